What follows belongs to an exercise in optimizing a design on an open flow for small area, a short achievable clock period and few clock cycles per item; a production flow would make more cautious choices.
The RTL was checked by simulation tests, not by an equivalence proof against the original design.
Runs are listed by start time; runs that overlapped did not see each other's results, and the first one shown may already differ from the original design.
Not every run is shown, and edits may drop behaviour that the tests do not exercise.

**run.sh**
```bash
#!/bin/bash
# synth_recipe.tcl (not shown) runs the flow's synth.tcl, then flattens the netlist and writes it again
# the make line also repeats each setting of config.mk as NAME=value (left out here)
make -C /OpenROAD-flow-scripts/flow DESIGN_CONFIG=/design/flow/config.mk WORK_HOME=/design/flow/orfs CLKGATE_MAP_FILE= SYNTH_SCRIPT=/design/flow/synth_recipe.tcl finish
```
**config.mk**
```make
export PLATFORM = sky130hd
export DESIGN_NAME = face_track_associator
export DESIGN_NICKNAME = face_track_associator
export VERILOG_FILES = /design/flow/design.v
export SDC_FILE = /design/flow/constraint.sdc
export NUM_CORES = 4
export LEC_CHECK = 0
export CAP_MARGIN = 20
export CORE_MARGIN = 2
export CORE_UTILIZATION = 40
export SLEW_MARGIN = 20
```
**design.v**
```verilog
package fta_pkg;
  localparam int unsigned COORD_W  = 12;
  localparam int unsigned THRESH_W = 8;
  localparam int unsigned TRACK_W  = 5;
  localparam int unsigned MAX_FACES_DEF = 16;
  localparam int unsigned PROD_W   = 2 * COORD_W;
  localparam int unsigned DIST_W   = PROD_W + 1;
  localparam int unsigned NW_W     = THRESH_W + COORD_W;
  localparam int unsigned LIMIT_W  = THRESH_W + 2 * COORD_W;
  localparam int unsigned SCALED_W = DIST_W + THRESH_W;
  localparam int unsigned PIPE_LAT = 4;
  localparam int unsigned DRAIN_W  = $clog2(PIPE_LAT);
  localparam int unsigned APB_AW = 3;
  localparam int unsigned APB_DW = 32;
  localparam logic REG_THRESH_NUM = 1'b0;
  localparam logic REG_THRESH_DEN = 1'b1;
  localparam logic [THRESH_W-1:0] THRESH_NUM_RST = 8'd1;
  localparam logic [THRESH_W-1:0] THRESH_DEN_RST = 8'd5;
  localparam logic FUNC_DETECT    = 1'b0;
  localparam logic FUNC_FRAME_END = 1'b1;
  localparam logic KIND_VERDICT   = 1'b0;
  localparam logic KIND_FRAME_END = 1'b1;
  typedef enum logic [1:0] {
    ST_IDLE,
    ST_SCAN,
    ST_DRAIN,
    ST_COMMIT
  } fta_state_e;
  typedef struct packed {
    logic in_ready;
    logic load;
    logic issue;
    logic commit;
  } fta_cmd_t;
  typedef struct packed {
    logic in_valid;
    logic in_frame_end;
    logic scan_last;
    logic out_free;
  } fta_status_t;
endpackage
module fta_ram #(
  parameter int unsigned WIDTH = 24,
  parameter int unsigned DEPTH = 32
) (
  input  logic                     clk_i,
  input  logic                     we_i,
  input  logic [$clog2(DEPTH)-1:0] waddr_i,
  input  logic [WIDTH-1:0]         wdata_i,
  input  logic [$clog2(DEPTH)-1:0] raddr_i,
  output logic [WIDTH-1:0]         rdata_o
);
  logic [WIDTH-1:0] mem_q [DEPTH];
  always_ff @(posedge clk_i) begin
    if (we_i) begin
      mem_q[waddr_i] <= wdata_i;
    end
    rdata_o <= mem_q[raddr_i];
  end
endmodule
module fta_ctrl (
  input  logic                 clk_i,
  input  logic                 rst_ni,
  input  fta_pkg::fta_status_t status_i,
  output fta_pkg::fta_cmd_t    cmd_o
);
  fta_pkg::fta_state_e          state_q, state_d;
  logic [fta_pkg::DRAIN_W-1:0]  drain_q, drain_d;
  logic                         drain_last;
  assign drain_last = (drain_q == fta_pkg::DRAIN_W'(fta_pkg::PIPE_LAT - 1));
  always_comb begin
    state_d = state_q;
    drain_d = drain_q;
    case (state_q)
      fta_pkg::ST_IDLE: begin
        drain_d = '0;
        if (status_i.in_valid) begin
          state_d = status_i.in_frame_end ? fta_pkg::ST_COMMIT : fta_pkg::ST_SCAN;
        end
      end
      fta_pkg::ST_SCAN: begin
        if (status_i.scan_last) begin
          state_d = fta_pkg::ST_DRAIN;
        end
      end
      fta_pkg::ST_DRAIN: begin
        drain_d = drain_q + 1'b1;
        if (drain_last) begin
          state_d = fta_pkg::ST_COMMIT;
        end
      end
      fta_pkg::ST_COMMIT: begin
        if (status_i.out_free) begin
          state_d = fta_pkg::ST_IDLE;
        end
      end
      default: state_d = fta_pkg::ST_IDLE;
    endcase
  end
  always_comb begin
    cmd_o = '0;
    case (state_q)
      fta_pkg::ST_IDLE: begin
        cmd_o.in_ready = 1'b1;
        cmd_o.load     = status_i.in_valid;
      end
      fta_pkg::ST_SCAN:   cmd_o.issue  = 1'b1;
      fta_pkg::ST_DRAIN:  cmd_o        = '0;
      fta_pkg::ST_COMMIT: cmd_o.commit = status_i.out_free;
      default:            cmd_o        = '0;
    endcase
  end
  always_ff @(posedge clk_i or negedge rst_ni) begin
    if (!rst_ni) begin
      state_q <= fta_pkg::ST_IDLE;
      drain_q <= '0;
    end else begin
      state_q <= state_d;
      drain_q <= drain_d;
    end
  end
endmodule
module fta_dp #(
  parameter int unsigned MAX_FACES = fta_pkg::MAX_FACES_DEF
) (
  input  logic                          clk_i,
  input  logic                          rst_ni,
  input  fta_pkg::fta_cmd_t             cmd_i,
  input  logic [fta_pkg::THRESH_W-1:0]  thresh_num_i,
  input  logic [fta_pkg::THRESH_W-1:0]  thresh_den_i,
  input  logic                          in_valid_i,
  output logic                          in_ready_o,
  input  logic                          in_func_i,
  input  logic [fta_pkg::COORD_W-1:0]   in_det_x_i,
  input  logic [fta_pkg::COORD_W-1:0]   in_det_y_i,
  input  logic [fta_pkg::COORD_W-1:0]   in_det_width_i,
  input  logic [fta_pkg::COORD_W-1:0]   in_det_height_i,
  input  logic                          in_passes_check_i,
  output logic                          out_valid_o,
  input  logic                          out_ready_i,
  output logic                          out_result_kind_o,
  output logic                          out_matched_o,
  output logic [fta_pkg::COORD_W-1:0]   out_kept_x_o,
  output logic [fta_pkg::COORD_W-1:0]   out_kept_y_o,
  output logic                          out_stored_o,
  output logic                          out_overflow_o,
  output logic [fta_pkg::TRACK_W-1:0]   out_tracked_count_o,
  output logic                          scan_last_o,
  output logic                          out_free_o
);
  localparam int unsigned DEPTH = 2 * MAX_FACES;
  localparam int unsigned AW    = $clog2(DEPTH);
  localparam int unsigned IDX_W = (MAX_FACES > 1) ? $clog2(MAX_FACES) : 1;
  localparam int unsigned CNT_W = $clog2(MAX_FACES + 1);
  localparam int unsigned CW    = fta_pkg::COORD_W;
  logic                        func_q, check_q;
  logic [CW-1:0]               x_q, y_q, w_q, h_q;
  logic [fta_pkg::NW_W-1:0]    nw_q;
  logic [fta_pkg::LIMIT_W-1:0] limit_q;
  logic [DEPTH-1:0]            live_q, live_d;
  logic                        bank_q, bank_d;
  logic [CNT_W-1:0]            cnt_q, cnt_d;
  logic [IDX_W-1:0]            idx_q;
  logic                        v1_q, v2_q, v3_q, v4_q;
  logic [IDX_W-1:0]            idx1_q, idx2_q, idx3_q, idx4_q;
  logic [CW-1:0]               sx2_q, sy2_q, sx3_q, sy3_q, sx4_q, sy4_q;
  logic [fta_pkg::PROD_W-1:0]  p1_d, p2_d, p1_q, p2_q;
  logic [fta_pkg::DIST_W-1:0]  d3_q, d4_q;
  logic [fta_pkg::SCALED_W-1:0] sc4_d, sc4_q;
  logic [CW-1:0]               dx, dy, sx1, sy1;
  logic                        found_q, hit;
  logic [fta_pkg::DIST_W-1:0]  bestd_q;
  logic [IDX_W-1:0]            best_q;
  logic [CW-1:0]               bestx_q, besty_q;
  logic [AW-1:0]               raddr, waddr, best_addr;
  logic [2*CW-1:0]             rdata, wdata;
  logic                        we;
  logic                        take, full;
  logic [CW-1:0]               kx, ky;
  logic                        out_valid_q;
  logic                        kind_q, matched_q, stored_q, ovf_q;
  logic [CW-1:0]               kept_x_q, kept_y_q;
  logic [fta_pkg::TRACK_W-1:0] track_q;
  assign in_ready_o = cmd_i.in_ready;
  assign scan_last_o   = (idx_q == IDX_W'(MAX_FACES - 1));
  assign out_free_o    = !out_valid_q || out_ready_i;
  assign raddr     = bank_q ? AW'(MAX_FACES) + AW'(idx_q) : AW'(idx_q);
  assign best_addr = bank_q ? AW'(MAX_FACES) + AW'(best_q) : AW'(best_q);
  assign waddr     = bank_q ? AW'(cnt_q) : AW'(MAX_FACES) + AW'(cnt_q);
  fta_ram #(
    .WIDTH (2 * CW),
    .DEPTH (DEPTH)
  ) u_ram (
    .clk_i   (clk_i),
    .we_i    (we),
    .waddr_i (waddr),
    .wdata_i (wdata),
    .raddr_i (raddr),
    .rdata_o (rdata)
  );
  assign sx1  = rdata[CW-1:0];
  assign sy1  = rdata[2*CW-1:CW];
  assign dx   = (x_q >= sx1) ? x_q - sx1 : sx1 - x_q;
  assign dy   = (y_q >= sy1) ? y_q - sy1 : sy1 - y_q;
  assign p1_d = dx * h_q;
  assign p2_d = dy * w_q;
  assign sc4_d = d3_q * thresh_den_i;
  assign hit = v4_q && (sc4_q < fta_pkg::SCALED_W'(limit_q)) &&
               (!found_q || (d4_q < bestd_q));
  assign take  = found_q || check_q;
  assign full  = (cnt_q >= CNT_W'(MAX_FACES));
  assign kx    = found_q ? bestx_q : x_q;
  assign ky    = found_q ? besty_q : y_q;
  assign wdata = {ky, kx};
  assign we    = cmd_i.commit && (func_q == fta_pkg::FUNC_DETECT) && take && !full;
  always_comb begin
    live_d = live_q;
    bank_d = bank_q;
    cnt_d  = cnt_q;
    if (cmd_i.commit) begin
      if (func_q == fta_pkg::FUNC_FRAME_END) begin
        for (int i = 0; i < DEPTH; i++) begin
          if ((i >= MAX_FACES) == bank_q) begin
            live_d[i] = 1'b0;
          end
        end
        bank_d = ~bank_q;
        cnt_d  = '0;
      end else begin
        if (found_q) begin
          live_d[best_addr] = 1'b0;
        end
        if (take && !full) begin
          live_d[waddr] = 1'b1;
          cnt_d         = cnt_q + 1'b1;
        end
      end
    end
  end
  always_ff @(posedge clk_i or negedge rst_ni) begin
    if (!rst_ni) begin
      live_q      <= '0;
      bank_q      <= 1'b0;
      cnt_q       <= '0;
      idx_q       <= '0;
      v1_q        <= 1'b0;
      v2_q        <= 1'b0;
      v3_q        <= 1'b0;
      v4_q        <= 1'b0;
      found_q     <= 1'b0;
      out_valid_q <= 1'b0;
    end else begin
      live_q <= live_d;
      bank_q <= bank_d;
      cnt_q  <= cnt_d;
      if (cmd_i.load) begin
        idx_q <= '0;
      end else if (cmd_i.issue) begin
        idx_q <= idx_q + 1'b1;
      end
      v1_q <= cmd_i.issue && live_q[raddr];
      v2_q <= v1_q;
      v3_q <= v2_q;
      v4_q <= v3_q;
      if (cmd_i.load) begin
        found_q <= 1'b0;
      end else if (hit) begin
        found_q <= 1'b1;
      end
      if (cmd_i.commit) begin
        out_valid_q <= 1'b1;
      end else if (out_ready_i) begin
        out_valid_q <= 1'b0;
      end
    end
  end
  always_ff @(posedge clk_i) begin
    if (cmd_i.load) begin
      func_q  <= in_func_i;
      check_q <= in_passes_check_i;
      x_q     <= in_det_x_i;
      y_q     <= in_det_y_i;
      w_q     <= in_det_width_i;
      h_q     <= in_det_height_i;
    end
    nw_q    <= thresh_num_i * w_q;
    limit_q <= nw_q * h_q;
    idx1_q <= idx_q;
    idx2_q <= idx1_q;
    idx3_q <= idx2_q;
    idx4_q <= idx3_q;
    sx2_q  <= sx1;
    sy2_q  <= sy1;
    sx3_q  <= sx2_q;
    sy3_q  <= sy2_q;
    sx4_q  <= sx3_q;
    sy4_q  <= sy3_q;
    p1_q   <= p1_d;
    p2_q   <= p2_d;
    d3_q   <= fta_pkg::DIST_W'(p1_q) + fta_pkg::DIST_W'(p2_q);
    d4_q   <= d3_q;
    sc4_q  <= sc4_d;
    if (hit) begin
      bestd_q <= d4_q;
      best_q  <= idx4_q;
      bestx_q <= sx4_q;
      besty_q <= sy4_q;
    end
    if (cmd_i.commit) begin
      if (func_q == fta_pkg::FUNC_FRAME_END) begin
        kind_q    <= fta_pkg::KIND_FRAME_END;
        matched_q <= 1'b0;
        kept_x_q  <= '0;
        kept_y_q  <= '0;
        stored_q  <= 1'b0;
        ovf_q     <= 1'b0;
        track_q   <= fta_pkg::TRACK_W'(cnt_q);
      end else begin
        kind_q    <= fta_pkg::KIND_VERDICT;
        matched_q <= found_q;
        kept_x_q  <= kx;
        kept_y_q  <= ky;
        stored_q  <= take && !full;
        ovf_q     <= take && full;
        track_q   <= fta_pkg::TRACK_W'(cnt_d);
      end
    end
  end
  assign out_valid_o       = out_valid_q;
  assign out_result_kind_o = kind_q;
  assign out_matched_o     = matched_q;
  assign out_kept_x_o      = kept_x_q;
  assign out_kept_y_o      = kept_y_q;
  assign out_stored_o      = stored_q;
  assign out_overflow_o    = ovf_q;
  assign out_tracked_count_o = track_q;
endmodule
module face_track_associator #(
  parameter int unsigned MAX_FACES = fta_pkg::MAX_FACES_DEF
) (
  input  logic                        clk_i,
  input  logic                        rst_ni,
  input  logic                        in_valid,
  output logic                        in_ready,
  input  logic                        in_func,
  input  logic [fta_pkg::COORD_W-1:0] in_det_x,
  input  logic [fta_pkg::COORD_W-1:0] in_det_y,
  input  logic [fta_pkg::COORD_W-1:0] in_det_width,
  input  logic [fta_pkg::COORD_W-1:0] in_det_height,
  input  logic                        in_passes_check,
  output logic                        out_valid,
  input  logic                        out_ready,
  output logic                        out_result_kind,
  output logic                        out_matched,
  output logic [fta_pkg::COORD_W-1:0] out_kept_x,
  output logic [fta_pkg::COORD_W-1:0] out_kept_y,
  output logic                        out_stored,
  output logic                        out_overflow,
  output logic [fta_pkg::TRACK_W-1:0] out_tracked_count,
  input  logic                        psel,
  input  logic                        penable,
  input  logic                        pwrite,
  input  logic [fta_pkg::APB_AW-1:0]  paddr,
  input  logic [fta_pkg::APB_DW-1:0]  pwdata,
  output logic [fta_pkg::APB_DW-1:0]  prdata,
  output logic                        pready
);
  logic [fta_pkg::THRESH_W-1:0] thresh_num_q, thresh_den_q;
  logic                         cfg_we;
  fta_pkg::fta_cmd_t            cmd;
  fta_pkg::fta_status_t         status;
  logic                         scan_last, out_free;
  assign pready = 1'b1;
  assign cfg_we = psel && penable && pwrite;
  always_ff @(posedge clk_i or negedge rst_ni) begin
    if (!rst_ni) begin
      thresh_num_q <= fta_pkg::THRESH_NUM_RST;
      thresh_den_q <= fta_pkg::THRESH_DEN_RST;
    end else if (cfg_we) begin
      case (paddr[2])
        fta_pkg::REG_THRESH_NUM: thresh_num_q <= pwdata[fta_pkg::THRESH_W-1:0];
        fta_pkg::REG_THRESH_DEN: thresh_den_q <= pwdata[fta_pkg::THRESH_W-1:0];
        default: ;
      endcase
    end
  end
  always_comb begin
    case (paddr[2])
      fta_pkg::REG_THRESH_NUM: prdata = fta_pkg::APB_DW'(thresh_num_q);
      fta_pkg::REG_THRESH_DEN: prdata = fta_pkg::APB_DW'(thresh_den_q);
      default:                 prdata = '0;
    endcase
  end
  assign status.in_valid     = in_valid;
  assign status.in_frame_end = (in_func == fta_pkg::FUNC_FRAME_END);
  assign status.scan_last    = scan_last;
  assign status.out_free     = out_free;
  fta_ctrl u_ctrl (
    .clk_i    (clk_i),
    .rst_ni   (rst_ni),
    .status_i (status),
    .cmd_o    (cmd)
  );
  fta_dp #(
    .MAX_FACES (MAX_FACES)
  ) u_dp (
    .clk_i        (clk_i),
    .rst_ni       (rst_ni),
    .cmd_i        (cmd),
    .thresh_num_i (thresh_num_q),
    .thresh_den_i (thresh_den_q),
    .in_valid_i          (in_valid),
    .in_ready_o          (in_ready),
    .in_func_i           (in_func),
    .in_det_x_i          (in_det_x),
    .in_det_y_i          (in_det_y),
    .in_det_width_i      (in_det_width),
    .in_det_height_i     (in_det_height),
    .in_passes_check_i   (in_passes_check),
    .out_valid_o         (out_valid),
    .out_ready_i         (out_ready),
    .out_result_kind_o   (out_result_kind),
    .out_matched_o       (out_matched),
    .out_kept_x_o        (out_kept_x),
    .out_kept_y_o        (out_kept_y),
    .out_stored_o        (out_stored),
    .out_overflow_o      (out_overflow),
    .out_tracked_count_o (out_tracked_count),
    .scan_last_o  (scan_last),
    .out_free_o   (out_free)
  );
endmodule
```
**constraint.sdc**
```tcl
create_clock -name core_clock -period 8.5 [get_ports {clk_i}]
set_input_delay 1.7000 -clock core_clock [delete_from_list [all_inputs] [get_ports {clk_i}]]
set_output_delay 1.7000 -clock core_clock [all_outputs]
set_load 0.01 [all_outputs]
```
==> implementation parameters, run 1 <==
Parameter                              Value

Synthesis
  Leading post-synthesis cells by instance count ... edfxtp_1, inv_1, nand2_1, fa_1, ha_1
  Share of synthesized area occupied by flip-flops and latches ... 47.2%
  Number of flops mapped to enable cells by yosys ... 904
  Cell count after synthesis ... 5695
  Seq cells post-synth ... 1267
  Cell Area, Synth ... 73700 µm²
  Top cell type's share of synthesized area ... 36.9%
  Dominant synthesized flop cell ... edfxtp_1
  Top cells by area in the synthesized netlist ... edfxtp_1, fa_1, dfxtp_1
  Distinct cell type count of the synthesized netlist ... 80
  Synthesized area per cell ... 12.9 µm²
  Cell with the most instances after synthesis ... edfxtp_1
  FFs w/ async S/R, synth ... 5.37%
  Cell taking the most area after synthesis ... edfxtp_1
  Warnings from Yosys ... 4

Status
  Run status ... timing/DRC/antenna clean

GRT
  Antenna violations before repair ... 4
  Global-route wire length before repair ... 274000 µm
  Overall overflow remaining after global route ... 0
  Gr usage total ... 19.1%
  Via count of the first global-routing pass ... 46500
  Largest net degree at the start of global routing ... 145

Worst setup path
  Family with the most delay on the worst path ... adder cells
  Slowest stage cell on the critical path ... fa_1
  Critical R2R Launch ... u_dp.x_q[0]$_DFFE_PP_
  Worst EP arrival ... 8.66 ns
  Slowest Stage Delay on Critical Path ... 0.58 ns
  Most numerous cell on the critical path ... fa_1
  Class of the most critical setup path ... flop to flop
  Number of cell instances on the worst register-to-register path ... 30
  Crit. End Element ... flop
  Worst setup SP type ... flop
  Endpoint of the worst-slack reg-to-reg timing path ... u_dp.p1_q[21]$_DFF_P_
  Data required time of the worst path ... 9.16 ns
  Slack of the worst reg-to-reg path ... 0.50 ns
  Count of buffer and inverter cells on the critical path ... 5
  Largest fanout of any net on the critical path ... 10

Detailed routing
  DRC violations left ... 0
  ANT nets after route ... 0
  Iter 0 DRT Violations ... 2819
  Wirelength per Cell ... 20.9 µm
  Total number of vias ... 43400
  Detailed-routing iteration count for the pre-antenna-repair pass ... 5
  Via density per instance ... 5.18
  Total routed wirelength ... 175000 µm

Layout
  Sequential Area ... 34800 µm²
  Net count, final ... 6907
  Fillcell total ... 16500
  Area growth from synthesis to layout ... 12.5%
  Proportion of layout cells with a drive suffix above 1 ... 12.2%
  Area taken by multi-input logic gates ... 35500 µm²

STA
  Actual slew at the worst max-slew pin ... 1.06 ns
  Final number of setup-violating endpoints ... 0
  Final-layout setup total negative slack ... 0 ns
  Highest achievable clock rate ... 125 MHz
  Final period demand of the worst path ... 8.00 ns
  Setup repair after global routing missed its margin ... no
  Hold Vio Cnt, Final ... 0
  Final number of max-transition violations ... 0
  Slew Limit Headroom ... 29.3%
  Final Skew ... 0.0622 ns
  Final critical-path share of the clock period ... 94.1%

Clocking
  Clock-pin slew of the registers on the worst-case setup and hold paths ... 0.06 ns
  Clock latency at the later pin of the worst-skew pair ... 0.78 ns
  TritonCTS Buffers ... 135
  Bufs on Longest Clock Path ... 3
  Hold Buf Count CTS ... 0
  Total number of H-tree levels ... 4
  TritonCTS sink count ... 1267
  CTS tree ... done
  CTS root buffer ... clkbuf_16
  Setup Buffers After CTS ... 0
  Number of cells upsized or downsized after cts ... 0

Hold path
  Hold path endpoint ... u_dp.sx3_q[5]$_DFF_P_
  Worst Hold Class ... flop to flop
  Startpoint of the most critical hold path ... u_dp.sx2_q[5]$_DFF_P_
  Count of cells along the worst hold path ... 0

Floorplan
  Initial core utilization ... 40.2%
  Vertical extent of the die ... 433 µm
  Ports ... 160
  Placeable Area ... 183000 µm²
  Die Area ... 188000 µm²
  Std-Cell Rows ... 157
  Width of the chip ... 433 µm

Flow run
  Maximum capacitance violations ... 0

Place
  PortBufs ... 108
  Final HPWL DP ... 123000 µm
  Weighted congestion reported at the end of routability-driven placement ... 0.847
cell type report:
cell class                      count  share of cell area, %
Multi-Input combinational cell   3444                   42.8
Tap cell                         2464                   3.72
Sequential cell                  1267                   42.0
Inverter                          744                   3.37
Clock buffer                      183                   4.59
Timing Repair Buffer              213                   2.49
Antenna cell                        5                 0.0151
Clock inverter                     66                   1.01
metal layers:
layer | GRT usage (%) | share of wire [%] | vias up
met5 | 0 | 0 | -
met4 | 6.95 | 3.5 | 0
met3 | 2.53 | 4.2 | 277
met2 | 34.5 | 52 | 997
met1 | 23.3 | 40 | 22500
li1 | - | - | 19600
metrics by stage:
stage | util (%) | cells | cell area, µm² | hold slack (ns) | worst slack [ns]
6_report | 45.3 | 8386 | 82900 | 0.318 | 0.504
5_1_grt | 45.3 | 8386 | 82900 | 0.322 | 0.0262
4_1_cts | 45.2 | 8376 | 82700 | 0.312 | 0.285
3_5_place_dp | 42.6 | 8127 | 78000 | 0.312 | 0.301
3_3_place_gp | 42.5 | 8122 | 77900 | 0.310 | 0.319
2_1_floorplan | - | 5718 | 73700 | 0.310 | 1.27
cell usage in the layout (no fill, tap or decap), drive strengths merged, types with 36 or more instances in the layout:
cell,instances
a21o,80
a21oi,169
and2,318
buf,106
clkbuf,183
clkdlybuf4s50,107
clkinv,42
dfrtp,65
dfxtp,295
edfxtp,904
fa,583
ha,427
inv,753
mux2,68
mux4,250
nand2,618
nand2b,52
nand3,44
nor2,143
nor2b,56
o21ai,157
xnor2,110
xor2,36
flip-flops by register name, summed over array words and instances (netlist names), 20 cells and up:
name / cells
u_dp.sc4_q: 33
u_dp.d4_q: 25
u_dp.p1_q: 24
u_dp.u_ram.mem_q: 768
u_dp.u_ram.rdata_o: 24
u_dp.d3_q: 25
u_dp.live_q: 32
u_dp.bestd_q: 25
u_dp.limit_q: 32
u_dp.nw_q: 20
u_dp.p2_q: 24
worst max-delay path by stage:
stage / startpoint / to / slack (ns) / cells past startpoint
2_1_floorplan: u_dp.y_q[0]$_DFFE_PP_ / u_dp.p2_q[21]$_DFF_P_ / 1.27 / 32
3_3_place_gp: u_dp.y_q[0]$_DFFE_PP_ / u_dp.p2_q[21]$_DFF_P_ / 0.32 / 29
3_5_place_dp: u_dp.y_q[0]$_DFFE_PP_ / u_dp.p2_q[21]$_DFF_P_ / 0.30 / 30
4_1_cts: u_dp.y_q[0]$_DFFE_PP_ / u_dp.p2_q[21]$_DFF_P_ / 0.29 / 30
5_1_grt: u_dp.x_q[0]$_DFFE_PP_ / u_dp.p1_q[21]$_DFF_P_ / 0.03 / 30
6_report: u_dp.x_q[0]$_DFFE_PP_ / u_dp.p1_q[21]$_DFF_P_ / 0.50 / 30
worst reg2reg max path: cells and delay by family, from the launching register on:
| family | cells | cell delay, ns |
|---|---|---|
| compound gates | 10 | 2.26 |
| xor+xnor | 2 | 0.66 |
| fa+ha+maj | 8 | 3.36 |
| buf+inv | 5 | 0.31 |
| flops | 1 | 0.39 |
| mux | 1 | 0.30 |
| simple gates | 4 | 0.60 |
cells by family after synthesis:
| family | after synthesis | share of synthesized area [%] |
|---|---|---|
| simple gates | 1341 | 8.73 |
| flops | 1267 | 47.2 |
| fa+ha+maj | 1010 | 23.1 |
| buf+inv | 1007 | 5.30 |
| compound gates | 581 | 4.93 |
| mux | 341 | 9.00 |
| xor+xnor | 146 | 1.74 |
| other cells | 2 | 0.0102 |
Testbench counts, summed over its fixed seeds: cycles 82,628, items 3,950.
Power of run 1 is not shown: default switching activity piles up to over one toggle a cycle in this logic, so the estimate is an artifact.
==> run 2, diff against run 1 <==
==> design.v (replaced) <==
package fta_pkg;
  localparam int unsigned COORD_W  = 12;
  localparam int unsigned THRESH_W = 8;
  localparam int unsigned TRACK_W  = 5;
  localparam int unsigned MAX_FACES_DEF = 16;
  localparam int unsigned PROD_W   = 2 * COORD_W;
  localparam int unsigned DIST_W   = PROD_W + 1;
  localparam int unsigned NW_W     = THRESH_W + COORD_W;
  localparam int unsigned LIMIT_W  = THRESH_W + 2 * COORD_W;
  localparam int unsigned SCALED_W = DIST_W + THRESH_W;
  localparam int unsigned PIPE_LAT = 4;
  localparam int unsigned DRAIN_W  = $clog2(PIPE_LAT);
  localparam int unsigned APB_AW = 3;
  localparam int unsigned APB_DW = 32;
  localparam logic REG_THRESH_NUM = 1'b0;
  localparam logic REG_THRESH_DEN = 1'b1;
  localparam logic [THRESH_W-1:0] THRESH_NUM_RST = 8'd1;
  localparam logic [THRESH_W-1:0] THRESH_DEN_RST = 8'd5;
  localparam logic FUNC_DETECT    = 1'b0;
  localparam logic FUNC_FRAME_END = 1'b1;
  localparam logic KIND_VERDICT   = 1'b0;
  localparam logic KIND_FRAME_END = 1'b1;
  typedef enum logic [1:0] {
    ST_IDLE,
    ST_SCAN,
    ST_DRAIN,
    ST_COMMIT
  } fta_state_e;
  typedef struct packed {
    logic in_ready;
    logic load;
    logic issue;
    logic commit;
  } fta_cmd_t;
  typedef struct packed {
    logic in_valid;
    logic in_frame_end;
    logic scan_last;
    logic out_free;
  } fta_status_t;
endpackage
module face_track_associator #(
  parameter int unsigned MAX_FACES = fta_pkg::MAX_FACES_DEF
) (
  input  logic                        clk_i,
  input  logic                        rst_ni,
  input  logic                        in_valid,
  output logic                        in_ready,
  input  logic                        in_func,
  input  logic [fta_pkg::COORD_W-1:0] in_det_x,
  input  logic [fta_pkg::COORD_W-1:0] in_det_y,
  input  logic [fta_pkg::COORD_W-1:0] in_det_width,
  input  logic [fta_pkg::COORD_W-1:0] in_det_height,
  input  logic                        in_passes_check,
  output logic                        out_valid,
  input  logic                        out_ready,
  output logic                        out_result_kind,
  output logic                        out_matched,
  output logic [fta_pkg::COORD_W-1:0] out_kept_x,
  output logic [fta_pkg::COORD_W-1:0] out_kept_y,
  output logic                        out_stored,
  output logic                        out_overflow,
  output logic [fta_pkg::TRACK_W-1:0] out_tracked_count,
  input  logic                        psel,
  input  logic                        penable,
  input  logic                        pwrite,
  input  logic [fta_pkg::APB_AW-1:0]  paddr,
  input  logic [fta_pkg::APB_DW-1:0]  pwdata,
  output logic [fta_pkg::APB_DW-1:0]  prdata,
  output logic                        pready
);
  localparam int unsigned N  = 16;
  localparam int unsigned CW = fta_pkg::COORD_W;
  localparam int unsigned TW = fta_pkg::THRESH_W;
  localparam int unsigned FB = 8;                
  localparam int unsigned RW = 1 + 1 + CW + CW + 1 + 1 + fta_pkg::TRACK_W;
  logic [TW-1:0] num_q, den_q;
  assign pready = 1'b1;
  always_ff @(posedge clk_i or negedge rst_ni) begin
    if (!rst_ni) begin
      num_q <= fta_pkg::THRESH_NUM_RST;
      den_q <= fta_pkg::THRESH_DEN_RST;
    end else if (psel && penable && pwrite) begin
      if (paddr[2]) den_q <= pwdata[TW-1:0];
      else          num_q <= pwdata[TW-1:0];
    end
  end
  assign prdata = {{(fta_pkg::APB_DW-TW){1'b0}}, paddr[2] ? den_q : num_q};
  logic [N-1:0][CW-1:0] ox_q, oy_q;    
  logic [N-1:0][CW-1:0] nx_q, ny_q;    
  logic [N-1:0]         olive_q;       
  logic [4:0]           cnt_q;         
  function automatic logic [3:0] msb_of(input logic [CW-1:0] v);
    msb_of = '0;
    for (int b = 0; b < CW; b++) if (v[b]) msb_of = 4'(b);
  endfunction
  function automatic logic [FB-1:0] bound_mask(input logic [3:0] mn, input logic [3:0] mv,
                                               input logic [3:0] md);
    for (int b = 0; b < FB; b++)
      bound_mask[b] = (b >= 1) && (6'(b) + 6'(md) + 6'd1 >= 6'(mn) + 6'(mv));
  endfunction
  logic [3:0]    mnum, mden;
  logic [FB-1:0] hmx_in, hmy_in;
  logic          den_zero, nocand_in;
  assign mnum      = msb_of(CW'(num_q));
  assign mden      = msb_of(CW'(den_q));
  assign den_zero  = (den_q == '0);
  assign nocand_in = (num_q == '0) || (in_det_width == '0) || (in_det_height == '0);
  assign hmx_in    = den_zero ? '0 : bound_mask(mnum, msb_of(in_det_width), mden);
  assign hmy_in    = den_zero ? '0 : bound_mask(mnum, msb_of(in_det_height), mden);
  logic          a_v_q, a_func_q, a_pass_q, a_first_q, a_nocand_q;
  logic [CW-1:0] a_x_q, a_y_q, a_w_q, a_h_q;
  logic [FB-1:0] a_hmx_q, a_hmy_q;
  logic [N-1:0]  a_iss_q;
  localparam int unsigned LW = fta_pkg::LIMIT_W;        
  localparam int unsigned SW = CW + CW + TW + 1;          
  localparam int unsigned MW = SW + 1;                    
  logic          e1_v_q, e1_sv_q, e1_first_q, e1_last_q, e1_func_q, e1_pass_q;
  logic [3:0]    e1_idx_q;
  logic [CW-1:0] e1_tx_q, e1_ty_q, e1_x_q, e1_y_q, e1_w_q, e1_h_q;
  logic [TW+CW-1:0] e1_nw_q;
  logic          e2_v_q, e2_sv_q, e2_first_q, e2_last_q, e2_func_q, e2_pass_q;
  logic [3:0]    e2_idx_q;
  logic [CW-1:0] e2_tx_q, e2_ty_q, e2_x_q, e2_y_q, e2_dx_q, e2_dy_q;
  logic [CW+TW-1:0] e2_hd_q, e2_wd_q;
  logic [LW-1:0] e2_lim_q;
  logic          e3_v_q, e3_cand_q, e3_first_q, e3_last_q, e3_func_q, e3_pass_q;
  logic [3:0]    e3_idx_q;
  logic [CW-1:0] e3_px_q, e3_py_q;
  logic [MW-1:0] e3_m_q;
  logic          found_q;
  logic [3:0]    bidx_q;
  logic [CW-1:0] bx_q, by_q;
  logic [MW-1:0] bm_q;
  logic          out_v_q, sk_v_q;
  logic [RW-1:0] out_q, sk_q, res;
  logic          adv;
  assign adv = !sk_v_q;
  logic [N-1:0]  pass, sv, rem, sel, pend;
  logic          fe_inflight, blk, can_issue, slot_last, a_done;
  logic [3:0]    sel_idx;
  logic [CW-1:0] sel_x, sel_y;
  always_comb begin
    for (int i = 0; i < N; i++) begin
      logic [FB:0]   ddx, ddy;
      logic [FB-1:0] ux, uy;
      ddx = {1'b0, a_x_q[CW-1 -: FB]} - {1'b0, ox_q[i][CW-1 -: FB]};
      ddy = {1'b0, a_y_q[CW-1 -: FB]} - {1'b0, oy_q[i][CW-1 -: FB]};
      ux  = ddx[FB-1:0] ^ {FB{ddx[FB]}};
      uy  = ddy[FB-1:0] ^ {FB{ddy[FB]}};
      pass[i] = olive_q[i] && ((ux & a_hmx_q) == '0) && ((uy & a_hmy_q) == '0);
    end
  end
  assign sv  = (a_func_q || a_nocand_q) ? '0 : pass;
  assign rem = sv & ~a_iss_q;
  always_comb begin
    pend = '0;
    if (e1_v_q && e1_sv_q) pend[e1_idx_q] = 1'b1;
    if (e2_v_q && e2_sv_q) pend[e2_idx_q] = 1'b1;
    if (e3_v_q && e3_cand_q) pend[e3_idx_q] = 1'b1;
    if (found_q) pend[bidx_q] = 1'b1;
  end
  assign fe_inflight = (e1_v_q && e1_func_q) || (e2_v_q && e2_func_q) || (e3_v_q && e3_func_q);
  assign blk         = (!a_func_q && fe_inflight) || ((rem & pend) != '0);
  assign can_issue   = a_v_q && adv && !blk;
  always_comb begin
    logic seen;
    seen = 1'b0;
    sel  = '0;
    for (int i = 0; i < N; i++) begin
      sel[i] = rem[i] && !seen;
      seen   = seen || rem[i];
    end
  end
  always_comb begin
    sel_idx = '0;
    sel_x   = '0;
    sel_y   = '0;
    for (int i = 0; i < N; i++) begin
      if (sel[i]) sel_idx = sel_idx | 4'(i);
      sel_x = sel_x | (ox_q[i] & {CW{sel[i]}});
      sel_y = sel_y | (oy_q[i] & {CW{sel[i]}});
    end
  end
  assign slot_last = ((rem & ~sel) == '0);
  assign a_done    = can_issue && slot_last;
  assign in_ready  = !a_v_q || a_done;
  always_ff @(posedge clk_i or negedge rst_ni) begin
    if (!rst_ni) begin
      a_v_q <= 1'b0;
    end else if (in_ready) begin
      a_v_q <= in_valid;
    end
  end
  always_ff @(posedge clk_i) begin
    if (in_valid && in_ready) begin
      a_func_q   <= in_func;
      a_pass_q   <= in_passes_check;
      a_x_q      <= in_det_x;
      a_y_q      <= in_det_y;
      a_w_q      <= in_det_width;
      a_h_q      <= in_det_height;
      a_hmx_q    <= hmx_in;
      a_hmy_q    <= hmy_in;
      a_nocand_q <= nocand_in;
      a_iss_q    <= '0;
      a_first_q  <= 1'b1;
    end else if (can_issue) begin
      a_iss_q    <= a_iss_q | sel;
      a_first_q  <= 1'b0;
    end
  end
  logic [CW-1:0]    dx1, dy1;
  logic [TW-1:0]    den1;
  logic [CW+TW-1:0] hd1, wd1;
  logic [LW-1:0]    lim1;
  assign dx1  = (e1_x_q >= e1_tx_q) ? e1_x_q - e1_tx_q : e1_tx_q - e1_x_q;
  assign dy1  = (e1_y_q >= e1_ty_q) ? e1_y_q - e1_ty_q : e1_ty_q - e1_y_q;
  assign den1 = den_zero ? TW'(1) : den_q;
  assign hd1  = (CW+TW)'(e1_h_q) * (CW+TW)'(den1);
  assign wd1  = (CW+TW)'(e1_w_q) * (CW+TW)'(den1);
  assign lim1 = LW'(e1_nw_q) * LW'(e1_h_q);
  logic [MW-1:0] m2;
  logic          cand2;
  assign m2    = MW'(e2_lim_q) - MW'(e2_dx_q) * MW'(e2_hd_q) - MW'(e2_dy_q) * MW'(e2_wd_q)
               - MW'(1);
  assign cand2 = e2_sv_q && (den_zero || !m2[MW-1]);
  always_ff @(posedge clk_i or negedge rst_ni) begin
    if (!rst_ni) begin
      e1_v_q <= 1'b0;
      e2_v_q <= 1'b0;
      e3_v_q <= 1'b0;
    end else if (adv) begin
      e1_v_q <= can_issue;
      e2_v_q <= e1_v_q;
      e3_v_q <= e2_v_q;
    end
  end
  always_ff @(posedge clk_i) begin
    if (adv) begin
      e1_sv_q    <= (rem != '0);
      e1_first_q <= a_first_q;
      e1_last_q  <= slot_last;
      e1_func_q  <= a_func_q;
      e1_pass_q  <= a_pass_q;
      e1_idx_q   <= sel_idx;
      e1_tx_q    <= sel_x;
      e1_ty_q    <= sel_y;
      e1_x_q     <= a_x_q;
      e1_y_q     <= a_y_q;
      e1_w_q     <= a_w_q;
      e1_h_q     <= a_h_q;
      e1_nw_q    <= (TW+CW)'(num_q) * (TW+CW)'(a_w_q);
      e2_sv_q    <= e1_sv_q;
      e2_first_q <= e1_first_q;
      e2_last_q  <= e1_last_q;
      e2_func_q  <= e1_func_q;
      e2_pass_q  <= e1_pass_q;
      e2_idx_q   <= e1_idx_q;
      e2_tx_q    <= e1_tx_q;
      e2_ty_q    <= e1_ty_q;
      e2_x_q     <= e1_x_q;
      e2_y_q     <= e1_y_q;
      e2_dx_q    <= dx1;
      e2_dy_q    <= dy1;
      e2_hd_q    <= hd1;
      e2_wd_q    <= wd1;
      e2_lim_q   <= lim1;
      e3_cand_q  <= cand2;
      e3_first_q <= e2_first_q;
      e3_last_q  <= e2_last_q;
      e3_func_q  <= e2_func_q;
      e3_pass_q  <= e2_pass_q;
      e3_idx_q   <= e2_idx_q;
      e3_px_q    <= cand2 ? e2_tx_q : e2_x_q;
      e3_py_q    <= cand2 ? e2_ty_q : e2_y_q;
      e3_m_q     <= m2;
    end
  end
  logic          acc_found, hit, nfound, commit, take, full, stored;
  logic [3:0]    nidx;
  logic [CW-1:0] kx, ky;
  logic [4:0]    cnt_d;
  assign acc_found = found_q && !e3_first_q;
  assign hit       = e3_cand_q && (!acc_found || ({~e3_m_q[MW-1], e3_m_q[MW-2:0]} > {~bm_q[MW-1], bm_q[MW-2:0]}));
  assign nfound    = acc_found || hit;
  assign nidx      = hit ? e3_idx_q : bidx_q;
  assign kx        = (acc_found && !hit) ? bx_q : e3_px_q;
  assign ky        = (acc_found && !hit) ? by_q : e3_py_q;
  assign commit    = adv && e3_v_q && e3_last_q;
  assign take      = nfound || e3_pass_q;
  assign full      = cnt_q[4];
  assign stored    = take && !full;
  assign cnt_d     = cnt_q + 5'(stored);
  assign res = e3_func_q ? {fta_pkg::KIND_FRAME_END, 1'b0, CW'(0), CW'(0), 1'b0, 1'b0, cnt_q}
                         : {fta_pkg::KIND_VERDICT, nfound, kx, ky, stored, take && full, cnt_d};
  always_ff @(posedge clk_i or negedge rst_ni) begin
    if (!rst_ni) begin
      found_q <= 1'b0;
      olive_q <= '0;
      cnt_q   <= '0;
    end else if (adv && e3_v_q) begin
      if (e3_last_q) begin
        found_q <= 1'b0;
        if (e3_func_q) begin
          for (int i = 0; i < N; i++) olive_q[i] <= (5'(i) < cnt_q);
          cnt_q <= '0;
        end else begin
          if (nfound) olive_q[nidx] <= 1'b0;
          cnt_q <= cnt_d;
        end
      end else begin
        found_q <= nfound;
      end
    end
  end
  always_ff @(posedge clk_i) begin
    if (adv && e3_v_q && !e3_last_q && hit) begin
      bidx_q <= e3_idx_q;
      bx_q   <= e3_px_q;
      by_q   <= e3_py_q;
      bm_q   <= e3_m_q;
    end
  end
  always_ff @(posedge clk_i) begin
    for (int i = 0; i < N; i++) begin
      if (commit && e3_func_q) begin
        ox_q[i] <= nx_q[i];
        oy_q[i] <= ny_q[i];
      end
      if (commit && !e3_func_q && stored && (cnt_q[3:0] == 4'(i))) begin
        nx_q[i] <= kx;
        ny_q[i] <= ky;
      end
    end
  end
  always_ff @(posedge clk_i or negedge rst_ni) begin
    if (!rst_ni) begin
      out_v_q <= 1'b0;
      sk_v_q  <= 1'b0;
    end else if (!out_v_q || out_ready) begin
      out_v_q <= sk_v_q || commit;
      sk_v_q  <= 1'b0;
    end else if (commit) begin
      sk_v_q  <= 1'b1;
    end
  end
  always_ff @(posedge clk_i) begin
    if (!out_v_q || out_ready) begin
      if (sk_v_q)      out_q <= sk_q;
      else if (commit) out_q <= res;
    end else if (commit) begin
      sk_q <= res;
    end
  end
  assign out_valid = out_v_q;
  assign {out_result_kind, out_matched, out_kept_x, out_kept_y, out_stored, out_overflow,
          out_tracked_count} = out_q;
endmodule
==> run 2 against run 1 <==
  * Still clean
  * Fmax shrank 4.3%
  * Non-clock buffer count up 251
  * Critical path depth shrank 13
  * Clock-buffer cell count down 5
  * Sequential cell count grew 76
  * Critical path type is now flop to output pin
==> implementation parameters, run 2 <==
Parameter                              Value

Status
  Run status ... timing/DRC/antenna clean

STA
  Final Skew ... 0.111 ns (+0.0484 ns)
  Final critical-path share of the clock period ... 98.3% (+4.2 points)
  Final number of max-transition violations ... 0 (unchanged)
  Setup repair after global routing missed its margin ... no
  Hold Vio Cnt, Final ... 0 (unchanged)
  Final number of setup-violating endpoints ... 0 (unchanged)
  Highest achievable clock rate ... 120 MHz (-4.3%)
  Actual slew at the worst max-slew pin ... 1.12 ns (+0.0584 ns)
  Final period demand of the worst path ... 8.35 ns (+0.356 ns)
  Slew Limit Headroom ... 23.5% (-5.9 points)
  Setup slack of the critical path after layout ... 0.148 ns (-0.356 ns)

Synthesis
  Main combinational cell family by area after synthesis ... adder cells
  Distinct cell type count of the synthesized netlist ... 123 (+54%)
  Synthesized area per cell ... 10.8 µm² (-17%)
  Cell taking the most area after synthesis ... edfxtp_1
  Leading post-synthesis cells by instance count ... inv_1, edfxtp_1, nand2_1, fa_1, ha_1
  Xor-xnor portion of the synthesized cell area ... 3.97% (+2.2 points)
  FFs w/ async S/R, synth ... 3.28% (-2.1 points)
  Dominant synthesized flop cell ... edfxtp_1
  Cell with the most instances after synthesis ... inv_1
  Synthesized-area fraction occupied by and/or/nand/nor cells ... 12.8% (+4.0 points)
  Top cells by area in the synthesized netlist ... edfxtp_1, fa_1, ha_1
  Cell Area, Synth ... 102000 µm² (+38%)
  Seq cells post-synth ... 1343 (+6.0%)
  Cell count after synthesis ... 9436 (+66%)
  Number of flops mapped to enable cells by yosys ... 1282 (+42%)
  Top cell type's share of synthesized area ... 37.8% (+0.97 points)
  Share of synthesized area occupied by flip-flops and latches ... 39.2% (-7.9 points)
  Synthesized-area fraction occupied by ao, oa, aoi and oai cells ... 11.1% (+6.2 points)
  Warnings from Yosys ... 1 (-3)
  Portion of netlist area occupied by mux cells ... 1.69% (-7.3 points)
  Adder and majority cell fraction of the synthesized area ... 24.8% (+1.7 points)

Worst setup path
  Slowest stage cell on the critical path ... edfxtp_1
  Worst EP arrival ... 6.65 ns (-2.01 ns)
  Crit. End Element ... output pin
  Critical Path, Cell by Cell ... buf_4, nand2b_1, fa_1, a21o_1, a22o_1, o31ai_4, xor2_1, xnor2_1, a222oi_1, and4bb_2, nor4_1, and3_1, a31oi_1, a311o_1, o31ai_1, buf_4, clkdlybuf4s50_1
  Worst setup SP type ... flop
  Critical R2R Launch ... e2_dx_q[3]$_DFFE_PN_
  Largest fanout of any net on the critical path ... 10 (unchanged)
  Beginning of the critical path ... a_x_q[4]$_DFFE_PP_
  Slowest Stage Delay on Critical Path ... 0.58 ns (about the same)
  Number of cell instances on the worst register-to-register path ... 31 (+3.3%)
  Slack of the worst reg-to-reg path ... 0.30 ns (-0.20 ns)
  Crit path to ... in_ready
  Endpoint of the worst-slack reg-to-reg timing path ... e3_py_q[1]$_DFFE_PN_
  Data required time of the worst path ... 6.80 ns (-2.36 ns)
  Most numerous cell on the critical path ... buf_4
  Class of the most critical setup path ... flop to output pin

Detailed routing
  Via density per instance ... 5.51 (+6.5%)
  DRC violations left ... 0 (unchanged)
  ANT nets after route ... 0 (unchanged)
  Total number of vias ... 72800 (+68%)
  Total routed wirelength ... 304000 µm (+74%)
  Iter 0 DRT Violations ... 6605 (+130%)
  Detailed-routing iteration count for the pre-antenna-repair pass ... 7 (+2)
  Wirelength per Cell ... 23.0 µm (+10%)

Place
  Final HPWL DP ... 231000 µm (+87%)
  Post-place setup slack ... -0.177 ns (-0.478 ns)
  PortBufs ... 108 (unchanged)
  Weighted congestion reported at the end of routability-driven placement ... 0.938 (+11%)

Hold path
  Startpoint of the most critical hold path ... nx_q[47]$_DFFE_PP_
  Worst Hold Class ... flop to flop

Layout
  Net count, final ... 11300 (+64%)
  Fillcell total ... 23400 (+42%)
  Most frequent cells in the layout ... inv_1, edfxtp_1, nand2_1
  Area growth from synthesis to layout ... 12.6%
  Most common library cell in the layout ignoring fill and taps ... inv_1
  Proportion of layout cells with a drive suffix above 1 ... 8.98% (-3.3 points)

Clocking
  Bufs on Longest Clock Path ... 3 (unchanged)
  TritonCTS Buffers ... 151 (+12%)
  TritonCTS sink count ... 1343 (+6.0%)
  Clock latency at the later pin of the worst-skew pair ... 0.88 ns (+0.10 ns)
  CTS tree ... done
  Clock-pin slew of the registers on the worst-case setup and hold paths ... 0.07 ns (about the same)
  Total number of H-tree levels ... 4 (unchanged)
  CTS root buffer ... clkbuf_16

Floorplan
  Width of the chip ... 508 µm (+17%)
  Initial core utilization ... 40.2% (-0.078 points)
  Ports ... 160 (unchanged)
  Die Area ... 258000 µm² (+38%)
  Std-Cell Rows ... 185 (+18%)
  Placeable Area ... 253000 µm² (+38%)
  Vertical extent of the die ... 508 µm (+17%)

GRT
  Via count of the first global-routing pass ... 74400 (+60%)
  Antenna violations before repair ... 24 (+20)
  Gr usage total ... 23.4% (+4.3 points)
  Largest net degree at the start of global routing ... 163 (+12%)
  Global-route wire length before repair ... 454000 µm (+66%)
  Overall overflow remaining after global route ... 0 (unchanged)

Flow run
  Maximum capacitance violations ... 0 (unchanged)
==> run 2: timing repair <==
item,CTS,global route
resized for setup,15,81
hold buffers,0,0
pin swaps,2,43
endpoints found under the hold margin,0,0
cloned,1,2
setup buffers,12,30
endpoints found under the setup margin,25,26
==> run 2: worst min path at each step <==
stage / slack, ns / cells past startpoint / to
6_report: 0.37 / 0 / ox_q[47]$_DFFE_PP_
2_1_floorplan: 0.40 / 0 / e1_h_q[0]$_DFFE_PN_
3_5_place_dp: 0.40 / 0 / ox_q[0]$_DFFE_PP_
5_1_grt: 0.39 / 0 / ox_q[147]$_DFFE_PP_
4_1_cts: 0.36 / 0 / ox_q[29]$_DFFE_PP_
3_3_place_gp: 0.40 / 0 / ox_q[131]$_DFFE_PP_
==> run 2: cell families (layout without fill, tap and decap cells) <==
group | after synthesis | count (layout)
adder cells (fa/ha/maj) | 1543 | 1543
AO/OA/AOI/OAI | 1617 | 1617
XOR/XNOR | 450 | 450
multiplexers | 163 | 163
other | 2 | 30
flip-flops | 1343 | 1343
buffers and inverters | 1707 | 2090
AND/OR/NAND/NOR | 2611 | 2611
==> run 2: final cells by class <==
type	instances	area (µm²)	share of cell area, %
multi-input combinational	6409	56000	48.8
sequential	1343	39900	34.8
inverter	1349	5090	4.44
tap	3366	4210	3.67
timing repair buffer	464	4010	3.49
clock buffer	178	3970	3.47
clock inverter	99	1410	1.23
antenna	5	12.5	0.0109
==> run 2: routing by layer <==
metal / routed length (µm) / track usage (%) / vias to the layer above / part of all wire, %
met4: 16400 / 11.2 / 2 / 5.4
met2: 148000 / 40.0 / 2432 / 49
met3: 18100 / 3.03 / 612 / 5.9
met5: 13 / 0 / - / 0.0043
li1: - / - / 33000 / -
met1: 122000 / 29.2 / 36800 / 40
==> run 2: critical path: cells and delay by family (launching register included) <==
family | cells | cell delay [ns]
and+or+nand+nor | 4 | 1.18
buffers and inverters | 3 | 1.03
xor gates and xnor gates | 2 | 0.62
AOI/OAI and AO/OA | 7 | 1.97
DFF | 1 | 0.58
adders and majority gates | 1 | 0.41
==> run 2: metrics by stage <==
| stage | instance area (µm²) | cells | hold WS (ns) | TNS [ns] | util (%) |
|---|---|---|---|---|---|
| 2_1_floorplan | 102000 | 9459 | 0.400 | 0 | - |
| 3_3_place_gp | 108000 | 12900 | 0.400 | -3.60 | 42.7 |
| 3_5_place_dp | 108000 | 12900 | 0.405 | -3.79 | 42.8 |
| 4_1_cts | 114000 | 13200 | 0.362 | -0.00392 | 44.9 |
| 5_1_grt | 115000 | 13200 | 0.386 | 0 | 45.2 |
| 6_report | 115000 | 13200 | 0.370 | 0 | 45.2 |
Testbench counts for the RTL of run 2, summed over its fixed seeds: cycles 5,441, items 3,950.
Power of run 2 is left out for the same reason.
==> run 3, diff against run 2 <==
--- a/design.v
+++ b/design.v
@@ -112,26 +112,26 @@
   logic [CW-1:0] a_x_q, a_y_q, a_w_q, a_h_q;
   logic [FB-1:0] a_hmx_q, a_hmy_q;
   logic [N-1:0]  a_iss_q;
-  localparam int unsigned LW = fta_pkg::LIMIT_W;        
-  localparam int unsigned SW = CW + CW + TW + 1;          
-  localparam int unsigned MW = SW + 1;                    
   logic          e1_v_q, e1_sv_q, e1_first_q, e1_last_q, e1_func_q, e1_pass_q;
   logic [3:0]    e1_idx_q;
   logic [CW-1:0] e1_tx_q, e1_ty_q, e1_x_q, e1_y_q, e1_w_q, e1_h_q;
-  logic [TW+CW-1:0] e1_nw_q;
   logic          e2_v_q, e2_sv_q, e2_first_q, e2_last_q, e2_func_q, e2_pass_q;
   logic [3:0]    e2_idx_q;
-  logic [CW-1:0] e2_tx_q, e2_ty_q, e2_x_q, e2_y_q, e2_dx_q, e2_dy_q;
-  logic [CW+TW-1:0] e2_hd_q, e2_wd_q;
-  logic [LW-1:0] e2_lim_q;
-  logic          e3_v_q, e3_cand_q, e3_first_q, e3_last_q, e3_func_q, e3_pass_q;
+  logic [CW-1:0] e2_tx_q, e2_ty_q, e2_x_q, e2_y_q, e2_w_q, e2_h_q, e2_dx_q, e2_dy_q;
+  logic [2*CW-1:0] e2_wh_q;
+  logic          e3_v_q, e3_sv_q, e3_first_q, e3_last_q, e3_func_q, e3_pass_q;
   logic [3:0]    e3_idx_q;
-  logic [CW-1:0] e3_px_q, e3_py_q;
-  logic [MW-1:0] e3_m_q;
+  logic [CW-1:0] e3_tx_q, e3_ty_q, e3_x_q, e3_y_q;
+  logic [fta_pkg::DIST_W-1:0]  e3_d_q;
+  logic [2*CW-1:0] e3_wh_q;
+  logic          c_v_q, c_cand_q, c_first_q, c_last_q, c_func_q, c_pass_q;
+  logic [3:0]    c_idx_q;
+  logic [CW-1:0] c_px_q, c_py_q;
+  logic [fta_pkg::DIST_W-1:0]  c_d_q;
   logic          found_q;
   logic [3:0]    bidx_q;
   logic [CW-1:0] bx_q, by_q;
-  logic [MW-1:0] bm_q;
+  logic [fta_pkg::DIST_W-1:0]  bd_q;
   logic          out_v_q, sk_v_q;
   logic [RW-1:0] out_q, sk_q, res;
   logic          adv;
@@ -157,10 +157,12 @@
     pend = '0;
     if (e1_v_q && e1_sv_q) pend[e1_idx_q] = 1'b1;
     if (e2_v_q && e2_sv_q) pend[e2_idx_q] = 1'b1;
-    if (e3_v_q && e3_cand_q) pend[e3_idx_q] = 1'b1;
+    if (e3_v_q && e3_sv_q) pend[e3_idx_q] = 1'b1;
+    if (c_v_q && c_cand_q) pend[c_idx_q] = 1'b1;
     if (found_q) pend[bidx_q] = 1'b1;
   end
-  assign fe_inflight = (e1_v_q && e1_func_q) || (e2_v_q && e2_func_q) || (e3_v_q && e3_func_q);
+  assign fe_inflight = (e1_v_q && e1_func_q) || (e2_v_q && e2_func_q) || (e3_v_q && e3_func_q) ||
+                       (c_v_q && c_func_q);
   assign blk         = (!a_func_q && fe_inflight) || ((rem & pend) != '0);
   assign can_issue   = a_v_q && adv && !blk;
   always_comb begin
@@ -210,30 +212,39 @@
       a_first_q  <= 1'b0;
     end
   end
-  logic [CW-1:0]    dx1, dy1;
-  logic [TW-1:0]    den1;
-  logic [CW+TW-1:0] hd1, wd1;
-  logic [LW-1:0]    lim1;
-  assign dx1  = (e1_x_q >= e1_tx_q) ? e1_x_q - e1_tx_q : e1_tx_q - e1_x_q;
-  assign dy1  = (e1_y_q >= e1_ty_q) ? e1_y_q - e1_ty_q : e1_ty_q - e1_y_q;
-  assign den1 = den_zero ? TW'(1) : den_q;
-  assign hd1  = (CW+TW)'(e1_h_q) * (CW+TW)'(den1);
-  assign wd1  = (CW+TW)'(e1_w_q) * (CW+TW)'(den1);
-  assign lim1 = LW'(e1_nw_q) * LW'(e1_h_q);
-  logic [MW-1:0] m2;
-  logic          cand2;
-  assign m2    = MW'(e2_lim_q) - MW'(e2_dx_q) * MW'(e2_hd_q) - MW'(e2_dy_q) * MW'(e2_wd_q)
-               - MW'(1);
-  assign cand2 = e2_sv_q && (den_zero || !m2[MW-1]);
+  logic [CW-1:0]   dx1, dy1;
+  logic [2*CW-1:0] wh1;
+  assign dx1 = (e1_x_q >= e1_tx_q) ? e1_x_q - e1_tx_q : e1_tx_q - e1_x_q;
+  assign dy1 = (e1_y_q >= e1_ty_q) ? e1_y_q - e1_ty_q : e1_ty_q - e1_y_q;
+  assign wh1 = (2*CW)'(e1_w_q) * (2*CW)'(e1_h_q);
+  logic [fta_pkg::DIST_W-1:0] d2;
+  logic [fta_pkg::DIST_W-1:0] dx2, dy2, w2, h2;
+  assign dx2 = fta_pkg::DIST_W'(e2_dx_q);
+  assign dy2 = fta_pkg::DIST_W'(e2_dy_q);
+  assign w2  = fta_pkg::DIST_W'(e2_w_q);
+  assign h2  = fta_pkg::DIST_W'(e2_h_q);
+  assign d2  = dx2 * h2 + dy2 * w2;
+  logic [fta_pkg::SCALED_W+1:0] diff3;
+  logic cand3;
+  localparam int unsigned SW2 = fta_pkg::SCALED_W + 2;
+  logic [SW2-1:0] wh3, d3, num3, den3;
+  assign wh3   = SW2'(e3_wh_q);
+  assign d3    = SW2'(e3_d_q);
+  assign num3  = SW2'(num_q);
+  assign den3  = SW2'(den_q);
+  assign diff3 = wh3 * num3 - d3 * den3 - SW2'(1);
+  assign cand3 = e3_sv_q && !diff3[fta_pkg::SCALED_W+1];
   always_ff @(posedge clk_i or negedge rst_ni) begin
     if (!rst_ni) begin
       e1_v_q <= 1'b0;
       e2_v_q <= 1'b0;
       e3_v_q <= 1'b0;
+      c_v_q  <= 1'b0;
     end else if (adv) begin
       e1_v_q <= can_issue;
       e2_v_q <= e1_v_q;
       e3_v_q <= e2_v_q;
+      c_v_q  <= e3_v_q;
     end
   end
   always_ff @(posedge clk_i) begin
@@ -250,7 +261,6 @@
       e1_y_q     <= a_y_q;
       e1_w_q     <= a_w_q;
       e1_h_q     <= a_h_q;
-      e1_nw_q    <= (TW+CW)'(num_q) * (TW+CW)'(a_w_q);
       e2_sv_q    <= e1_sv_q;
       e2_first_q <= e1_first_q;
       e2_last_q  <= e1_last_q;
@@ -261,48 +271,60 @@
       e2_ty_q    <= e1_ty_q;
       e2_x_q     <= e1_x_q;
       e2_y_q     <= e1_y_q;
+      e2_w_q     <= e1_w_q;
+      e2_h_q     <= e1_h_q;
       e2_dx_q    <= dx1;
       e2_dy_q    <= dy1;
-      e2_hd_q    <= hd1;
-      e2_wd_q    <= wd1;
-      e2_lim_q   <= lim1;
-      e3_cand_q  <= cand2;
+      e2_wh_q    <= wh1;
+      e3_sv_q    <= e2_sv_q;
       e3_first_q <= e2_first_q;
       e3_last_q  <= e2_last_q;
       e3_func_q  <= e2_func_q;
       e3_pass_q  <= e2_pass_q;
       e3_idx_q   <= e2_idx_q;
-      e3_px_q    <= cand2 ? e2_tx_q : e2_x_q;
-      e3_py_q    <= cand2 ? e2_ty_q : e2_y_q;
-      e3_m_q     <= m2;
+      e3_tx_q    <= e2_tx_q;
+      e3_ty_q    <= e2_ty_q;
+      e3_x_q     <= e2_x_q;
+      e3_y_q     <= e2_y_q;
+      e3_d_q     <= d2;
+      e3_wh_q    <= e2_wh_q;
+      c_cand_q   <= cand3;
+      c_first_q  <= e3_first_q;
+      c_last_q   <= e3_last_q;
+      c_func_q   <= e3_func_q;
+      c_pass_q   <= e3_pass_q;
+      c_idx_q    <= e3_idx_q;
+      c_px_q     <= cand3 ? e3_tx_q : e3_x_q;
+      c_py_q     <= cand3 ? e3_ty_q : e3_y_q;
+      c_d_q      <= e3_d_q;
     end
   end
   logic          acc_found, hit, nfound, commit, take, full, stored;
   logic [3:0]    nidx;
   logic [CW-1:0] kx, ky;
   logic [4:0]    cnt_d;
-  assign acc_found = found_q && !e3_first_q;
-  assign hit       = e3_cand_q && (!acc_found || ({~e3_m_q[MW-1], e3_m_q[MW-2:0]} > {~bm_q[MW-1], bm_q[MW-2:0]}));
+  assign acc_found = found_q && !c_first_q;
+  assign hit       = c_cand_q && (!acc_found || (c_d_q < bd_q));
   assign nfound    = acc_found || hit;
-  assign nidx      = hit ? e3_idx_q : bidx_q;
-  assign kx        = (acc_found && !hit) ? bx_q : e3_px_q;
-  assign ky        = (acc_found && !hit) ? by_q : e3_py_q;
-  assign commit    = adv && e3_v_q && e3_last_q;
-  assign take      = nfound || e3_pass_q;
+  assign nidx      = hit ? c_idx_q : bidx_q;
+  assign kx        = (acc_found && !hit) ? bx_q : c_px_q;
+  assign ky        = (acc_found && !hit) ? by_q : c_py_q;
+  assign commit    = adv && c_v_q && c_last_q;
+  assign take      = nfound || c_pass_q;
   assign full      = cnt_q[4];
   assign stored    = take && !full;
   assign cnt_d     = cnt_q + 5'(stored);
-  assign res = e3_func_q ? {fta_pkg::KIND_FRAME_END, 1'b0, CW'(0), CW'(0), 1'b0, 1'b0, cnt_q}
+  assign res = c_func_q ? {fta_pkg::KIND_FRAME_END, 1'b0, CW'(0), CW'(0), 1'b0, 1'b0, cnt_q}
                          : {fta_pkg::KIND_VERDICT, nfound, kx, ky, stored, take && full, cnt_d};
   always_ff @(posedge clk_i or negedge rst_ni) begin
     if (!rst_ni) begin
       found_q <= 1'b0;
       olive_q <= '0;
       cnt_q   <= '0;
-    end else if (adv && e3_v_q) begin
-      if (e3_last_q) begin
+    end else if (adv && c_v_q) begin
+      if (c_last_q) begin
         found_q <= 1'b0;
-        if (e3_func_q) begin
+        if (c_func_q) begin
           for (int i = 0; i < N; i++) olive_q[i] <= (5'(i) < cnt_q);
           cnt_q <= '0;
         end else begin
@@ -315,20 +337,20 @@
     end
   end
   always_ff @(posedge clk_i) begin
-    if (adv && e3_v_q && !e3_last_q && hit) begin
-      bidx_q <= e3_idx_q;
-      bx_q   <= e3_px_q;
-      by_q   <= e3_py_q;
-      bm_q   <= e3_m_q;
+    if (adv && c_v_q && !c_last_q && hit) begin
+      bidx_q <= c_idx_q;
+      bx_q   <= c_px_q;
+      by_q   <= c_py_q;
+      bd_q   <= c_d_q;
     end
   end
   always_ff @(posedge clk_i) begin
     for (int i = 0; i < N; i++) begin
-      if (commit && e3_func_q) begin
+      if (commit && c_func_q) begin
         ox_q[i] <= nx_q[i];
         oy_q[i] <= ny_q[i];
       end
-      if (commit && !e3_func_q && stored && (cnt_q[3:0] == 4'(i))) begin
+      if (commit && !c_func_q && stored && (cnt_q[3:0] == 4'(i))) begin
         nx_q[i] <= kx;
         ny_q[i] <= ky;
       end
==> run 3 against run 2 <==
  * Critical path type unchanged
  * Non-clock buffer count is 151 lower
  * Largest cell class unchanged
  * Core utilization is 0.35 points lower
  * Cell count is 12% lower
  * Still clean on timing, DRC and antenna
  * Critical endpoint unchanged
  * Highest routed layer unchanged
  * Clock-buffer cell count is 6 higher
  * Sequential share of layout area is 4.3 points higher
  * Sequential cell count is 45 higher
  * Die area is 7.1% lower
  * Synthesized cell count is 13% lower
  * Via count is 12% lower
  * Final area is 8.0% lower
==> implementation parameters, run 3 <==
Parameter                              Value

Synthesis
  FFs w/ async S/R, synth ... 3.24% (-0.034 points)
  Seq cells post-synth ... 1388 (+3.4%)
  Synthesized area per cell ... 11.5 µm² (+6.5%)
  Synthesized-area fraction occupied by ao, oa, aoi and oai cells ... 10.9% (-0.23 points)
  Adder and majority cell fraction of the synthesized area ... 23.4% (-1.4 points)
  Cell count after synthesis ... 8227 (-13%)
  Portion of netlist area occupied by mux cells ... 1.82% (+0.12 points)
  Cell taking the most area after synthesis ... edfxtp_1
  Share of synthesized area occupied by flip-flops and latches ... 43.7% (+4.5 points)
  Cell Area, Synth ... 94500 µm² (-7.2%)
  Dominant synthesized flop cell ... edfxtp_1
  Distinct cell type count of the synthesized netlist ... 125 (+1.6%)
  Synthesized-area fraction occupied by and/or/nand/nor cells ... 10.4% (-2.4 points)
  Cell with the most instances after synthesis ... edfxtp_1
  Number of flops mapped to enable cells by yosys ... 1326 (+3.4%)
  Top cells by area in the synthesized netlist ... edfxtp_1, fa_1, ha_1
  Main combinational cell family by area after synthesis ... adder cells
  Top cell type's share of synthesized area ... 42.1% (+4.3 points)
  Xor-xnor portion of the synthesized cell area ... 3.54% (-0.44 points)
  Warnings from Yosys ... 1 (unchanged)
  Leading post-synthesis cells by instance count ... edfxtp_1, inv_1, nand2_1, fa_1, ha_1

GRT
  Via count of the first global-routing pass ... 65300 (-12%)
  Largest net degree at the start of global routing ... 148 (-9.2%)
  Global-route wire length before repair ... 418000 µm (-7.9%)
  Gr usage total ... 23.3% (-0.10 points)
  Overall overflow remaining after global route ... 0 (unchanged)
  Antenna violations before repair ... 14 (-42%)

STA
  Final critical-path share of the clock period ... 98.1% (-0.12 points)
  Final number of max-transition violations ... 0 (unchanged)
  Highest achievable clock rate ... 120 MHz (+0.12%)
  Actual slew at the worst max-slew pin ... 1.26 ns (+0.140 ns)
  Final period demand of the worst path ... 8.34 ns (-0.0103 ns)
  Hold Vio Cnt, Final ... 0 (unchanged)
  Final Skew ... 0.0809 ns (-0.0297 ns)
  Slew Limit Headroom ... 16.2% (-7.2 points)
  Setup slack of the critical path after layout ... 0.158 ns (+0.0103 ns)
  Final number of setup-violating endpoints ... 0 (unchanged)

Detailed routing
  Wirelength per Cell ... 24.2 µm (+5.0%)
  Detailed-routing iteration count for the pre-antenna-repair pass ... 6 (-1)
  Total number of vias ... 64100 (-12%)
  Via density per instance ... 5.48 (-0.54%)
  DRC violations left ... 0 (unchanged)
  Total routed wirelength ... 283000 µm (-7.1%)
  Iter 0 DRT Violations ... 5770 (-13%)
  ANT nets after route ... 0 (unchanged)

Place
  Number of instances in the placed design ... 11400 (-12%)
  Post-place setup slack ... 0.156 ns (+0.333 ns)
  PortBufs ... 108 (unchanged)
  Weighted congestion reported at the end of routability-driven placement ... 0.935 (-0.37%)
  Final HPWL DP ... 210000 µm (-9.1%)

Clocking
  Bufs on Longest Clock Path ... 3 (unchanged)
  Clock latency at the later pin of the worst-skew pair ... 0.84 ns (-0.04 ns)
  Hold Buf Count CTS ... 0 (unchanged)
  Clock-pin slew of the registers on the worst-case setup and hold paths ... 0.06 ns (about the same)
  TritonCTS Buffers ... 154 (+2.0%)
  Total number of H-tree levels ... 4 (unchanged)
  TritonCTS sink count ... 1388 (+3.4%)
  CTS tree ... done
  CTS root buffer ... clkbuf_16

Worst setup path
  Largest fanout of any net on the critical path ... 12 (+2)
  Data required time of the worst path ... 6.80 ns (about the same)
  Worst EP arrival ... 6.64 ns (about the same)
  Class of the most critical setup path ... flop to output pin
  Worst setup SP type ... flop
  Crit. End Element ... output pin

Layout
  Net count, final ... 9832 (-13%)
  Most frequent cells in the layout ... edfxtp_1, inv_1, nand2_1
  Fin cells ... 11700 (-12%)
  Most common library cell in the layout ignoring fill and taps ... edfxtp_1
  Area growth from synthesis to layout ... 11.6%
  Proportion of layout cells with a drive suffix above 1 ... 7.84% (-1.1 points)
  Final core occ ... 44.9% (-0.35 points)

Flow run
  Maximum capacitance violations ... 0 (unchanged)

Floorplan
  Die Area ... 240000 µm² (-7.1%)
  Initial core utilization ... 40.2% (+0.060 points)
  Std-Cell Rows ... 178 (-3.8%)
  Placeable Area ... 235000 µm² (-7.3%)
  Vertical extent of the die ... 490 µm (-3.6%)
  Ports ... 160 (unchanged)
  Width of the chip ... 490 µm (-3.6%)

Hold path
  Worst Hold Class ... flop to flop

Status
  Run status ... timing/DRC/antenna clean
[run 3: cell count changes in the layout (fill, tap and decap cells not counted), moves of 38 or more]
cell and change:
and2_1 -96, nand2_1 -203, edfxtp_1 +44, nand3_1 -63
xnor2_1 -45, inv_1 -122, ha_1 -116, buf_4 -145
a21oi_1 -73, o21ai_0 -64, fa_1 -69, nor2_1 -38
[run 3: layout make-up]
class / instances / area (µm²)
fill: 21600 / 130000
multi-input combinational: 5316 / 47500
sequential: 1388 / 41300
inverter: 1231 / 4630
clock buffer: 184 / 3990
tap: 3150 / 3940
timing repair buffer: 313 / 2890
clock inverter: 97 / 1140
antenna: 7 / 17.5
[run 3: per-layer routing]
layer / vias to the layer above / GRT usage, % / routed length [µm]
met2: 2283 / 38.1 / 133000
met1: 32400 / 30.1 / 116000
met5: - / 0 / 60
met3: 550 / 3.75 / 18200
li1: 28800 / - / -
met4: 10 / 11.2 / 15200
[run 3: path summary, 6_finish.rpt]
path,from,endpoint,slack [ns],depth (start not counted)
worst max-delay path,a_y_q[8]$_DFFE_PP_,in_ready,0.16,16
worst min-delay path,e2_wh_q[23]$_DFFE_PN_,e3_wh_q[23]$_DFFE_PN_,0.38,0
worst max register to register,num_q[4]$_DFFE_PN0P_,c_py_q[0]$_DFFE_PN_,0.45,24
worst min register to register,e2_wh_q[23]$_DFFE_PN_,e3_wh_q[23]$_DFFE_PN_,0.38,0
max in group asynchronous,rst_ni,sk_v_q$_DFFE_PN0P_,6.90,2
min in group asynchronous,rst_ni,out_v_q$_DFFE_PN0N_,0.98,2
[run 3: cells by family after synthesis]
family	Yosys count
and+or+nand+nor	2002
buffers and inverters	1546
AOI/OAI and AO/OA	1412
DFF	1388
adders and majority gates	1338
xor gates and xnor gates	380
muxes	159
other	2
[run 3: through the flow]
step | hold WS (ns) | area (µm²) | setup TNS [ns]
2_1_floorplan | 0.400 | 94600 | 0
3_3_place_gp | 0.400 | 100000 | 0
3_5_place_dp | 0.405 | 100000 | 0
4_1_cts | 0.363 | 105000 | 0
5_1_grt | 0.372 | 105000 | -0.00118
6_report | 0.375 | 105000 | 0
[run 3: worst max-delay path, cell delays in order (launching register included)]
cell             delay [ns]
edfxtp_1               0.74
buf_12                 0.32
ha_1                   0.38
o21ai_0                0.14
o21a_1                 0.21
or2_1                  0.31
xnor2_1                0.16
a222oi_1               0.66
o2111ai_1              0.19
or4_1                  0.77
nand2_1                0.32
maj3_1                 0.22
nor3_1                 0.04
o21ai_0                0.45
o31ai_1                0.14
buf_4                  0.20
clkdlybuf4s50_1        0.49
[run 3: timing repair]
item	CTS	global route
pin swaps	0	3
endpoints found under the setup margin	1	25
gates resized for setup	0	14
setup buffers	2	6
Testbench counts for the RTL of run 3, summed over its fixed seeds: cycles 5,825, items 3,950.
Power of run 3 is left out for the same reason.
==> run 4, diff against run 3 <==
--- a/design.v
+++ b/design.v
@@ -74,15 +74,23 @@
   localparam int unsigned TW = fta_pkg::THRESH_W;
   localparam int unsigned FB = 8;                
   localparam int unsigned RW = 1 + 1 + CW + CW + 1 + 1 + fta_pkg::TRACK_W;
-  logic [TW-1:0] num_q, den_q;
+  logic [TW-1:0] num_q, den_q, den1_q;
+  logic          den_zero_q;
   assign pready = 1'b1;
   always_ff @(posedge clk_i or negedge rst_ni) begin
     if (!rst_ni) begin
-      num_q <= fta_pkg::THRESH_NUM_RST;
-      den_q <= fta_pkg::THRESH_DEN_RST;
+      num_q      <= fta_pkg::THRESH_NUM_RST;
+      den_q      <= fta_pkg::THRESH_DEN_RST;
+      den1_q     <= fta_pkg::THRESH_DEN_RST;
+      den_zero_q <= 1'b0;
     end else if (psel && penable && pwrite) begin
-      if (paddr[2]) den_q <= pwdata[TW-1:0];
-      else          num_q <= pwdata[TW-1:0];
+      if (paddr[2]) begin
+        den_q      <= pwdata[TW-1:0];
+        den1_q     <= (pwdata[TW-1:0] == '0) ? TW'(1) : pwdata[TW-1:0];
+        den_zero_q <= (pwdata[TW-1:0] == '0);
+      end else begin
+        num_q      <= pwdata[TW-1:0];
+      end
     end
   end
   assign prdata = {{(fta_pkg::APB_DW-TW){1'b0}}, paddr[2] ? den_q : num_q};
@@ -104,7 +112,7 @@
   logic          den_zero, nocand_in;
   assign mnum      = msb_of(CW'(num_q));
   assign mden      = msb_of(CW'(den_q));
-  assign den_zero  = (den_q == '0);
+  assign den_zero  = den_zero_q;
   assign nocand_in = (num_q == '0) || (in_det_width == '0) || (in_det_height == '0);
   assign hmx_in    = den_zero ? '0 : bound_mask(mnum, msb_of(in_det_width), mden);
   assign hmy_in    = den_zero ? '0 : bound_mask(mnum, msb_of(in_det_height), mden);
@@ -112,26 +120,27 @@
   logic [CW-1:0] a_x_q, a_y_q, a_w_q, a_h_q;
   logic [FB-1:0] a_hmx_q, a_hmy_q;
   logic [N-1:0]  a_iss_q;
+  localparam int unsigned LW = fta_pkg::LIMIT_W;        
+  localparam int unsigned DW = fta_pkg::DIST_W;          
+  localparam int unsigned MW = DW + TW + 1;               
   logic          e1_v_q, e1_sv_q, e1_first_q, e1_last_q, e1_func_q, e1_pass_q;
   logic [3:0]    e1_idx_q;
-  logic [CW-1:0] e1_tx_q, e1_ty_q, e1_x_q, e1_y_q, e1_w_q, e1_h_q;
+  logic [CW-1:0] e1_x_q, e1_y_q, e1_w_q, e1_h_q;
+  logic [CW:0]   e1_dx_q, e1_dy_q;
   logic          e2_v_q, e2_sv_q, e2_first_q, e2_last_q, e2_func_q, e2_pass_q;
   logic [3:0]    e2_idx_q;
-  logic [CW-1:0] e2_tx_q, e2_ty_q, e2_x_q, e2_y_q, e2_w_q, e2_h_q, e2_dx_q, e2_dy_q;
+  logic [CW-1:0] e2_x_q, e2_y_q;
+  logic [CW:0]   e2_dx_q, e2_dy_q;
+  logic [DW-1:0] e2_d_q;
   logic [2*CW-1:0] e2_wh_q;
-  logic          e3_v_q, e3_sv_q, e3_first_q, e3_last_q, e3_func_q, e3_pass_q;
+  logic          e3_v_q, e3_cand_q, e3_first_q, e3_last_q, e3_func_q, e3_pass_q;
   logic [3:0]    e3_idx_q;
-  logic [CW-1:0] e3_tx_q, e3_ty_q, e3_x_q, e3_y_q;
-  logic [fta_pkg::DIST_W-1:0]  e3_d_q;
-  logic [2*CW-1:0] e3_wh_q;
-  logic          c_v_q, c_cand_q, c_first_q, c_last_q, c_func_q, c_pass_q;
-  logic [3:0]    c_idx_q;
-  logic [CW-1:0] c_px_q, c_py_q;
-  logic [fta_pkg::DIST_W-1:0]  c_d_q;
+  logic [CW-1:0] e3_px_q, e3_py_q;
+  logic [DW-1:0] e3_d_q;
   logic          found_q;
   logic [3:0]    bidx_q;
   logic [CW-1:0] bx_q, by_q;
-  logic [fta_pkg::DIST_W-1:0]  bd_q;
+  logic [DW-1:0] bd_q;
   logic          out_v_q, sk_v_q;
   logic [RW-1:0] out_q, sk_q, res;
   logic          adv;
@@ -140,6 +149,7 @@
   logic          fe_inflight, blk, can_issue, slot_last, a_done;
   logic [3:0]    sel_idx;
   logic [CW-1:0] sel_x, sel_y;
+  logic [CW:0]   sel_dx, sel_dy;            
   always_comb begin
     for (int i = 0; i < N; i++) begin
       logic [FB:0]   ddx, ddy;
@@ -157,12 +167,10 @@
     pend = '0;
     if (e1_v_q && e1_sv_q) pend[e1_idx_q] = 1'b1;
     if (e2_v_q && e2_sv_q) pend[e2_idx_q] = 1'b1;
-    if (e3_v_q && e3_sv_q) pend[e3_idx_q] = 1'b1;
-    if (c_v_q && c_cand_q) pend[c_idx_q] = 1'b1;
+    if (e3_v_q && e3_cand_q) pend[e3_idx_q] = 1'b1;
     if (found_q) pend[bidx_q] = 1'b1;
   end
-  assign fe_inflight = (e1_v_q && e1_func_q) || (e2_v_q && e2_func_q) || (e3_v_q && e3_func_q) ||
-                       (c_v_q && c_func_q);
+  assign fe_inflight = (e1_v_q && e1_func_q) || (e2_v_q && e2_func_q) || (e3_v_q && e3_func_q);
   assign blk         = (!a_func_q && fe_inflight) || ((rem & pend) != '0);
   assign can_issue   = a_v_q && adv && !blk;
   always_comb begin
@@ -184,6 +192,8 @@
       sel_y = sel_y | (oy_q[i] & {CW{sel[i]}});
     end
   end
+  assign sel_dx    = {1'b0, a_x_q} - {1'b0, sel_x};
+  assign sel_dy    = {1'b0, a_y_q} - {1'b0, sel_y};
   assign slot_last = ((rem & ~sel) == '0);
   assign a_done    = can_issue && slot_last;
   assign in_ready  = !a_v_q || a_done;
@@ -212,39 +222,35 @@
       a_first_q  <= 1'b0;
     end
   end
-  logic [CW-1:0]   dx1, dy1;
+  logic          sx1, sy1;
+  logic [DW-1:0] ax1, ay1, w1, h1, cx1, cy1, d1;
   logic [2*CW-1:0] wh1;
-  assign dx1 = (e1_x_q >= e1_tx_q) ? e1_x_q - e1_tx_q : e1_tx_q - e1_x_q;
-  assign dy1 = (e1_y_q >= e1_ty_q) ? e1_y_q - e1_ty_q : e1_ty_q - e1_y_q;
-  assign wh1 = (2*CW)'(e1_w_q) * (2*CW)'(e1_h_q);
-  logic [fta_pkg::DIST_W-1:0] d2;
-  logic [fta_pkg::DIST_W-1:0] dx2, dy2, w2, h2;
-  assign dx2 = fta_pkg::DIST_W'(e2_dx_q);
-  assign dy2 = fta_pkg::DIST_W'(e2_dy_q);
-  assign w2  = fta_pkg::DIST_W'(e2_w_q);
-  assign h2  = fta_pkg::DIST_W'(e2_h_q);
-  assign d2  = dx2 * h2 + dy2 * w2;
-  logic [fta_pkg::SCALED_W+1:0] diff3;
-  logic cand3;
-  localparam int unsigned SW2 = fta_pkg::SCALED_W + 2;
-  logic [SW2-1:0] wh3, d3, num3, den3;
-  assign wh3   = SW2'(e3_wh_q);
-  assign d3    = SW2'(e3_d_q);
-  assign num3  = SW2'(num_q);
-  assign den3  = SW2'(den_q);
-  assign diff3 = wh3 * num3 - d3 * den3 - SW2'(1);
-  assign cand3 = e3_sv_q && !diff3[fta_pkg::SCALED_W+1];
+  assign sx1  = e1_dx_q[CW];
+  assign sy1  = e1_dy_q[CW];
+  assign ax1  = DW'(e1_dx_q[CW-1:0] ^ {CW{sx1}});
+  assign ay1  = DW'(e1_dy_q[CW-1:0] ^ {CW{sy1}});
+  assign w1   = DW'(e1_w_q);
+  assign h1   = DW'(e1_h_q);
+  assign cx1  = sx1 ? h1 : '0;
+  assign cy1  = sy1 ? w1 : '0;
+  assign d1   = ax1 * h1 + cx1 + ay1 * w1 + cy1;
+  assign wh1  = (2*CW)'(e1_w_q) * (2*CW)'(e1_h_q);
+  logic [MW-1:0] m2;
+  logic          cand2;
+  logic [CW-1:0] tx2, ty2;
+  assign tx2   = e2_x_q - e2_dx_q[CW-1:0];
+  assign ty2   = e2_y_q - e2_dy_q[CW-1:0];
+  assign m2    = MW'(e2_wh_q) * MW'(num_q) - MW'(e2_d_q) * MW'(den1_q) - MW'(1);
+  assign cand2 = e2_sv_q && (den_zero || !m2[MW-1]);
   always_ff @(posedge clk_i or negedge rst_ni) begin
     if (!rst_ni) begin
       e1_v_q <= 1'b0;
       e2_v_q <= 1'b0;
       e3_v_q <= 1'b0;
-      c_v_q  <= 1'b0;
     end else if (adv) begin
       e1_v_q <= can_issue;
       e2_v_q <= e1_v_q;
       e3_v_q <= e2_v_q;
-      c_v_q  <= e3_v_q;
     end
   end
   always_ff @(posedge clk_i) begin
@@ -255,8 +261,8 @@
       e1_func_q  <= a_func_q;
       e1_pass_q  <= a_pass_q;
       e1_idx_q   <= sel_idx;
-      e1_tx_q    <= sel_x;
-      e1_ty_q    <= sel_y;
+      e1_dx_q    <= sel_dx;
+      e1_dy_q    <= sel_dy;
       e1_x_q     <= a_x_q;
       e1_y_q     <= a_y_q;
       e1_w_q     <= a_w_q;
@@ -267,64 +273,49 @@
       e2_func_q  <= e1_func_q;
       e2_pass_q  <= e1_pass_q;
       e2_idx_q   <= e1_idx_q;
-      e2_tx_q    <= e1_tx_q;
-      e2_ty_q    <= e1_ty_q;
+      e2_dx_q    <= e1_dx_q;
+      e2_dy_q    <= e1_dy_q;
       e2_x_q     <= e1_x_q;
       e2_y_q     <= e1_y_q;
-      e2_w_q     <= e1_w_q;
-      e2_h_q     <= e1_h_q;
-      e2_dx_q    <= dx1;
-      e2_dy_q    <= dy1;
+      e2_d_q     <= d1;
       e2_wh_q    <= wh1;
-      e3_sv_q    <= e2_sv_q;
+      e3_cand_q  <= cand2;
       e3_first_q <= e2_first_q;
       e3_last_q  <= e2_last_q;
       e3_func_q  <= e2_func_q;
       e3_pass_q  <= e2_pass_q;
       e3_idx_q   <= e2_idx_q;
-      e3_tx_q    <= e2_tx_q;
-      e3_ty_q    <= e2_ty_q;
-      e3_x_q     <= e2_x_q;
-      e3_y_q     <= e2_y_q;
-      e3_d_q     <= d2;
-      e3_wh_q    <= e2_wh_q;
-      c_cand_q   <= cand3;
-      c_first_q  <= e3_first_q;
-      c_last_q   <= e3_last_q;
-      c_func_q   <= e3_func_q;
-      c_pass_q   <= e3_pass_q;
-      c_idx_q    <= e3_idx_q;
-      c_px_q     <= cand3 ? e3_tx_q : e3_x_q;
-      c_py_q     <= cand3 ? e3_ty_q : e3_y_q;
-      c_d_q      <= e3_d_q;
+      e3_px_q    <= cand2 ? tx2 : e2_x_q;
+      e3_py_q    <= cand2 ? ty2 : e2_y_q;
+      e3_d_q     <= e2_d_q;
     end
   end
   logic          acc_found, hit, nfound, commit, take, full, stored;
   logic [3:0]    nidx;
   logic [CW-1:0] kx, ky;
   logic [4:0]    cnt_d;
-  assign acc_found = found_q && !c_first_q;
-  assign hit       = c_cand_q && (!acc_found || (c_d_q < bd_q));
+  assign acc_found = found_q && !e3_first_q;
+  assign hit       = e3_cand_q && (!acc_found || (e3_d_q < bd_q));
   assign nfound    = acc_found || hit;
-  assign nidx      = hit ? c_idx_q : bidx_q;
-  assign kx        = (acc_found && !hit) ? bx_q : c_px_q;
-  assign ky        = (acc_found && !hit) ? by_q : c_py_q;
-  assign commit    = adv && c_v_q && c_last_q;
-  assign take      = nfound || c_pass_q;
+  assign nidx      = hit ? e3_idx_q : bidx_q;
+  assign kx        = (acc_found && !hit) ? bx_q : e3_px_q;
+  assign ky        = (acc_found && !hit) ? by_q : e3_py_q;
+  assign commit    = adv && e3_v_q && e3_last_q;
+  assign take      = nfound || e3_pass_q;
   assign full      = cnt_q[4];
   assign stored    = take && !full;
   assign cnt_d     = cnt_q + 5'(stored);
-  assign res = c_func_q ? {fta_pkg::KIND_FRAME_END, 1'b0, CW'(0), CW'(0), 1'b0, 1'b0, cnt_q}
+  assign res = e3_func_q ? {fta_pkg::KIND_FRAME_END, 1'b0, CW'(0), CW'(0), 1'b0, 1'b0, cnt_q}
                          : {fta_pkg::KIND_VERDICT, nfound, kx, ky, stored, take && full, cnt_d};
   always_ff @(posedge clk_i or negedge rst_ni) begin
     if (!rst_ni) begin
       found_q <= 1'b0;
       olive_q <= '0;
       cnt_q   <= '0;
-    end else if (adv && c_v_q) begin
-      if (c_last_q) begin
+    end else if (adv && e3_v_q) begin
+      if (e3_last_q) begin
         found_q <= 1'b0;
-        if (c_func_q) begin
+        if (e3_func_q) begin
           for (int i = 0; i < N; i++) olive_q[i] <= (5'(i) < cnt_q);
           cnt_q <= '0;
         end else begin
@@ -337,20 +328,20 @@
     end
   end
   always_ff @(posedge clk_i) begin
-    if (adv && c_v_q && !c_last_q && hit) begin
-      bidx_q <= c_idx_q;
-      bx_q   <= c_px_q;
-      by_q   <= c_py_q;
-      bd_q   <= c_d_q;
+    if (adv && e3_v_q && !e3_last_q && hit) begin
+      bidx_q <= e3_idx_q;
+      bx_q   <= e3_px_q;
+      by_q   <= e3_py_q;
+      bd_q   <= e3_d_q;
     end
   end
   always_ff @(posedge clk_i) begin
     for (int i = 0; i < N; i++) begin
-      if (commit && c_func_q) begin
+      if (commit && e3_func_q) begin
         ox_q[i] <= nx_q[i];
         oy_q[i] <= ny_q[i];
       end
-      if (commit && !c_func_q && stored && (cnt_q[3:0] == 4'(i))) begin
+      if (commit && !e3_func_q && stored && (cnt_q[3:0] == 4'(i))) begin
         nx_q[i] <= kx;
         ny_q[i] <= ky;
       end
==> run 4 against run 3 <==
  * Die area fell by 2.5%
  * Worst setup slack improved by 0.036 ns
  * Clock-buffer cell count fell by 15
  * Worst hold slack improved by 0.0032 ns
  * Clock skew rose by 0.0090 ns
  * Final area fell by 2.2%
  * Synthesized cell count rose by 0.95%
  * Largest cell class unchanged
  * Critical path depth rose by 1
  * Core utilization rose by 0.067 points
  * Register-to-register slack got worse by 0.12 ns
  * First-iteration DRC count rose by 13%
==> implementation parameters, run 4 <==
Parameter                              Value

GRT
  Global-route wire length before repair ... 431000 µm (+3.1%)
  Antenna violations before repair ... 25 (+11)
  Largest net degree at the start of global routing ... 172 (+16%)
  Via count of the first global-routing pass ... 66100 (+1.3%)
  Gr usage total ... 24.8% (+1.5 points)
  Overall overflow remaining after global route ... 0 (unchanged)

Worst setup path
  Worst EP arrival ... 6.61 ns (-0.03 ns)
  Crit. End Element ... output pin
  Largest fanout of any net on the critical path ... 12 (unchanged)
  Beginning of the critical path ... a_x_q[4]$_DFFE_PP_
  Critical R2R Launch ... a_x_q[4]$_DFFE_PP_
  Worst setup SP type ... flop
  Data required time of the worst path ... 6.80 ns (about the same)
  Class of the most critical setup path ... flop to output pin

Clocking
  CTS root buffer ... clkbuf_16
  Bufs on Longest Clock Path ... 3 (unchanged)
  Clock-pin slew of the registers on the worst-case setup and hold paths ... 0.06 ns (about the same)
  Clock latency at the later pin of the worst-skew pair ... 0.82 ns (-0.02 ns)
  Hold Buf Count CTS ... 0 (unchanged)
  TritonCTS Buffers ... 141 (-8.4%)
  CTS tree ... done
  TritonCTS sink count ... 1269 (-8.6%)
  Total number of H-tree levels ... 4 (unchanged)

Layout
  Area growth from synthesis to layout ... 11.9%
  Proportion of layout cells with a drive suffix above 1 ... 8.28% (+0.43 points)
  Net count, final ... 10000 (+1.9%)
  Most frequent cells in the layout ... edfxtp_1, inv_1, nand2_1
  Most common library cell in the layout ignoring fill and taps ... edfxtp_1

Detailed routing
  DRC violations left ... 0 (unchanged)
  ANT nets after route ... 0 (unchanged)
  Wirelength per Cell ... 25.0 µm (+3.5%)
  Total number of vias ... 65700 (+2.6%)
  Iter 0 DRT Violations ... 6530 (+13%)
  Total routed wirelength ... 293000 µm (+3.8%)
  Via density per instance ... 5.61 (+2.3%)
  Detailed-routing iteration count for the pre-antenna-repair pass ... 7 (+1)

Floorplan
  Initial core utilization ... 40.2% (-0.059 points)
  Std-Cell Rows ... 176 (-1.1%)
  Width of the chip ... 484 µm (-1.2%)
  Vertical extent of the die ... 484 µm (-1.2%)
  Die Area ... 234000 µm² (-2.5%)
  Placeable Area ... 229000 µm² (-2.3%)
  Ports ... 160 (unchanged)

Place
  Final HPWL DP ... 223000 µm (+6.3%)
  Weighted congestion reported at the end of routability-driven placement ... 0.992 (+6.1%)
  PortBufs ... 108 (unchanged)

Synthesis
  Share of synthesized area occupied by flip-flops and latches ... 40.9% (-2.8 points)
  Adder and majority cell fraction of the synthesized area ... 24.5% (+1.1 points)
  Warnings from Yosys ... 1 (unchanged)
  Main combinational cell family by area after synthesis ... adder cells
  Number of flops mapped to enable cells by yosys ... 1199 (-9.6%)
  Synthesized area per cell ... 11.1 µm² (-3.4%)
  Synthesized-area fraction occupied by and/or/nand/nor cells ... 12.6% (+2.2 points)
  Xor-xnor portion of the synthesized cell area ... 3.66% (+0.12 points)
  Cell count after synthesis ... 8305 (+0.95%)
  Leading post-synthesis cells by instance count ... edfxtp_1, inv_1, nand2_1, fa_1, ha_1
  Synthesized-area fraction occupied by ao, oa, aoi and oai cells ... 11.1% (+0.23 points)
  FFs w/ async S/R, synth ... 4.18% (+0.93 points)
  Cell taking the most area after synthesis ... edfxtp_1
  Dominant synthesized flop cell ... edfxtp_1
  Portion of netlist area occupied by mux cells ... 1.23% (-0.59 points)
  Distinct cell type count of the synthesized netlist ... 123 (-1.6%)
  Cell Area, Synth ... 92100 µm² (-2.5%)
  Cell with the most instances after synthesis ... edfxtp_1
  Top cells by area in the synthesized netlist ... edfxtp_1, fa_1, ha_1
  Seq cells post-synth ... 1269 (-8.6%)
  Top cell type's share of synthesized area ... 39.1% (-3.1 points)

Hold path
  Worst Hold Class ... flop to flop
  Startpoint of the most critical hold path ... nx_q[17]$_DFFE_PP_

Status
  Run status ... timing/DRC/antenna clean

STA
  Setup repair after global routing missed its margin ... no
  Final critical-path share of the clock period ... 97.7% (-0.42 points)
  Final number of setup-violating endpoints ... 0 (unchanged)
  Final-layout setup total negative slack ... 0 ns (unchanged)
  Slew Limit Headroom ... 23.2% (+6.9 points)
  Final period demand of the worst path ... 8.31 ns (-0.0357 ns)
  Final number of max-transition violations ... 0 (unchanged)
  Hold Vio Cnt, Final ... 0 (unchanged)
  Actual slew at the worst max-slew pin ... 1.15 ns (-0.105 ns)
  Highest achievable clock rate ... 120 MHz (+0.43%)
  Final Skew ... 0.0900 ns (+0.00904 ns)

Flow run
  Maximum capacitance violations ... 0 (unchanged)
[run 4: timing repair]
action | CTS | global route
setup endpoints to repair | 0 | 1
gates resized for setup | 0 | 2
setup buffers | 0 | 4
[run 4: final timing paths]
check | endpoint | slack (ns) | cells past startpoint
hold reg to reg | ox_q[17]$_DFFE_PP_ | 0.38 | 0
min in group asynchronous | out_v_q$_DFFE_PN0N_ | 1.04 | 2
setup reg to reg | e1_dx_q[11]$_DFFE_PN_ | 0.33 | 29
hold / removal | ox_q[17]$_DFFE_PP_ | 0.38 | 0
setup / recovery | in_ready | 0.19 | 17
max in group asynchronous | den1_q[6]$_DFFE_PN0P_ | 6.72 | 2
[run 4: kinds of logic (layout without fill, tap and decap cells)]
kind of cell | count (synthesis) | in the layout
and+or+nand+nor | 2306 | 2306
muxes | 109 | 109
xor gates and xnor gates | 380 | 380
other | 2 | 35
DFF | 1269 | 1269
buffers and inverters | 1445 | 1802
adders and majority gates | 1365 | 1365
AOI/OAI and AO/OA | 1429 | 1429
[run 4: final cells by class]
class | instances | area, µm²
Multi-Input combinational cell | 5614 | 49100
Timing Repair Buffer | 417 | 3670
Antenna cell | 10 | 25.0
Clock buffer | 169 | 3690
Sequential cell | 1269 | 37700
Tap cell | 3026 | 3790
Clock inverter | 91 | 907
Inverter | 1125 | 4230
Fill cell | 21000 | 126000
[run 4: routing by layer]
metal | wire length, µm | global-route usage (%) | vias up
li1 | - | - | 29300
met1 | 117000 | 31.7 | 33200
met2 | 138000 | 40.9 | 2638
met3 | 21100 | 3.74 | 651
met4 | 17700 | 12.7 | 6
met5 | 41 | 0 | -
[run 4: per-stage QoR]
stage	setup WS, ns	util, %	hold slack [ns]	instances	cell area (µm²)
global placement	0.520	42.9	0.400	11400	98400
floorplan	0.144	-	0.400	8328	92200
global route	0.0517	44.9	0.389	11700	103000
CTS	0.0858	44.9	0.376	11700	103000
finish	0.194	44.9	0.378	11700	103000
detailed placement	0.473	42.9	0.405	11400	98400
[run 4: worst max-delay path: stages, from the launching register on]
cell	delay, ns
edfxtp_1	0.49
buf_4	0.31
nand2b_1	0.24
fa_1	0.45
a211oi_2	0.44
o21ai_1	0.22
o31ai_4	0.36
mux2_2	0.40
o211ai_1	0.10
nor4_1	0.08
and4_1	0.23
a2111oi_2	0.56
nand4b_4	0.21
buf_12	0.21
buf_4	0.20
o22ai_2	0.22
a41o_1	0.40
clkdlybuf4s50_1	0.61
Testbench counts for the RTL of run 4, summed over its fixed seeds: cycles 5,441, items 3,950.
Power of run 4 is left out for the same reason.
==> run 5, diff against run 4 <==
--- a/design.v
+++ b/design.v
@@ -108,7 +108,7 @@
       bound_mask[b] = (b >= 1) && (6'(b) + 6'(md) + 6'd1 >= 6'(mn) + 6'(mv));
   endfunction
   logic [3:0]    mnum, mden;
-  logic [FB-1:0] hmx_in, hmy_in;
+  logic [FB-1:0] hmx_in, hmy_in, lox_in, hix_in, loy_in, hiy_in;
   logic          den_zero, nocand_in;
   assign mnum      = msb_of(CW'(num_q));
   assign mden      = msb_of(CW'(den_q));
@@ -116,9 +116,20 @@
   assign nocand_in = (num_q == '0) || (in_det_width == '0) || (in_det_height == '0);
   assign hmx_in    = den_zero ? '0 : bound_mask(mnum, msb_of(in_det_width), mden);
   assign hmy_in    = den_zero ? '0 : bound_mask(mnum, msb_of(in_det_height), mden);
+  function automatic logic [2*FB-1:0] window(input logic [FB-1:0] c, input logic [FB-1:0] hm);
+    logic [FB-1:0] p;
+    logic [FB+1:0] lo, hi;
+    p  = hm & ~{hm[FB-2:0], 1'b0};           
+    lo = (FB+2)'(c) + (FB+2)'(1) - (FB+2)'(p);
+    hi = (FB+2)'(c) + (FB+2)'(p);
+    if (p == '0) window = {{FB{1'b1}}, {FB{1'b0}}};
+    else window = {hi[FB] ? {FB{1'b1}} : hi[FB-1:0], lo[FB+1] ? {FB{1'b0}} : lo[FB-1:0]};
+  endfunction
+  assign {hix_in, lox_in} = window(in_det_x[CW-1 -: FB], hmx_in);
+  assign {hiy_in, loy_in} = window(in_det_y[CW-1 -: FB], hmy_in);
   logic          a_v_q, a_func_q, a_pass_q, a_first_q, a_nocand_q;
   logic [CW-1:0] a_x_q, a_y_q, a_w_q, a_h_q;
-  logic [FB-1:0] a_hmx_q, a_hmy_q;
+  logic [FB-1:0] a_lox_q, a_hix_q, a_loy_q, a_hiy_q;
   logic [N-1:0]  a_iss_q;
   localparam int unsigned LW = fta_pkg::LIMIT_W;        
   localparam int unsigned DW = fta_pkg::DIST_W;          
@@ -152,13 +163,11 @@
   logic [CW:0]   sel_dx, sel_dy;            
   always_comb begin
     for (int i = 0; i < N; i++) begin
-      logic [FB:0]   ddx, ddy;
-      logic [FB-1:0] ux, uy;
-      ddx = {1'b0, a_x_q[CW-1 -: FB]} - {1'b0, ox_q[i][CW-1 -: FB]};
-      ddy = {1'b0, a_y_q[CW-1 -: FB]} - {1'b0, oy_q[i][CW-1 -: FB]};
-      ux  = ddx[FB-1:0] ^ {FB{ddx[FB]}};
-      uy  = ddy[FB-1:0] ^ {FB{ddy[FB]}};
-      pass[i] = olive_q[i] && ((ux & a_hmx_q) == '0) && ((uy & a_hmy_q) == '0);
+      logic [FB-1:0] tx, ty;
+      tx = ox_q[i][CW-1 -: FB];
+      ty = oy_q[i][CW-1 -: FB];
+      pass[i] = olive_q[i] && (tx >= a_lox_q) && (tx <= a_hix_q) &&
+                (ty >= a_loy_q) && (ty <= a_hiy_q);
     end
   end
   assign sv  = (a_func_q || a_nocand_q) ? '0 : pass;
@@ -212,8 +221,10 @@
       a_y_q      <= in_det_y;
       a_w_q      <= in_det_width;
       a_h_q      <= in_det_height;
-      a_hmx_q    <= hmx_in;
-      a_hmy_q    <= hmy_in;
+      a_lox_q    <= lox_in;
+      a_hix_q    <= hix_in;
+      a_loy_q    <= loy_in;
+      a_hiy_q    <= hiy_in;
       a_nocand_q <= nocand_in;
       a_iss_q    <= '0;
       a_first_q  <= 1'b1;
==> run 5 against run 4 <==
  * Still clean
  * Die area shrank 4.9%
  * Critical path depth rose by 9
  * Wire length down 17%
  * Synthesized area fell by 4.9%
  * First-iteration DRC count is 28% lower
  * Clock-buffer cell count grew 10
  * Non-clock buffer count fell by 120
  * Critical endpoint is now e1_dx_q[12]$_DFFE_PN_
==> implementation parameters, run 5 <==
Parameter                              Value

Layout
  Most common library cell in the layout ignoring fill and taps ... edfxtp_1
  Proportion of layout cells with a drive suffix above 1 ... 6.54% (-1.7 points)
  Net count, final ... 9377 (-6.4%)
  Most frequent cells in the layout ... edfxtp_1, ha_1, inv_1
  Fillcell total ... 19800 (-6.0%)
  Area growth from synthesis to layout ... 11.6%

Synthesis
  Cell taking the most area after synthesis ... edfxtp_1
  Share of synthesized area occupied by flip-flops and latches ... 43.6% (+2.7 points)
  Adder and majority cell fraction of the synthesized area ... 29.8% (+5.3 points)
  Portion of netlist area occupied by mux cells ... 0.884% (-0.34 points)
  Main combinational cell family by area after synthesis ... adder cells
  Cell with the most instances after synthesis ... edfxtp_1
  Dominant synthesized flop cell ... edfxtp_1
  Synthesized-area fraction occupied by ao, oa, aoi and oai cells ... 7.80% (-3.3 points)
  Synthesized area per cell ... 11.8 µm² (+6.5%)
  Leading post-synthesis cells by instance count ... edfxtp_1, ha_1, inv_1, nand2_1, fa_1
  Cell Area, Synth ... 87600 µm² (-4.9%)
  Seq cells post-synth ... 1287 (+1.4%)
  Number of flops mapped to enable cells by yosys ... 1217 (+1.5%)
  Top cell type's share of synthesized area ... 41.7% (+2.7 points)
  Xor-xnor portion of the synthesized cell area ... 1.28% (-2.4 points)
  Warnings from Yosys ... 1 (unchanged)
  Cell count after synthesis ... 7413 (-11%)
  Synthesized-area fraction occupied by and/or/nand/nor cells ... 11.3% (-1.3 points)
  Top cells by area in the synthesized netlist ... edfxtp_1, fa_1, ha_1
  Distinct cell type count of the synthesized netlist ... 92 (-25%)
  FFs w/ async S/R, synth ... 4.12% (-0.058 points)

Flow run
  Maximum capacitance violations ... 0 (unchanged)

Worst setup path
  Critical R2R Launch ... a_lox_q[0]$_SDFFCE_PP0P_
  Endpoint of the worst-slack reg-to-reg timing path ... e1_dx_q[12]$_DFFE_PN_
  Class of the most critical setup path ... flop to flop
  Largest fanout of any net on the critical path ... 10 (-2)
  Slack of the worst reg-to-reg path ... 0.45 ns (+0.12 ns)
  Data required time of the worst path ... 8.99 ns (+2.19 ns)
  Worst EP arrival ... 8.53 ns (+1.92 ns)
  Crit. End Element ... flop
  Worst setup SP type ... flop
  Number of cell instances on the worst register-to-register path ... 26 (-10%)

Floorplan
  Initial core utilization ... 40.3% (+0.13 points)
  Die Area ... 223000 µm² (-4.9%)
  Placeable Area ... 217000 µm² (-5.3%)
  Ports ... 160 (unchanged)
  Width of the chip ... 472 µm (-2.5%)
  Std-Cell Rows ... 171 (-2.8%)
  Vertical extent of the die ... 472 µm (-2.5%)

GRT
  Global-route wire length before repair ... 369000 µm (-14%)
  Via count of the first global-routing pass ... 60300 (-8.8%)
  Largest net degree at the start of global routing ... 147 (-15%)
  Gr usage total ... 22.0% (-2.9 points)
  Overall overflow remaining after global route ... 0 (unchanged)
  Antenna violations before repair ... 5 (-80%)

Clocking
  Total number of H-tree levels ... 4 (unchanged)
  Clock-pin slew of the registers on the worst-case setup and hold paths ... 0.06 ns (about the same)
  CTS root buffer ... clkbuf_16
  TritonCTS Buffers ... 142 (+0.71%)
  TritonCTS sink count ... 1287 (+1.4%)
  CTS tree ... done
  Setup Buffers After CTS ... 0 (unchanged)
  Number of cells upsized or downsized after cts ... 0 (unchanged)
  Clock latency at the later pin of the worst-skew pair ... 0.81 ns (about the same)
  Hold Buf Count CTS ... 0 (unchanged)
  Bufs on Longest Clock Path ... 3 (unchanged)

Detailed routing
  Total number of vias ... 57800 (-12%)
  Detailed-routing iteration count for the pre-antenna-repair pass ... 8 (+1)
  Wirelength per Cell ... 23.1 µm (-7.8%)
  Detail Route met3 WL ... 13000 µm (-38%)
  Iter 0 DRT Violations ... 4725 (-28%)
  Met2 routed WL ... 119000 µm (-14%)
  Met1 WL ... 99400 µm (-15%)
  ANT nets after route ... 0 (unchanged)
  Total routed wirelength ... 245000 µm (-17%)
  Via density per instance ... 5.46 (-2.7%)
  Top layer in use ... met4
  DRC violations left ... 0 (unchanged)

STA
  Actual slew at the worst max-slew pin ... 1.17 ns (+0.0234 ns)
  Setup repair after global routing missed its margin ... no
  Final-layout setup total negative slack ... 0 ns (unchanged)
  Highest achievable clock rate ... 124 MHz (+3.2%)
  Final critical-path share of the clock period ... 94.7% (-3.1 points)
  Final period demand of the worst path ... 8.05 ns (-0.260 ns)
  Hold Vio Cnt, Final ... 0 (unchanged)
  Slew Limit Headroom ... 21.7% (-1.5 points)
  Final Skew ... 0.0633 ns (-0.0266 ns)
  Final number of max-transition violations ... 0 (unchanged)
  Final number of setup-violating endpoints ... 0 (unchanged)

Hold path
  Worst Hold Class ... flop to flop
  Hold path endpoint ... ox_q[131]$_DFFE_PP_
  Count of cells along the worst hold path ... 0 (unchanged)
  Startpoint of the most critical hold path ... nx_q[131]$_DFFE_PP_

Place
  PortBufs ... 108 (unchanged)
  Weighted congestion reported at the end of routability-driven placement ... 0.933 (-6.0%)
  Final HPWL DP ... 188000 µm (-16%)

Status
  Run status ... timing/DRC/antenna clean
==> run 5: changes by cell type in the layout (fill, tap and decap cells not counted), moves of 31 or more <==
cell and delta:
xnor2_1 -170, xor2_1 -79, ha_1 +326, mux2i_1 -53
nand2b_1 -31, a21o_1 -65, inv_1 -185, nor2_1 -55
nand3b_1 -31, nor2b_1 +31, and2_1 -78, buf_4 -106
a22oi_1 -58
==> run 5: kinds of logic after synthesis <==
group,count (synthesis)
xor+xnor,128
simple gates,2048
other cells,2
buf+inv,1189
flops,1287
fa+ha+maj,1664
mux,72
compound gates,1023
==> run 5: worst max path at each step <==
stage	depth (start not counted)	start	endpoint	slack, ns
6_report	26	a_lox_q[0]$_SDFFCE_PP0P_	e1_dx_q[12]$_DFFE_PN_	0.45
3_5_place_dp	23	e1_dy_q[12]$_DFFE_PN_	e2_d_q[23]$_DFFE_PN_	0.59
5_1_grt	23	e1_dy_q[12]$_DFFE_PN_	e2_d_q[23]$_DFFE_PN_	0.16
3_3_place_gp	23	e1_dy_q[12]$_DFFE_PN_	e2_d_q[23]$_DFFE_PN_	0.65
2_1_floorplan	6	sk_v_q$_DFFE_PN0P_	ox_q[0]$_DFFE_PP_	0.49
4_1_cts	16	a_hix_q[5]$_SDFFCE_PP1P_	in_ready	0.45
==> run 5: area by class of cell <==
type	instances	area [µm²]	share of cell area, %
Inverter	935	3520	3.60
Timing Repair Buffer	297	2570	2.64
Multi-Input combinational cell	4960	45100	46.1
Tap cell	2854	3570	3.65
Sequential cell	1287	38200	39.1
Clock buffer	179	3790	3.88
Antenna cell	3	7.51	0.00768
Clock inverter	74	985	1.01
==> run 5: worst max-delay path, cell delays in order, from the launching register on <==
cell and delay [ns]:
edfxtp_1 0.60, buf_4 0.28, ha_1 0.28, nor3b_1 0.05, o21ai_0 0.47, a21oi_1 0.27, a211o_1 0.31, nor4_2 0.83
or2_1 0.27, or4_1 0.57, nor2b_1 0.16, a2111oi_1 0.99, nand3_1 0.69, ha_1 0.44, inv_1 0.08, fa_1 0.20
a21o_1 0.12, a21oi_1 0.09, o21bai_1 0.14, a21oi_1 0.12, nor2b_1 0.13, o21a_1 0.13, o21ai_0 0.09, nand2b_1 0.10
a21oi_1 0.10, nor2_1 0.12, a211oi_1 0.08
==> run 5: metrics by stage <==
| step | hold slack (ns) | setup slack (ns) | std cells | util, % | cell area [µm²] |
|---|---|---|---|---|---|
| floorplan | 0.400 | 0.491 | 7436 | - | 87700 |
| global route | 0.396 | 0.155 | 10600 | 45.0 | 97700 |
| CTS | 0.380 | 0.449 | 10600 | 44.9 | 97700 |
| finish | 0.380 | 0.454 | 10600 | 45.0 | 97700 |
| global placement | 0.400 | 0.652 | 10300 | 42.7 | 92900 |
| detailed placement | 0.405 | 0.591 | 10300 | 42.7 | 92900 |
==> run 5: routing by layer <==
layer  vias up  GRT usage (%)
met5         -              0
met1     29300           27.7
li1      26100              -
met4         0           10.7
met2      1859           37.2
met3       518           2.90
Testbench counts for the RTL of run 5, summed over its fixed seeds: cycles 5,441, items 3,950.
Power of run 5 is left out for the same reason.
==> run 6, diff against run 5 <==
--- a/design.v
+++ b/design.v
@@ -156,7 +156,7 @@
   logic [RW-1:0] out_q, sk_q, res;
   logic          adv;
   assign adv = !sk_v_q;
-  logic [N-1:0]  pass, sv, rem, sel, pend;
+  logic [N-1:0]  pass, sv, rem, rdy, sel, pend;
   logic          fe_inflight, blk, can_issue, slot_last, a_done;
   logic [3:0]    sel_idx;
   logic [CW-1:0] sel_x, sel_y;
@@ -180,15 +180,16 @@
     if (found_q) pend[bidx_q] = 1'b1;
   end
   assign fe_inflight = (e1_v_q && e1_func_q) || (e2_v_q && e2_func_q) || (e3_v_q && e3_func_q);
-  assign blk         = (!a_func_q && fe_inflight) || ((rem & pend) != '0);
+  assign rdy         = rem & ~pend;
+  assign blk         = (!a_func_q && fe_inflight) || ((rem != '0) && (rdy == '0));
   assign can_issue   = a_v_q && adv && !blk;
   always_comb begin
     logic seen;
     seen = 1'b0;
     sel  = '0;
     for (int i = 0; i < N; i++) begin
-      sel[i] = rem[i] && !seen;
-      seen   = seen || rem[i];
+      sel[i] = rdy[i] && !seen;
+      seen   = seen || rdy[i];
     end
   end
   always_comb begin
@@ -306,7 +307,8 @@
   logic [CW-1:0] kx, ky;
   logic [4:0]    cnt_d;
   assign acc_found = found_q && !e3_first_q;
-  assign hit       = e3_cand_q && (!acc_found || (e3_d_q < bd_q));
+  assign hit       = e3_cand_q && (!acc_found || (e3_d_q < bd_q) ||
+                                    ((e3_d_q == bd_q) && (e3_idx_q < bidx_q)));
   assign nfound    = acc_found || hit;
   assign nidx      = hit ? e3_idx_q : bidx_q;
   assign kx        = (acc_found && !hit) ? bx_q : e3_px_q;
--- a/config.mk
+++ b/config.mk
@@ -7,5 +7,5 @@
 export LEC_CHECK = 0
 export CAP_MARGIN = 20
 export CORE_MARGIN = 2
-export CORE_UTILIZATION = 40
+export CORE_UTILIZATION = 60
 export SLEW_MARGIN = 20
==> run 6 against run 5 <==
  * Register-to-register slack improved by 0.03 ns
  * Cell count decreased by 7.3%
  * Global-route usage increased by 12 points
  * Synthesized cell count increased by 1.7%
  * First-iteration DRC count increased by 16%
  * Wire length increased by 4.2%
  * Critical path type is now flop to output pin
==> implementation parameters, run 6 <==
Parameter                              Value

Hold path
  Worst Hold Class ... flop to flop
  Count of cells along the worst hold path ... 0 (unchanged)
  Startpoint of the most critical hold path ... ny_q[175]$_DFFE_PP_
  Hold path endpoint ... oy_q[175]$_DFFE_PP_

Detailed routing
  Iter 0 DRT Violations ... 5502 (+16%)
  Detailed-routing iteration count for the pre-antenna-repair pass ... 7 (-1)
  Via density per instance ... 6.06 (+11%)
  Total routed wirelength ... 255000 µm (+4.2%)
  Total number of vias ... 59500 (+3.0%)
  DRC violations left ... 0 (unchanged)
  ANT nets after route ... 0 (unchanged)
  Wirelength per Cell ... 26.0 µm (+12%)

Layout
  Area growth from synthesis to layout ... 10.7%
  Proportion of layout cells with a drive suffix above 1 ... 7.22% (+0.67 points)
  Net count, final ... 9534 (+1.7%)
  Most frequent cells in the layout ... edfxtp_1, inv_1, ha_1
  Final core occ ... 67.0% (+22 points)
  Fillcell total ... 11100 (-44%)
  Most common library cell in the layout ignoring fill and taps ... edfxtp_1

STA
  Final-layout setup total negative slack ... 0 ns (unchanged)
  Hold Vio Cnt, Final ... 0 (unchanged)
  Final number of setup-violating endpoints ... 0 (unchanged)
  Final critical-path share of the clock period ... 97.5% (+2.8 points)
  Slew Limit Headroom ... 20.8% (-0.87 points)
  Final period demand of the worst path ... 8.29 ns (+0.240 ns)
  Highest achievable clock rate ... 121 MHz (-2.9%)
  Final number of max-transition violations ... 0 (unchanged)
  Hold Worst Slack ... 0.399 ns (+0.0189 ns)
  Setup repair after global routing missed its margin ... no
  Final Skew ... 0.0744 ns (+0.0110 ns)
  Actual slew at the worst max-slew pin ... 1.18 ns (+0.0105 ns)

GRT
  Global-route wire length before repair ... 381000 µm (+3.3%)
  Gr usage total ... 34.4% (+12 points)
  Overall overflow remaining after global route ... 0 (unchanged)
  Largest net degree at the start of global routing ... 151 (+2.7%)
  Via count of the first global-routing pass ... 60500 (+0.23%)
  Antenna violations before repair ... 7 (+2)

Synthesis
  FFs w/ async S/R, synth ... 4.12% (unchanged)
  Warnings from Yosys ... 1 (unchanged)
  Dominant synthesized flop cell ... edfxtp_1
  Cell Area, Synth ... 88500 µm² (+1.1%)
  Number of flops mapped to enable cells by yosys ... 1217 (unchanged)
  Distinct cell type count of the synthesized netlist ... 98 (+6.5%)
  Cell count after synthesis ... 7542 (+1.7%)
  Synthesized area per cell ... 11.7 µm² (-0.68%)
  Seq cells post-synth ... 1287 (unchanged)
  Share of synthesized area occupied by flip-flops and latches ... 43.2% (-0.45 points)
  Cell taking the most area after synthesis ... edfxtp_1
  Leading post-synthesis cells by instance count ... edfxtp_1, inv_1, ha_1, nand2_1, fa_1
  Top cell type's share of synthesized area ... 41.3% (-0.43 points)
  Top cells by area in the synthesized netlist ... edfxtp_1, fa_1, ha_1
  Cell with the most instances after synthesis ... edfxtp_1

Clocking
  Clock latency at the later pin of the worst-skew pair ... 0.83 ns (+0.02 ns)
  Bufs on Longest Clock Path ... 3 (unchanged)
  Number of cells upsized or downsized after cts ... 0 (unchanged)
  CTS tree ... done
  Setup Buffers After CTS ... 0 (unchanged)
  Hold Buf Count CTS ... 0 (unchanged)
  TritonCTS Buffers ... 142 (unchanged)
  CTS root buffer ... clkbuf_16
  TritonCTS sink count ... 1287 (unchanged)
  Total number of H-tree levels ... 4 (unchanged)
  Clock-pin slew of the registers on the worst-case setup and hold paths ... 0.07 ns (about the same)

Worst setup path
  Worst EP arrival ... 6.59 ns (-1.94 ns)
  Endpoint of the worst-slack reg-to-reg timing path ... e2_d_q[23]$_DFFE_PN_
  Slack of the worst reg-to-reg path ... 0.48 ns (+0.03 ns)
  Worst setup SP type ... flop
  Critical R2R Launch ... e1_dy_q[12]$_DFFE_PN_
  Class of the most critical setup path ... flop to output pin
  Crit. End Element ... output pin
  Largest fanout of any net on the critical path ... 11 (+1)
  Data required time of the worst path ... 6.80 ns (-2.19 ns)
  Number of cell instances on the worst register-to-register path ... 24 (-7.7%)

Floorplan
  Width of the chip ... 388 µm (-18%)
  Initial core utilization ... 60.6% (+20 points)
  Die Area ... 151000 µm² (-32%)
  Placeable Area ... 146000 µm² (-33%)
  Vertical extent of the die ... 388 µm (-18%)
  Ports ... 160 (unchanged)
  Std-Cell Rows ... 140 (-18%)

Status
  Run status ... timing/DRC/antenna clean

Place
  Weighted congestion reported at the end of routability-driven placement ... 0.990 (+6.2%)
  Final HPWL DP ... 193000 µm (+3.1%)
  PortBufs ... 108 (unchanged)

Flow run
  Maximum capacitance violations ... 0 (unchanged)
-- run 6: routing by layer --
layer  wire [µm]  global-route usage, %
met1      101000                   45.1
met2      121000                   55.7
met3       18700                   5.85
met4       14500                   17.1
met5          36                      0
-- run 6: final cells by class --
class	instances	area (µm²)	area share [%]
multi-input cells	5025	45600	46.6
flip-flops and latches	1287	38200	39.0
inverters	987	3720	3.79
clock buffers	160	3630	3.71
repair buffers	334	2910	2.98
well taps	1917	2400	2.45
clock inverters	103	1430	1.46
diodes	2	5.00	0.00511
-- run 6: worst max-delay path by stage --
stage,slack [ns],depth (start not counted),start,end
5_1_grt,0.09,13,a_loy_q[7]$_SDFFCE_PP0P_,in_ready
3_3_place_gp,0.52,24,e1_dy_q[12]$_DFFE_PN_,e2_d_q[23]$_DFFE_PN_
3_5_place_dp,0.51,24,e1_dy_q[12]$_DFFE_PN_,e2_d_q[23]$_DFFE_PN_
6_report,0.21,16,a_loy_q[7]$_SDFFCE_PP0P_,in_ready
4_1_cts,0.32,13,a_loy_q[7]$_SDFFCE_PP0P_,in_ready
2_1_floorplan,0.50,3,sk_v_q$_DFFE_PN0P_,out_q[0]$_DFFE_PP_
-- run 6: worst max-delay path, stage by stage, from the launching register on --
cell and delay (ns):
edfxtp_1 0.36, inv_1 0.69, ha_1 0.38, o22ai_1 0.49, nor4_1 0.10, buf_4 0.19
o311ai_0 0.10, a221oi_1 0.12, nand4b_1 0.29, buf_4 0.21, o22ai_1 0.12, o41ai_1 0.53
nand4_1 0.16, a211oi_1 0.51, nand2_1 0.14, o31ai_1 0.57, clkdlybuf4s50_1 0.82
-- run 6: per-stage QoR --
step                      setup slack, ns  cell area (µm²)  cells
final                               0.215            97900   9815
after floorplan                     0.498            88600   7565
after detailed placement            0.510            92800   9549
after CTS                           0.325            97900   9812
after global routing               0.0884            97900   9813
after global placement              0.522            92800   9549
-- run 6: cells by family (layout without fill, tap and decap cells) --
family / count (synthesis) / after routing / share of synthesized area [%]
mux: 82 / 82 / 0.967
simple gates: 2070 / 2070 / 11.4
xor+xnor: 119 / 119 / 1.18
flops: 1287 / 1287 / 43.2
fa+ha+maj: 1665 / 1665 / 29.5
buf+inv: 1253 / 1584 / 5.55
compound gates: 1064 / 1064 / 8.14
other cells: 2 / 27 / 0.00849
Testbench counts for the RTL of run 6, summed over its fixed seeds: cycles 5,335, items 3,950.
Power of run 6 is left out for the same reason.
==> run 7, diff against run 6 <==
--- a/config.mk
+++ b/config.mk
@@ -8,4 +8,5 @@
 export CAP_MARGIN = 20
 export CORE_MARGIN = 2
 export CORE_UTILIZATION = 60
+export CTS_BUF_LIST = sky130_fd_sc_hd__clkbuf_8
 export SLEW_MARGIN = 20
==> run 7 against run 6 <==
  * Via count rose by 0.65%
  * Clock-buffer cell count rose by 51
  * Still clean on timing, DRC and antenna
  * Critical path type unchanged
  * Sequential cell count did not move
  * Critical endpoint unchanged
  * Fmax barely moved
  * Global-route usage barely moved
  * Worst hold slack got worse by 0.037 ns
==> implementation parameters, run 7 <==
Parameter                              Value

Flow run
  Maximum capacitance violations ... 0 (unchanged)

Worst setup path
  Endpoint of the worst-slack reg-to-reg timing path ... e2_d_q[23]$_DFFE_PN_
  Number of cell instances on the worst register-to-register path ... 24 (unchanged)
  Worst EP arrival ... 6.58 ns (about the same)
  Largest fanout of any net on the critical path ... 11 (unchanged)
  Slack of the worst reg-to-reg path ... 0.52 ns (+0.04 ns)
  Crit. End Element ... output pin
  Worst setup SP type ... flop
  Data required time of the worst path ... 6.80 ns (about the same)
  Beginning of the critical path ... a_hiy_q[6]$_SDFFCE_PP1P_
  Class of the most critical setup path ... flop to output pin
  Critical R2R Launch ... e1_dy_q[12]$_DFFE_PN_

GRT
  Via count of the first global-routing pass ... 60800 (+0.59%)
  Antenna violations before repair ... 7 (unchanged)
  Overall overflow remaining after global route ... 0 (unchanged)
  Global-route wire length before repair ... 382000 µm (about the same)
  Largest net degree at the start of global routing ... 151 (unchanged)
  Gr usage total ... 34.4% (about the same)

STA
  Setup slack of the critical path after layout ... 0.219 ns (+0.00473 ns)
  Hold Vio Cnt, Final ... 0 (unchanged)
  Final-layout setup total negative slack ... 0 ns (unchanged)
  Final critical-path share of the clock period ... 97.4% (about the same)
  Actual slew at the worst max-slew pin ... 1.21 ns (+0.0255 ns)
  Slew Limit Headroom ... 19.3% (-1.5 points)
  Final number of max-transition violations ... 0 (unchanged)
  Setup repair after global routing missed its margin ... no
  Highest achievable clock rate ... 121 MHz (about the same)
  Final number of setup-violating endpoints ... 0 (unchanged)
  Final period demand of the worst path ... 8.28 ns (-0.00473 ns)
  Final Skew ... 0.126 ns (+0.0513 ns)

Detailed routing
  ANT nets after route ... 0 (unchanged)
  Total routed wirelength ... 255000 µm (+0.20%)
  Via density per instance ... 6.03 (-0.63%)
  DRC violations left ... 0 (unchanged)
  Wirelength per Cell ... 25.7 µm (-1.1%)
  Total number of vias ... 59900 (+0.65%)
  Detailed-routing iteration count for the pre-antenna-repair pass ... 6 (-1)
  Iter 0 DRT Violations ... 5320 (-3.3%)

Layout
  Most common library cell in the layout ignoring fill and taps ... edfxtp_1
  Net count, final ... 9599 (+0.68%)
  Final core occ ... 66.5% (-0.54 points)
  Fillcell total ... 11200 (+1.7%)
  Area growth from synthesis to layout ... 9.76%
  Most frequent cells in the layout ... edfxtp_1, inv_1, ha_1
  Proportion of layout cells with a drive suffix above 1 ... 7.84% (+0.63 points)

Synthesis
  Cell count after synthesis ... 7542 (unchanged)
  Cell taking the most area after synthesis ... edfxtp_1
  Seq cells post-synth ... 1287 (unchanged)
  Cell Area, Synth ... 88500 µm² (unchanged)
  Number of flops mapped to enable cells by yosys ... 1217 (unchanged)
  Warnings from Yosys ... 1 (unchanged)
  Top cells by area in the synthesized netlist ... edfxtp_1, fa_1, ha_1
  Top cell type's share of synthesized area ... 41.3% (unchanged)
  Distinct cell type count of the synthesized netlist ... 98 (unchanged)
  Share of synthesized area occupied by flip-flops and latches ... 43.2% (unchanged)
  Synthesized area per cell ... 11.7 µm² (unchanged)
  Dominant synthesized flop cell ... edfxtp_1
  Cell with the most instances after synthesis ... edfxtp_1
  FFs w/ async S/R, synth ... 4.12% (unchanged)
  Leading post-synthesis cells by instance count ... edfxtp_1, inv_1, ha_1, nand2_1, fa_1

Hold path
  Worst Hold Class ... flop to flop
  Startpoint of the most critical hold path ... ny_q[151]$_DFFE_PP_
  Count of cells along the worst hold path ... 0 (unchanged)
  Hold path endpoint ... oy_q[151]$_DFFE_PP_

Clocking
  Bufs on Longest Clock Path ... 3 (unchanged)
  Setup Buffers After CTS ... 0 (unchanged)
  Total number of H-tree levels ... 4 (unchanged)
  TritonCTS Buffers ... 207 (+46%)
  TritonCTS sink count ... 1287 (unchanged)
  Clock latency at the later pin of the worst-skew pair ... 1.02 ns (+0.19 ns)
  Clock-pin slew of the registers on the worst-case setup and hold paths ... 0.07 ns (about the same)
  CTS tree ... done
  CTS root buffer ... clkbuf_8

Floorplan
  Initial core utilization ... 60.6% (unchanged)
  Ports ... 160 (unchanged)
  Vertical extent of the die ... 388 µm (unchanged)
  Die Area ... 151000 µm² (unchanged)
  Placeable Area ... 146000 µm² (unchanged)
  Std-Cell Rows ... 140 (unchanged)
  Width of the chip ... 388 µm (unchanged)

Status
  Run status ... timing/DRC/antenna clean

Place
  Post-place setup slack ... 0.510 ns (unchanged)
  Weighted congestion reported at the end of routability-driven placement ... 0.990 (unchanged)
  PortBufs ... 108 (unchanged)
  Final HPWL DP ... 193000 µm (unchanged)
## run 7: changes by cell type in the layout (fill, tap and decap cells not counted), sizes merged
cell,change
bufinv,-11
inv,+54
diode,+3
clkinv,+34
clkbuf,+51
clkinvlp,-5
## run 7: final cells by class
type	instances	area, µm²	share of cell area [%]
multi-input combinational	5025	45600	47.0
sequential	1287	38200	39.3
inverter	987	3720	3.83
timing repair buffer	334	2910	3.00
clock buffer	211	2900	2.99
tap	1917	2400	2.47
clock inverter	175	1340	1.38
antenna	5	12.5	0.0129
## run 7: cell families (layout without fill, tap and decap cells)
family          count (synthesis)  count (layout)  synth area share, %
flops                        1287            1287                 43.2
other cells                     2              30              0.00849
simple gates                 2070            2070                 11.4
fa+ha+maj                    1665            1665                 29.5
xor+xnor                      119             119                 1.18
compound gates               1064            1064                 8.14
mux                            82              82                0.967
buf+inv                      1253            1707                 5.55
## run 7: worst max path at each step
| stage | to | slack (ns) | depth (start not counted) |
|---|---|---|---|
| finish | in_ready | 0.22 | 13 |
| detailed placement | e2_d_q[23]$_DFFE_PN_ | 0.51 | 24 |
| floorplan | out_q[0]$_DFFE_PP_ | 0.50 | 3 |
| global route | in_ready | 0.05 | 14 |
| global placement | e2_d_q[23]$_DFFE_PN_ | 0.52 | 24 |
| CTS | in_ready | 0.17 | 16 |
## run 7: through the flow
step / instance area [µm²] / hold WS [ns] / cells
2_1_floorplan: 88600 / 0.400 / 7565
3_3_place_gp: 92800 / 0.400 / 9549
3_5_place_dp: 92800 / 0.405 / 9549
4_1_cts: 97100 / 0.348 / 9935
5_1_grt: 97100 / 0.353 / 9937
6_report: 97100 / 0.361 / 9941
## run 7: timing repair
action / in CTS / in global routing
setup endpoints to repair: 0 / 1
hold buffers: 0 / 0
gates resized for setup: 0 / 3
## run 7: critical path: stages (launching register included)
cell	delay [ns]
edfxtp_1	0.37
inv_1	0.55
ha_1	0.38
a21o_1	0.16
a21oi_1	0.22
a21oi_1	0.09
o21ai_0	0.53
nand4_1	0.33
nor4_4	0.82
nor2_2	0.25
nand3_2	0.31
o21ai_0	0.24
o31ai_1	0.57
clkdlybuf4s50_1	0.83
## run 7: layer usage
metal	vias to the layer above	global-route usage, %	wire [µm]
li1	26700	-	-
met1	30200	45.2	101000
met2	2370	55.7	120000
met3	558	5.79	19100
met4	4	17.2	14500
met5	-	0	23
Power of run 7 is left out for the same reason.
==> run 8, diff against run 7 <==
--- a/config.mk
+++ b/config.mk
@@ -7,6 +7,7 @@
 export LEC_CHECK = 0
 export CAP_MARGIN = 20
 export CORE_MARGIN = 2
-export CORE_UTILIZATION = 60
+export CORE_UTILIZATION = 40
 export CTS_BUF_LIST = sky130_fd_sc_hd__clkbuf_8
+export SETUP_SLACK_MARGIN = 1.0
 export SLEW_MARGIN = 20
==> run 8 against run 7 <==
  * Core utilization down 21 points
  * Synthesized area unchanged
  * Clock skew down 0.018 ns
  * Fmax up 12%
  * Final area up 2.9%
  * Register-to-register slack better by 0.61 ns
  * Highest routed layer unchanged
==> implementation parameters, run 8 <==
Parameter                              Value

Worst setup path
  Class of the most critical setup path ... flop to flop
  Crit path to ... e2_d_q[23]$_DFFE_PN_
  Worst setup SP type ... flop
  Endpoint of the worst-slack reg-to-reg timing path ... e2_d_q[23]$_DFFE_PN_
  Count of buffer and inverter cells on the critical path ... 7 (+5)
  Slowest stage cell on the critical path ... fa_1
  Largest fanout of any net on the critical path ... 5 (-6)
  Family with the most delay on the worst path ... adder cells
  Number of cell instances on the worst register-to-register path ... 25 (+4.2%)
  Data required time of the worst path ... 9.23 ns (+2.43 ns)
  Worst EP arrival ... 8.10 ns (+1.52 ns)
  Crit. End Element ... flop
  Beginning of the critical path ... e1_dx_q[12]$_DFFE_PN_
  Most numerous cell on the critical path ... fa_1
  Slack of the worst reg-to-reg path ... 1.13 ns (+0.61 ns)
  Slowest Stage Delay on Critical Path ... 0.57 ns (-0.26 ns)
  Critical R2R Launch ... e1_dx_q[12]$_DFFE_PN_
  Cell count along the critical path ... 25 (+12)

Synthesis
  Synthesized area per cell ... 11.7 µm² (unchanged)
  Cell with the most instances after synthesis ... edfxtp_1
  Number of flops mapped to enable cells by yosys ... 1217 (unchanged)
  Cell taking the most area after synthesis ... edfxtp_1
  Cell Area, Synth ... 88500 µm² (unchanged)
  Distinct cell type count of the synthesized netlist ... 98 (unchanged)
  Top cells by area in the synthesized netlist ... edfxtp_1, fa_1, ha_1
  FFs w/ async S/R, synth ... 4.12% (unchanged)
  Cell count after synthesis ... 7542 (unchanged)
  Top cell type's share of synthesized area ... 41.3% (unchanged)
  Dominant synthesized flop cell ... edfxtp_1
  Leading post-synthesis cells by instance count ... edfxtp_1, inv_1, ha_1, nand2_1, fa_1
  Share of synthesized area occupied by flip-flops and latches ... 43.2% (unchanged)
  Warnings from Yosys ... 1 (unchanged)
  Seq cells post-synth ... 1287 (unchanged)

Layout
  Proportion of layout cells with a drive suffix above 1 ... 10.1% (+2.2 points)
  Sequential Area ... 38200 µm² (about the same)
  Most frequent cells in the layout ... edfxtp_1, inv_1, ha_1
  Most common library cell in the layout ignoring fill and taps ... edfxtp_1
  Final design instance area without fill ... 100000 µm² (+2.9%)
  Fin cells ... 11100 (+12%)
  Fillcell total ... 20000 (+78%)
  Area taken by multi-input logic gates ... 46100 µm² (+1.1%)
  Net count, final ... 9709 (+1.1%)
  Area growth from synthesis to layout ... 13.0%

Clocking
  TritonCTS Buffers ... 216 (+4.3%)
  Bufs on Longest Clock Path ... 3 (unchanged)
  Clock-pin slew of the registers on the worst-case setup and hold paths ... 0.07 ns (about the same)
  TritonCTS sink count ... 1287 (unchanged)
  Total number of H-tree levels ... 4 (unchanged)
  CTS root buffer ... clkbuf_8
  Clock latency at the later pin of the worst-skew pair ... 1.03 ns (about the same)
  Hold Buf Count CTS ... 0 (unchanged)
  CTS tree ... done

Status
  Run status ... timing/DRC/antenna clean

GRT
  Antenna violations before repair ... 21 (+14)
  Largest net degree at the start of global routing ... 135 (-11%)
  Gr usage total ... 23.4% (-11 points)
  Overall overflow remaining after global route ... 0 (unchanged)
  Via count of the first global-routing pass ... 61200 (+0.62%)
  Global-route wire length before repair ... 391000 µm (+2.3%)

Detailed routing
  Via density per instance ... 5.40 (-10%)
  ANT nets after route ... 0 (unchanged)
  Detailed-routing iteration count for the pre-antenna-repair pass ... 5 (-1)
  DRC violations left ... 0 (unchanged)
  Total number of vias ... 59900 (+0.047%)
  Wirelength per Cell ... 23.6 µm (-8.0%)
  Iter 0 DRT Violations ... 5008 (-5.9%)
  Total routed wirelength ... 262000 µm (+2.7%)

Floorplan
  Initial core utilization ... 40.3% (-20 points)
  Die Area ... 225000 µm² (+49%)
  Width of the chip ... 474 µm (+22%)
  Ports ... 160 (unchanged)
  Std-Cell Rows ... 172 (+23%)
  Placeable Area ... 220000 µm² (+50%)
  Vertical extent of the die ... 474 µm (+22%)

Place
  Weighted congestion reported at the end of routability-driven placement ... 0.967 (-2.3%)
  PortBufs ... 108 (unchanged)
  Area after detailed placement ... 94400 µm² (+1.7%)
  Number of instances in the placed design ... 10600 (+11%)
  Final HPWL DP ... 201000 µm (+4.0%)

Hold path
  Worst Hold Class ... flop to flop

STA
  Final Skew ... 0.107 ns (-0.0183 ns)
  Actual slew at the worst max-slew pin ... 1.15 ns (-0.0626 ns)
  Slew Limit Headroom ... 22.0% (+2.7 points)
  Final period demand of the worst path ... 7.37 ns (-0.910 ns)
  Highest achievable clock rate ... 136 MHz (+12%)
  Final-layout setup total negative slack ... 0 ns (unchanged)
  Setup repair after global routing missed its margin ... no
  Hold Vio Cnt, Final ... 0 (unchanged)
  Final number of setup-violating endpoints ... 0 (unchanged)
  Final critical-path share of the clock period ... 86.7% (-11 points)
  Final number of max-transition violations ... 0 (unchanged)

Flow run
  Maximum capacitance violations ... 0 (unchanged)
[run 8: area by class of cell]
cell class              instances  share of cell area (%)
diodes                          8                  0.0200
clock buffers                 222                    3.06
clock inverters               175                    1.20
inverters                     987                    3.74
multi-input cells            5025                    46.2
flip-flops and latches       1287                    38.3
well taps                    2958                    3.70
repair buffers                435                    3.85
[run 8: worst reg2reg max path, delay by kind of cell, from the launching register on]
family                   cells  cell delay, ns
XOR/XNOR                     2            0.26
flip-flops                   1            0.47
AO/OA/AOI/OAI                5            1.31
AND/OR/NAND/NOR              3            0.70
adder cells (fa/ha/maj)      8            3.84
buffers and inverters        7            0.60
[run 8: kinds of logic after synthesis]
kind of cell             after synthesis  synth area share, %
XOR/XNOR                             119                 1.18
buffers and inverters               1253                 5.55
AO/OA/AOI/OAI                       1064                 8.14
multiplexers                          82                0.967
other                                  2              0.00849
adder cells (fa/ha/maj)             1665                 29.5
flip-flops                          1287                 43.2
AND/OR/NAND/NOR                     2070                 11.4
[run 8: worst min path at each step]
stage | start | endpoint | slack [ns] | depth (start not counted)
after detailed placement | a_h_q[6]$_DFFE_PP_ | e1_h_q[6]$_DFFE_PN_ | 0.40 | 0
final | e1_x_q[11]$_DFFE_PN_ | e2_x_q[11]$_DFFE_PN_ | 0.36 | 0
after global routing | ny_q[83]$_DFFE_PP_ | oy_q[83]$_DFFE_PP_ | 0.37 | 0
after CTS | ny_q[83]$_DFFE_PP_ | oy_q[83]$_DFFE_PP_ | 0.36 | 0
after floorplan | a_h_q[0]$_DFFE_PP_ | e1_h_q[0]$_DFFE_PN_ | 0.40 | 0
after global placement | nx_q[145]$_DFFE_PP_ | ox_q[145]$_DFFE_PP_ | 0.40 | 0
[run 8: through the flow]
| stage | worst slack [ns] | util [%] | hold WS (ns) |
|---|---|---|---|
| 6_report | 1.13 | 45.5 | 0.359 |
| 5_1_grt | 0.971 | 45.5 | 0.375 |
| 4_1_cts | 0.892 | 45.1 | 0.361 |
| 3_5_place_dp | 0.315 | 43.0 | 0.405 |
| 3_3_place_gp | 0.349 | 43.0 | 0.400 |
| 2_1_floorplan | 1.01 | - | 0.400 |
[run 8: layer usage]
metal  vias to the layer above  GRT usage (%)  share of wire (%)
met5                         -              0              0.051
li1                      27000              -                  -
met4                         6           9.99                4.6
met2                      2077           37.2                 46
met3                       502           3.95                6.9
met1                     30400           31.5                 42
[run 8: repair_timing]
item	in CTS	in global routing
cloned	0	1
resized for setup	34	101
endpoints found under the setup margin	23	21
pin swaps	7	57
setup buffers	32	39
Power of run 8 is left out for the same reason.
==> run 9, diff against run 8 <==
--- a/config.mk
+++ b/config.mk
@@ -9,5 +9,5 @@
 export CORE_MARGIN = 2
 export CORE_UTILIZATION = 40
 export CTS_BUF_LIST = sky130_fd_sc_hd__clkbuf_8
-export SETUP_SLACK_MARGIN = 1.0
+export SETUP_SLACK_MARGIN = 2.0
 export SLEW_MARGIN = 20
==> run 9 against run 8 <==
  * Worst hold slack gained 0.030 ns
  * Critical path depth is the same
  * Synthesized area unchanged
  * Non-clock buffer count rose by 238
  * Via count up 1.8%
  * Clock skew fell by 0.047 ns
  * Register-to-register slack lost 0.07 ns
  * Largest cell class unchanged
==> implementation parameters, run 9 <==
Parameter                              Value

Synthesis
  Dominant synthesized flop cell ... edfxtp_1
  Cell count after synthesis ... 7542 (unchanged)
  Warnings from Yosys ... 1 (unchanged)
  Leading post-synthesis cells by instance count ... edfxtp_1, inv_1, ha_1, nand2_1, fa_1
  Top cells by area in the synthesized netlist ... edfxtp_1, fa_1, ha_1
  Cell with the most instances after synthesis ... edfxtp_1
  Top cell type's share of synthesized area ... 41.3% (unchanged)
  Share of synthesized area occupied by flip-flops and latches ... 43.2% (unchanged)
  FFs w/ async S/R, synth ... 4.12% (unchanged)
  Cell taking the most area after synthesis ... edfxtp_1
  Synthesized area per cell ... 11.7 µm² (unchanged)
  Distinct cell type count of the synthesized netlist ... 98 (unchanged)
  Number of flops mapped to enable cells by yosys ... 1217 (unchanged)
  Seq cells post-synth ... 1287 (unchanged)
  Cell Area, Synth ... 88500 µm² (unchanged)

Detailed routing
  Iter 0 DRT Violations ... 5233 (+4.5%)
  Total number of vias ... 61000 (+1.8%)
  Wirelength per Cell ... 23.7 µm (+0.42%)
  Detailed-routing iteration count for the pre-antenna-repair pass ... 6 (+1)
  Total routed wirelength ... 269000 µm (+2.7%)
  ANT nets after route ... 0 (unchanged)
  Via density per instance ... 5.37 (-0.50%)
  DRC violations left ... 0 (unchanged)

Floorplan
  Placeable Area ... 220000 µm² (unchanged)
  Width of the chip ... 474 µm (unchanged)
  Std-Cell Rows ... 172 (unchanged)
  Vertical extent of the die ... 474 µm (unchanged)
  Initial core utilization ... 40.3% (unchanged)
  Die Area ... 225000 µm² (unchanged)
  Ports ... 160 (unchanged)

Clocking
  Clock latency at the later pin of the worst-skew pair ... 1.00 ns (-0.03 ns)
  Total number of H-tree levels ... 4 (unchanged)
  CTS root buffer ... clkbuf_8
  TritonCTS Buffers ... 217 (+0.46%)
  Bufs on Longest Clock Path ... 3 (unchanged)
  TritonCTS sink count ... 1287 (unchanged)
  CTS tree ... done
  Clock-pin slew of the registers on the worst-case setup and hold paths ... 0.06 ns (about the same)

Layout
  Area taken by multi-input logic gates ... 47500 µm² (+2.9%)
  Net count, final ... 9948 (+2.5%)
  Area growth from synthesis to layout ... 17.6%
  Fillcell total ... 19700 (-1.6%)
  Most frequent cells in the layout ... edfxtp_1, inv_1, ha_1
  Most common library cell in the layout ignoring fill and taps ... edfxtp_1
  Sequential Area ... 38300 µm² (about the same)
  Proportion of layout cells with a drive suffix above 1 ... 15.6% (+5.5 points)

Worst setup path
  Worst EP arrival ... 8.14 ns (+0.04 ns)
  Crit. End Element ... flop
  Worst setup SP type ... flop
  Class of the most critical setup path ... flop to flop
  Data required time of the worst path ... 9.19 ns (-0.04 ns)
  Largest fanout of any net on the critical path ... 4 (-1)

Place
  Final HPWL DP ... 203000 µm (+0.75%)
  Weighted congestion reported at the end of routability-driven placement ... 0.988 (+2.2%)
  PortBufs ... 108 (unchanged)

GRT
  Gr usage total ... 23.9% (+0.51 points)
  Antenna violations before repair ... 28 (+33%)
  Via count of the first global-routing pass ... 62600 (+2.3%)
  Largest net degree at the start of global routing ... 162 (+20%)
  Global-route wire length before repair ... 398000 µm (+1.9%)
  Overall overflow remaining after global route ... 0 (unchanged)

STA
  Highest achievable clock rate ... 134 MHz (-0.95%)
  Final Skew ... 0.0607 ns (-0.0467 ns)
  Slew Limit Headroom ... 20.1% (-1.8 points)
  Final-layout setup total negative slack ... 0 ns (unchanged)
  Final period demand of the worst path ... 7.44 ns (+0.0706 ns)
  Final critical-path share of the clock period ... 87.5% (+0.83 points)
  Setup repair after global routing missed its margin ... yes
  Final number of max-transition violations ... 0 (unchanged)
  Actual slew at the worst max-slew pin ... 1.20 ns (+0.0499 ns)
  Hold Vio Cnt, Final ... 0 (unchanged)
  Final number of setup-violating endpoints ... 0 (unchanged)

Status
  Run status ... timing/DRC/antenna clean

Flow run
  Maximum capacitance violations ... 0 (unchanged)

Hold path
  Worst Hold Class ... flop to flop
-- run 9: worst paths after layout --
kind | startpoint | endpoint | slack [ns] | cells after the start
max | e1_dy_q[12]$_DFFE_PN_ | e2_d_q[23]$_DFFE_PN_ | 1.06 | 25
min | nx_q[74]$_DFFE_PP_ | ox_q[74]$_DFFE_PP_ | 0.39 | 0
max reg2reg | e1_dy_q[12]$_DFFE_PN_ | e2_d_q[23]$_DFFE_PN_ | 1.06 | 25
min reg2reg | nx_q[74]$_DFFE_PP_ | ox_q[74]$_DFFE_PP_ | 0.39 | 0
max in group asynchronous | rst_ni | num_q[3]$_DFFE_PN0P_ | 6.96 | 2
min in group asynchronous | rst_ni | den1_q[4]$_DFFE_PN0P_ | 0.91 | 2
-- run 9: layer usage --
layer	global-route usage, %	up-vias	part of all wire [%]
met1	31.3	31000	41
met4	11.2	2	5.1
li1	-	27500	-
met3	4.79	519	7.1
met5	0	-	0.0052
met2	38.0	2023	46
-- run 9: cells by family (layout without fill, tap and decap cells) --
group	after synthesis	count (layout)	synth area share [%]
AND/OR/NAND/NOR	2070	2070	11.4
adder cells (fa/ha/maj)	1665	1665	29.5
flip-flops	1287	1287	43.2
buffers and inverters	1253	2067	5.55
AO/OA/AOI/OAI	1064	1064	8.14
XOR/XNOR	119	119	1.18
multiplexers	82	82	0.967
other	2	37	0.00849
-- run 9: final cells by class --
type                       count  share of cell area [%]
clock inverter               185                    1.07
inverter                     987                    3.65
tap                         2958                    3.56
clock buffer                 222                    2.94
multi-input combinational   5025                    45.6
sequential                  1287                    36.8
timing repair buffer         673                    6.38
antenna                       12                  0.0289
-- run 9: stage by stage --
stage	instance area [µm²]	hold slack, ns	cells	util [%]	setup slack [ns]
6_report	104000	0.389	11300	47.4	1.06
5_1_grt	104000	0.395	11300	47.4	0.870
4_1_cts	102000	0.380	11300	46.6	1.08
3_5_place_dp	94700	0.405	10600	43.1	0.529
3_3_place_gp	94700	0.400	10600	43.1	0.589
2_1_floorplan	89000	0.400	7565	-	1.39
-- run 9: what timing repair did --
item	4_1_cts	5_1_grt
gates cloned	6	3
gates resized for setup	333	217
endpoints found under the hold margin	0	0
hold buffers	0	0
pin swaps	169	115
setup buffers	218	64
endpoints found under the setup margin	79	84
-- run 9: critical path: stages (launching register included) --
cell and delay, ns:
edfxtp_1 0.44, buf_6 0.14, buf_6 0.12, buf_16 0.15
xor2_4 0.26, buf_12 0.15, buf_4 0.11, nand2_1 0.07
fa_2 0.47, fa_2 0.53, inv_1 0.05, fa_1 0.47
inv_1 0.06, fa_1 0.58, fa_1 0.46, fa_1 0.55
inv_1 0.05, fa_1 0.49, ha_4 0.19, or3_4 0.39
o41a_1 0.42, a41o_1 0.22, or3b_4 0.38, a31o_4 0.24
a21oi_2 0.12, xnor2_1 0.09
Power of run 9 is left out for the same reason.
==> run 10, diff against run 9 <==
--- a/design.v
+++ b/design.v
@@ -137,7 +137,7 @@
   logic          e1_v_q, e1_sv_q, e1_first_q, e1_last_q, e1_func_q, e1_pass_q;
   logic [3:0]    e1_idx_q;
   logic [CW-1:0] e1_x_q, e1_y_q, e1_w_q, e1_h_q;
-  logic [CW:0]   e1_dx_q, e1_dy_q;
+  logic [CW:0]   e1_dx_q, e1_dy_q;          
   logic          e2_v_q, e2_sv_q, e2_first_q, e2_last_q, e2_func_q, e2_pass_q;
   logic [3:0]    e2_idx_q;
   logic [CW-1:0] e2_x_q, e2_y_q;
@@ -239,8 +239,8 @@
   logic [2*CW-1:0] wh1;
   assign sx1  = e1_dx_q[CW];
   assign sy1  = e1_dy_q[CW];
-  assign ax1  = DW'(e1_dx_q[CW-1:0] ^ {CW{sx1}});
-  assign ay1  = DW'(e1_dy_q[CW-1:0] ^ {CW{sy1}});
+  assign ax1  = DW'(e1_dx_q[CW-1:0]);
+  assign ay1  = DW'(e1_dy_q[CW-1:0]);
   assign w1   = DW'(e1_w_q);
   assign h1   = DW'(e1_h_q);
   assign cx1  = sx1 ? h1 : '0;
@@ -250,8 +250,8 @@
   logic [MW-1:0] m2;
   logic          cand2;
   logic [CW-1:0] tx2, ty2;
-  assign tx2   = e2_x_q - e2_dx_q[CW-1:0];
-  assign ty2   = e2_y_q - e2_dy_q[CW-1:0];
+  assign tx2   = e2_x_q + (e2_dx_q[CW-1:0] ^ {CW{!e2_dx_q[CW]}}) + CW'(1);
+  assign ty2   = e2_y_q + (e2_dy_q[CW-1:0] ^ {CW{!e2_dy_q[CW]}}) + CW'(1);
   assign m2    = MW'(e2_wh_q) * MW'(num_q) - MW'(e2_d_q) * MW'(den1_q) - MW'(1);
   assign cand2 = e2_sv_q && (den_zero || !m2[MW-1]);
   always_ff @(posedge clk_i or negedge rst_ni) begin
@@ -273,8 +273,8 @@
       e1_func_q  <= a_func_q;
       e1_pass_q  <= a_pass_q;
       e1_idx_q   <= sel_idx;
-      e1_dx_q    <= sel_dx;
-      e1_dy_q    <= sel_dy;
+      e1_dx_q    <= {sel_dx[CW], sel_dx[CW-1:0] ^ {CW{sel_dx[CW]}}};
+      e1_dy_q    <= {sel_dy[CW], sel_dy[CW-1:0] ^ {CW{sel_dy[CW]}}};
       e1_x_q     <= a_x_q;
       e1_y_q     <= a_y_q;
       e1_w_q     <= a_w_q;
--- a/config.mk
+++ b/config.mk
@@ -9,5 +9,5 @@
 export CORE_MARGIN = 2
 export CORE_UTILIZATION = 40
 export CTS_BUF_LIST = sky130_fd_sc_hd__clkbuf_8
-export SETUP_SLACK_MARGIN = 2.0
+export SETUP_SLACK_MARGIN = 1.5
 export SLEW_MARGIN = 20
==> run 10 against run 9 <==
  * Still clean on timing, DRC and antenna
  * Die area decreased by 0.40%
  * Global-route usage decreased by 0.21 points
  * Cell count decreased by 2.0%
  * Final area decreased by 2.0%
  * Non-clock buffer count decreased by 105
  * Critical endpoint is now e2_d_q[24]$_DFFE_PN_
  * Largest cell class unchanged
  * Highest routed layer unchanged
==> implementation parameters, run 10 <==
Parameter                              Value

Synthesis
  Dominant synthesized flop cell ... edfxtp_1
  Cell Area, Synth ... 88100 µm² (-0.40%)
  Cell with the most instances after synthesis ... edfxtp_1
  Cell taking the most area after synthesis ... edfxtp_1
  Cell count after synthesis ... 7494 (-0.64%)
  Top cell type's share of synthesized area ... 41.5% (+0.24 points)
  FFs w/ async S/R, synth ... 4.11% (-0.0064 points)
  Synthesized area per cell ... 11.8 µm² (+0.23%)
  Number of flops mapped to enable cells by yosys ... 1219 (+0.16%)
  Distinct cell type count of the synthesized netlist ... 99 (+1.0%)
  Top cells by area in the synthesized netlist ... edfxtp_1, fa_1, ha_1
  Leading post-synthesis cells by instance count ... edfxtp_1, ha_1, inv_1, nand2_1, fa_1
  Share of synthesized area occupied by flip-flops and latches ... 43.4% (+0.24 points)
  Seq cells post-synth ... 1289 (+0.16%)
  Warnings from Yosys ... 1 (unchanged)

Detailed routing
  Iter 0 DRT Violations ... 5661 (+8.2%)
  Wirelength per Cell ... 24.3 µm (+2.6%)
  Via density per instance ... 5.49 (+2.2%)
  Total number of vias ... 61100 (+0.10%)
  DRC violations left ... 0 (unchanged)
  Detailed-routing iteration count for the pre-antenna-repair pass ... 6 (unchanged)
  Total routed wirelength ... 271000 µm (+0.51%)
  ANT nets after route ... 0 (unchanged)

Clocking
  Clock-pin slew of the registers on the worst-case setup and hold paths ... 0.06 ns (about the same)
  Clock latency at the later pin of the worst-skew pair ... 1.02 ns (+0.02 ns)
  Total number of H-tree levels ... 4 (unchanged)
  Bufs on Longest Clock Path ... 3 (unchanged)
  TritonCTS Buffers ... 218 (+0.46%)
  CTS tree ... done
  Hold Buf Count CTS ... 0 (unchanged)
  TritonCTS sink count ... 1289 (+0.16%)
  CTS root buffer ... clkbuf_8

Floorplan
  Initial core utilization ... 40.2% (-0.084 points)
  Ports ... 160 (unchanged)
  Std-Cell Rows ... 172 (unchanged)
  Width of the chip ... 473 µm (-0.20%)
  Placeable Area ... 219000 µm² (-0.20%)
  Die Area ... 224000 µm² (-0.40%)
  Vertical extent of the die ... 473 µm (-0.20%)

Place
  Weighted congestion reported at the end of routability-driven placement ... 0.995 (+0.63%)
  PortBufs ... 108 (unchanged)
  Final HPWL DP ... 198000 µm (-2.1%)

GRT
  Global-route wire length before repair ... 394000 µm (-1.1%)
  Via count of the first global-routing pass ... 61500 (-1.7%)
  Largest net degree at the start of global routing ... 123 (-24%)
  Gr usage total ... 23.7% (-0.21 points)
  Antenna violations before repair ... 29 (+3.6%)
  Overall overflow remaining after global route ... 0 (unchanged)

Hold path
  Count of cells along the worst hold path ... 0 (unchanged)
  Worst Hold Class ... flop to flop

STA
  Slew Limit Headroom ... 21.9% (+1.8 points)
  Final number of setup-violating endpoints ... 0 (unchanged)
  Highest achievable clock rate ... 144 MHz (+7.4%)
  Actual slew at the worst max-slew pin ... 1.15 ns (-0.0496 ns)
  Final Skew ... 0.0849 ns (+0.0242 ns)
  Setup repair after global routing missed its margin ... yes
  Final period demand of the worst path ... 6.93 ns (-0.515 ns)
  Final-layout setup total negative slack ... 0 ns (unchanged)
  Final number of max-transition violations ... 0 (unchanged)
  Hold Vio Cnt, Final ... 0 (unchanged)
  Final critical-path share of the clock period ... 81.5% (-6.1 points)

Worst setup path
  Crit. End Element ... flop
  Data required time of the worst path ... 9.25 ns (+0.06 ns)
  Slowest Stage Delay on Critical Path ... 0.58 ns (about the same)
  Most numerous cell on the critical path ... fa_1
  Class of the most critical setup path ... flop to flop
  Worst setup SP type ... flop
  Slowest stage cell on the critical path ... fa_2
  Largest fanout of any net on the critical path ... 5 (+1)
  Number of cell instances on the worst register-to-register path ... 26 (+4.0%)
  Worst EP arrival ... 7.67 ns (-0.47 ns)

Layout
  Proportion of layout cells with a drive suffix above 1 ... 13.0% (-2.6 points)
  Most common library cell in the layout ignoring fill and taps ... edfxtp_1
  Most frequent cells in the layout ... edfxtp_1, inv_1, ha_1
  Net count, final ... 9807 (-1.4%)
  Area growth from synthesis to layout ... 15.8%

Flow run
  Maximum capacitance violations ... 0 (unchanged)

Status
  Run status ... timing/DRC/antenna clean
## run 10: changes by cell type in the layout (fill, tap and decap cells not counted), moves of 23 or more
cell / before / now
inv_1: 1026 / 952
buf_4: 423 / 357
o21ai_0: 149 / 213
a22oi_1: 17 / 70
xnor2_1: 59 / 100
nand3_1: 65 / 105
nor2_1: 217 / 249
buf_6: 55 / 24
mux2i_1: 51 / 22
a21oi_1: 236 / 259
and4_1: 28 / 5
nand2_2: 28 / 5
## run 10: worst max-delay path, delay by kind of cell (launching register included)
family,cells,cell delay [ns]
xor gates and xnor gates,1,0.08
adders and majority gates,7,3.34
and+or+nand+nor,4,0.81
AOI/OAI and AO/OA,7,1.26
buffers and inverters,7,0.77
DFF,1,0.47
## run 10: final timing paths
path / start / to / slack [ns]
worst max-delay path: e1_h_q[2]$_DFFE_PN_ / e2_d_q[24]$_DFFE_PN_ / 1.57
worst min-delay path: nx_q[11]$_DFFE_PP_ / ox_q[11]$_DFFE_PP_ / 0.36
worst max register to register: e1_h_q[2]$_DFFE_PN_ / e2_d_q[24]$_DFFE_PN_ / 1.57
worst min register to register: nx_q[11]$_DFFE_PP_ / ox_q[11]$_DFFE_PP_ / 0.36
max in group asynchronous: rst_ni / sk_v_q$_DFFE_PN0P_ / 7.00
min in group asynchronous: rst_ni / den_q[5]$_DFFE_PN0P_ / 0.88
## run 10: kinds of logic after synthesis
group           Yosys count  synth area share (%)
xor+xnor                143                  1.42
buf+inv                1174                  5.16
flops                  1289                  43.4
compound gates         1079                  8.02
mux                      59                 0.708
other cells               2               0.00852
simple gates           2083                  11.6
fa+ha+maj              1665                  29.7
## run 10: routing by layer
| layer | track usage (%) | share of wire (%) | up-vias |
|---|---|---|---|
| met5 | 0 | 0.042 | - |
| met4 | 11.1 | 5.1 | 18 |
| met3 | 3.91 | 7.4 | 586 |
| met2 | 38.1 | 47 | 2426 |
| met1 | 31.3 | 41 | 30900 |
| li1 | - | - | 27200 |
## run 10: cell type report
type	count	area [µm²]
diodes	12	30.0
clock buffers	227	3120
clock inverters	179	1330
fillers	19600	117000
inverters	919	3540
multi-input cells	5054	46500
flip-flops and latches	1289	38300
well taps	2871	3590
repair buffers	568	5620
## run 10: repair_timing
action | in CTS | in global routing
resized for setup | 123 | 182
endpoints found under the setup margin | 59 | 65
endpoints found under the hold margin | 0 | 0
pin swaps | 20 | 91
setup buffers | 122 | 113
gates cloned | 2 | 6
## run 10: per-stage QoR
stage | utilization, % | hold WS (ns) | worst slack [ns] | area [µm²] | cells
CTS | 45.6 | 0.353 | 1.46 | 99900 | 11000
global route | 46.5 | 0.367 | 1.31 | 102000 | 11100
finish | 46.5 | 0.359 | 1.57 | 102000 | 11100
global placement | 42.7 | 0.400 | 0.873 | 93700 | 10500
detailed placement | 42.8 | 0.405 | 0.777 | 93800 | 10500
floorplan | - | 0.400 | 1.54 | 88200 | 7517
Testbench counts for the RTL of run 10, summed over its fixed seeds: cycles 5,335, items 3,950.
Power of run 10 is left out for the same reason.
==> run 11, diff against run 10 <==
--- a/config.mk
+++ b/config.mk
@@ -9,5 +9,5 @@
 export CORE_MARGIN = 2
 export CORE_UTILIZATION = 40
 export CTS_BUF_LIST = sky130_fd_sc_hd__clkbuf_8
-export SETUP_SLACK_MARGIN = 1.5
+export SETUP_SLACK_MARGIN = 1.0
 export SLEW_MARGIN = 20
==> run 11 against run 10 <==
  * Register-to-register slack got worse by 0.24 ns
  * Global-route usage decreased by 0.27 points
  * Critical path depth decreased by 10
  * Via count decreased by 1.6%
  * Sequential cell count unchanged
  * Worst setup slack got worse by 0.45 ns
  * Fmax decreased by 6.1%
  * Final area decreased by 2.4%
  * Critical path type is now flop to output pin
  * Largest cell class unchanged
==> implementation parameters, run 11 <==
Parameter                              Value

Synthesis
  Synthesized-area fraction occupied by ao, oa, aoi and oai cells ... 8.02% (unchanged)
  Cell count after synthesis ... 7494 (unchanged)
  Leading post-synthesis cells by instance count ... edfxtp_1, ha_1, inv_1, nand2_1, fa_1
  Synthesized-area fraction occupied by and/or/nand/nor cells ... 11.6% (unchanged)
  Top cell type's share of synthesized area ... 41.5% (unchanged)
  Warnings from Yosys ... 1 (unchanged)
  Top cells by area in the synthesized netlist ... edfxtp_1, fa_1, ha_1
  Number of flops mapped to enable cells by yosys ... 1219 (unchanged)
  Cell with the most instances after synthesis ... edfxtp_1
  Cell taking the most area after synthesis ... edfxtp_1
  Main combinational cell family by area after synthesis ... adder cells
  Dominant synthesized flop cell ... edfxtp_1
  Share of synthesized area occupied by flip-flops and latches ... 43.4% (unchanged)
  Seq cells post-synth ... 1289 (unchanged)
  Cell Area, Synth ... 88100 µm² (unchanged)
  Portion of netlist area occupied by mux cells ... 0.708% (unchanged)
  FFs w/ async S/R, synth ... 4.11% (unchanged)
  Synthesized area per cell ... 11.8 µm² (unchanged)
  Xor-xnor portion of the synthesized cell area ... 1.42% (unchanged)
  Adder and majority cell fraction of the synthesized area ... 29.7% (unchanged)
  Distinct cell type count of the synthesized netlist ... 99 (unchanged)

STA
  Final-layout setup total negative slack ... 0 ns (unchanged)
  Highest achievable clock rate ... 136 MHz (-6.1%)
  Final period demand of the worst path ... 7.38 ns (+0.453 ns)
  Slew Limit Headroom ... 21.6% (-0.36 points)
  Hold Vio Cnt, Final ... 0 (unchanged)
  Setup slack of the critical path after layout ... 1.12 ns (-0.453 ns)
  Setup repair after global routing missed its margin ... no
  Final number of max-transition violations ... 0 (unchanged)
  Actual slew at the worst max-slew pin ... 1.15 ns (+0.00531 ns)
  Final number of setup-violating endpoints ... 0 (unchanged)
  Final Skew ... 0.0892 ns (+0.00432 ns)
  Final critical-path share of the clock period ... 86.8% (+5.3 points)

Layout
  Final core occ ... 45.4% (-1.1 points)
  Most frequent cells in the layout ... edfxtp_1, inv_1, ha_1
  Fin cells ... 11000 (-1.3%)
  Proportion of layout cells with a drive suffix above 1 ... 10.0% (-3.0 points)
  Net count, final ... 9663 (-1.5%)
  Area taken by multi-input logic gates ... 45800 µm² (-1.4%)
  Area growth from synthesis to layout ... 13.0%
  Most common library cell in the layout ignoring fill and taps ... edfxtp_1
  Fillcell total ... 19900 (+1.4%)
  Sequential Area ... 38300 µm² (about the same)

Status
  Run status ... timing/DRC/antenna clean

Detailed routing
  Via density per instance ... 5.47 (-0.33%)
  Total number of vias ... 60100 (-1.6%)
  ANT nets after route ... 0 (unchanged)
  Total routed wirelength ... 263000 µm (-2.9%)
  Wirelength per Cell ... 23.9 µm (-1.6%)
  Iter 0 DRT Violations ... 5522 (-2.5%)
  DRC violations left ... 0 (unchanged)
  Detailed-routing iteration count for the pre-antenna-repair pass ... 6 (unchanged)

GRT
  Antenna violations before repair ... 23 (-21%)
  Overall overflow remaining after global route ... 0 (unchanged)
  Global-route wire length before repair ... 390000 µm (-1.0%)
  Gr usage total ... 23.4% (-0.27 points)
  Largest net degree at the start of global routing ... 123 (unchanged)
  Via count of the first global-routing pass ... 61000 (-0.96%)

Clocking
  Clock-pin slew of the registers on the worst-case setup and hold paths ... 0.06 ns (about the same)
  Total number of H-tree levels ... 4 (unchanged)
  Clock latency at the later pin of the worst-skew pair ... 1.03 ns (about the same)
  CTS root buffer ... clkbuf_8
  TritonCTS Buffers ... 218 (unchanged)
  Hold Buf Count CTS ... 0 (unchanged)
  TritonCTS sink count ... 1289 (unchanged)
  CTS tree ... done
  Bufs on Longest Clock Path ... 3 (unchanged)

Floorplan
  Initial core utilization ... 40.2% (unchanged)
  Width of the chip ... 473 µm (unchanged)
  Std-Cell Rows ... 172 (unchanged)
  Placeable Area ... 219000 µm² (unchanged)
  Vertical extent of the die ... 473 µm (unchanged)
  Die Area ... 224000 µm² (unchanged)
  Ports ... 160 (unchanged)

Place
  Weighted congestion reported at the end of routability-driven placement ... 0.995 (unchanged)
  Post-place setup slack ... 0.777 ns (unchanged)
  Final HPWL DP ... 198000 µm (unchanged)
  PortBufs ... 108 (unchanged)
  Number of instances in the placed design ... 10500 (unchanged)

Worst setup path
  Worst EP arrival ... 5.68 ns (-1.99 ns)
  Crit. End Element ... output pin
  Worst setup SP type ... flop
  Data required time of the worst path ... 6.80 ns (-2.45 ns)
  Largest fanout of any net on the critical path ... 13 (+8)
  Class of the most critical setup path ... flop to output pin
  Slack of the worst reg-to-reg path ... 1.33 ns (-0.24 ns)

Hold path
  Worst Hold Class ... flop to flop

Flow run
  Maximum capacitance violations ... 0 (unchanged)
run 11: cell counts after synthesis:
Identical to the previous run, type by type.
run 11: cell type report:
type | instances | share of cell area, %
Antenna cell | 13 | 0.0327
Clock buffer | 227 | 3.14
Clock inverter | 179 | 1.33
Inverter | 919 | 3.54
Multi-Input combinational cell | 5054 | 46.0
Sequential cell | 1289 | 38.5
Tap cell | 2871 | 3.61
Timing Repair Buffer | 423 | 3.84
Timing Repair inverter | 1 | 0.00503
run 11: repair_timing:
item | in CTS | in global routing
pin swaps | 2 | 12
gates resized for setup | 27 | 68
gates cloned | 0 | 2
setup buffers | 39 | 57
setup endpoints to repair | 44 | 57
hold endpoints to repair | 0 | 0
run 11: logic make-up after synthesis:
kind of cell	count (synthesis)
buffers and inverters	1174
other	2
and+or+nand+nor	2083
DFF	1289
adders and majority gates	1665
AOI/OAI and AO/OA	1079
muxes	59
xor gates and xnor gates	143
run 11: layer usage:
metal	routed length [µm]	GRT usage [%]
met1	108000	31.0
met2	123000	37.6
met3	18900	3.78
met4	13400	11.0
met5	102	0
run 11: path summary, 6_finish.rpt:
kind,from,to,cells after the start
min in group asynchronous,rst_ni,den_q[5]$_DFFE_PN0P_,2
max,a_hix_q[3]$_SDFFCE_PP1P_,in_ready,16
min,nx_q[11]$_DFFE_PP_,ox_q[11]$_DFFE_PP_,0
max reg2reg,e1_h_q[3]$_DFFE_PN_,e2_d_q[23]$_DFFE_PN_,25
min reg2reg,nx_q[11]$_DFFE_PP_,ox_q[11]$_DFFE_PP_,0
max in group asynchronous,rst_ni,sk_v_q$_DFFE_PN0P_,2
run 11: stage by stage:
step                      instance area, µm²  hold WS [ns]
after floorplan                        88200         0.400
after global placement                 93700         0.400
after detailed placement               93800         0.405
after CTS                              98700         0.353
after global routing                   99600         0.367
final                                  99600         0.356
run 11: worst max-delay path, stage by stage (launching register included):
cell and delay (ns):
edfxtp_1 0.39, clkinvlp_4 0.32, ha_1 0.42, nand3_1 0.11, o221a_2 0.29, o22ai_1 0.37, a2111oi_1 0.12, nand3_2 0.23
o221ai_2 0.19, nor3_4 0.41, nand4b_4 0.24, buf_4 0.21, buf_4 0.22, nand2_1 0.09, and4_4 0.28, a21bo_2 0.21
clkdlybuf4s50_1 0.56
Power of run 11 is left out for the same reason.
==> run 12, diff against run 11 <==
--- a/design.v
+++ b/design.v
@@ -98,35 +98,32 @@
   logic [N-1:0][CW-1:0] nx_q, ny_q;    
   logic [N-1:0]         olive_q;       
   logic [4:0]           cnt_q;         
-  function automatic logic [3:0] msb_of(input logic [CW-1:0] v);
+  function automatic logic [3:0] msb_of(input logic [TW-1:0] v);
     msb_of = '0;
-    for (int b = 0; b < CW; b++) if (v[b]) msb_of = 4'(b);
+    for (int b = 0; b < TW; b++) if (v[b]) msb_of = 4'(b);
   endfunction
-  function automatic logic [FB-1:0] bound_mask(input logic [3:0] mn, input logic [3:0] mv,
-                                               input logic [3:0] md);
-    for (int b = 0; b < FB; b++)
-      bound_mask[b] = (b >= 1) && (6'(b) + 6'(md) + 6'd1 >= 6'(mn) + 6'(mv));
+  function automatic logic [2*FB-1:0] window(input logic [FB-1:0] c, input logic [TW+CW-1:0] nv,
+                                             input logic [3:0] md, input logic all);
+    logic [TW+CW-1:0] q;
+    logic [FB:0]      bnd, lo, hi;
+    q   = nv >> (md + 4'd4);
+    bnd = (q >= (TW+CW)'(1 << FB) - 1) ? {(FB+1){1'b1}} : (FB+1)'(q) + (FB+1)'(1);
+    lo  = ((FB+1)'(c) >= bnd) ? (FB+1)'(c) - bnd : '0;
+    hi  = (FB+1)'(c) + bnd;
+    if (all || bnd[FB]) window = {{FB{1'b1}}, {FB{1'b0}}};
+    else window = {hi[FB] ? {FB{1'b1}} : hi[FB-1:0], lo[FB-1:0]};
   endfunction
-  logic [3:0]    mnum, mden;
-  logic [FB-1:0] hmx_in, hmy_in, lox_in, hix_in, loy_in, hiy_in;
-  logic          den_zero, nocand_in;
-  assign mnum      = msb_of(CW'(num_q));
-  assign mden      = msb_of(CW'(den_q));
-  assign den_zero  = den_zero_q;
-  assign nocand_in = (num_q == '0) || (in_det_width == '0) || (in_det_height == '0);
-  assign hmx_in    = den_zero ? '0 : bound_mask(mnum, msb_of(in_det_width), mden);
-  assign hmy_in    = den_zero ? '0 : bound_mask(mnum, msb_of(in_det_height), mden);
-  function automatic logic [2*FB-1:0] window(input logic [FB-1:0] c, input logic [FB-1:0] hm);
-    logic [FB-1:0] p;
-    logic [FB+1:0] lo, hi;
-    p  = hm & ~{hm[FB-2:0], 1'b0};           
-    lo = (FB+2)'(c) + (FB+2)'(1) - (FB+2)'(p);
-    hi = (FB+2)'(c) + (FB+2)'(p);
-    if (p == '0) window = {{FB{1'b1}}, {FB{1'b0}}};
-    else window = {hi[FB] ? {FB{1'b1}} : hi[FB-1:0], lo[FB+1] ? {FB{1'b0}} : lo[FB-1:0]};
-  endfunction
-  assign {hix_in, lox_in} = window(in_det_x[CW-1 -: FB], hmx_in);
-  assign {hiy_in, loy_in} = window(in_det_y[CW-1 -: FB], hmy_in);
+  logic          p_v_q, p_func_q, p_pass_q;
+  logic [CW-1:0] p_x_q, p_y_q, p_w_q, p_h_q;
+  logic [TW+CW-1:0] p_nw_q, p_nh_q;              
+  logic [3:0]    mden;
+  logic [FB-1:0] lox_p, hix_p, loy_p, hiy_p;
+  logic          den_zero, nocand_p, p_take;
+  assign mden     = msb_of(den_q);
+  assign den_zero = den_zero_q;
+  assign nocand_p = (num_q == '0) || (p_w_q == '0) || (p_h_q == '0);
+  assign {hix_p, lox_p} = window(p_x_q[CW-1 -: FB], p_nw_q, mden, den_zero);
+  assign {hiy_p, loy_p} = window(p_y_q[CW-1 -: FB], p_nh_q, mden, den_zero);
   logic          a_v_q, a_func_q, a_pass_q, a_first_q, a_nocand_q;
   logic [CW-1:0] a_x_q, a_y_q, a_w_q, a_h_q;
   logic [FB-1:0] a_lox_q, a_hix_q, a_loy_q, a_hiy_q;
@@ -206,27 +203,47 @@
   assign sel_dy    = {1'b0, a_y_q} - {1'b0, sel_y};
   assign slot_last = ((rem & ~sel) == '0);
   assign a_done    = can_issue && slot_last;
-  assign in_ready  = !a_v_q || a_done;
+  assign p_take    = !a_v_q || a_done;
+  assign in_ready  = !p_v_q || p_take;
   always_ff @(posedge clk_i or negedge rst_ni) begin
     if (!rst_ni) begin
-      a_v_q <= 1'b0;
+      p_v_q <= 1'b0;
     end else if (in_ready) begin
-      a_v_q <= in_valid;
+      p_v_q <= in_valid;
     end
   end
   always_ff @(posedge clk_i) begin
     if (in_valid && in_ready) begin
-      a_func_q   <= in_func;
-      a_pass_q   <= in_passes_check;
-      a_x_q      <= in_det_x;
-      a_y_q      <= in_det_y;
-      a_w_q      <= in_det_width;
-      a_h_q      <= in_det_height;
-      a_lox_q    <= lox_in;
-      a_hix_q    <= hix_in;
-      a_loy_q    <= loy_in;
-      a_hiy_q    <= hiy_in;
-      a_nocand_q <= nocand_in;
+      p_func_q <= in_func;
+      p_pass_q <= in_passes_check;
+      p_x_q    <= in_det_x;
+      p_y_q    <= in_det_y;
+      p_w_q    <= in_det_width;
+      p_h_q    <= in_det_height;
+      p_nw_q   <= (TW+CW)'(num_q) * (TW+CW)'(in_det_width);
+      p_nh_q   <= (TW+CW)'(num_q) * (TW+CW)'(in_det_height);
+    end
+  end
+  always_ff @(posedge clk_i or negedge rst_ni) begin
+    if (!rst_ni) begin
+      a_v_q <= 1'b0;
+    end else if (p_take) begin
+      a_v_q <= p_v_q;
+    end
+  end
+  always_ff @(posedge clk_i) begin
+    if (p_v_q && p_take) begin
+      a_func_q   <= p_func_q;
+      a_pass_q   <= p_pass_q;
+      a_x_q      <= p_x_q;
+      a_y_q      <= p_y_q;
+      a_w_q      <= p_w_q;
+      a_h_q      <= p_h_q;
+      a_lox_q    <= lox_p;
+      a_hix_q    <= hix_p;
+      a_loy_q    <= loy_p;
+      a_hiy_q    <= hiy_p;
+      a_nocand_q <= nocand_p;
       a_iss_q    <= '0;
       a_first_q  <= 1'b1;
     end else if (can_issue) begin
--- a/config.mk
+++ b/config.mk
@@ -9,5 +9,5 @@
 export CORE_MARGIN = 2
 export CORE_UTILIZATION = 40
 export CTS_BUF_LIST = sky130_fd_sc_hd__clkbuf_8
-export SETUP_SLACK_MARGIN = 1.0
+export SETUP_SLACK_MARGIN = 1.5
 export SLEW_MARGIN = 20
==> run 12 against run 11 <==
  * Critical path depth is 8 higher
  * Fmax is 4.3% higher
  * Cell count rose by 10%
  * Register-to-register slack improved by 0.095 ns
  * Non-clock buffer count rose by 209
  * Clock skew is 0.0081 ns higher
  * Sequential cell count up 83
  * Worst hold slack improved by 0.0050 ns
  * Die area grew 8.7%
  * Clock-buffer cell count up 5
  * Worst setup slack improved by 0.30 ns
  * Largest cell class unchanged
  * Highest routed layer unchanged
==> implementation parameters, run 12 <==
Parameter                              Value

Place
  Final HPWL DP ... 210000 µm (+5.8%)
  PortBufs ... 108 (unchanged)
  Weighted congestion reported at the end of routability-driven placement ... 0.955 (-4.0%)

Detailed routing
  Via density per instance ... 5.40 (-1.4%)
  Iter 0 DRT Violations ... 5405 (-2.1%)
  Detailed-routing iteration count for the pre-antenna-repair pass ... 7 (+1)
  Total routed wirelength ... 279000 µm (+6.3%)
  ANT nets after route ... 0 (unchanged)
  Wirelength per Cell ... 23.1 µm (-3.5%)
  DRC violations left ... 0 (unchanged)
  Total number of vias ... 65300 (+8.6%)

Synthesis
  Top cells by area in the synthesized netlist ... edfxtp_1, fa_1, ha_1
  Cell taking the most area after synthesis ... edfxtp_1
  Share of synthesized area occupied by flip-flops and latches ... 42.5% (-0.91 points)
  FFs w/ async S/R, synth ... 3.94% (-0.18 points)
  Seq cells post-synth ... 1372 (+6.4%)
  Dominant synthesized flop cell ... edfxtp_1
  Distinct cell type count of the synthesized netlist ... 102 (+3.0%)
  Leading post-synthesis cells by instance count ... edfxtp_1, inv_1, ha_1, nand2_1, fa_1
  Cell Area, Synth ... 95900 µm² (+8.8%)
  Top cell type's share of synthesized area ... 40.7% (-0.79 points)
  Synthesized area per cell ... 11.8 µm² (about the same)
  Warnings from Yosys ... 1 (unchanged)
  Cell with the most instances after synthesis ... edfxtp_1
  Number of flops mapped to enable cells by yosys ... 1301 (+6.7%)
  Cell count after synthesis ... 8146 (+8.7%)

STA
  Final number of max-transition violations ... 0 (unchanged)
  Final period demand of the worst path ... 7.07 ns (-0.305 ns)
  Actual slew at the worst max-slew pin ... 1.10 ns (-0.0515 ns)
  Slew Limit Headroom ... 24.4% (+2.9 points)
  Final Skew ... 0.0973 ns (+0.00808 ns)
  Highest achievable clock rate ... 141 MHz (+4.3%)
  Final critical-path share of the clock period ... 83.2% (-3.6 points)
  Hold Vio Cnt, Final ... 0 (unchanged)
  Final number of setup-violating endpoints ... 0 (unchanged)
  Final-layout setup total negative slack ... 0 ns (unchanged)
  Setup repair after global routing missed its margin ... yes

Worst setup path
  Worst EP arrival ... 7.75 ns (+2.07 ns)
  Crit. End Element ... flop
  Largest fanout of any net on the critical path ... 5 (-8)
  Worst setup SP type ... flop
  Class of the most critical setup path ... flop to flop
  Data required time of the worst path ... 9.18 ns (+2.38 ns)

Layout
  Most common library cell in the layout ignoring fill and taps ... edfxtp_1
  Proportion of layout cells with a drive suffix above 1 ... 13.4% (+3.3 points)
  Net count, final ... 10600 (+10%)
  Final core occ ... 46.6% (+1.2 points)
  Most frequent cells in the layout ... edfxtp_1, inv_1, ha_1
  Area growth from synthesis to layout ... 15.6%

Clocking
  Clock latency at the later pin of the worst-skew pair ... 0.99 ns (-0.04 ns)
  CTS root buffer ... clkbuf_8
  Clock-pin slew of the registers on the worst-case setup and hold paths ... 0.06 ns (about the same)
  Total number of H-tree levels ... 4 (unchanged)
  CTS tree ... done
  TritonCTS sink count ... 1372 (+6.4%)
  Bufs on Longest Clock Path ... 3 (unchanged)
  TritonCTS Buffers ... 229 (+5.0%)

GRT
  Via count of the first global-routing pass ... 67100 (+10%)
  Overall overflow remaining after global route ... 0 (unchanged)
  Largest net degree at the start of global routing ... 180 (+46%)
  Global-route wire length before repair ... 419000 µm (+7.5%)
  Antenna violations before repair ... 12 (-48%)
  Gr usage total ... 22.9% (-0.54 points)

Status
  Run status ... timing/DRC/antenna clean

Floorplan
  Die Area ... 244000 µm² (+8.7%)
  Ports ... 160 (unchanged)
  Width of the chip ... 494 µm (+4.3%)
  Initial core utilization ... 40.3% (+0.083 points)
  Placeable Area ... 238000 µm² (+8.6%)
  Vertical extent of the die ... 494 µm (+4.3%)
  Std-Cell Rows ... 179 (+4.1%)

Hold path
  Worst Hold Class ... flop to flop

Flow run
  Maximum capacitance violations ... 0 (unchanged)
[run 12: layout make-up]
class / instances / area, µm²
diodes: 6 / 15.0
clock buffers: 232 / 3190
clock inverters: 179 / 1400
fillers: 21400 / 127000
inverters: 1034 / 3970
multi-input cells: 5471 / 51400
flip-flops and latches: 1372 / 40800
well taps: 3167 / 3960
repair buffers: 632 / 6070
[run 12: stage by stage]
stage	cells	area (µm²)	setup slack, ns	hold slack (ns)
after floorplan	8169	96000	1.40	0.400
after global placement	11400	102000	0.762	0.400
after detailed placement	11400	102000	0.781	0.405
after CTS	12000	109000	1.42	0.360
after global routing	12100	111000	1.30	0.374
final	12100	111000	1.43	0.361
[run 12: path summary, 6_finish.rpt]
check                                           from                    to  slack, ns  depth (start not counted)
worst min-delay path              nx_q[78]$_DFFE_PP_    ox_q[78]$_DFFE_PP_       0.36                          0
worst max-delay path            num_q[7]$_DFFE_PN0P_  e3_py_q[5]$_DFFE_PN_       1.43                         24
worst min register to register    nx_q[78]$_DFFE_PP_    ox_q[78]$_DFFE_PP_       0.36                          0
min in group asynchronous                     rst_ni  num_q[1]$_DFFE_PN0P_       0.55                          1
worst max register to register  num_q[7]$_DFFE_PN0P_  e3_py_q[5]$_DFFE_PN_       1.43                         24
max in group asynchronous                     rst_ni    sk_v_q$_DFFE_PN0P_       6.74                          2
[run 12: worst max-delay path, stage by stage, from the launching register on]
cell	delay, ns
dfrtp_2	0.43
buf_4	0.16
and2_4	0.16
fa_2	0.49
fa_1	0.52
inv_1	0.06
fa_1	0.57
fa_1	0.44
fa_1	0.51
inv_2	0.05
fa_1	0.52
ha_4	0.22
and3_4	0.15
a221oi_2	0.21
o21ai_1	0.14
a21oi_2	0.22
o21ai_2	0.09
a211oi_2	0.24
o21a_1	0.22
o211ai_1	0.18
mux2_4	0.36
o2111ai_4	0.11
buf_12	0.19
buf_16	0.20
mux2_4	0.31
[run 12: cells by family (layout without fill, tap and decap cells)]
logic type,Yosys count,count (layout),share of synthesized area [%]
buffers and inverters,1327,2077,5.35
and+or+nand+nor,2222,2222,11.3
other,2,31,0.00783
AOI/OAI and AO/OA,1117,1118,7.84
xor gates and xnor gates,186,186,1.70
muxes,119,119,1.32
DFF,1372,1372,42.5
adders and majority gates,1801,1801,29.9
[run 12: repair_timing]
item                       in CTS  in global routing
hold buffers                    0                  0
pin swaps                      76                104
setup buffers                 184                102
setup endpoints to repair      62                 91
gates resized for setup       205                214
gates cloned                    4                  4
[run 12: layer usage]
metal,global-route usage (%),share of wire (%)
met4,10.8,4.7
met3,3.92,6.6
met1,29.9,41
met2,37.1,47
met5,0,0.0047
Testbench counts for the RTL of run 12, summed over its fixed seeds: cycles 4,638, items 3,950.
Power of run 12 is left out for the same reason.
==> run 13, diff against run 12 <==
--- a/config.mk
+++ b/config.mk
@@ -9,5 +9,5 @@
 export CORE_MARGIN = 2
 export CORE_UTILIZATION = 40
 export CTS_BUF_LIST = sky130_fd_sc_hd__clkbuf_8
-export SETUP_SLACK_MARGIN = 1.5
+export SETUP_SLACK_MARGIN = 1.25
 export SLEW_MARGIN = 20
==> run 13 against run 12 <==
  * Still clean on timing, DRC and antenna
  * Final area fell by 1.4%
  * Sequential share of layout area rose by 0.51 points
  * Core utilization fell by 0.64 points
  * Worst hold slack improved by 0.00072 ns
  * Wire length fell by 0.56%
  * Critical path depth rose by 3
  * Cell count fell by 0.88%
  * Critical endpoint is now e3_py_q[11]$_DFFE_PN_
  * Largest cell class unchanged
  * Highest routed layer unchanged
==> implementation parameters, run 13 <==
Parameter                              Value

Floorplan
  Placeable Area ... 238000 µm² (unchanged)
  Width of the chip ... 494 µm (unchanged)
  Initial core utilization ... 40.3% (unchanged)
  Ports ... 160 (unchanged)
  Vertical extent of the die ... 494 µm (unchanged)
  Die Area ... 244000 µm² (unchanged)
  Std-Cell Rows ... 179 (unchanged)

Clocking
  TritonCTS Buffers ... 228 (-0.44%)
  TritonCTS sink count ... 1372 (unchanged)
  Total number of H-tree levels ... 4 (unchanged)
  Clock latency at the later pin of the worst-skew pair ... 1.00 ns (about the same)
  Hold Buf Count CTS ... 0 (unchanged)
  CTS tree ... done
  CTS root buffer ... clkbuf_8
  Clock-pin slew of the registers on the worst-case setup and hold paths ... 0.07 ns (about the same)
  Bufs on Longest Clock Path ... 3 (unchanged)

Worst setup path
  Crit. End Element ... flop
  Class of the most critical setup path ... flop to flop
  Slowest stage cell on the critical path ... dfstp_4
  Most numerous cell on the critical path ... fa_1
  Largest fanout of any net on the critical path ... 5 (unchanged)
  Slowest Stage Delay on Critical Path ... 0.69 ns (+0.12 ns)
  Slack of the worst reg-to-reg path ... 1.39 ns (-0.04 ns)
  Family with the most delay on the worst path ... adder cells
  Worst setup SP type ... flop
  Count of buffer and inverter cells on the critical path ... 7 (+2)
  Data required time of the worst path ... 9.21 ns (+0.03 ns)
  Worst EP arrival ... 7.82 ns (+0.07 ns)

GRT
  Global-route wire length before repair ... 413000 µm (-1.4%)
  Gr usage total ... 22.5% (-0.34 points)
  Via count of the first global-routing pass ... 66400 (-1.1%)
  Overall overflow remaining after global route ... 0 (unchanged)
  Antenna violations before repair ... 14 (+2)
  Largest net degree at the start of global routing ... 146 (-19%)

Synthesis
  Number of flops mapped to enable cells by yosys ... 1301 (unchanged)
  Cell taking the most area after synthesis ... edfxtp_1
  FFs w/ async S/R, synth ... 3.94% (unchanged)
  Warnings from Yosys ... 1 (unchanged)
  Cell count after synthesis ... 8146 (unchanged)
  Distinct cell type count of the synthesized netlist ... 102 (unchanged)
  Leading post-synthesis cells by instance count ... edfxtp_1, inv_1, ha_1, nand2_1, fa_1
  Cell with the most instances after synthesis ... edfxtp_1
  Top cell type's share of synthesized area ... 40.7% (unchanged)
  Synthesized area per cell ... 11.8 µm² (unchanged)
  Share of synthesized area occupied by flip-flops and latches ... 42.5% (unchanged)
  Dominant synthesized flop cell ... edfxtp_1
  Cell Area, Synth ... 95900 µm² (unchanged)
  Seq cells post-synth ... 1372 (unchanged)
  Top cells by area in the synthesized netlist ... edfxtp_1, fa_1, ha_1

Place
  Final HPWL DP ... 208000 µm (-0.90%)
  Area after detailed placement ... 102000 µm² (-0.15%)
  PortBufs ... 108 (unchanged)
  Weighted congestion reported at the end of routability-driven placement ... 0.926 (-3.1%)

Layout
  Most common library cell in the layout ignoring fill and taps ... edfxtp_1
  Most frequent cells in the layout ... edfxtp_1, inv_1, ha_1
  Area growth from synthesis to layout ... 14.0%
  Net count, final ... 10500 (-1.1%)
  Area taken by multi-input logic gates ... 50900 µm² (-0.99%)
  Fillcell total ... 21600 (+0.84%)
  Proportion of layout cells with a drive suffix above 1 ... 11.3% (-2.1 points)
  Final design instance area without fill ... 109000 µm² (-1.4%)
  Sequential Area ... 40800 µm² (about the same)

STA
  Highest achievable clock rate ... 141 MHz (-0.52%)
  Actual slew at the worst max-slew pin ... 1.16 ns (+0.0557 ns)
  Final critical-path share of the clock period ... 83.7% (+0.43 points)
  Final Skew ... 0.0669 ns (-0.0304 ns)
  Final number of max-transition violations ... 0 (unchanged)
  Final period demand of the worst path ... 7.11 ns (+0.0367 ns)
  Final-layout setup total negative slack ... 0 ns (unchanged)
  Hold Vio Cnt, Final ... 0 (unchanged)
  Slew Limit Headroom ... 20.6% (-3.8 points)
  Final number of setup-violating endpoints ... 0 (unchanged)
  Setup repair after global routing missed its margin ... yes

Detailed routing
  Iter 0 DRT Violations ... 5602 (+3.6%)
  Wirelength per Cell ... 23.2 µm (+0.32%)
  Total number of vias ... 64700 (-0.84%)
  Total routed wirelength ... 278000 µm (-0.56%)
  Via density per instance ... 5.40 (about the same)
  DRC violations left ... 0 (unchanged)
  ANT nets after route ... 0 (unchanged)
  Detailed-routing iteration count for the pre-antenna-repair pass ... 9 (+2)

Hold path
  Worst Hold Class ... flop to flop

Flow run
  Maximum capacitance violations ... 0 (unchanged)

Status
  Run status ... timing/DRC/antenna clean
## run 13: layout make-up
type / instances / area share [%]
Antenna cell: 8 / 0.0183
Clock buffer: 236 / 2.97
Clock inverter: 185 / 1.33
Inverter: 1034 / 3.63
Multi-Input combinational cell: 5472 / 46.6
Sequential cell: 1372 / 37.3
Tap cell: 3167 / 3.63
Timing Repair Buffer: 512 / 4.51
Timing Repair inverter: 1 / 0.00458
## run 13: metal layers
layer  up-vias  part of all wire [%]  global-route usage (%)
met5         -                 0.011                       0
met2      2296                    46                    36.3
met4         4                   4.6                    9.79
li1      29200                     -                       -
met3       495                   7.1                    4.02
met1     32700                    42                    29.9
## run 13: worst paths after layout
check / startpoint / end / cells past startpoint
max reg2reg: den1_q[2]$_DFFE_PN1P_ / e3_py_q[11]$_DFFE_PN_ / 27
min: nx_q[125]$_DFFE_PP_ / ox_q[125]$_DFFE_PP_ / 0
max in group asynchronous: rst_ni / num_q[2]$_DFFE_PN0P_ / 1
min in group asynchronous: rst_ni / cnt_q[1]$_DFFE_PN0P_ / 1
max: den1_q[2]$_DFFE_PN1P_ / e3_py_q[11]$_DFFE_PN_ / 27
min reg2reg: nx_q[125]$_DFFE_PP_ / ox_q[125]$_DFFE_PP_ / 0
## run 13: logic make-up after synthesis
logic type	count (synthesis)	share of synthesized area [%]
compound gates	1117	7.84
xor+xnor	186	1.70
fa+ha+maj	1801	29.9
buf+inv	1327	5.35
flops	1372	42.5
mux	119	1.32
other cells	2	0.00783
simple gates	2222	11.3
## run 13: stage by stage
stage                     util [%]  hold slack [ns]  std cells  setup WS (ns)
final                         45.9            0.362      12000           1.39
after global routing          45.9            0.374      12000           1.17
after CTS                     45.4            0.355      11900           1.15
after detailed placement      42.8            0.405      11400          0.721
after global placement        42.8            0.400      11400          0.750
after floorplan                  -            0.400       8169           1.28
## run 13: what timing repair did
item	in CTS	in global routing
endpoints found under the setup margin	60	64
setup buffers	124	66
pin swaps	16	57
gates resized for setup	70	128
gates cloned	1	8
Power of run 13 is left out for the same reason.
==> run 14, diff against run 13 <==
--- a/design.v
+++ b/design.v
@@ -72,7 +72,7 @@
   localparam int unsigned N  = 16;
   localparam int unsigned CW = fta_pkg::COORD_W;
   localparam int unsigned TW = fta_pkg::THRESH_W;
-  localparam int unsigned FB = 8;                
+  localparam int unsigned FB = 6;                
   localparam int unsigned RW = 1 + 1 + CW + CW + 1 + 1 + fta_pkg::TRACK_W;
   logic [TW-1:0] num_q, den_q, den1_q;
   logic          den_zero_q;
@@ -102,12 +102,13 @@
     msb_of = '0;
     for (int b = 0; b < TW; b++) if (v[b]) msb_of = 4'(b);
   endfunction
-  function automatic logic [2*FB-1:0] window(input logic [FB-1:0] c, input logic [TW+CW-1:0] nv,
+  localparam int unsigned NW = TW + FB;          
+  function automatic logic [2*FB-1:0] window(input logic [FB-1:0] c, input logic [NW-1:0] nv,
                                              input logic [3:0] md, input logic all);
-    logic [TW+CW-1:0] q;
-    logic [FB:0]      bnd, lo, hi;
-    q   = nv >> (md + 4'd4);
-    bnd = (q >= (TW+CW)'(1 << FB) - 1) ? {(FB+1){1'b1}} : (FB+1)'(q) + (FB+1)'(1);
+    logic [NW-1:0] q;
+    logic [FB:0]   bnd, lo, hi;
+    q   = nv >> md;
+    bnd = (q >= NW'(1 << FB) - 1) ? {(FB+1){1'b1}} : (FB+1)'(q) + (FB+1)'(1);
     lo  = ((FB+1)'(c) >= bnd) ? (FB+1)'(c) - bnd : '0;
     hi  = (FB+1)'(c) + bnd;
     if (all || bnd[FB]) window = {{FB{1'b1}}, {FB{1'b0}}};
@@ -115,11 +116,14 @@
   endfunction
   logic          p_v_q, p_func_q, p_pass_q;
   logic [CW-1:0] p_x_q, p_y_q, p_w_q, p_h_q;
-  logic [TW+CW-1:0] p_nw_q, p_nh_q;              
+  logic [NW-1:0] p_nw_q, p_nh_q;                 
+  logic [TW+CW-1:0] nw_in, nh_in;
   logic [3:0]    mden;
   logic [FB-1:0] lox_p, hix_p, loy_p, hiy_p;
   logic          den_zero, nocand_p, p_take;
   assign mden     = msb_of(den_q);
+  assign nw_in    = (TW+CW)'(num_q) * (TW+CW)'(in_det_width);
+  assign nh_in    = (TW+CW)'(num_q) * (TW+CW)'(in_det_height);
   assign den_zero = den_zero_q;
   assign nocand_p = (num_q == '0) || (p_w_q == '0) || (p_h_q == '0);
   assign {hix_p, lox_p} = window(p_x_q[CW-1 -: FB], p_nw_q, mden, den_zero);
@@ -153,7 +157,7 @@
   logic [RW-1:0] out_q, sk_q, res;
   logic          adv;
   assign adv = !sk_v_q;
-  logic [N-1:0]  pass, sv, rem, rdy, sel, pend;
+  logic [N-1:0]  pass, sv, rem, sel, pend;
   logic          fe_inflight, blk, can_issue, slot_last, a_done;
   logic [3:0]    sel_idx;
   logic [CW-1:0] sel_x, sel_y;
@@ -177,16 +181,15 @@
     if (found_q) pend[bidx_q] = 1'b1;
   end
   assign fe_inflight = (e1_v_q && e1_func_q) || (e2_v_q && e2_func_q) || (e3_v_q && e3_func_q);
-  assign rdy         = rem & ~pend;
-  assign blk         = (!a_func_q && fe_inflight) || ((rem != '0) && (rdy == '0));
+  assign blk         = (!a_func_q && fe_inflight) || ((rem & pend) != '0);
   assign can_issue   = a_v_q && adv && !blk;
   always_comb begin
     logic seen;
     seen = 1'b0;
     sel  = '0;
     for (int i = 0; i < N; i++) begin
-      sel[i] = rdy[i] && !seen;
-      seen   = seen || rdy[i];
+      sel[i] = rem[i] && !seen;
+      seen   = seen || rem[i];
     end
   end
   always_comb begin
@@ -220,8 +223,8 @@
       p_y_q    <= in_det_y;
       p_w_q    <= in_det_width;
       p_h_q    <= in_det_height;
-      p_nw_q   <= (TW+CW)'(num_q) * (TW+CW)'(in_det_width);
-      p_nh_q   <= (TW+CW)'(num_q) * (TW+CW)'(in_det_height);
+      p_nw_q   <= nw_in[TW+CW-1 -: NW];
+      p_nh_q   <= nh_in[TW+CW-1 -: NW];
     end
   end
   always_ff @(posedge clk_i or negedge rst_ni) begin
@@ -324,8 +327,7 @@
   logic [CW-1:0] kx, ky;
   logic [4:0]    cnt_d;
   assign acc_found = found_q && !e3_first_q;
-  assign hit       = e3_cand_q && (!acc_found || (e3_d_q < bd_q) ||
-                                    ((e3_d_q == bd_q) && (e3_idx_q < bidx_q)));
+  assign hit       = e3_cand_q && (!acc_found || (e3_d_q < bd_q));
   assign nfound    = acc_found || hit;
   assign nidx      = hit ? e3_idx_q : bidx_q;
   assign kx        = (acc_found && !hit) ? bx_q : e3_px_q;
--- a/config.mk
+++ b/config.mk
@@ -9,5 +9,5 @@
 export CORE_MARGIN = 2
 export CORE_UTILIZATION = 40
 export CTS_BUF_LIST = sky130_fd_sc_hd__clkbuf_8
-export SETUP_SLACK_MARGIN = 1.25
+export SETUP_SLACK_MARGIN = 1.5
 export SLEW_MARGIN = 20
==> run 14 against run 13 <==
  * Die area shrank 3.8%
  * Core utilization is essentially flat
  * Sequential cell count shrank 12
  * Fmax grew 2.2%
  * Critical path type unchanged
  * Critical endpoint is now e2_d_q[19]$_DFFE_PN_
  * Cell count shrank 5.1%
  * Still clean
==> implementation parameters, run 14 <==
Parameter                              Value

Clocking
  Total number of H-tree levels ... 4 (unchanged)
  Bufs on Longest Clock Path ... 3 (unchanged)
  Clock-pin slew of the registers on the worst-case setup and hold paths ... 0.06 ns (about the same)
  TritonCTS Buffers ... 221 (-3.1%)
  CTS tree ... done
  TritonCTS sink count ... 1360 (-0.87%)
  CTS root buffer ... clkbuf_8
  Hold Buf Count CTS ... 0 (unchanged)
  Clock latency at the later pin of the worst-skew pair ... 1.03 ns (+0.03 ns)

Detailed routing
  Detailed-routing iteration count for the pre-antenna-repair pass ... 6 (-3)
  ANT nets after route ... 0 (unchanged)
  DRC violations left ... 0 (unchanged)
  Via density per instance ... 5.38 (-0.32%)
  Wirelength per Cell ... 23.3 µm (+0.56%)
  Total routed wirelength ... 265000 µm (-4.6%)
  Total number of vias ... 61200 (-5.4%)
  Iter 0 DRT Violations ... 5053 (-9.8%)

Hold path
  Worst Hold Class ... flop to flop
  Count of cells along the worst hold path ... 0 (unchanged)

Place
  PortBufs ... 108 (unchanged)
  Weighted congestion reported at the end of routability-driven placement ... 0.922 (-0.45%)
  Final HPWL DP ... 194000 µm (-6.6%)

Floorplan
  Vertical extent of the die ... 484 µm (-1.9%)
  Initial core utilization ... 40.1% (-0.13 points)
  Std-Cell Rows ... 176 (-1.7%)
  Width of the chip ... 484 µm (-1.9%)
  Placeable Area ... 230000 µm² (-3.5%)
  Die Area ... 234000 µm² (-3.8%)
  Ports ... 160 (unchanged)

Synthesis
  Seq cells post-synth ... 1360 (-0.87%)
  Cell count after synthesis ... 7668 (-5.9%)
  Synthesized area per cell ... 12.0 µm² (+2.2%)
  Number of flops mapped to enable cells by yosys ... 1289 (-0.92%)
  Distinct cell type count of the synthesized netlist ... 98 (-3.9%)
  Warnings from Yosys ... 1 (unchanged)
  Cell with the most instances after synthesis ... edfxtp_1
  Top cells by area in the synthesized netlist ... edfxtp_1, fa_1, ha_1
  FFs w/ async S/R, synth ... 3.97% (+0.035 points)
  Leading post-synthesis cells by instance count ... edfxtp_1, inv_1, nand2_1, ha_1, fa_1
  Cell Area, Synth ... 92200 µm² (-3.8%)
  Top cell type's share of synthesized area ... 42.0% (+1.2 points)
  Cell taking the most area after synthesis ... edfxtp_1
  Dominant synthesized flop cell ... edfxtp_1
  Share of synthesized area occupied by flip-flops and latches ... 43.8% (+1.3 points)

Worst setup path
  Largest fanout of any net on the critical path ... 6 (+1)
  Critical Path, Cell by Cell ... buf_6, and2_4, fa_1, inv_2, fa_1, fa_1, fa_1, fa_1, fa_1, inv_2, fa_2, ha_4, or2_4, a21oi_2, a31oi_2, a41o_1, o41a_1, xnor2_1
  Slack of the worst reg-to-reg path ... 1.54 ns (+0.15 ns)
  Data required time of the worst path ... 9.14 ns (-0.07 ns)
  Most numerous cell on the critical path ... fa_1
  Number of cell instances on the worst register-to-register path ... 18 (-33%)
  Cell count along the critical path ... 18 (-33%)
  Class of the most critical setup path ... flop to flop
  Crit. End Element ... flop
  Family with the most delay on the worst path ... adder cells
  Count of buffer and inverter cells on the critical path ... 3 (-4)
  Slowest stage cell on the critical path ... xnor2_1
  Worst EP arrival ... 7.60 ns (-0.22 ns)
  Worst setup SP type ... flop
  Slowest Stage Delay on Critical Path ... 0.63 ns (-0.06 ns)

Status
  Run status ... timing/DRC/antenna clean

Layout
  Area growth from synthesis to layout ... 14.3%
  Fillcell total ... 20800 (-3.6%)
  Net count, final ... 9909 (-5.8%)
  Most common library cell in the layout ignoring fill and taps ... edfxtp_1
  Most frequent cells in the layout ... edfxtp_1, inv_1, nand2_1
  Proportion of layout cells with a drive suffix above 1 ... 11.8% (+0.51 points)

STA
  Final number of max-transition violations ... 0 (unchanged)
  Setup repair after global routing missed its margin ... no
  Final-layout setup total negative slack ... 0 ns (unchanged)
  Final Skew ... 0.107 ns (+0.0402 ns)
  Highest achievable clock rate ... 144 MHz (+2.2%)
  Final critical-path share of the clock period ... 81.9% (-1.8 points)
  Final period demand of the worst path ... 6.96 ns (-0.151 ns)
  Hold Vio Cnt, Final ... 0 (unchanged)
  Actual slew at the worst max-slew pin ... 1.18 ns (+0.0233 ns)
  Final number of setup-violating endpoints ... 0 (unchanged)
  Slew Limit Headroom ... 21.2% (+0.57 points)

GRT
  Gr usage total ... 22.3% (-0.21 points)
  Global-route wire length before repair ... 393000 µm (-4.7%)
  Antenna violations before repair ... 13 (-1)
  Overall overflow remaining after global route ... 0 (unchanged)
  Via count of the first global-routing pass ... 63200 (-4.8%)
  Largest net degree at the start of global routing ... 151 (+3.4%)

Flow run
  Maximum capacitance violations ... 0 (unchanged)
-- run 14: changes by cell type after synthesis, moves of 22 or more --
cell      delta
a21o_1      -25
a21oi_1     -94
and2_1      +28
ha_1       -140
inv_1       -22
mux2i_1     -22
nand2_1     -29
nand4_1     -42
nor2_1      -22
o211ai_1    -27
o21ai_0     -70
o31ai_1     +27
-- run 14: worst paths after layout --
kind / from / endpoint
min in group asynchronous: rst_ni / olive_q[0]$_DFFE_PN0P_
setup / recovery: e1_dy_q[4]$_DFFE_PN_ / e2_d_q[19]$_DFFE_PN_
max in group asynchronous: rst_ni / num_q[4]$_DFFE_PN0P_
hold / removal: e1_y_q[1]$_DFFE_PN_ / e2_y_q[1]$_DFFE_PN_
setup reg to reg: e1_dy_q[4]$_DFFE_PN_ / e2_d_q[19]$_DFFE_PN_
hold reg to reg: e1_y_q[1]$_DFFE_PN_ / e2_y_q[1]$_DFFE_PN_
-- run 14: what timing repair did --
item,4_1_cts,5_1_grt
pin swaps,16,99
cloned,1,5
resized for setup,70,136
setup endpoints to repair,61,62
setup buffers,101,138
-- run 14: area by class of cell --
type                    instances  area (µm²)  area share (%)
diodes                          7        17.5          0.0166
clock buffers                 223        3070            2.91
clock inverters               186        1380            1.31
inverters                    1012        3870            3.67
multi-input cells            5038       47700            45.3
flip-flops and latches       1360       40400            38.4
well taps                    3026        3790            3.59
repair buffers                525        5110            4.85
-- run 14: logic make-up after synthesis --
| logic type | after synthesis | synth area share (%) |
|---|---|---|
| multiplexers | 95 | 1.23 |
| XOR/XNOR | 161 | 1.53 |
| adder cells (fa/ha/maj) | 1663 | 29.2 |
| AO/OA/AOI/OAI | 949 | 7.19 |
| buffers and inverters | 1294 | 5.48 |
| AND/OR/NAND/NOR | 2144 | 11.5 |
| flip-flops | 1360 | 43.8 |
| other | 2 | 0.00814 |
-- run 14: worst reg2reg max path, stage by stage (launching register included) --
cell and delay, ns:
edfxtp_1 0.51, buf_6 0.18, and2_4 0.13, fa_1 0.51
inv_2 0.04, fa_1 0.47, fa_1 0.52, fa_1 0.55
fa_1 0.54, fa_1 0.57, inv_2 0.04, fa_2 0.58
ha_4 0.22, or2_4 0.24, a21oi_2 0.16, a31oi_2 0.07
a41o_1 0.22, o41a_1 0.47, xnor2_1 0.63
-- run 14: routing by layer --
layer	vias to the layer above	global-route usage (%)	part of all wire (%)
met3	496	3.29	6.7
met5	-	0	0.012
met2	2229	36.7	47
li1	27400	-	-
met1	31100	29.4	41
met4	4	9.81	4.8
-- run 14: metrics by stage --
stage	setup WS [ns]	instance area [µm²]	utilization, %	hold WS (ns)	cells
detailed placement	0.958	97600	42.5	0.405	10700
finish	1.54	105000	45.9	0.346	11400
CTS	1.43	103000	45.0	0.321	11200
global route	1.45	105000	45.9	0.322	11400
global placement	1.03	97600	42.5	0.400	10700
floorplan	1.50	92300	-	0.400	7691
Testbench counts for the RTL of run 14, summed over its fixed seeds: cycles 4,672, items 3,950.
Power of run 14 is left out for the same reason.
==> run 15, diff against run 14 <==
--- a/config.mk
+++ b/config.mk
@@ -9,5 +9,5 @@
 export CORE_MARGIN = 2
 export CORE_UTILIZATION = 40
 export CTS_BUF_LIST = sky130_fd_sc_hd__clkbuf_8
-export SETUP_SLACK_MARGIN = 1.5
+export SETUP_SLACK_MARGIN = 1.25
 export SLEW_MARGIN = 20
==> run 15 against run 14 <==
  * Core utilization down 0.80 points
  * Final area decreased by 1.7%
  * Sequential share of layout area is 0.67 points higher
  * Via count down 1.1%
  * Wire length shrank 2.9%
  * Non-clock buffer count is 140 lower
  * Worst setup slack worse by 0.11 ns
  * Critical path depth rose by 2
  * Synthesized area stayed put
  * Clock skew is 0.012 ns higher
==> implementation parameters, run 15 <==
Parameter                              Value

STA
  Final-layout setup total negative slack ... 0 ns (unchanged)
  Setup repair after global routing missed its margin ... yes
  Final Skew ... 0.119 ns (+0.0119 ns)
  Final critical-path share of the clock period ... 83.1% (+1.3 points)
  Actual slew at the worst max-slew pin ... 1.15 ns (-0.0335 ns)
  Final number of max-transition violations ... 0 (unchanged)
  Final period demand of the worst path ... 7.07 ns (+0.106 ns)
  Hold Vio Cnt, Final ... 0 (unchanged)
  Highest achievable clock rate ... 142 MHz (-1.5%)
  Setup slack of the critical path after layout ... 1.43 ns (-0.106 ns)
  Slew Limit Headroom ... 21.3% (+0.13 points)
  Final number of setup-violating endpoints ... 0 (unchanged)

Worst setup path
  Beginning of the critical path ... e1_dy_q[8]$_DFFE_PN_
  Slack of the worst reg-to-reg path ... 1.43 ns (-0.11 ns)
  Critical Path, Cell by Cell ... nand2_1, fa_1, fa_1, inv_1, fa_1, inv_1, fa_1, fa_1, fa_1, inv_1, fa_1, ha_1, and3_1, o211ai_1, a31oi_1, a41o_1, o41a_1, a41o_1, a21oi_1, xnor2_1
  Number of cell instances on the worst register-to-register path ... 20 (+2)
  Crit. End Element ... flop
  Slowest stage cell on the critical path ... edfxtp_1
  Largest fanout of any net on the critical path ... 13 (+7)
  Class of the most critical setup path ... flop to flop
  Endpoint of the worst-slack reg-to-reg timing path ... e2_d_q[23]$_DFFE_PN_
  Data required time of the worst path ... 9.21 ns (+0.07 ns)
  Worst setup SP type ... flop
  Slowest Stage Delay on Critical Path ... 0.77 ns (+0.14 ns)
  Critical R2R Launch ... e1_dy_q[8]$_DFFE_PN_
  Most numerous cell on the critical path ... fa_1
  Worst EP arrival ... 7.77 ns (+0.17 ns)

Detailed routing
  Total routed wirelength ... 257000 µm (-2.9%)
  ANT nets after route ... 0 (unchanged)
  Total number of vias ... 60500 (-1.1%)
  DRC violations left ... 0 (unchanged)
  Via density per instance ... 5.38 (about the same)
  Wirelength per Cell ... 22.9 µm (-1.8%)
  Detailed-routing iteration count for the pre-antenna-repair pass ... 6 (unchanged)
  Iter 0 DRT Violations ... 4968 (-1.7%)

Synthesis
  Warnings from Yosys ... 1 (unchanged)
  Distinct cell type count of the synthesized netlist ... 98 (unchanged)
  Cell count after synthesis ... 7668 (unchanged)
  Top cell type's share of synthesized area ... 42.0% (unchanged)
  Cell with the most instances after synthesis ... edfxtp_1
  FFs w/ async S/R, synth ... 3.97% (unchanged)
  Leading post-synthesis cells by instance count ... edfxtp_1, inv_1, nand2_1, ha_1, fa_1
  Top cells by area in the synthesized netlist ... edfxtp_1, fa_1, ha_1
  Share of synthesized area occupied by flip-flops and latches ... 43.8% (unchanged)
  Synthesized area per cell ... 12.0 µm² (unchanged)
  Cell Area, Synth ... 92200 µm² (unchanged)
  Seq cells post-synth ... 1360 (unchanged)
  Cell taking the most area after synthesis ... edfxtp_1
  Dominant synthesized flop cell ... edfxtp_1
  Number of flops mapped to enable cells by yosys ... 1289 (unchanged)

Clocking
  Hold Buf Count CTS ... 0 (unchanged)
  TritonCTS sink count ... 1360 (unchanged)
  Total number of H-tree levels ... 4 (unchanged)
  TritonCTS Buffers ... 222 (+0.45%)
  CTS root buffer ... clkbuf_8
  Bufs on Longest Clock Path ... 3 (unchanged)
  Clock latency at the later pin of the worst-skew pair ... 1.01 ns (-0.02 ns)
  Clock-pin slew of the registers on the worst-case setup and hold paths ... 0.06 ns (about the same)
  CTS tree ... done

Floorplan
  Vertical extent of the die ... 484 µm (unchanged)
  Width of the chip ... 484 µm (unchanged)
  Die Area ... 234000 µm² (unchanged)
  Std-Cell Rows ... 176 (unchanged)
  Placeable Area ... 230000 µm² (unchanged)
  Ports ... 160 (unchanged)
  Initial core utilization ... 40.1% (unchanged)

Flow run
  Maximum capacitance violations ... 0 (unchanged)

Place
  Number of instances in the placed design ... 10700 (unchanged)
  Weighted congestion reported at the end of routability-driven placement ... 0.911 (-1.1%)
  Post-place setup slack ... 0.851 ns (-0.106 ns)
  Final HPWL DP ... 191000 µm (-1.4%)
  PortBufs ... 108 (unchanged)

Layout
  Proportion of layout cells with a drive suffix above 1 ... 9.51% (-2.3 points)
  Area growth from synthesis to layout ... 12.3%
  Fin cells ... 11200 (-1.2%)
  Net count, final ... 9770 (-1.4%)
  Most frequent cells in the layout ... edfxtp_1, inv_1, nand2_1
  Most common library cell in the layout ignoring fill and taps ... edfxtp_1
  Final core occ ... 45.1% (-0.80 points)
  Fillcell total ... 20800 (-0.0096%)

GRT
  Antenna violations before repair ... 10 (-3)
  Via count of the first global-routing pass ... 62900 (-0.41%)
  Overall overflow remaining after global route ... 0 (unchanged)
  Largest net degree at the start of global routing ... 142 (-6.0%)
  Global-route wire length before repair ... 388000 µm (-1.4%)
  Gr usage total ... 21.9% (-0.42 points)

Status
  Run status ... timing/DRC/antenna clean

Hold path
  Worst Hold Class ... flop to flop
  Startpoint of the most critical hold path ... ny_q[156]$_DFFE_PP_
  Hold path endpoint ... oy_q[156]$_DFFE_PP_
  Count of cells along the worst hold path ... 0 (unchanged)
-- run 15: layer usage --
| metal | global-route usage, % | vias to the layer above | part of all wire, % |
|---|---|---|---|
| li1 | - | 27100 | - |
| met1 | 28.9 | 30800 | 42 |
| met2 | 36.0 | 2112 | 47 |
| met3 | 3.45 | 470 | 6.5 |
| met4 | 9.05 | 2 | 4.2 |
| met5 | 0 | - | 0.0047 |
-- run 15: layout make-up --
cell class / count / area (µm²) / area share, %
Inverter: 1012 / 3870 / 3.74
Multi-Input combinational cell: 5038 / 47300 / 45.7
Tap cell: 3026 / 3790 / 3.66
Timing Repair Buffer: 385 / 3560 / 3.44
Clock inverter: 188 / 1380 / 1.33
Sequential cell: 1360 / 40400 / 39.1
Antenna cell: 7 / 17.5 / 0.0169
Clock buffer: 230 / 3170 / 3.06
-- run 15: logic make-up (layout without fill, tap and decap cells) --
family                     count (synthesis)  after routing  synth area share (%)
AOI/OAI and AO/OA                        949            949                  7.19
xor gates and xnor gates                 161            161                  1.53
adders and majority gates               1663           1663                  29.2
buffers and inverters                   1294           1815                  5.48
DFF                                     1360           1360                  43.8
muxes                                     95             95                  1.23
other                                      2             32               0.00814
and+or+nand+nor                         2144           2145                  11.5
-- run 15: metrics by stage --
stage	area [µm²]	hold WS, ns
after global routing	104000	0.344
after CTS	102000	0.334
final	104000	0.343
after detailed placement	97500	0.405
after floorplan	92300	0.400
after global placement	97500	0.400
-- run 15: worst max path at each step --
| stage | endpoint |
|---|---|
| 6_report | e2_d_q[23]$_DFFE_PN_ |
| 3_5_place_dp | e1_dx_q[11]$_DFFE_PN_ |
| 4_1_cts | in_ready |
| 3_3_place_gp | e1_dx_q[11]$_DFFE_PN_ |
| 5_1_grt | e1_dx_q[0]$_DFFE_PN_ |
| 2_1_floorplan | p_func_q$_DFFE_PP_ |
-- run 15: repair_timing --
action | CTS | global route
setup buffers | 27 | 77
resized for setup | 28 | 63
endpoints found under the setup margin | 53 | 60
pin swaps | 4 | 13
cloned | 0 | 1
-- run 15: worst max-delay path: cells and delay by family (launching register included) --
family,cells,cell delay [ns]
compound gates,6,1.44
xor+xnor,1,0.08
fa+ha+maj,8,3.98
simple gates,2,0.40
buf+inv,3,0.17
flops,1,0.77
Power of run 15 is left out for the same reason.
==> run 16, diff against run 15 <==
--- a/config.mk
+++ b/config.mk
@@ -7,7 +7,7 @@
 export LEC_CHECK = 0
 export CAP_MARGIN = 20
 export CORE_MARGIN = 2
-export CORE_UTILIZATION = 40
+export CORE_UTILIZATION = 55
 export CTS_BUF_LIST = sky130_fd_sc_hd__clkbuf_8
-export SETUP_SLACK_MARGIN = 1.25
+export SETUP_SLACK_MARGIN = 1.5
 export SLEW_MARGIN = 20
==> run 16 against run 15 <==
  * Final area rose by 0.82%
  * Global-route usage rose by 10 points
  * Clock skew fell by 0.027 ns
  * Cell count is 6.0% lower
  * Synthesized area unchanged
  * Critical endpoint is now in_ready
  * Core utilization up 17 points
  * First-iteration DRC count is 15% higher
  * Worst setup slack improved by 0.16 ns
  * Non-clock buffer count up 149
  * Largest cell class unchanged
  * Worst hold slack about the same
==> implementation parameters, run 16 <==
Parameter                              Value

Status
  Run status ... timing/DRC/antenna clean

STA
  Hold Vio Cnt, Final ... 0 (unchanged)
  Actual slew at the worst max-slew pin ... 1.23 ns (+0.0872 ns)
  Final critical-path share of the clock period ... 81.3% (-1.8 points)
  Final number of setup-violating endpoints ... 0 (unchanged)
  Highest achievable clock rate ... 145 MHz (+2.3%)
  Final Skew ... 0.0919 ns (-0.0271 ns)
  Setup repair after global routing missed its margin ... yes
  Final-layout setup total negative slack ... 0 ns (unchanged)
  Slew Limit Headroom ... 15.3% (-6.0 points)
  Final period demand of the worst path ... 6.91 ns (-0.156 ns)
  Final number of max-transition violations ... 0 (unchanged)

Detailed routing
  Iter 0 DRT Violations ... 5705 (+15%)
  Met1 WL ... 113000 µm (+4.9%)
  Via density per instance ... 5.86 (+8.9%)
  ANT nets after route ... 0 (unchanged)
  DRC violations left ... 0 (unchanged)
  Total number of vias ... 61900 (+2.3%)
  Wirelength per Cell ... 25.8 µm (+13%)
  Detailed-routing iteration count for the pre-antenna-repair pass ... 5 (-1)
  Top layer in use ... met5
  Total routed wirelength ... 273000 µm (+6.0%)
  Detail Route met3 WL ... 21300 µm (+26%)
  Met2 routed WL ... 126000 µm (+3.2%)

Synthesis
  Cell taking the most area after synthesis ... edfxtp_1
  Dominant synthesized flop cell ... edfxtp_1
  Leading post-synthesis cells by instance count ... edfxtp_1, inv_1, nand2_1, ha_1, fa_1
  Synthesized area per cell ... 12.0 µm² (unchanged)
  Distinct cell type count of the synthesized netlist ... 98 (unchanged)
  Seq cells post-synth ... 1360 (unchanged)
  Top cell type's share of synthesized area ... 42.0% (unchanged)
  Cell with the most instances after synthesis ... edfxtp_1
  Share of synthesized area occupied by flip-flops and latches ... 43.8% (unchanged)
  Portion of netlist area occupied by mux cells ... 1.23% (unchanged)
  Adder and majority cell fraction of the synthesized area ... 29.2% (unchanged)
  Main combinational cell family by area after synthesis ... adder cells
  Number of flops mapped to enable cells by yosys ... 1289 (unchanged)
  Synthesized-area fraction occupied by and/or/nand/nor cells ... 11.5% (unchanged)
  Xor-xnor portion of the synthesized cell area ... 1.53% (unchanged)
  Cell Area, Synth ... 92200 µm² (unchanged)
  Cell count after synthesis ... 7668 (unchanged)
  Warnings from Yosys ... 1 (unchanged)
  FFs w/ async S/R, synth ... 3.97% (unchanged)
  Top cells by area in the synthesized netlist ... edfxtp_1, fa_1, ha_1
  Synthesized-area fraction occupied by ao, oa, aoi and oai cells ... 7.19% (unchanged)

Place
  Weighted congestion reported at the end of routability-driven placement ... 0.983 (+7.8%)
  Final HPWL DP ... 199000 µm (+3.9%)
  Number of instances in the placed design ... 9917 (-7.4%)
  PortBufs ... 108 (unchanged)

Clocking
  Clock-pin slew of the registers on the worst-case setup and hold paths ... 0.06 ns (about the same)
  CTS root buffer ... clkbuf_8
  Bufs on Longest Clock Path ... 3 (unchanged)
  TritonCTS Buffers ... 223 (+0.45%)
  TritonCTS sink count ... 1360 (unchanged)
  Total number of H-tree levels ... 4 (unchanged)
  Clock latency at the later pin of the worst-skew pair ... 1.01 ns (about the same)
  CTS tree ... done
  Hold Buf Count CTS ... 0 (unchanged)

GRT
  Via count of the first global-routing pass ... 61600 (-2.1%)
  Global-route wire length before repair ... 397000 µm (+2.5%)
  Gr usage total ... 32.0% (+10 points)
  Largest net degree at the start of global routing ... 160 (+13%)
  Antenna violations before repair ... 18 (+8)
  Overall overflow remaining after global route ... 0 (unchanged)

Worst setup path
  Class of the most critical setup path ... flop to output pin
  Data required time of the worst path ... 6.80 ns (-2.41 ns)
  Worst setup SP type ... flop
  Worst EP arrival ... 5.21 ns (-2.56 ns)
  Largest fanout of any net on the critical path ... 7 (-6)
  Crit. End Element ... output pin

Floorplan
  Ports ... 160 (unchanged)
  Std-Cell Rows ... 150 (-15%)
  Width of the chip ... 413 µm (-15%)
  Die Area ... 171000 µm² (-27%)
  Placeable Area ... 167000 µm² (-27%)
  Initial core utilization ... 55.3% (+15 points)
  Vertical extent of the die ... 413 µm (-15%)

Layout
  Fin cells ... 10600 (-6.0%)
  Fillcell total ... 13200 (-36%)
  Net count, final ... 9920 (+1.5%)
  Area growth from synthesis to layout ... 13.2%
  Area taken by multi-input logic gates ... 47700 µm² (+0.85%)
  Proportion of layout cells with a drive suffix above 1 ... 11.7% (+2.2 points)
  Most common library cell in the layout ignoring fill and taps ... edfxtp_1
  Most frequent cells in the layout ... edfxtp_1, inv_1, nand2_1
  Sequential Area ... 40400 µm² (about the same)

Hold path
  Worst Hold Class ... flop to flop

Flow run
  Maximum capacitance violations ... 0 (unchanged)
## run 16: changes by cell type in the layout (fill, tap and decap cells not counted), moves of 9 or more
cell	before	now
buf_4	242	340
buf_12	24	58
fa_1	821	806
fa_2	0	15
buf_6	8	19
ha_1	838	829
inv_1	1062	1053
## run 16: cells by family (layout without fill, tap and decap cells)
kind of cell             Yosys count  count (layout)
multiplexers                      95              95
adder cells (fa/ha/maj)         1663            1663
other                              2              37
AO/OA/AOI/OAI                    949             949
flip-flops                      1360            1360
buffers and inverters           1294            1953
AND/OR/NAND/NOR                 2144            2145
XOR/XNOR                         161             161
## run 16: final timing paths
path | start | end | slack (ns) | cells after the start
setup / recovery | a_loy_q[1]$_SDFFCE_PP0P_ | in_ready | 1.59 | 12
hold / removal | ny_q[15]$_DFFE_PP_ | oy_q[15]$_DFFE_PP_ | 0.34 | 0
setup reg to reg | e1_dy_q[8]$_DFFE_PN_ | e2_d_q[19]$_DFFE_PN_ | 1.63 | 19
hold reg to reg | ny_q[15]$_DFFE_PP_ | oy_q[15]$_DFFE_PP_ | 0.34 | 0
max in group asynchronous | rst_ni | num_q[7]$_DFFE_PN0P_ | 6.74 | 2
min in group asynchronous | rst_ni | found_q$_DFFE_PN0P_ | 0.88 | 2
## run 16: metal layers
layer  up-vias  GRT usage (%)
met2      2518           50.2
li1      27400              -
met4         4           13.7
met1     31500           44.4
met3       548           5.13
met5         -              0
## run 16: area by class of cell
class	instances	share of cell area [%]
inverters	1012	3.71
diodes	12	0.0288
well taps	2204	2.64
clock inverters	181	1.23
multi-input cells	5038	45.7
repair buffers	534	4.96
clock buffers	226	2.98
flip-flops and latches	1360	38.7
## run 16: timing repair
action,4_1_cts,5_1_grt
pin swaps,13,67
setup buffers,109,117
gates resized for setup,55,143
cloned,0,5
endpoints found under the hold margin,0,0
endpoints found under the setup margin,61,62
## run 16: worst max-delay path, cell delays in order (launching register included)
cell,delay (ns)
edfxtp_1,0.48
clkinvlp_4,0.22
ha_1,0.31
a2111oi_1,0.41
o31ai_2,0.24
and4b_2,0.37
a41oi_4,0.26
nor4b_4,0.50
nand2_1,0.27
o21bai_2,0.36
a31oi_4,0.15
nand2_1,0.10
clkdlybuf4s50_1,0.53
## run 16: stage by stage
stage | instance area, µm² | worst slack (ns) | utilization, % | hold WS [ns]
6_report | 104000 | 1.59 | 62.6 | 0.343
5_1_grt | 104000 | 1.38 | 62.5 | 0.326
4_1_cts | 103000 | 1.42 | 61.4 | 0.334
3_5_place_dp | 96700 | 0.984 | 58.0 | 0.405
3_3_place_gp | 96600 | 1.03 | 57.9 | 0.400
2_1_floorplan | 92300 | 1.50 | - | 0.400
Power of run 16 is left out for the same reason.
==> run 17, diff against run 16 <==
--- a/config.mk
+++ b/config.mk
@@ -7,7 +7,7 @@
 export LEC_CHECK = 0
 export CAP_MARGIN = 20
 export CORE_MARGIN = 2
-export CORE_UTILIZATION = 55
+export CORE_UTILIZATION = 65
 export CTS_BUF_LIST = sky130_fd_sc_hd__clkbuf_8
 export SETUP_SLACK_MARGIN = 1.5
 export SLEW_MARGIN = 20
==> run 17 against run 16 <==
  * Still clean
  * Core utilization up 10 points
  * Synthesized cell count unchanged
  * Via count up 1.6%
  * Final area down 1.1%
  * Clock-buffer cell count down 5
  * Synthesized area unchanged
  * Critical endpoint unchanged
==> implementation parameters, run 17 <==
Parameter                              Value

Status
  Run status ... timing/DRC/antenna clean

Worst setup path
  Class of the most critical setup path ... flop to output pin
  Slowest stage cell on the critical path ... clkdlybuf4s50_1
  Slowest Stage Delay on Critical Path ... 0.54 ns (about the same)
  Data required time of the worst path ... 6.80 ns (about the same)
  Most numerous cell on the critical path ... buf_4
  Count of buffer and inverter cells on the critical path ... 4 (+2)
  Worst EP arrival ... 5.20 ns (about the same)
  Crit. End Element ... output pin
  Family with the most delay on the worst path ... compound AO/OA/AOI/OAI gates
  Worst setup SP type ... flop
  Critical Path, Cell by Cell ... buf_4, ha_1, nand2b_1, a2111oi_0, o21bai_1, a21oi_4, nor4_4, buf_4, buf_4, nor4b_4, nand2_1, o21bai_4, a31oi_2, nand2_1, clkdlybuf4s50_1
  Largest fanout of any net on the critical path ... 8 (+1)

Detailed routing
  Detailed-routing iteration count for the pre-antenna-repair pass ... 8 (+3)
  Via density per instance ... 6.19 (+5.5%)
  ANT nets after route ... 0 (unchanged)
  Total routed wirelength ... 260000 µm (-4.7%)
  Wirelength per Cell ... 25.5 µm (-1.0%)
  DRC violations left ... 0 (unchanged)
  Total number of vias ... 62900 (+1.6%)
  Iter 0 DRT Violations ... 6997 (+23%)

STA
  Highest achievable clock rate ... 145 MHz (+0.14%)
  Setup repair after global routing missed its margin ... yes
  Actual slew at the worst max-slew pin ... 1.19 ns (-0.0440 ns)
  Setup slack of the critical path after layout ... 1.60 ns (+0.00959 ns)
  Slew Limit Headroom ... 18.3% (+3.0 points)
  Hold Vio Cnt, Final ... 0 (unchanged)
  Final-layout setup total negative slack ... 0 ns (unchanged)
  Final number of setup-violating endpoints ... 0 (unchanged)
  Final critical-path share of the clock period ... 81.2% (-0.11 points)
  Final number of max-transition violations ... 0 (unchanged)
  Final period demand of the worst path ... 6.90 ns (-0.00959 ns)
  Final Skew ... 0.100 ns (+0.00829 ns)

GRT
  Largest net degree at the start of global routing ... 185 (+16%)
  Global-route wire length before repair ... 387000 µm (-2.6%)
  Via count of the first global-routing pass ... 62200 (+0.95%)
  Gr usage total ... 36.1% (+4.1 points)
  Antenna violations before repair ... 17 (-1)
  Overall overflow remaining after global route ... 0 (unchanged)

Synthesis
  Cell count after synthesis ... 7668 (unchanged)
  Leading post-synthesis cells by instance count ... edfxtp_1, inv_1, nand2_1, ha_1, fa_1
  Seq cells post-synth ... 1360 (unchanged)
  Cell with the most instances after synthesis ... edfxtp_1
  Top cells by area in the synthesized netlist ... edfxtp_1, fa_1, ha_1
  Cell Area, Synth ... 92200 µm² (unchanged)
  FFs w/ async S/R, synth ... 3.97% (unchanged)
  Cell taking the most area after synthesis ... edfxtp_1
  Dominant synthesized flop cell ... edfxtp_1
  Distinct cell type count of the synthesized netlist ... 98 (unchanged)
  Synthesized area per cell ... 12.0 µm² (unchanged)
  Number of flops mapped to enable cells by yosys ... 1289 (unchanged)
  Share of synthesized area occupied by flip-flops and latches ... 43.8% (unchanged)
  Warnings from Yosys ... 1 (unchanged)
  Top cell type's share of synthesized area ... 42.0% (unchanged)

Floorplan
  Die Area ... 145000 µm² (-15%)
  Placeable Area ... 141000 µm² (-15%)
  Initial core utilization ... 65.3% (+10 points)
  Vertical extent of the die ... 381 µm (-7.9%)
  Std-Cell Rows ... 138 (-8.0%)
  Width of the chip ... 381 µm (-7.9%)
  Ports ... 160 (unchanged)

Hold path
  Worst Hold Class ... flop to flop

Clocking
  TritonCTS sink count ... 1360 (unchanged)
  Clock-pin slew of the registers on the worst-case setup and hold paths ... 0.07 ns (about the same)
  Clock latency at the later pin of the worst-skew pair ... 0.97 ns (-0.04 ns)
  TritonCTS Buffers ... 216 (-3.1%)
  Total number of H-tree levels ... 4 (unchanged)
  Bufs on Longest Clock Path ... 3 (unchanged)
  CTS tree ... done
  Hold Buf Count CTS ... 0 (unchanged)
  CTS root buffer ... clkbuf_8

Flow run
  Maximum capacitance violations ... 0 (unchanged)

Layout
  Most common library cell in the layout ignoring fill and taps ... edfxtp_1
  Most frequent cells in the layout ... edfxtp_1, inv_1, nand2_1
  Net count, final ... 9850 (-0.71%)
  Proportion of layout cells with a drive suffix above 1 ... 10.6% (-1.1 points)
  Area growth from synthesis to layout ... 11.9%

Place
  PortBufs ... 108 (unchanged)
  Post-place setup slack ... 0.807 ns (-0.178 ns)
  Final HPWL DP ... 188000 µm (-5.6%)
  Weighted congestion reported at the end of routability-driven placement ... 0.974 (-0.90%)
-- run 17: changes by cell type in the layout (fill, tap and decap cells not counted), moves of 5 or more --
cell and delta:
buf_12 -11, buf_4 -49, bufinv_16 +8, clkbuf_8 -5, clkinv_2 -7, dfrtp_1 -5, dfrtp_4 +5, diode_2 -7
fa_1 +14, fa_2 -14, ha_4 -5, inv_1 -6, o31ai_1 +7
-- run 17: final timing paths --
check                                    startpoint                    to  cells after the start  slack (ns)
min reg2reg                     a_w_q[11]$_DFFE_PP_  e1_w_q[11]$_DFFE_PN_                      0        0.37
min in group asynchronous                    rst_ni  cnt_q[3]$_DFFE_PN0P_                      1        0.61
max reg2reg                      a_func_q$_DFFE_PP_  e1_dy_q[4]$_DFFE_PN_                     23        1.64
min                             a_w_q[11]$_DFFE_PP_  e1_w_q[11]$_DFFE_PN_                      0        0.37
max                        a_loy_q[0]$_SDFFCE_PP0P_              in_ready                     15        1.60
max in group asynchronous                    rst_ni  num_q[2]$_DFFE_PN0P_                      2        6.61
-- run 17: kinds of logic after synthesis --
kind of cell | synth area share, %
AOI/OAI and AO/OA | 7.19
other | 0.00814
buffers and inverters | 5.48
muxes | 1.23
xor gates and xnor gates | 1.53
DFF | 43.8
and+or+nand+nor | 11.5
adders and majority gates | 29.2
-- run 17: repair_timing --
item	CTS	global route
resized for setup	46	101
cloned	0	2
pin swaps	10	29
setup buffers	105	84
setup endpoints to repair	57	57
-- run 17: cell type report --
cell class / instances / area [µm²]
diodes: 5 / 12.5
clock buffers: 221 / 3040
clock inverters: 175 / 1420
flip-flops and latches: 1360 / 40400
multi-input cells: 5038 / 47500
well taps: 1890 / 2360
fillers: 9731 / 38100
repair buffers: 471 / 4550
inverters: 1012 / 3850
-- run 17: per-stage QoR --
stage               utilization (%)  instance area, µm²  cells  hold WS, ns
finish                         73.0              103000  10200        0.371
global route                   73.0              103000  10200        0.373
CTS                            72.1              102000  10100        0.364
detailed placement             68.0               96100   9578        0.405
global placement               68.0               96100   9578        0.400
floorplan                         -               92300   7691        0.400
-- run 17: metal layers --
layer | track usage (%) | vias to the layer above | routed length (µm)
li1 | - | 27300 | -
met1 | 54.6 | 31700 | 108000
met2 | 51.9 | 3465 | 111000
met3 | 9.82 | 499 | 33500
met4 | 9.84 | 16 | 7590
met5 | 0 | - | 143
Power of run 17 is left out for the same reason.

## separate check: timing with driven ports
Ports are ideal in the flow. The routed layouts listed here were re-timed in OpenROAD. Step 1, drivers: a clkbuf_16 drives clk_i and a buf_2 each remaining input, both assumed. Step 2 also shifts input and output timing later by t, the mid clock arrival at the registers, as if the neighbouring blocks saw the same clock. Three values: ideal, step 1, step 2; two values: the first two.
| run | t, ns | slack for setup (ns) | latest minus earliest clock arrival (ns) |
|---|---|---|---|
| run 1 | 0.831 | 0.504 / 0.504 / 0.504 | 0.063 / 0.064 |
| run 2 | 0.920 | 0.148 / 0.048 / 0.296 | 0.111 / 0.111 |
| run 3 | 0.892 | 0.158 / 0.069 / 0.449 | 0.083 / 0.084 |
| run 4 | 0.872 | 0.194 / 0.100 / 0.327 | 0.090 / 0.090 |
| run 5 | 0.866 | 0.454 / 0.371 / 0.454 | 0.065 / 0.066 |
| run 6 | 0.877 | 0.215 / 0.130 / 0.428 | 0.076 / 0.075 |
| run 7 | 1.036 | 0.219 / 0.136 / 0.515 | 0.127 / 0.127 |
| run 8 | 1.054 | 1.130 / 1.089 / 0.661 | 0.107 / 0.107 |
| run 9 | 1.039 | 1.059 / 1.059 / 1.059 | 0.082 / 0.082 |
| run 10 | 1.055 | 1.574 / 1.523 / 0.870 | 0.090 / 0.090 |
| run 11 | 1.061 | 1.121 / 1.040 / 0.888 | 0.095 / 0.096 |
| run 12 | 1.016 | 1.425 / 1.425 / 1.189 | 0.103 / 0.104 |
| run 13 | 1.048 | 1.389 / 1.389 / 1.273 | 0.068 / 0.068 |
| run 14 | 1.046 | 1.540 / 1.540 / 1.305 | 0.107 / 0.107 |
| run 15 | 1.031 | 1.433 / 1.375 / 1.235 | 0.119 / 0.120 |
| run 16 | 1.055 | 1.589 / 1.497 / 1.392 | 0.092 / 0.092 |
| run 17 | 0.991 | 1.599 / 1.522 / 1.228 | 0.106 / 0.106 |
After both steps every run listed still meets setup and hold. The setup slack of run 10, which loses most, moves by -0.051 ns with the drivers and by -0.704 ns with both steps.
